Background: an optimization exercise with open tools, aiming at small area. Do not read the settings as production practice. In this exercise RTL edits were held to simulation tests only and were not proved equivalent to the original. The runs stand in the order in which they began. Some may have run side by side, so a run need not build on the results above it, and the first need not be the original design. Not every run is shown, and edits may drop behaviour that the tests do not exercise. Power and IR drop assume default switching activity.

==> design.v <==
`timescale 1ns/1ns
package tg_cfg_pkg;
  typedef enum logic [2:0] {
    PAT_RANDOM     = 3'd0,
    PAT_COMPLEMENT = 3'd1,
    PAT_TRANSPOSE  = 3'd2,
    PAT_NEIGHBOR   = 3'd3,
    PAT_TORNADO    = 3'd4
  } pattern_e;
  localparam int RAND_W = 32;
  localparam int TXN_W = 16;
  localparam int STAT_W = 16;
  localparam logic [RAND_W-1:0] LFSR_RESET_SEED = 32'h0000_0001;
endpackage
`timescale 1ns/1ns
package tg_noc_pkg;
  typedef logic [1:0] coord_t;
  typedef logic [0:0] port_t;
  typedef enum logic [2:0] {
    DIR_N = 3'd0,
    DIR_S = 3'd1,
    DIR_E = 3'd2,
    DIR_W = 3'd3,
    DIR_L = 3'd4  
  } dir_e;
endpackage
`timescale 1ns/1ns
module tg_lfsr (
  input  logic                          clk,
  input  logic                          rstn,
  input  logic                          en_i,
  input  logic                          load_i,
  input  logic [tg_cfg_pkg::RAND_W-1:0] seed_i,
  output logic [tg_cfg_pkg::RAND_W-1:0] word_o
);
  logic [tg_cfg_pkg::RAND_W-1:0] lfsr_q;
  logic                          fb;
  assign fb = lfsr_q[31] ^ lfsr_q[21] ^ lfsr_q[1] ^ lfsr_q[0];
  always_ff @(posedge clk or negedge rstn) begin
    if (!rstn) begin
      lfsr_q <= tg_cfg_pkg::LFSR_RESET_SEED;
    end else if (load_i) begin  
      lfsr_q <= seed_i;
    end else if (en_i) begin
      lfsr_q <= {lfsr_q[tg_cfg_pkg::RAND_W-2:0], fb};
    end
  end
  assign word_o = lfsr_q;
endmodule
`timescale 1ns/1ns
module tg_pattern_gen #(
  parameter int MESH_X      = 4,
  parameter int MESH_Y      = 4,
  parameter int LOCAL_PORTS = 2
) (
  input  tg_cfg_pkg::pattern_e          pattern_i,
  input  logic [tg_cfg_pkg::RAND_W-1:0] src_word_i,
  input  logic [tg_cfg_pkg::RAND_W-1:0] tgt_word_i,
  output tg_noc_pkg::coord_t            src_x_o,
  output tg_noc_pkg::coord_t            src_y_o,
  output tg_noc_pkg::coord_t            tgt_x_o,
  output tg_noc_pkg::coord_t            tgt_y_o,
  output tg_noc_pkg::port_t             src_port_o,
  output tg_noc_pkg::port_t             tgt_port_o,
  output tg_noc_pkg::dir_e              route_o,
  output logic                          cand_vld_o
);
  localparam int TOP = tg_cfg_pkg::RAND_W - 1;
  localparam int TORNADO_OFS = (MESH_X + 1) / 2 - 1;  
  tg_noc_pkg::coord_t src_x;
  tg_noc_pkg::coord_t src_y;
  tg_noc_pkg::coord_t tgt_x;
  tg_noc_pkg::coord_t tgt_y;
  assign src_x = tg_noc_pkg::coord_t'(src_word_i[2:0] % MESH_X);
  assign src_y = tg_noc_pkg::coord_t'(src_word_i[TOP -: 3] % MESH_Y);
  assign src_port_o = tg_noc_pkg::port_t'((src_word_i[1:0] ^ tgt_word_i[TOP -: 2]) % LOCAL_PORTS);
  assign tgt_port_o = tg_noc_pkg::port_t'((src_word_i[TOP -: 2] ^ tgt_word_i[1:0]) % LOCAL_PORTS);
  always_comb begin
    case (pattern_i)
      tg_cfg_pkg::PAT_COMPLEMENT: begin
        tgt_x = tg_noc_pkg::coord_t'(MESH_X - 1 - int'(src_x));
        tgt_y = tg_noc_pkg::coord_t'(MESH_Y - 1 - int'(src_y));
      end
      tg_cfg_pkg::PAT_TRANSPOSE: begin
        tgt_x = tg_noc_pkg::coord_t'(int'(src_y) % MESH_X);
        tgt_y = tg_noc_pkg::coord_t'(int'(src_x) % MESH_Y);
      end
      tg_cfg_pkg::PAT_NEIGHBOR: begin
        tgt_x = tg_noc_pkg::coord_t'((int'(src_x) + 1) % MESH_X);
        tgt_y = src_y;
      end
      tg_cfg_pkg::PAT_TORNADO: begin
        tgt_x = tg_noc_pkg::coord_t'((int'(src_x) + TORNADO_OFS) % MESH_X);
        tgt_y = src_y;
      end
      default: begin  
        tgt_x = tg_noc_pkg::coord_t'(tgt_word_i[2:0] % MESH_X);
        tgt_y = tg_noc_pkg::coord_t'(tgt_word_i[TOP -: 3] % MESH_Y);
      end
    endcase
  end
  always_comb begin
    if (tgt_x > src_x) begin
      route_o = tg_noc_pkg::DIR_E;
    end else if (tgt_x < src_x) begin
      route_o = tg_noc_pkg::DIR_W;
    end else if (tgt_y > src_y) begin
      route_o = tg_noc_pkg::DIR_N;
    end else if (tgt_y < src_y) begin
      route_o = tg_noc_pkg::DIR_S;
    end else begin
      route_o = tg_noc_pkg::DIR_L;
    end
  end
  assign cand_vld_o = (src_x != tgt_x) || (src_y != tgt_y);  
  assign src_x_o = src_x;
  assign src_y_o = src_y;
  assign tgt_x_o = tgt_x;
  assign tgt_y_o = tgt_y;
endmodule
`timescale 1ns/1ns
module tg_credit_dispatch #(
  parameter int MESH_X      = 4,
  parameter int MESH_Y      = 4,
  parameter int LOCAL_PORTS = 2,
  parameter int SENDER_NUM  = MESH_X * MESH_Y * LOCAL_PORTS,
  parameter int CREDIT_NUM  = 2,
  localparam int IDX_W      = (SENDER_NUM > 1) ? $clog2(SENDER_NUM) : 1
) (
  input  logic                         clk,
  input  logic                         rstn,
  input  tg_noc_pkg::coord_t           cand_src_x_i,
  input  tg_noc_pkg::coord_t           cand_src_y_i,
  input  tg_noc_pkg::port_t            cand_src_port_i,
  input  tg_noc_pkg::coord_t           cand_tgt_x_i,
  input  tg_noc_pkg::coord_t           cand_tgt_y_i,
  input  tg_noc_pkg::port_t            cand_tgt_port_i,
  input  tg_noc_pkg::dir_e             cand_route_i,
  input  logic                         cand_vld_i,
  input  logic [SENDER_NUM-1:0]        credit_return_i,
  output logic [SENDER_NUM-1:0]        test_vld_o,
  output tg_noc_pkg::coord_t           test_tgt_x_o,
  output tg_noc_pkg::coord_t           test_tgt_y_o,
  output tg_noc_pkg::port_t            test_tgt_port_o,
  output tg_noc_pkg::dir_e             test_route_o,
  output logic [tg_cfg_pkg::TXN_W-1:0] test_txn_id_o,
  output logic                         gen_pulse_o,
  output logic                         sent_pulse_o,
  output logic [IDX_W-1:0]             sent_idx_o
);
  localparam int CRD_W = $clog2(CREDIT_NUM + 1);
  logic [IDX_W-1:0]             idx_d;
  logic [IDX_W-1:0]             idx_q;
  logic                         vld_q;
  tg_noc_pkg::coord_t           tgt_x_q;
  tg_noc_pkg::coord_t           tgt_y_q;
  tg_noc_pkg::port_t            tgt_port_q;
  tg_noc_pkg::dir_e             route_q;
  logic [tg_cfg_pkg::TXN_W-1:0] txn_q;
  logic [CRD_W-1:0]             credit_q [SENDER_NUM];
  logic [SENDER_NUM-1:0]        crd_full;
  logic                         issue;
  assign idx_d = IDX_W'((int'(cand_src_x_i) * MESH_Y + int'(cand_src_y_i)) * LOCAL_PORTS +
                        int'(cand_src_port_i));
  always_ff @(posedge clk or negedge rstn) begin
    if (!rstn) begin
      vld_q <= 1'b0;
    end else begin
      vld_q <= cand_vld_i;  
    end
  end
  always_ff @(posedge clk) begin
    idx_q      <= idx_d;
    tgt_x_q    <= cand_tgt_x_i;
    tgt_y_q    <= cand_tgt_y_i;
    tgt_port_q <= cand_tgt_port_i;
    route_q    <= cand_route_i;
  end
  assign issue = vld_q && (credit_q[idx_q] != '0);  
  always_comb begin
    test_vld_o = '0;
    if (issue) begin
      test_vld_o[idx_q] = 1'b1;
    end
  end
  for (genvar s = 0; s < SENDER_NUM; s++) begin : g_credit
    always_ff @(posedge clk or negedge rstn) begin
      if (!rstn) begin
        credit_q[s] <= CRD_W'(CREDIT_NUM);
      end else if (test_vld_o[s] && !credit_return_i[s]) begin
        credit_q[s] <= credit_q[s] - 1'b1;
      end else if (!test_vld_o[s] && credit_return_i[s]) begin
        credit_q[s] <= credit_q[s] + 1'b1;
      end
    end
    assign crd_full[s] = (credit_q[s] == CRD_W'(CREDIT_NUM));
  end
  always_ff @(posedge clk or negedge rstn) begin
    if (!rstn) begin
      txn_q <= '0;
    end else if (issue) begin
      txn_q <= txn_q + 1'b1;
    end
  end
  assign test_tgt_x_o    = tgt_x_q;
  assign test_tgt_y_o    = tgt_y_q;
  assign test_tgt_port_o = tgt_port_q;
  assign test_route_o    = route_q;
  assign test_txn_id_o   = txn_q;
  assign gen_pulse_o  = vld_q;
  assign sent_pulse_o = issue;
  assign sent_idx_o   = idx_q;
endmodule
`timescale 1ns/1ns
module tg_traffic_stats #(
  parameter int SENDER_NUM = 32,
  localparam int IDX_W     = (SENDER_NUM > 1) ? $clog2(SENDER_NUM) : 1
) (
  input  logic                          clk,
  input  logic                          rstn,
  input  logic                          gen_pulse_i,
  input  logic                          sent_pulse_i,
  input  logic [IDX_W-1:0]              sent_idx_i,
  input  logic [IDX_W-1:0]              stat_sel_i,
  output logic [tg_cfg_pkg::STAT_W-1:0] gen_total_o,
  output logic [tg_cfg_pkg::STAT_W-1:0] sent_total_o,
  output logic [tg_cfg_pkg::STAT_W-1:0] stat_sent_o
);
  logic [tg_cfg_pkg::STAT_W-1:0] gen_total_q;
  logic [tg_cfg_pkg::STAT_W-1:0] sent_total_q;
  logic [tg_cfg_pkg::STAT_W-1:0] sent_cnt_q [SENDER_NUM];
  always_ff @(posedge clk or negedge rstn) begin
    if (!rstn) begin
      gen_total_q  <= '0;
      sent_total_q <= '0;
    end else begin
      if (gen_pulse_i) begin
        gen_total_q <= gen_total_q + 1'b1;  
      end
      if (sent_pulse_i) begin
        sent_total_q <= sent_total_q + 1'b1;
      end
    end
  end
  for (genvar s = 0; s < SENDER_NUM; s++) begin : g_sent_cnt
    always_ff @(posedge clk or negedge rstn) begin
      if (!rstn) begin
        sent_cnt_q[s] <= '0;
      end else if (sent_pulse_i && (sent_idx_i == IDX_W'(s))) begin
        sent_cnt_q[s] <= sent_cnt_q[s] + 1'b1;
      end
    end
  end
  assign gen_total_o  = gen_total_q;
  assign sent_total_o = sent_total_q;
  assign stat_sent_o  = (int'(stat_sel_i) < SENDER_NUM) ? sent_cnt_q[stat_sel_i] : '0;
endmodule
`timescale 1ns/1ns
module tg_traffic_gen_top #(
  parameter int MESH_X      = 4,
  parameter int MESH_Y      = 4,
  parameter int LOCAL_PORTS = 2,
  parameter int SENDER_NUM  = MESH_X * MESH_Y * LOCAL_PORTS,
  parameter int CREDIT_NUM  = 2,
  localparam int IDX_W      = (SENDER_NUM > 1) ? $clog2(SENDER_NUM) : 1
) (
  input  logic                          clk,
  input  logic                          rstn,
  input  logic                          run_i,
  input  logic                          seed_load_i,
  input  logic [tg_cfg_pkg::RAND_W-1:0] seed_src_i,
  input  logic [tg_cfg_pkg::RAND_W-1:0] seed_tgt_i,
  input  logic [2:0]                    pattern_i,
  input  logic [SENDER_NUM-1:0]         credit_return_i,
  input  logic [IDX_W-1:0]              stat_sel_i,
  output logic [SENDER_NUM-1:0]         test_vld_o,
  output tg_noc_pkg::coord_t            test_tgt_x_o,
  output tg_noc_pkg::coord_t            test_tgt_y_o,
  output tg_noc_pkg::port_t             test_tgt_port_o,
  output logic [2:0]                    test_route_o,
  output logic [tg_cfg_pkg::TXN_W-1:0]  test_txn_id_o,
  output logic [tg_cfg_pkg::STAT_W-1:0] gen_total_o,
  output logic [tg_cfg_pkg::STAT_W-1:0] sent_total_o,
  output logic [tg_cfg_pkg::STAT_W-1:0] stat_sent_o
);
  logic [tg_cfg_pkg::RAND_W-1:0] src_word;
  logic [tg_cfg_pkg::RAND_W-1:0] tgt_word;
  tg_noc_pkg::coord_t            cand_src_x;
  tg_noc_pkg::coord_t            cand_src_y;
  tg_noc_pkg::coord_t            cand_tgt_x;
  tg_noc_pkg::coord_t            cand_tgt_y;
  tg_noc_pkg::port_t             cand_src_port;
  tg_noc_pkg::port_t             cand_tgt_port;
  tg_noc_pkg::dir_e              cand_route;
  logic                          cand_vld;
  logic                          gen_pulse;
  logic                          sent_pulse;
  logic [IDX_W-1:0]              sent_idx;
  tg_lfsr i_src_lfsr (
    .clk    (clk),
    .rstn   (rstn),
    .en_i   (run_i),
    .load_i (seed_load_i),
    .seed_i (seed_src_i),
    .word_o (src_word)
  );
  tg_lfsr i_tgt_lfsr (
    .clk    (clk),
    .rstn   (rstn),
    .en_i   (run_i),
    .load_i (seed_load_i),
    .seed_i (seed_tgt_i),
    .word_o (tgt_word)
  );
  tg_pattern_gen #(
    .MESH_X      (MESH_X),
    .MESH_Y      (MESH_Y),
    .LOCAL_PORTS (LOCAL_PORTS)
  ) i_pattern_gen (
    .pattern_i  (tg_cfg_pkg::pattern_e'(pattern_i)),
    .src_word_i (src_word),
    .tgt_word_i (tgt_word),
    .src_x_o    (cand_src_x),
    .src_y_o    (cand_src_y),
    .tgt_x_o    (cand_tgt_x),
    .tgt_y_o    (cand_tgt_y),
    .src_port_o (cand_src_port),
    .tgt_port_o (cand_tgt_port),
    .route_o    (cand_route),
    .cand_vld_o (cand_vld)
  );
  tg_credit_dispatch #(
    .MESH_X      (MESH_X),
    .MESH_Y      (MESH_Y),
    .LOCAL_PORTS (LOCAL_PORTS),
    .SENDER_NUM  (SENDER_NUM),
    .CREDIT_NUM  (CREDIT_NUM)
  ) i_dispatch (
    .clk             (clk),
    .rstn            (rstn),
    .cand_src_x_i    (cand_src_x),
    .cand_src_y_i    (cand_src_y),
    .cand_src_port_i (cand_src_port),
    .cand_tgt_x_i    (cand_tgt_x),
    .cand_tgt_y_i    (cand_tgt_y),
    .cand_tgt_port_i (cand_tgt_port),
    .cand_route_i    (cand_route),
    .cand_vld_i      (cand_vld),
    .credit_return_i (credit_return_i),
    .test_vld_o      (test_vld_o),
    .test_tgt_x_o    (test_tgt_x_o),
    .test_tgt_y_o    (test_tgt_y_o),
    .test_tgt_port_o (test_tgt_port_o),
    .test_route_o    (test_route_o),
    .test_txn_id_o   (test_txn_id_o),
    .gen_pulse_o     (gen_pulse),
    .sent_pulse_o    (sent_pulse),
    .sent_idx_o      (sent_idx)
  );
  tg_traffic_stats #(
    .SENDER_NUM (SENDER_NUM)
  ) i_stats (
    .clk          (clk),
    .rstn         (rstn),
    .gen_pulse_i  (gen_pulse),
    .sent_pulse_i (sent_pulse),
    .sent_idx_i   (sent_idx),
    .stat_sel_i   (stat_sel_i),
    .gen_total_o  (gen_total_o),
    .sent_total_o (sent_total_o),
    .stat_sent_o  (stat_sent_o)
  );
endmodule
==> run.sh <==
#!/bin/bash
# synth_recipe.tcl (not shown) runs the flow's synth.tcl, then flattens the netlist and writes it again
# the make line also repeats each setting of config.mk as NAME=value (left out here)
make -C /OpenROAD-flow-scripts/flow DESIGN_CONFIG=/design/flow/config.mk WORK_HOME=/design/flow/orfs CLKGATE_MAP_FILE= SYNTH_SCRIPT=/design/flow/synth_recipe.tcl finish
==> config.mk <==
export PLATFORM = sky130hd
export DESIGN_NAME = tg_traffic_gen_top
export DESIGN_NICKNAME = tg_traffic_gen_top
export VERILOG_FILES = /design/flow/design.v
export SDC_FILE = /design/flow/constraint.sdc
export NUM_CORES = 4
export LEC_CHECK = 0
export CAP_MARGIN = 20
export CORE_MARGIN = 2
export CORE_UTILIZATION = 40
export SLEW_MARGIN = 20
==> constraint.sdc <==
create_clock -name core_clock -period 5.5 [get_ports {clk}]
set_input_delay 1.1000 -clock core_clock [delete_from_list [all_inputs] [get_ports {clk}]]
set_output_delay 1.1000 -clock core_clock [all_outputs]
set_load 0.01 [all_outputs]
==> results_dict.tcl, run 1 <==
set metrics [dict create \
    hpwlAfterDp_um 110000 \
    synthCells 3531 \
    vdd_drop_max_uv 592 \
    synth.yosys.seq_area_share_pct 48.1 \
    final_layout_size_suffix_gt1_share_pct 8.82 \
    first_global_vias 28600 \
    post_synth.cell_area_avg_um2 10.3 \
    yosys.area.top_type_share_pct 44.9 \
    report.final.slew_viol_count 0 \
    final_estimated_routing_congestion_in_global_placement 1.02 \
    die_width_um 306 \
    cts_num_sinks 702 \
    cts_max_level 3 \
    critical_path.reg2reg.startpoint "i_dispatch.idx_q[0]" \
    synth_top_cell_by_area "sky130_fd_sc_hd__dfrtp_1" \
    setup.worst_path.class "reg2out" \
    clock_latency_ns 0.65 \
    share_comb_of_total_power_pct 27.3 \
    wire_per_inst_um 28.7 \
    synth-main-ff-cell "sky130_fd_sc_hd__dfrtp_1" \
    combined_area_of_the_multi_input_logic_cells_um2 17900 \
    vias_per_cell 5.90 \
    fin_skew_ns 0.0230 \
    grt_pass1_wl_um 206000 \
    ant_nets 0 \
    portion_of_total_power_attributed_to_sequential_cells_pct 40.2 \
    synth.yosys.warnings 6 \
    cp_slowest_stage_delay_ns 0.51 \
    antenna_found_initial 4 \
    worst_path_max_delay_cell "sky130_fd_sc_hd__clkdlybuf4s50_1" \
    switching_power_uw 6590 \
    timing.hold.ws_ns 0.460 \
    fp-row-count 110 \
    postCtsSetupBuffers 0 \
    final_util_pct 47.7 \
    critical_path.endpoint_type "primary output" \
    clock_transition_at_the_register_clock_pins_on_the_worst_setup_and_hold_paths_after_cts_ns 0.05 \
    slew_headroom_pct 17.7 \
    place_inst 4850 \
    die_y_um 306 \
    pin_count_of_the_biggest_net_entering_global_routing 127 \
    timing.final.crit_share_pct 98.0 \
    cts_inserted_buffers 83 \
    place.port_buffers 211 \
    fp.dieArea_um2 93700 \
    flow.area_growth_from_synthesis_pct 18.0 \
    asyncSetResetFlopFracSynth_pct 98.1 \
    critical_path.cell_chain "inv_1, ha_1, buf_4, and4b_2, a22oi_1, nand3_1, a2111o_1, nor3_4, a21o_4, or3_1, nor2_1, clkdlybuf4s50_1" \
    run_status "complete, no violations" \
    synth.cells.most_frequent "sky130_fd_sc_hd__dfrtp_1, sky130_fd_sc_hd__xnor2_1, sky130_fd_sc_hd__xor2_1" \
    synth.distinct_cells 73 \
    nNetsFinal 3944 \
    top_level_ports 212 \
    regArea_um2 17500 \
    worstHoldPathType "reg2reg" \
    setup_total_negative_slack_ns 0 \
    holdBufCountCts 0 \
    clock_tree_from_tritoncts "done" \
    yosysMostFrequentCell "sky130_fd_sc_hd__dfrtp_1" \
    synth_enable_flop_cells 0 \
    num-fill-cells 8522 \
    post_cts_resized 0 \
    setup_viol 0 \
    final_min_period_ns 5.39 \
    timing.critical_path.arrival_ns 4.29 \
    core_um2 90300 \
    tightestPinTransition_ns 1.23 \
    clkPwrFrac_pct 32.5 \
    power_leakage_uw 0.0194 \
    switching_part_of_the_total_power_pct 37.3 \
    via_count 29500 \
    timing.critical_path.from "i_dispatch.idx_q[0]" \
    timing.critical_path.required_ns 4.40 \
    syn_nets 3716 \
    number_of_drc_markers_in_iteration_0 3314 \
    critical_path.max_fanout 21 \
    firstDrtPassIters 7 \
    totalWireLength_um 144000 \
    critPathLaunchType "register" \
    grt_util_all_layers_pct 30.4 \
    layout.cells.non_filler 5003 \
    clock_tree.buffer_depth 3 \
    cell_chosen_for_the_clock_root "sky130_fd_sc_hd__clkbuf_16" \
    fmaxAchievable_mhz 186 \
    synth_seq_cells 702 \
    synth.cell_area_um2 36500 \
    internal_power_uw 11100 \
    cap_violations 0 \
    synth_area_leaders "sky130_fd_sc_hd__dfrtp_1, sky130_fd_sc_hd__xnor2_1, sky130_fd_sc_hd__xor2_1, sky130_fd_sc_hd__nand4_1, sky130_fd_sc_hd__nand3_1" \
    global_route.overflow_total 0 \
    route.detailed.drc 0 \
    hold_violations 0 \
    start_util_pct 40.4 \
    power_density_nw_per_um2 410 \
    worst_hold_startpoint "i_dispatch.txn_q[15]" \
]
-- worst max-delay path, delay by kind of cell (launching register included) --
kind	cells	cell delay, ns
adder cells (fa/ha/maj)	1	0.23
flip-flops	1	0.50
AND/OR/NAND/NOR	5	1.15
AO/OA/AOI/OAI	3	0.93
buffers and inverters	3	0.82
-- layout make-up --
class / instances / share of cell area [%]
flip-flops and latches: 702 / 40.8
diodes: 4 / 0.0232
repair buffers: 309 / 6.91
multi-input cells: 2582 / 41.6
clock inverters: 22 / 0.805
inverters: 81 / 0.706
clock buffers: 127 / 5.75
well taps: 1176 / 3.42
-- cells by family after synthesis --
group	synth area share (%)
flops	48.1
simple gates	20.0
fa+ha+maj	2.64
buf+inv	3.05
xor+xnor	15.2
mux	2.95
compound gates	8.08
-- through the flow --
stage	setup slack, ns	total power (µW)	area [µm²]
2_1_floorplan	1.33	9900	36500
3_3_place_gp	0.298	11800	40200
3_5_place_dp	0.276	11900	40200
4_1_cts	0.00167	17700	43000
5_1_grt	-0.0131	18400	43000
6_report	0.111	17600	43100
-- final timing paths --
kind / end / cells past startpoint / slack [ns]
max: test_vld_o[10] / 12 / 0.11
min: i_dispatch.txn_q[15] / 1 / 0.46
max reg2reg: i_stats.sent_cnt_q[28][15] / 13 / 0.83
min reg2reg: i_dispatch.txn_q[15] / 1 / 0.46
max in group asynchronous: i_src_lfsr.lfsr_q[14] / 2 / 3.67
min in group asynchronous: i_stats.sent_cnt_q[11][11] / 1 / 0.57
-- per-layer routing --
layer	track usage (%)	vias up	wire, µm
li1	-	13100	-
met1	40.5	14700	60000
met2	46.1	1305	63200
met3	4.61	363	9300
met4	20.3	4	11200
met5	0	-	25
-- state kept, by name, summed over array words and instances (netlist names) --
name                   count
i_dispatch.tgt_x_q         2
i_src_lfsr.lfsr_q         32
i_dispatch.idx_q           5
i_dispatch.credit_q       64
i_dispatch.route_q         3
i_dispatch.tgt_port_q      1
i_dispatch.txn_q          16
i_stats.sent_cnt_q       512
i_stats.sent_total_q      16
i_dispatch.tgt_y_q         2
i_dispatch.vld_q           1
i_stats.gen_total_q       16
i_tgt_lfsr.lfsr_q         32
-- power by group through the flow --
stage                     clock [µW]  combinational (µW)  sequential [µW]
final                           5730                4810             7100
after global routing            6030                5160             7170
after CTS                       5830                4750             7080
after detailed placement           0                4720             7160
after global placement             0                4660             7150
after floorplan                    0                3180             6720
-- cell usage in the layout (no fill, tap or decap), types with 4 or more instances in the layout --
cell type / instances
sky130_fd_sc_hd__a21oi_1: 29
sky130_fd_sc_hd__a221oi_1: 76
sky130_fd_sc_hd__nor2_1: 202
sky130_fd_sc_hd__xnor2_1: 324
sky130_fd_sc_hd__mux2i_1: 66
sky130_fd_sc_hd__nand4_1: 195
sky130_fd_sc_hd__dfstp_2: 34
sky130_fd_sc_hd__or3_1: 12
sky130_fd_sc_hd__nor4_1: 48
sky130_fd_sc_hd__dfxtp_1: 13
sky130_fd_sc_hd__nand2_1: 271
sky130_fd_sc_hd__clkbuf_1: 25
sky130_fd_sc_hd__buf_4: 90
sky130_fd_sc_hd__o32a_1: 16
sky130_fd_sc_hd__inv_1: 81
sky130_fd_sc_hd__clkdlybuf4s50_1: 207
sky130_fd_sc_hd__dfrtp_1: 655
sky130_fd_sc_hd__and2_1: 24
sky130_fd_sc_hd__nor3_1: 161
sky130_fd_sc_hd__nand2b_1: 13
sky130_fd_sc_hd__mux2_2: 6
sky130_fd_sc_hd__nor2b_1: 11
sky130_fd_sc_hd__ha_1: 77
sky130_fd_sc_hd__mux2_1: 31
sky130_fd_sc_hd__diode_2: 4
sky130_fd_sc_hd__nand3_1: 223
sky130_fd_sc_hd__a22o_1: 80
sky130_fd_sc_hd__clkbuf_16: 87
sky130_fd_sc_hd__a22oi_1: 91
sky130_fd_sc_hd__and3_1: 124
sky130_fd_sc_hd__xor2_1: 309
sky130_fd_sc_hd__clkbuf_8: 15
sky130_fd_sc_hd__o21ai_0: 67
sky130_fd_sc_hd__bufinv_16: 9
sky130_fd_sc_hd__nor4b_1: 4
sky130_fd_sc_hd__nor4_2: 24
sky130_fd_sc_hd__and4_1: 16
sky130_fd_sc_hd__buf_12: 10
sky130_fd_sc_hd__clkinv_2: 10
sky130_fd_sc_hd__nor3_2: 24
==> run 2, diff against run 1 <==
==> design.v (replaced) <==
`timescale 1ns/1ns
package tg_cfg_pkg;
  typedef enum logic [2:0] {
    PAT_RANDOM     = 3'd0,
    PAT_COMPLEMENT = 3'd1,
    PAT_TRANSPOSE  = 3'd2,
    PAT_NEIGHBOR   = 3'd3,
    PAT_TORNADO    = 3'd4
  } pattern_e;
  localparam int RAND_W = 32;
  localparam int TXN_W = 16;
  localparam int STAT_W = 16;
  localparam logic [RAND_W-1:0] LFSR_RESET_SEED = 32'h0000_0001;
endpackage
`timescale 1ns/1ns
package tg_noc_pkg;
  typedef logic [1:0] coord_t;
  typedef logic [0:0] port_t;
  typedef enum logic [2:0] {
    DIR_N = 3'd0,
    DIR_S = 3'd1,
    DIR_E = 3'd2,
    DIR_W = 3'd3,
    DIR_L = 3'd4  
  } dir_e;
endpackage
`timescale 1ns/1ns
`timescale 1ns/1ns
`timescale 1ns/1ns
`timescale 1ns/1ns
module tg_aoi222 (
  input  logic a1,
  input  logic a2,
  input  logic b1,
  input  logic b2,
  input  logic c1,
  input  logic c2,
  output logic y
);
  assign y = ~((a1 & a2) | (b1 & b2) | (c1 & c2));
endmodule
module tg_aoi22 (
  input  logic a1,
  input  logic a2,
  input  logic b1,
  input  logic b2,
  output logic y
);
  assign y = ~((a1 & a2) | (b1 & b2));
endmodule
`timescale 1ns/1ns
module tg_traffic_gen_top #(
  parameter int MESH_X      = 4,
  parameter int MESH_Y      = 4,
  parameter int LOCAL_PORTS = 2,
  parameter int SENDER_NUM  = MESH_X * MESH_Y * LOCAL_PORTS,
  parameter int CREDIT_NUM  = 2,
  localparam int IDX_W      = (SENDER_NUM > 1) ? $clog2(SENDER_NUM) : 1
) (
  input  logic                          clk,
  input  logic                          rstn,
  input  logic                          run_i,
  input  logic                          seed_load_i,
  input  logic [tg_cfg_pkg::RAND_W-1:0] seed_src_i,
  input  logic [tg_cfg_pkg::RAND_W-1:0] seed_tgt_i,
  input  logic [2:0]                    pattern_i,
  input  logic [SENDER_NUM-1:0]         credit_return_i,
  input  logic [IDX_W-1:0]              stat_sel_i,
  output logic [SENDER_NUM-1:0]         test_vld_o,
  output tg_noc_pkg::coord_t            test_tgt_x_o,
  output tg_noc_pkg::coord_t            test_tgt_y_o,
  output tg_noc_pkg::port_t             test_tgt_port_o,
  output logic [2:0]                    test_route_o,
  output logic [tg_cfg_pkg::TXN_W-1:0]  test_txn_id_o,
  output logic [tg_cfg_pkg::STAT_W-1:0] gen_total_o,
  output logic [tg_cfg_pkg::STAT_W-1:0] sent_total_o,
  output logic [tg_cfg_pkg::STAT_W-1:0] stat_sent_o
);
  localparam int RW = tg_cfg_pkg::RAND_W;
  localparam int SW = tg_cfg_pkg::STAT_W;
  localparam int TW = tg_cfg_pkg::TXN_W;
  logic [RW-1:0] src_q;
  logic [RW-1:0] tgt_q;
  logic [RW-1:0] src_d, tgt_d;
  logic          lfsr_ld, lfsr_sh, lfsr_hd;
  assign lfsr_ld = seed_load_i;  
  assign lfsr_sh = !seed_load_i && run_i;
  assign lfsr_hd = !seed_load_i && !run_i;
  for (genvar i = 0; i < RW; i++) begin : g_lfsr
    logic src_in, tgt_in, src_n, tgt_n;
    if (i == 0) begin : g_fb
      assign src_in = src_q[31] ^ src_q[21] ^ src_q[1] ^ src_q[0];
      assign tgt_in = tgt_q[31] ^ tgt_q[21] ^ tgt_q[1] ^ tgt_q[0];
    end else begin : g_sh
      assign src_in = src_q[i-1];
      assign tgt_in = tgt_q[i-1];
    end
    tg_aoi222 u_src (
      .a1 (lfsr_ld), .a2 (seed_src_i[i]),
      .b1 (lfsr_sh), .b2 (src_in),
      .c1 (lfsr_hd), .c2 (src_q[i]),
      .y  (src_n)
    );
    tg_aoi222 u_tgt (
      .a1 (lfsr_ld), .a2 (seed_tgt_i[i]),
      .b1 (lfsr_sh), .b2 (tgt_in),
      .c1 (lfsr_hd), .c2 (tgt_q[i]),
      .y  (tgt_n)
    );
    assign src_d[i] = ~src_n;
    assign tgt_d[i] = ~tgt_n;
  end
  always_ff @(posedge clk or negedge rstn) begin
    if (!rstn) begin
      src_q <= tg_cfg_pkg::LFSR_RESET_SEED;
      tgt_q <= tg_cfg_pkg::LFSR_RESET_SEED;
    end else begin
      src_q <= src_d;
      tgt_q <= tgt_d;
    end
  end
  tg_noc_pkg::coord_t cx, cy, ctx, cty;
  logic               cport, ctport;
  assign cx     = src_q[1:0];
  assign cy     = src_q[30:29];
  assign cport  = src_q[0] ^ tgt_q[30];
  assign ctport = src_q[30] ^ tgt_q[0];
  always_comb begin
    case (pattern_i)
      3'd1: begin  
        ctx = 2'd3 - cx;
        cty = 2'd3 - cy;
      end
      3'd2: begin  
        ctx = cy;
        cty = cx;
      end
      3'd3, 3'd4: begin  
        ctx = cx + 2'd1;
        cty = cy;
      end
      default: begin  
        ctx = tgt_q[1:0];
        cty = tgt_q[30:29];
      end
    endcase
  end
  logic             live_q;
  logic [IDX_W-1:0] idx_q;
  logic [1:0]       tx_q, ty_q;
  logic             tport_q;
  logic [1:0]       sx, sy;
  logic             vld;
  logic             issue;
  logic [2:0]       route;
  always_ff @(posedge clk or negedge rstn) begin
    if (!rstn) begin
      live_q <= 1'b0;
    end else begin
      live_q <= 1'b1;
    end
  end
  always_ff @(posedge clk) begin
    idx_q   <= {cx, cy, cport};
    tx_q    <= ctx;
    ty_q    <= cty;
    tport_q <= ctport;
  end
  assign sx = idx_q[4:3];
  assign sy = idx_q[2:1];
  always_comb begin
    if (tx_q > sx) begin
      route = 3'd2;  
    end else if (tx_q < sx) begin
      route = 3'd3;  
    end else if (ty_q > sy) begin
      route = 3'd0;  
    end else if (ty_q < sy) begin
      route = 3'd1;  
    end else begin
      route = 3'd4;  
    end
  end
  assign vld = live_q && ((tx_q != sx) || (ty_q != sy));  
  logic [SENDER_NUM-1:0] crd0_q;
  logic [SENDER_NUM-1:0] crd_n1_q;
  logic [SENDER_NUM-1:0] crd_nz;
  assign crd_nz = crd0_q | ~crd_n1_q;
  assign issue  = vld && crd_nz[idx_q];  
  always_comb begin
    test_vld_o = '0;
    if (issue) begin
      test_vld_o[idx_q] = 1'b1;
    end
  end
  for (genvar s = 0; s < SENDER_NUM; s++) begin : g_credit
    logic chg;
    logic t1;
    assign chg = test_vld_o[s] ^ credit_return_i[s];
    assign t1  = chg & ~(crd0_q[s] ^ credit_return_i[s]);
    always_ff @(posedge clk or negedge rstn) begin
      if (!rstn) begin
        crd0_q[s]   <= 1'b0;
        crd_n1_q[s] <= 1'b0;
      end else begin
        crd0_q[s]   <= crd0_q[s] ^ chg;
        crd_n1_q[s] <= crd_n1_q[s] ^ t1;
      end
    end
  end
  logic [TW-1:0] txn_q;       
  logic [SW-1:0] gen_q;       
  logic [SW-1:0] cnt_q [SENDER_NUM];
  logic [TW:0]   txn_cy;
  logic [SW:0]   gen_cy;
  assign txn_cy[0] = issue;
  assign gen_cy[0] = vld;  
  for (genvar i = 0; i < SW; i++) begin : g_tot
    assign txn_cy[i+1] = txn_cy[i] & txn_q[i];
    assign gen_cy[i+1] = gen_cy[i] & gen_q[i];
  end
  always_ff @(posedge clk or negedge rstn) begin
    if (!rstn) begin
      txn_q <= '0;
      gen_q <= '0;
    end else begin
      txn_q <= txn_q ^ txn_cy[TW-1:0];
      gen_q <= gen_q ^ gen_cy[SW-1:0];
    end
  end
  for (genvar s = 0; s < SENDER_NUM; s++) begin : g_cnt
    logic [SW:0] cyc;
    assign cyc[0] = test_vld_o[s];
    for (genvar i = 0; i < SW; i++) begin : g_bit
      assign cyc[i+1] = cyc[i] & cnt_q[s][i];
    end
    always_ff @(posedge clk or negedge rstn) begin
      if (!rstn) begin
        cnt_q[s] <= '0;
      end else begin
        cnt_q[s] <= cnt_q[s] ^ cyc[SW-1:0];
      end
    end
  end
  localparam int GRP = (SENDER_NUM + 2) / 3;
  logic [3*GRP-1:0]  sel_oh;
  logic [SW-1:0]     grp_n [GRP];
  logic [SW-1:0]     cnt_x [3*GRP];
  for (genvar s = 0; s < 3 * GRP; s++) begin : g_sel
    if (s < SENDER_NUM) begin : g_used
      assign sel_oh[s] = (stat_sel_i == IDX_W'(s));
      assign cnt_x[s]  = cnt_q[s];
    end else begin : g_pad
      assign sel_oh[s] = 1'b0;
      assign cnt_x[s]  = '0;
    end
  end
  for (genvar k = 0; k < GRP; k++) begin : g_grp
    for (genvar b = 0; b < SW; b++) begin : g_bit
      if (3 * k + 2 < SENDER_NUM) begin : g_three
        tg_aoi222 u_aoi (
          .a1 (sel_oh[3*k]),   .a2 (cnt_x[3*k][b]),
          .b1 (sel_oh[3*k+1]), .b2 (cnt_x[3*k+1][b]),
          .c1 (sel_oh[3*k+2]), .c2 (cnt_x[3*k+2][b]),
          .y  (grp_n[k][b])
        );
      end else begin : g_two
        tg_aoi22 u_aoi (
          .a1 (sel_oh[3*k]),   .a2 (cnt_x[3*k][b]),
          .b1 (sel_oh[3*k+1]), .b2 (cnt_x[3*k+1][b]),
          .y  (grp_n[k][b])
        );
      end
    end
  end
  always_comb begin
    stat_sent_o = '0;
    for (int k = 0; k < GRP; k++) begin
      stat_sent_o = stat_sent_o | ~grp_n[k];
    end
  end
  assign test_tgt_x_o    = tx_q;
  assign test_tgt_y_o    = ty_q;
  assign test_tgt_port_o = tport_q;
  assign test_route_o    = route;
  assign test_txn_id_o   = txn_q;
  assign gen_total_o     = gen_q;
  assign sent_total_o    = txn_q;
endmodule
--- a/config.mk
+++ b/config.mk
@@ -7,5 +7,8 @@
 export LEC_CHECK = 0
 export CAP_MARGIN = 20
 export CORE_MARGIN = 2
-export CORE_UTILIZATION = 40
+export CORE_UTILIZATION = 60
+export CTS_BUF_LIST = sky130_fd_sc_hd__clkbuf_8
 export SLEW_MARGIN = 20
+export SYNTH_HIERARCHICAL = 1
+export SYNTH_MINIMUM_KEEP_SIZE = 0
==> run 2 against run 1 <==
  * Sequential share of layout area grew 5.1 points
  * Clock skew is 0.020 ns higher
  * Still clean
  * Core utilization grew 26 points
  * Total power shrank 27%
  * Register-to-register slack got worse by 0.70 ns
  * First-iteration DRC count is 24% lower
  * Largest cell class is now registers
  * Non-clock buffer count increased by 13
  * Synthesized cell count shrank 38%
  * Clock-buffer cell count increased by 21
  * Critical endpoint is now stat_sent_o[11]
==> results_dict.tcl, run 2 <==
set metrics [dict create \
    run_status "complete, no violations" \
    clock_tree.buffer_depth 3 \
    critical_path.max_fanout 16 \
    clock_transition_at_the_register_clock_pins_on_the_worst_setup_and_hold_paths_after_cts_ns 0.06 \
    setup.worst_path.class "in2out" \
    pin_count_of_the_biggest_net_entering_global_routing 115 \
    ff2ff_path_depth 25 \
    grt_util_all_layers_pct 28.4 \
    critical_path.reg2reg.startpoint "idx_q[0]" \
    cell_chosen_for_the_clock_root "sky130_fd_sc_hd__clkbuf_8" \
    vias_per_cell 6.17 \
    start_util_pct 60.9 \
    cap_violations 0 \
    final_estimated_routing_congestion_in_global_placement 0.921 \
    via_count 20600 \
    grt_pass1_wl_um 117000 \
    antenna_found_initial 2 \
    synth.yosys.warnings 12 \
    clock_tree_from_tritoncts "done" \
    cp_slowest_stage_delay_ns 0.55 \
    final_min_period_ns 5.42 \
    critical_path.endpoint_type "primary output" \
    hpwlAfterDp_um 54300 \
    worst_hold_startpoint "crd_n1_q[28]" \
    power.total_uw 12900 \
    vdd_drop_max_uv 222 \
    place.port_buffers 211 \
    fmaxAchievable_mhz 185 \
    final_layout_size_suffix_gt1_share_pct 17.8 \
    hold_violations 0 \
    firstDrtPassIters 9 \
    ant_nets 0 \
    synth.cell_area_um2 30600 \
    fp.dieArea_um2 52800 \
    reg2reg_to "cnt_q[14][15]" \
    clock_latency_ns 0.72 \
    worstHoldPathType "reg2reg" \
    synth-main-ff-cell "sky130_fd_sc_hd__dfrtp_1" \
    synthCells 2185 \
    largest_reg_by_ff_count "cnt_q" \
    timing.hold.ws_ns 0.460 \
    setup_viol 0 \
    cts_inserted_buffers 109 \
    fp-row-count 82 \
    asyncSetResetFlopFracSynth_pct 98.5 \
    route.detailed.drc 0 \
    synth_enable_flop_cells 0 \
    totalWireLength_um 73800 \
    timing.final.crit_share_pct 98.5 \
    core_um2 50200 \
    syn_nets 2810 \
    min_to "crd_n1_q[28]" \
    die_width_um 230 \
    global_route.overflow_total 0 \
    yosysMostFrequentCell "sky130_fd_sc_hd__dfrtp_1" \
    flow.area_growth_from_synthesis_pct 21.7 \
    final_common_cell "sky130_fd_sc_hd__dfrtp_1" \
    number_of_flip_flops_under_the_largest_register_name 512 \
    final.setup.worst_slack_ns 0.0817 \
    synth.distinct_cells 65 \
    critPathLaunchType "input pin" \
    number_of_drc_markers_in_iteration_0 2506 \
    synth.yosys.seq_area_share_pct 55.8 \
    report.final.slew_viol_count 0 \
    tightestPinTransition_ns 1.01 \
    synth.cells.most_frequent "sky130_fd_sc_hd__dfrtp_1, sky130_fd_sc_hd__ha_1, sky130_fd_sc_hd__a222oi_1" \
    cts_max_level 3 \
    post_synth.cell_area_avg_um2 14.0 \
    synth_top_cell_by_area "sky130_fd_sc_hd__dfrtp_1" \
    fin_skew_ns 0.0431 \
    power_leakage_uw 0.0199 \
    wire_per_inst_um 22.1 \
    critical-path-top-delay-family "buffers and inverters" \
    dpl_worst_slack_ns -0.177 \
    synth_area_leaders "sky130_fd_sc_hd__dfrtp_1, sky130_fd_sc_hd__ha_1, sky130_fd_sc_hd__a222oi_1, sky130_fd_sc_hd__xnor2_1, sky130_fd_sc_hd__xor2_1" \
    top_level_ports 212 \
    cts_num_sinks 683 \
    rsz_0062_raised_after_global_routing "yes" \
    power_density_nw_per_um2 348 \
    nNetsFinal 3207 \
    worst_path_max_delay_cell "sky130_fd_sc_hd__clkdlybuf4s50_1" \
    critical_path.cell_chain "clkdlybuf4s50_1, buf_4, nand3b_1, nor2_2, a222oi_1, nand4_1, nor2_1, buf_4, nand4_1, clkdlybuf4s50_1" \
    yosys.area.top_type_share_pct 54.9 \
    timing.critical_path.arrival_ns 4.32 \
    timing.critical_path.required_ns 4.40 \
    min_delay_path_depth 1 \
    leading_cell_types_in_the_layout_fill_and_taps_excluded "sky130_fd_sc_hd__dfrtp_1, sky130_fd_sc_hd__ha_1, sky130_fd_sc_hd__a222oi_1, sky130_fd_sc_hd__clkdlybuf4s50_1, sky130_fd_sc_hd__clkbuf_8" \
    slew_headroom_pct 32.3 \
    worstSetupPathDepth 10 \
    worst-path-buf-inv 4 \
    die_y_um 230 \
    first_global_vias 21600 \
    regToRegSetupSlack_ns 0.13 \
    synth_seq_cells 683 \
]
==> run 2: cell types whose count changed in the layout (fill, tap and decap cells not counted), moves of 90 or more <==
cell,previous run,this run
sky130_fd_sc_hd__clkbuf_8,15,148
sky130_fd_sc_hd__a22oi_1,91,1
sky130_fd_sc_hd__and3_1,124,5
sky130_fd_sc_hd__ha_1,77,426
sky130_fd_sc_hd__nor2_1,202,78
sky130_fd_sc_hd__nand4_1,195,51
sky130_fd_sc_hd__xnor2_1,324,77
sky130_fd_sc_hd__xor2_1,309,47
sky130_fd_sc_hd__nand3_1,223,22
sky130_fd_sc_hd__a222oi_1,0,224
sky130_fd_sc_hd__nor3_1,161,24
sky130_fd_sc_hd__nand2_1,271,59
sky130_fd_sc_hd__ha_2,0,91
==> run 2: what timing repair did <==
item	in CTS	in global routing
gates cloned	0	3
resized for setup	17	156
hold buffers	0	0
endpoints found under the setup margin	29	68
setup buffers	0	13
pin swaps	1	7
==> run 2: cell families (layout without fill, tap and decap cells) <==
family          after synthesis  count (layout)  share of synthesized area, %
other cells                   1               2                        0.0123
simple gates                354             354                          5.96
buf+inv                     127             613                          1.89
xor+xnor                    124             124                          3.55
fa+ha+maj                   517             517                          21.2
flops                       683             683                          55.8
compound gates              364             364                          11.2
mux                          15              15                         0.495
==> run 2: final cells by class <==
class                   instances  area, µm²
flip-flops and latches        683      17000
multi-input cells            1375      13500
fillers                      3321      13000
repair buffers                322       3140
clock buffers                 148       2040
well taps                     672        841
inverters                      91        344
clock inverters                52        299
diodes                          1       2.50
==> run 2: Yosys stat by module (local to each module, per instance) <==
module | copies in the design | area [µm²] | cells inside | flops+latches
tg_aoi22 | 16 | 12.5 | 1 | 0
tg_aoi222 | 224 | 10.0 | 1 | 0
tg_traffic_gen_top | 1 | 28100 | 1945 | 683
==> run 2: power breakdown <==
part,total [µW],internal (µW),switching [µW]
clock,4470,2490,1990
combinational,2350,1160,1190
sequential,6100,5590,512
==> run 2: worst max-delay path by stage <==
stage,slack [ns],startpoint,to
floorplan,0.17,idx_q[0],cnt_q[31][15]
global placement,-0.13,stat_sel_i[1],stat_sent_o[9]
detailed placement,-0.18,stat_sel_i[2],stat_sent_o[12]
CTS,0.01,idx_q[0],cnt_q[29][15]
global route,-0.04,idx_q[0],txn_q[15]
finish,0.08,stat_sel_i[3],stat_sent_o[11]
==> run 2: per-stage QoR <==
stage | setup TNS [ns] | area [µm²] | utilization (%) | instances
finish | 0 | 37200 | 74.1 | 3344
global route | -0.115 | 37200 | 74.1 | 3344
CTS | 0 | 36500 | 72.7 | 3326
detailed placement | -2.35 | 34100 | 68.0 | 3126
global placement | -1.24 | 34100 | 68.0 | 3126
floorplan | 0 | 30600 | - | 2185
==> run 2: metal layers <==
layer  up-vias  global-route usage (%)  share of wire (%)
li1       9274                       -                  -
met1     10400                    38.4                 42
met2       758                    45.1                 48
met3       190                    5.16                6.1
met4         2                    13.1                4.5
met5         -                       0              0.018
==> run 3, diff against run 2 <==
--- a/config.mk
+++ b/config.mk
@@ -7,8 +7,8 @@
 export LEC_CHECK = 0
 export CAP_MARGIN = 20
 export CORE_MARGIN = 2
-export CORE_UTILIZATION = 60
-export CTS_BUF_LIST = sky130_fd_sc_hd__clkbuf_8
+export CORE_UTILIZATION = 40
+export CTS_BUF_LIST = sky130_fd_sc_hd__clkbuf_4
 export SLEW_MARGIN = 20
 export SYNTH_HIERARCHICAL = 1
 export SYNTH_MINIMUM_KEEP_SIZE = 0
==> run 3 against run 2 <==
  * Cell count up 13%
  * Combinational power up 2%
  * Maximum frequency up 1.4%
  * Still clean
  * Sequential power about the same
==> results_dict.tcl, run 3 <==
set metrics [dict create \
    firstDrtPassIters 9 \
    power_density_nw_per_um2 346 \
    report.final.slew_viol_count 0 \
    synth.cell_area_um2 30600 \
    via_count 20600 \
    final_min_period_ns 5.35 \
    timing.hold.ws_ns 0.447 \
    combined_area_of_the_multi_input_logic_cells_um2 13400 \
    tightestPinTransition_ns 1.08 \
    crit_path_frequent_cell "sky130_fd_sc_hd__ha_1" \
    critical_path.endpoint_type "register" \
    wire_per_inst_um 19.0 \
    vias_per_cell 5.44 \
    fmaxAchievable_mhz 187 \
    regArea_um2 17100 \
    clock_transition_at_the_register_clock_pins_on_the_worst_setup_and_hold_paths_after_cts_ns 0.06 \
    hold_violations 0 \
    pin_count_of_the_biggest_net_entering_global_routing 124 \
    grt_pass1_wl_um 118000 \
    nNetsFinal 3290 \
    final_estimated_routing_congestion_in_global_placement 0.900 \
    cp_slowest_stage_delay_ns 0.36 \
    timing.final.crit_share_pct 97.2 \
    leading_cell_types_in_the_layout_fill_and_taps_excluded "sky130_fd_sc_hd__dfrtp_1, sky130_fd_sc_hd__ha_1, sky130_fd_sc_hd__clkbuf_4, sky130_fd_sc_hd__a222oi_1, sky130_fd_sc_hd__clkdlybuf4s50_1" \
    num-fill-cells 6726 \
    clock_tree.buffer_depth 3 \
    number_of_drc_markers_in_iteration_0 2157 \
    cts_max_level 4 \
    synth_top_cell_by_area "sky130_fd_sc_hd__dfrtp_1" \
    route.detailed.drc 0 \
    yosys.area.top_type_share_pct 54.9 \
    top_level_ports 212 \
    first_global_vias 21900 \
    post_synth.cell_area_avg_um2 14.0 \
    die_y_um 280 \
    worst_path_max_delay_cell "sky130_fd_sc_hd__or3b_4" \
    antenna_found_initial 5 \
    synth.yosys.seq_area_share_pct 55.8 \
    clock_latency_ns 1.02 \
    fin_skew_ns 0.0893 \
    synth_area_leaders "sky130_fd_sc_hd__dfrtp_1, sky130_fd_sc_hd__ha_1, sky130_fd_sc_hd__a222oi_1, sky130_fd_sc_hd__xnor2_1, sky130_fd_sc_hd__xor2_1" \
    critical_path.max_fanout 8 \
    ant_nets 0 \
    totalWireLength_um 71800 \
    cell_chosen_for_the_clock_root "sky130_fd_sc_hd__clkbuf_4" \
    cts_num_sinks 683 \
    start_util_pct 40.3 \
    fp-row-count 101 \
    timing.critical_path.required_ns 6.39 \
    setup_viol 0 \
    synth.distinct_cells 65 \
    global_route.overflow_total 0 \
    largest_reg_by_ff_count "cnt_q" \
    run_status "complete, no violations" \
    vdd_drop_max_uv 181 \
    synth-main-ff-cell "sky130_fd_sc_hd__dfrtp_1" \
    synth.yosys.warnings 12 \
    place.port_buffers 211 \
    placed_cell_area_um2 34500 \
    setup.worst_path.class "reg2reg" \
    yosysMostFrequentCell "sky130_fd_sc_hd__dfrtp_1" \
    core_um2 75800 \
    number_of_flip_flops_under_the_largest_register_name 512 \
    grt_util_all_layers_pct 18.8 \
    asyncSetResetFlopFracSynth_pct 98.5 \
    worstHoldPathType "reg2reg" \
    cap_violations 0 \
    timing.critical_path.arrival_ns 6.24 \
    flow.area_growth_from_synthesis_pct 22.9 \
    fin_area_um2 37600 \
    synth_seq_cells 683 \
    final_util_pct 49.6 \
    clock_tree_from_tritoncts "done" \
    synthCells 2185 \
    final_common_cell "sky130_fd_sc_hd__dfrtp_1" \
    power.total_uw 13000 \
    final_layout_size_suffix_gt1_share_pct 21.1 \
    synth.cells.most_frequent "sky130_fd_sc_hd__dfrtp_1, sky130_fd_sc_hd__ha_1, sky130_fd_sc_hd__a222oi_1" \
    hpwlAfterDp_um 53600 \
    syn_nets 2810 \
    critPathLaunchType "register" \
    slew_headroom_pct 28.2 \
    synth_enable_flop_cells 0 \
    rsz_0062_raised_after_global_routing "yes" \
    power_leakage_uw 0.0202 \
    cts_inserted_buffers 183 \
    die_width_um 280 \
    fp.dieArea_um2 78600 \
]
run 3: cell types whose count changed in the layout (fill, tap and decap cells not counted), sizes merged:
| cell | before | now |
|---|---|---|
| diode | 1 | 3 |
| inv | 129 | 99 |
| bufbuf | 0 | 1 |
| dlygate4sd3 | 0 | 1 |
| buf | 109 | 119 |
| clkbuf | 152 | 275 |
| clkinv | 7 | 34 |
| clkinvlp | 5 | 1 |
run 3: final timing paths:
check / to / cells past startpoint / from / slack (ns)
worst max-delay path: cnt_q[29][15] / 25 / idx_q[0] / 0.15
worst max register to register: cnt_q[29][15] / 25 / idx_q[0] / 0.15
worst min-delay path: src_q[27] / 2 / src_q[26] / 0.45
worst min register to register: src_q[27] / 2 / src_q[26] / 0.45
max in group asynchronous: crd0_q[4] / 4 / rstn / 3.37
min in group asynchronous: cnt_q[23][14] / 2 / rstn / 0.57
run 3: stage by stage:
stage                     TNS (ns)  setup WS (ns)  instances
final                            0          0.155       3780
after global routing       -0.0240       -0.00988       3779
after CTS                  -0.0168        -0.0168       3767
after detailed placement     -1.01         -0.139       3438
after global placement      -0.238        -0.0776       3436
after floorplan                  0          0.167       2185
run 3: worst max-delay path, delay by kind of cell (launching register included):
| kind | cells | cell delay (ns) |
|---|---|---|
| fa+ha+maj | 15 | 3.07 |
| simple gates | 3 | 0.72 |
| compound gates | 3 | 0.55 |
| buf+inv | 3 | 0.39 |
| flops | 1 | 0.35 |
| xor+xnor | 1 | 0.15 |
run 3: logic make-up after synthesis:
family	synth area share (%)
other cells	0.0123
compound gates	11.2
xor+xnor	3.55
fa+ha+maj	21.2
simple gates	5.96
flops	55.8
mux	0.495
buf+inv	1.89
run 3: report_power, final:
| group | switching, µW | internal, µW | total [µW] |
|---|---|---|---|
| logic | 1190 | 1200 | 2390 |
| clock network | 2110 | 2390 | 4500 |
| registers | 502 | 5590 | 6090 |
run 3: layout make-up:
class                   instances  share of cell area [%]
flip-flops and latches        683                    45.4
diodes                          3                  0.0200
multi-input cells            1375                    35.7
repair buffers                331                    8.38
clock buffers                 274                    5.47
clock inverters                45                   0.826
well taps                     978                    3.26
inverters                      91                   0.909
run 3: layer usage:
layer	GRT usage, %	share of wire, %
met1	23.1	42
met5	0	0.056
met2	31.1	49
met3	5.32	6.8
met4	7.68	2.8
run 3: Yosys stat by module, one instance, submodules excluded:
module,flip-flops and latches,copies in the design
tg_aoi22,0,16
tg_aoi222,0,224
tg_traffic_gen_top,683,1
run 3: timing repair:
item,in CTS,in global routing
endpoints found under the hold margin,0,33
setup endpoints to repair,37,70
setup buffers,9,8
hold buffers,0,1
pin swaps,5,10
cloned,1,1
resized for setup,35,99
==> run 4, diff against run 3 <==
--- a/design.v
+++ b/design.v
@@ -182,30 +182,22 @@
     end
   end
   assign vld = live_q && ((tx_q != sx) || (ty_q != sy));  
-  logic [SENDER_NUM-1:0] crd0_q;
-  logic [SENDER_NUM-1:0] crd_n1_q;
-  logic [SENDER_NUM-1:0] crd_nz;
-  assign crd_nz = crd0_q | ~crd_n1_q;
-  assign issue  = vld && crd_nz[idx_q];  
+  logic [SENDER_NUM-1:0] out1_q;
+  logic [SENDER_NUM-1:0] out2_q;
+  assign issue = vld && !out2_q[idx_q];  
   always_comb begin
     test_vld_o = '0;
     if (issue) begin
       test_vld_o[idx_q] = 1'b1;
     end
   end
-  for (genvar s = 0; s < SENDER_NUM; s++) begin : g_credit
-    logic chg;
-    logic t1;
-    assign chg = test_vld_o[s] ^ credit_return_i[s];
-    assign t1  = chg & ~(crd0_q[s] ^ credit_return_i[s]);
-    always_ff @(posedge clk or negedge rstn) begin
-      if (!rstn) begin
-        crd0_q[s]   <= 1'b0;
-        crd_n1_q[s] <= 1'b0;
-      end else begin
-        crd0_q[s]   <= crd0_q[s] ^ chg;
-        crd_n1_q[s] <= crd_n1_q[s] ^ t1;
-      end
+  always_ff @(posedge clk or negedge rstn) begin
+    if (!rstn) begin
+      out1_q <= '0;
+      out2_q <= '0;
+    end else begin
+      out1_q <= test_vld_o | out2_q | (out1_q & ~credit_return_i);
+      out2_q <= ~credit_return_i & (out2_q | (out1_q & test_vld_o));
     end
   end
   logic [TW-1:0] txn_q;       
--- a/config.mk
+++ b/config.mk
@@ -8,7 +8,9 @@
 export CAP_MARGIN = 20
 export CORE_MARGIN = 2
 export CORE_UTILIZATION = 40
-export CTS_BUF_LIST = sky130_fd_sc_hd__clkbuf_4
+export CTS_BUF_LIST = sky130_fd_sc_hd__clkbuf_16
+export CTS_CLUSTER_DIAMETER = 120
+export CTS_CLUSTER_SIZE = 24
 export SLEW_MARGIN = 20
 export SYNTH_HIERARCHICAL = 1
 export SYNTH_MINIMUM_KEEP_SIZE = 0
==> run 4 against run 3 <==
  * Core utilization decreased by 2.9 points
  * Sequential power decreased by 9.2%
  * Sequential share of layout area increased by 4.7 points
  * Worst hold slack improved by 0.024 ns
  * Maximum frequency increased by 2.8%
  * Worst setup slack improved by 0.15 ns
  * Synthesized cell count decreased by 7.3%
  * Non-clock buffer count decreased by 49
  * Clock power decreased by 38%
  * Wire length decreased by 5.1%
  * Critical endpoint is now cnt_q[4][15]
  * Highest routed layer unchanged
==> results_dict.tcl, run 4 <==
set metrics [dict create \
    run_status "complete, no violations" \
    post_synth_fa_ha_maj_area_fraction_pct 22.0 \
    fmaxAchievable_mhz 192 \
    critical_path.endpoint_type "register" \
    internal_power_uw 6980 \
    wire_per_inst_um 20.9 \
    antenna_found_initial 3 \
    critPathLaunchType "register" \
    yosys.area.top_type_share_pct 57.0 \
    largest_reg_by_ff_count "cnt_q" \
    syn_nets 2651 \
    final.setup.worst_slack_ns 0.300 \
    grt_util_all_layers_pct 18.0 \
    dpl_worst_slack_ns 0.00483 \
    hold_violations 0 \
    slew_headroom_pct 35.1 \
    synth_top_cell_by_area "sky130_fd_sc_hd__dfrtp_1" \
    die_y_um 275 \
    placed_cell_area_um2 33000 \
    yosysMostFrequentCell "sky130_fd_sc_hd__dfrtp_1" \
    route.detailed.drc 0 \
    synth.cell_area_um2 29400 \
    synth_enable_flop_cells 0 \
    asyncSetResetFlopFracSynth_pct 98.5 \
    share_comb_of_total_power_pct 12.2 \
    post_synth.cell_area_avg_um2 14.5 \
    power_leakage_uw 0.0187 \
    cts_num_sinks 683 \
    firstDrtPassIters 6 \
    via_count 18400 \
    post_synth_and_or_nand_nor_area_fraction_pct 4.72 \
    vdd_drop_max_uv 202 \
    leading_cell_types_in_the_layout_fill_and_taps_excluded "sky130_fd_sc_hd__dfrtp_1, sky130_fd_sc_hd__ha_1, sky130_fd_sc_hd__a222oi_1, sky130_fd_sc_hd__clkdlybuf4s50_1, sky130_fd_sc_hd__inv_1" \
    switching_part_of_the_total_power_pct 26.3 \
    number_of_flip_flops_under_the_largest_register_name 512 \
    cts_max_level 2 \
    totalWireLength_um 68200 \
    clock_tree_from_tritoncts "done" \
    fin_skew_ns 0.0337 \
    grt_pass1_wl_um 108000 \
    setup.worst_path.class "reg2reg" \
    ff2ff_path_depth 23 \
    clkPwrFrac_pct 29.4 \
    first_global_vias 19500 \
    flow.area_growth_from_synthesis_pct 15.7 \
    synth.cells.most_frequent "sky130_fd_sc_hd__dfrtp_1, sky130_fd_sc_hd__ha_1, sky130_fd_sc_hd__a222oi_1" \
    timing.critical_path.arrival_ns 5.69 \
    reg2reg_to "cnt_q[4][15]" \
    synth-main-ff-cell "sky130_fd_sc_hd__dfrtp_1" \
    tightestPinTransition_ns 0.974 \
    timing.hold.ws_ns 0.471 \
    portion_of_total_power_attributed_to_sequential_cells_pct 58.4 \
    worst_hold_startpoint "cnt_q[24][15]" \
    synthCells 2026 \
    holdBufCountCts 0 \
    final_layout_size_suffix_gt1_share_pct 6.74 \
    worstHoldPathType "reg2reg" \
    timing.critical_path.from "idx_q[0]" \
    synth.yosys.seq_area_share_pct 57.9 \
    switching_power_uw 2490 \
    rsz_0062_raised_after_global_routing "no" \
    setup_total_negative_slack_ns 0 \
    timing.critical_path.required_ns 5.99 \
    cap_violations 0 \
    synth.yosys.warnings 12 \
    start_util_pct 40.3 \
    nNetsFinal 2918 \
    power_density_nw_per_um2 278 \
    cts_inserted_buffers 34 \
    regToRegSetupSlack_ns 0.30 \
    die_width_um 275 \
    critical_path.max_fanout 21 \
    top_level_ports 212 \
    share_of_synthesized_area_spent_on_multiplexers_pct 0.578 \
    global_route.overflow_total 0 \
    final_min_period_ns 5.20 \
    pin_count_of_the_biggest_net_entering_global_routing 148 \
    cell_chosen_for_the_clock_root "sky130_fd_sc_hd__clkbuf_16" \
    core_um2 73000 \
    synth.distinct_cells 46 \
    post_synth_xor_area_fraction_pct 1.28 \
    report.final.slew_viol_count 0 \
    final_common_cell "sky130_fd_sc_hd__dfrtp_1" \
    hpwlAfterDp_um 52200 \
    place.port_buffers 211 \
    number_of_drc_markers_in_iteration_0 2066 \
    synth_seq_cells 683 \
    fp-row-count 99 \
    end_of_the_critical_path "cnt_q[4][15]" \
    clock_tree.buffer_depth 3 \
    synth_compound_gate_area_share_pct 11.2 \
    clock_transition_at_the_register_clock_pins_on_the_worst_setup_and_hold_paths_after_cts_ns 0.10 \
    critical_path.reg2reg.startpoint "idx_q[0]" \
    synth_comb_area_leader "adder cells" \
    final_estimated_routing_congestion_in_global_placement 0.836 \
    vias_per_cell 5.63 \
    setup_viol 0 \
    fin_area_um2 34100 \
    fp.dieArea_um2 75800 \
    timing.final.crit_share_pct 94.5 \
    synth_area_leaders "sky130_fd_sc_hd__dfrtp_1, sky130_fd_sc_hd__ha_1, sky130_fd_sc_hd__a222oi_1, sky130_fd_sc_hd__inv_1, sky130_fd_sc_hd__nand2b_1" \
    clock_latency_ns 0.59 \
    ant_nets 0 \
]
## run 4: cell count changes after synthesis, sizes merged, moves of 17 or more
cell,delta
nand2b,+48
o21ai,-18
o311ai,+27
nor2,-32
nand3,-19
xnor2,-73
o41ai,+27
nand2,-42
and2,-17
## run 4: cells by family after synthesis
kind of cell,count (synthesis)
xor gates and xnor gates,43
AOI/OAI and AO/OA,346
and+or+nand+nor,262
DFF,683
buffers and inverters,157
muxes,17
adders and majority gates,517
other,1
## run 4: worst min-delay path by stage
stage / to / slack, ns / cells after the start
after floorplan: cnt_q[0][15] / 0.44 / 1
after global placement: cnt_q[11][15] / 0.45 / 1
after detailed placement: cnt_q[24][15] / 0.45 / 1
after CTS: cnt_q[12][15] / 0.47 / 1
after global routing: cnt_q[12][15] / 0.48 / 1
final: cnt_q[24][15] / 0.47 / 1
## run 4: critical path, stage by stage, from the launching register on
cell	delay, ns
sky130_fd_sc_hd__dfxtp_2	0.44
sky130_fd_sc_hd__buf_12	0.18
sky130_fd_sc_hd__mux2i_1	0.10
sky130_fd_sc_hd__a22oi_1	0.20
sky130_fd_sc_hd__a21oi_1	0.13
sky130_fd_sc_hd__nor4_4	0.37
sky130_fd_sc_hd__buf_12	0.21
sky130_fd_sc_hd__nor3_1	0.10
sky130_fd_sc_hd__ha_1	0.22
sky130_fd_sc_hd__ha_1	0.20
sky130_fd_sc_hd__ha_1	0.21
sky130_fd_sc_hd__ha_1	0.23
sky130_fd_sc_hd__ha_1	0.22
sky130_fd_sc_hd__ha_1	0.21
sky130_fd_sc_hd__ha_1	0.22
sky130_fd_sc_hd__ha_1	0.21
sky130_fd_sc_hd__ha_1	0.20
sky130_fd_sc_hd__ha_1	0.21
sky130_fd_sc_hd__ha_1	0.21
sky130_fd_sc_hd__ha_1	0.20
sky130_fd_sc_hd__ha_1	0.21
sky130_fd_sc_hd__ha_1	0.23
sky130_fd_sc_hd__ha_1	0.23
sky130_fd_sc_hd__xor2_1	0.16
## run 4: area by class of cell
type	instances	area, µm²
multi-input cells	1186	11700
flip-flops and latches	683	17000
diodes	1	2.50
fillers	6407	38900
repair buffers	282	2720
well taps	959	1200
inverters	106	398
clock inverters	9	63.8
clock buffers	35	876
## run 4: timing repair
action                     4_1_cts  5_1_grt
setup buffers                    0        1
resized for setup                1        6
gates cloned                     0        1
pin swaps                        0        1
setup endpoints to repair        1       26
## run 4: layer usage
| layer | wire length (µm) | track usage [%] | up-vias |
|---|---|---|---|
| met4 | 1690 | 4.77 | 4 |
| met3 | 3850 | 3.13 | 93 |
| met2 | 33300 | 31.2 | 527 |
| met5 | 23 | 0 | - |
| met1 | 29300 | 23.4 | 9328 |
| li1 | - | - | 8402 |
## run 4: Yosys stat by module, one instance, submodules excluded
module              cells inside  flip-flops and latches
tg_aoi22                       1                       0
tg_traffic_gen_top          1786                     683
tg_aoi222                      1                       0
## run 4: per-stage QoR
step                      power [µW]  instances  utilization, %
after floorplan                 6120       2026               -
after global placement          6710       3211            45.3
after detailed placement        6770       3212            45.3
after CTS                       9580       3256            46.6
after global routing            9910       3261            46.7
final                           9470       3261            46.7
## run 4: power by group through the flow
stage	clock network [µW]	logic, µW	registers [µW]
5_1_grt	3070	1280	5560
3_5_place_dp	0	1140	5630
3_3_place_gp	0	1100	5620
6_report	2780	1160	5530
2_1_floorplan	0	547	5570
4_1_cts	2900	1150	5530
==> run 5, diff against run 4 <==
--- a/config.mk
+++ b/config.mk
@@ -8,9 +8,9 @@
 export CAP_MARGIN = 20
 export CORE_MARGIN = 2
 export CORE_UTILIZATION = 40
-export CTS_BUF_LIST = sky130_fd_sc_hd__clkbuf_16
-export CTS_CLUSTER_DIAMETER = 120
-export CTS_CLUSTER_SIZE = 24
+export CTS_BUF_LIST = sky130_fd_sc_hd__clkbuf_8
+export CTS_CLUSTER_DIAMETER = 80
+export CTS_CLUSTER_SIZE = 16
 export SLEW_MARGIN = 20
 export SYNTH_HIERARCHICAL = 1
 export SYNTH_MINIMUM_KEEP_SIZE = 0
==> run 5 against run 4 <==
  * Worst hold slack improved by 0.0040 ns
  * Critical path type unchanged
  * Critical endpoint unchanged
  * Synthesized cell count unchanged
  * First-iteration DRC count increased by 2.6%
  * Highest routed layer unchanged
  * Core utilization decreased by 0.20 points
==> results_dict.tcl, run 5 <==
set metrics [dict create \
    run_status "complete, no violations" \
    firstDrtPassIters 8 \
    clkPwrFrac_pct 27.0 \
    worst_hold_startpoint "cnt_q[24][15]" \
    cap_violations 0 \
    vias_per_cell 5.63 \
    synth_seq_cells 683 \
    die_y_um 275 \
    flow.area_growth_from_synthesis_pct 15.2 \
    critical_path.max_fanout 21 \
    rsz_0062_raised_after_global_routing "no" \
    final_layout_size_suffix_gt1_share_pct 7.36 \
    fin_skew_ns 0.0625 \
    yosysMostFrequentCell "sky130_fd_sc_hd__dfrtp_1" \
    die_width_um 275 \
    critical_path.reg2reg.startpoint "idx_q[0]" \
    nNetsFinal 2933 \
    number_of_flip_flops_under_the_largest_register_name 512 \
    first_global_vias 19700 \
    grt_util_all_layers_pct 18.2 \
    cts_max_level 2 \
    syn_nets 2651 \
    timing.critical_path.from "idx_q[0]" \
    worstHoldPathType "reg2reg" \
    final_common_cell "sky130_fd_sc_hd__dfrtp_1" \
    fp-row-count 99 \
    final_util_pct 46.5 \
    largest_reg_by_ff_count "cnt_q" \
    fmaxAchievable_mhz 191 \
    clock_tree_from_tritoncts "done" \
    cts_num_sinks 683 \
    leading_cell_types_in_the_layout_fill_and_taps_excluded "sky130_fd_sc_hd__dfrtp_1, sky130_fd_sc_hd__ha_1, sky130_fd_sc_hd__a222oi_1, sky130_fd_sc_hd__clkdlybuf4s50_1, sky130_fd_sc_hd__inv_1" \
    clock_latency_ns 0.71 \
    final_min_period_ns 5.24 \
    synth.yosys.warnings 12 \
    hpwlAfterDp_um 52200 \
    holdBufCountCts 0 \
    critical_path.endpoint_type "register" \
    switching_part_of_the_total_power_pct 27.1 \
    synth-main-ff-cell "sky130_fd_sc_hd__dfrtp_1" \
    timing.critical_path.required_ns 6.09 \
    synth.distinct_cells 46 \
    synth_enable_flop_cells 0 \
    critPathLaunchType "register" \
    number_of_drc_markers_in_iteration_0 2119 \
    route.detailed.drc 0 \
    clock_tree.buffer_depth 3 \
    fp.dieArea_um2 75800 \
    timing.critical_path.arrival_ns 5.84 \
    post_synth.cell_area_avg_um2 14.5 \
    synth.yosys.seq_area_share_pct 57.9 \
    yosys.area.top_type_share_pct 57.0 \
    clock_transition_at_the_register_clock_pins_on_the_worst_setup_and_hold_paths_after_cts_ns 0.10 \
    setup_total_negative_slack_ns 0 \
    asyncSetResetFlopFracSynth_pct 98.5 \
    tightestPinTransition_ns 0.962 \
    place.port_buffers 211 \
    start_util_pct 40.3 \
    timing.final.crit_share_pct 95.4 \
    pin_count_of_the_biggest_net_entering_global_routing 148 \
    via_count 18500 \
    cts_inserted_buffers 49 \
    totalWireLength_um 68600 \
    synth_area_leaders "sky130_fd_sc_hd__dfrtp_1, sky130_fd_sc_hd__ha_1, sky130_fd_sc_hd__a222oi_1, sky130_fd_sc_hd__inv_1, sky130_fd_sc_hd__nand2b_1" \
    grt_pass1_wl_um 109000 \
    synthCells 2026 \
    switching_power_uw 2480 \
    hold_violations 0 \
    vdd_drop_max_uv 199 \
    setup.worst_path.class "reg2reg" \
    report.final.slew_viol_count 0 \
    power.total_uw 9150 \
    slew_headroom_pct 35.9 \
    power_leakage_uw 0.0187 \
    synth_top_cell_by_area "sky130_fd_sc_hd__dfrtp_1" \
    global_route.overflow_total 0 \
    synth.cell_area_um2 29400 \
    final_estimated_routing_congestion_in_global_placement 0.836 \
    portion_of_total_power_attributed_to_sequential_cells_pct 60.4 \
    setup_viol 0 \
    internal_power_uw 6670 \
    core_um2 73000 \
    ant_nets 0 \
    antenna_found_initial 3 \
    cell_chosen_for_the_clock_root "sky130_fd_sc_hd__clkbuf_8" \
    top_level_ports 212 \
    share_comb_of_total_power_pct 12.6 \
    wire_per_inst_um 20.9 \
    power_density_nw_per_um2 270 \
    synth.cells.most_frequent "sky130_fd_sc_hd__dfrtp_1, sky130_fd_sc_hd__ha_1, sky130_fd_sc_hd__a222oi_1" \
]
==> run 5: cell counts after synthesis <==
No cell type changed its count.
==> run 5: final cells by class <==
| class | count | area [µm²] |
|---|---|---|
| multi-input combinational | 1186 | 11700 |
| fill | 6462 | 39100 |
| timing repair buffer | 282 | 2720 |
| clock inverter | 16 | 85.1 |
| clock buffer | 51 | 702 |
| sequential | 683 | 17000 |
| tap | 959 | 1200 |
| antenna | 3 | 7.51 |
| inverter | 106 | 398 |
==> run 5: power by group through the flow <==
stage	clock network (µW)	registers, µW	logic [µW]
3_3_place_gp	0	5620	1100
3_5_place_dp	0	5630	1140
6_report	2470	5530	1150
4_1_cts	2590	5530	1150
2_1_floorplan	0	5570	547
5_1_grt	2770	5560	1280
==> run 5: path summary, 6_finish.rpt <==
path | endpoint | slack [ns] | cells after the start
setup / recovery | cnt_q[4][15] | 0.26 | 23
min in group asynchronous | cnt_q[17][14] | 0.49 | 1
setup reg to reg | cnt_q[4][15] | 0.26 | 23
hold / removal | cnt_q[24][15] | 0.47 | 1
max in group asynchronous | cnt_q[31][12] | 3.62 | 2
hold reg to reg | cnt_q[24][15] | 0.47 | 1
==> run 5: routing by layer <==
layer | routed length [µm] | vias to the layer above | track usage [%]
li1 | - | 8433 | -
met1 | 29500 | 9413 | 23.5
met2 | 33500 | 534 | 31.3
met3 | 3920 | 104 | 3.18
met4 | 1740 | 4 | 5.43
met5 | 23 | - | 0
==> run 5: what timing repair did <==
action                     4_1_cts  5_1_grt
gates resized for setup          0        6
setup endpoints to repair        0       28
setup buffers                    0        1
hold endpoints to repair         0        0
==> run 5: per-module statistics from Yosys (local to each module, per instance) <==
| module | cells | times used | flops+latches | area, µm² |
|---|---|---|---|---|
| tg_traffic_gen_top | 1786 | 1 | 683 | 27000 |
| tg_aoi222 | 1 | 224 | 0 | 10.0 |
| tg_aoi22 | 1 | 16 | 0 | 12.5 |
==> run 5: stage by stage <==
| step | setup WS (ns) | std cells | cell area [µm²] | hold WS, ns |
|---|---|---|---|---|
| floorplan | 0.436 | 2026 | 29400 | 0.437 |
| global placement | 0.0911 | 3211 | 33000 | 0.452 |
| detailed placement | 0.00483 | 3212 | 33000 | 0.455 |
| CTS | 0.000923 | 3279 | 33800 | 0.476 |
| global route | 0.0410 | 3285 | 33900 | 0.490 |
| finish | 0.256 | 3286 | 33900 | 0.475 |
==> run 5: logic make-up after synthesis <==
logic type                 after synthesis  synth area share [%]
other                                    1                0.0127
muxes                                   17                 0.578
DFF                                    683                  57.9
AOI/OAI and AO/OA                      346                  11.2
and+or+nand+nor                        262                  4.72
buffers and inverters                  157                  2.35
adders and majority gates              517                  22.0
xor gates and xnor gates                43                  1.28
==> run 5: worst max-delay path, cell delays in order (launching register included) <==
cell	delay, ns
sky130_fd_sc_hd__dfxtp_2	0.45
sky130_fd_sc_hd__buf_12	0.18
sky130_fd_sc_hd__mux2i_1	0.13
sky130_fd_sc_hd__a22oi_1	0.17
sky130_fd_sc_hd__a21oi_1	0.13
sky130_fd_sc_hd__nor4_4	0.38
sky130_fd_sc_hd__buf_12	0.21
sky130_fd_sc_hd__nor3_1	0.10
sky130_fd_sc_hd__ha_1	0.22
sky130_fd_sc_hd__ha_1	0.20
sky130_fd_sc_hd__ha_1	0.22
sky130_fd_sc_hd__ha_1	0.23
sky130_fd_sc_hd__ha_1	0.21
sky130_fd_sc_hd__ha_1	0.20
sky130_fd_sc_hd__ha_1	0.22
sky130_fd_sc_hd__ha_1	0.21
sky130_fd_sc_hd__ha_1	0.20
sky130_fd_sc_hd__ha_1	0.21
sky130_fd_sc_hd__ha_1	0.22
sky130_fd_sc_hd__ha_1	0.21
sky130_fd_sc_hd__ha_1	0.21
sky130_fd_sc_hd__ha_1	0.23
sky130_fd_sc_hd__ha_1	0.23
sky130_fd_sc_hd__xor2_1	0.16
==> run 6, diff against run 5 <==
==> flow/run.sh (new file) <==
#!/bin/bash
# Standard ORFS layout, with the port buffers made from the smallest buffer
# cell instead of the delay cell buffer_ports picks by default.
set -euo pipefail
export BUFFER_PORTS_ARGS="-buffer_cell sky130_fd_sc_hd__buf_1"
bash standard.sh finish > standard.log 2>&1
==> standard.sh (new file) <==
#!/bin/bash
# synth_recipe.tcl (not shown) runs the flow's synth.tcl, then flattens the netlist and writes it again
# the make line also repeats each setting of config.mk as NAME=value (left out here)
make -C /OpenROAD-flow-scripts/flow DESIGN_CONFIG=/design/flow/config.mk WORK_HOME=/design/flow/orfs CLKGATE_MAP_FILE= SYNTH_SCRIPT=/design/flow/synth_recipe.tcl "${@:-finish}"
removed: run.sh
==> run 6 against run 5 <==
  * Core utilization shrank 1.9 points
  * Still clean
  * Area after synthesis is the same
  * Clock power shrank 2%
  * Via count shrank 1.4%
  * Sequential power is essentially flat
  * Maximum frequency shrank 0.46%
  * Total power shrank 2.4%
  * Clock-buffer cell count is the same
  * Clock skew shrank 0.024 ns
  * Non-clock buffer count shrank 15
  * Sequential cell count is the same
  * Combinational power shrank 14%
==> results_dict.tcl, run 6 <==
set metrics [dict create \
    run_status "complete, no violations" \
    clock_tree_from_tritoncts "done" \
    rsz_0062_raised_after_global_routing "no" \
    vias_per_cell 5.57 \
    fp.dieArea_um2 75800 \
    core_um2 73000 \
    crit_path_frequent_cell "sky130_fd_sc_hd__ha_1" \
    cts_inserted_buffers 48 \
    worstHoldPathType "in2async" \
    cell_chosen_for_the_clock_root "sky130_fd_sc_hd__clkbuf_8" \
    setup_total_negative_slack_ns 0 \
    firstDrtPassIters 7 \
    synthCells 2026 \
    start_util_pct 40.3 \
    critical_path.cell_chain "inv_1, ha_1, o21ai_0, o32a_1, o32a_1, nor3_1, buf_4, ha_1, ha_1, ha_1, ha_1, ha_1, ha_1, ha_1, ha_1, ha_1, ha_1, ha_1, ha_1, ha_1, ha_1, ha_1, xor2_1" \
    power_leakage_uw 0.0181 \
    synth_seq_cells 683 \
    holdBufCountCts 0 \
    share_of_synthesized_area_spent_on_multiplexers_pct 0.578 \
    largest_reg_by_ff_count "cnt_q" \
    synth_area_leaders "sky130_fd_sc_hd__dfrtp_1, sky130_fd_sc_hd__ha_1, sky130_fd_sc_hd__a222oi_1, sky130_fd_sc_hd__inv_1, sky130_fd_sc_hd__nand2b_1" \
    setup_viol 0 \
    synth.cell_area_um2 29400 \
    synth_enable_flop_cells 0 \
    met3RoutedLength_um 3810 \
    ff2ff_path_depth 23 \
    final_estimated_routing_congestion_in_global_placement 0.873 \
    layout.cells.non_filler 3275 \
    post_synth_and_or_nand_nor_area_fraction_pct 4.72 \
    totalWireLength_um 65000 \
    yosys.area.top_type_share_pct 57.0 \
    post_synth_xor_area_fraction_pct 1.28 \
    synth-main-ff-cell "sky130_fd_sc_hd__dfrtp_1" \
    synth.distinct_cells 46 \
    wire_per_inst_um 19.8 \
    clock_transition_at_the_register_clock_pins_on_the_worst_setup_and_hold_paths_after_cts_ns 0.10 \
    synth_comb_area_leader "adder cells" \
    worst_path_max_delay_cell "sky130_fd_sc_hd__dfxtp_1" \
    final_min_period_ns 5.27 \
    die_y_um 275 \
    cap_violations 0 \
    fmaxAchievable_mhz 190 \
    place_inst 3197 \
    setup.worst_path.class "reg2reg" \
    grt_pass1_wl_um 104000 \
    final_common_cell "sky130_fd_sc_hd__dfrtp_1" \
    tightestPinTransition_ns 0.815 \
    power.total_uw 8930 \
    place.port_buffers 211 \
    clock_tree.buffer_depth 3 \
    die_width_um 275 \
    clock_latency_ns 0.67 \
    critical-path-top-delay-family "adder cells" \
    syn_nets 2651 \
    leading_cell_types_in_the_layout_fill_and_taps_excluded "sky130_fd_sc_hd__dfrtp_1, sky130_fd_sc_hd__ha_1, sky130_fd_sc_hd__a222oi_1, sky130_fd_sc_hd__buf_1, sky130_fd_sc_hd__inv_1" \
    synth_top_cell_by_area "sky130_fd_sc_hd__dfrtp_1" \
    top_level_ports 212 \
    highest_layer "met4" \
    cts_max_level 2 \
    timing.critical_path.required_ns 6.04 \
    pin_count_of_the_biggest_net_entering_global_routing 146 \
    grt_util_all_layers_pct 17.3 \
    hpwlAfterDp_um 49300 \
    post_synth.cell_area_avg_um2 14.5 \
    critical_path.reg2reg.startpoint "idx_q[1]" \
    hold_violations 0 \
    yosysMostFrequentCell "sky130_fd_sc_hd__dfrtp_1" \
    detailroute.wirelength.met2_um 31400 \
    fp-row-count 99 \
    nNetsFinal 2917 \
    route.detailed.drc 0 \
    number_of_drc_markers_in_iteration_0 2010 \
    first_global_vias 19300 \
    cts_num_sinks 683 \
    final_layout_size_suffix_gt1_share_pct 7.17 \
    antenna_found_initial 1 \
    critical_path.endpoint_type "register" \
    synth.yosys.seq_area_share_pct 57.9 \
    critPathLaunchType "register" \
    final_util_pct 44.6 \
    flow.area_growth_from_synthesis_pct 10.6 \
    ant_nets 0 \
    synth_compound_gate_area_share_pct 11.2 \
    power_density_nw_per_um2 274 \
    num-fill-cells 6598 \
    met1_length_um 27600 \
    global_route.overflow_total 0 \
    vdd_drop_max_uv 185 \
    asyncSetResetFlopFracSynth_pct 98.5 \
    fin_skew_ns 0.0382 \
    worst-path-buf-inv 2 \
    slew_headroom_pct 45.6 \
    timing.hold.ws_ns 0.431 \
    synth.yosys.warnings 12 \
    timing.critical_path.arrival_ns 5.81 \
    cp_slowest_stage_delay_ns 0.57 \
    post_synth_fa_ha_maj_area_fraction_pct 22.0 \
    critical_path.max_fanout 12 \
    number_of_flip_flops_under_the_largest_register_name 512 \
    via_count 18200 \
    report.final.slew_viol_count 0 \
    timing.final.crit_share_pct 95.8 \
    synth.cells.most_frequent "sky130_fd_sc_hd__dfrtp_1, sky130_fd_sc_hd__ha_1, sky130_fd_sc_hd__a222oi_1" \
    regToRegSetupSlack_ns 0.23 \
    reg2reg_to "cnt_q[20][15]" \
]
[run 6: per-layer routing]
layer / vias to the layer above / track usage (%)
met4: 0 / 6.33
met1: 9201 / 22.1
met3: 112 / 3.44
li1: 8412 / -
met2: 512 / 29.2
met5: - / 0
[run 6: how the worst max path moves through the flow]
stage | startpoint | end | slack [ns] | cells past startpoint
2_1_floorplan | idx_q[2] | cnt_q[6][15] | 0.44 | 27
3_3_place_gp | idx_q[1] | cnt_q[6][15] | 0.27 | 22
3_5_place_dp | idx_q[0] | cnt_q[6][15] | 0.16 | 23
4_1_cts | idx_q[1] | cnt_q[6][15] | 0.13 | 22
5_1_grt | idx_q[0] | cnt_q[6][15] | 0.01 | 23
6_report | idx_q[1] | cnt_q[20][15] | 0.23 | 23
[run 6: what timing repair did]
item	in CTS	in global routing
setup buffers	0	2
endpoints found under the setup margin	0	21
gates resized for setup	0	5
[run 6: report_power, final]
part | switching (µW) | leakage (µW) | internal [µW]
Combinational | 659 | 0.00831 | 335
Sequential | 195 | 0.00931 | 5310
Clock | 1580 | 0.000476 | 852
[run 6: area by class of cell]
type | instances | area (µm²) | share of cell area, %
Sequential cell | 683 | 17000 | 52.4
Clock buffer | 51 | 702 | 2.16
Multi-Input combinational cell | 1186 | 11800 | 36.2
Timing Repair Buffer | 267 | 1320 | 4.04
Inverter | 106 | 398 | 1.22
Clock inverter | 21 | 85.1 | 0.261
Tap cell | 959 | 1200 | 3.69
Antenna cell | 2 | 5.00 | 0.0154
[run 6: modules after synthesis (local to each module, per instance)]
module              cell area, µm²  copies in the design  cells inside  flops+latches
tg_aoi22                      12.5                    16             1              0
tg_aoi222                     10.0                   224             1              0
tg_traffic_gen_top           27000                     1          1786            683
[run 6: cells by family after synthesis]
kind of cell | count (synthesis)
muxes | 17
adders and majority gates | 517
AOI/OAI and AO/OA | 346
xor gates and xnor gates | 43
and+or+nand+nor | 262
other | 1
buffers and inverters | 157
DFF | 683
[run 6: stage by stage]
stage          setup WS, ns  cell area [µm²]
6_report              0.232            32500
4_1_cts               0.132            32400
3_3_place_gp          0.271            31600
3_5_place_dp          0.164            31600
2_1_floorplan         0.436            29400
5_1_grt              0.0132            32500
==> run 7, diff against run 6 <==
--- a/config.mk
+++ b/config.mk
@@ -7,10 +7,10 @@
 export LEC_CHECK = 0
 export CAP_MARGIN = 20
 export CORE_MARGIN = 2
-export CORE_UTILIZATION = 40
+export CORE_UTILIZATION = 65
 export CTS_BUF_LIST = sky130_fd_sc_hd__clkbuf_8
-export CTS_CLUSTER_DIAMETER = 80
-export CTS_CLUSTER_SIZE = 16
+export CTS_CLUSTER_DIAMETER = 60
+export CTS_CLUSTER_SIZE = 20
 export SLEW_MARGIN = 20
 export SYNTH_HIERARCHICAL = 1
 export SYNTH_MINIMUM_KEEP_SIZE = 0
==> run 7 against run 6 <==
  * Largest cell class unchanged
  * Sequential cell count unchanged
  * Sequential power about the same
  * Clock-buffer cell count down 1
  * Worst hold slack better by 0.043 ns
  * First-iteration DRC count up 18%
  * Clock power up 19%
  * Cell count down 11%
  * Area after synthesis unchanged
  * Die area down 38%
  * Critical path type unchanged
  * Core utilization up 28 points
  * Synthesized cell count unchanged
  * Maximum frequency up 0.34%
  * Highest routed layer unchanged
==> results_dict.tcl, run 7 <==
set metrics [dict create \
    timing.critical_path.arrival_ns 5.79 \
    synth_top_cell_by_area "sky130_fd_sc_hd__dfrtp_1" \
    wire_per_inst_um 21.0 \
    place.port_buffers 211 \
    start_util_pct 66.3 \
    number_of_flip_flops_under_the_largest_register_name 512 \
    run_status "complete, no violations" \
    fp.dieArea_um2 47000 \
    cts_num_sinks 683 \
    report.final.slew_viol_count 0 \
    cap_violations 0 \
    final_estimated_routing_congestion_in_global_placement 0.864 \
    final_min_period_ns 5.25 \
    antenna_found_initial 0 \
    met2_usage_pct 45.7 \
    cts_max_level 2 \
    crit_path_frequent_cell "sky130_fd_sc_hd__ha_1" \
    global_route.overflow_total 0 \
    synthCells 2026 \
    die_width_um 217 \
    first_global_vias 19200 \
    postCtsSetupBuffers 0 \
    grtUsageMet3_pct 4.49 \
    post_synth.cell_area_avg_um2 14.5 \
    grt_util_all_layers_pct 26.9 \
    power_density_nw_per_um2 289 \
    timing.final.crit_share_pct 95.5 \
    worst-path-buf-inv 1 \
    leading_cell_types_in_the_layout_fill_and_taps_excluded "sky130_fd_sc_hd__dfrtp_1, sky130_fd_sc_hd__ha_1, sky130_fd_sc_hd__a222oi_1, sky130_fd_sc_hd__buf_1, sky130_fd_sc_hd__inv_1" \
    cts_inserted_buffers 47 \
    synth_enable_flop_cells 0 \
    cp_slowest_stage_delay_ns 0.60 \
    top_level_ports 212 \
    critPathLaunchType "register" \
    synth_seq_cells 683 \
    asyncSetResetFlopFracSynth_pct 98.5 \
    die_y_um 217 \
    final_layout_size_suffix_gt1_share_pct 7.73 \
    num_antenna_cells 0 \
    synth-main-ff-cell "sky130_fd_sc_hd__dfrtp_1" \
    yosysMostFrequentCell "sky130_fd_sc_hd__dfrtp_1" \
    synth_area_leaders "sky130_fd_sc_hd__dfrtp_1, sky130_fd_sc_hd__ha_1, sky130_fd_sc_hd__a222oi_1, sky130_fd_sc_hd__inv_1, sky130_fd_sc_hd__nand2b_1" \
    critical_path.endpoint_type "register" \
    tightestPinTransition_ns 0.839 \
    fp-row-count 77 \
    synth.yosys.warnings 12 \
    syn_nets 2651 \
    setup_total_negative_slack_ns 0 \
    worst_path_max_delay_cell "sky130_fd_sc_hd__dfxtp_1" \
    setup.worst_path.class "reg2reg" \
    pin_count_of_the_biggest_net_entering_global_routing 139 \
    clock_tree.buffer_depth 3 \
    grt_pass1_wl_um 100000 \
    totalWireLength_um 61300 \
    critical_path.max_fanout 12 \
    dpl_worst_slack_ns 0.260 \
    setup_viol 0 \
    hpwlAfterDp_um 46500 \
    largest_reg_by_ff_count "cnt_q" \
    critical-path-top-delay-family "adder cells" \
    use_met1_pct 35.3 \
    nNetsFinal 2922 \
    synth.cell_area_um2 29400 \
    fmaxAchievable_mhz 190 \
    critical_path.cell_chain "inv_1, ha_1, o21ai_0, o32a_1, o32a_1, nor3_1, ha_1, ha_1, ha_1, ha_1, ha_1, ha_1, ha_1, ha_1, ha_1, ha_1, ha_1, ha_1, ha_1, ha_1, ha_1, xor2_1" \
    synth.cells.most_frequent "sky130_fd_sc_hd__dfrtp_1, sky130_fd_sc_hd__ha_1, sky130_fd_sc_hd__a222oi_1" \
    vdd_drop_max_uv 323 \
    holdBufCountCts 0 \
    firstDrtPassIters 9 \
    number_of_drc_markers_in_iteration_0 2368 \
    flow.area_growth_from_synthesis_pct 9.94 \
    clock_latency_ns 0.66 \
    num-fill-cells 3058 \
    via_count 18600 \
    rsz_0062_raised_after_global_routing "no" \
    clock_tree_from_tritoncts "done" \
    power_leakage_uw 0.0182 \
    cell_chosen_for_the_clock_root "sky130_fd_sc_hd__clkbuf_8" \
    vias_per_cell 6.36 \
    yosys.area.top_type_share_pct 57.0 \
    slew_headroom_pct 44.0 \
    synth.distinct_cells 46 \
    worstHoldPathType "reg2reg" \
    top_usage_layer "met2" \
    hold_violations 0 \
    final_common_cell "sky130_fd_sc_hd__dfrtp_1" \
    synth.yosys.seq_area_share_pct 57.9 \
    ant_nets 0 \
    final.setup.worst_slack_ns 0.250 \
    timing.critical_path.required_ns 6.04 \
    clock_transition_at_the_register_clock_pins_on_the_worst_setup_and_hold_paths_after_cts_ns 0.12 \
    route.detailed.drc 0 \
    fin_skew_ns 0.0309 \
    core_um2 44400 \
]
## run 7: cell counts after synthesis
Identical to the previous run, type by type.
## run 7: worst register-to-register path: cells and delay by family (launching register included)
family / cells / cell delay, ns
xor+xnor: 1 / 0.16
simple gates: 1 / 0.20
fa+ha+maj: 16 / 3.34
buf+inv: 1 / 0.15
compound gates: 3 / 0.69
flops: 1 / 0.60
## run 7: final cells by class
class                           count  area, µm²  area share [%]
Clock buffer                       50        688            2.13
Clock inverter                     32        400            1.24
Inverter                          106        398            1.23
Multi-Input combinational cell   1186      11800            36.3
Sequential cell                   683      17000            52.7
Tap cell                          592        741            2.29
Timing Repair Buffer              273       1340            4.13
## run 7: Yosys stat by module, one instance, submodules excluded
| module | cells inside | flip-flops and latches | copies in the design |
|---|---|---|---|
| tg_traffic_gen_top | 1786 | 683 | 1 |
| tg_aoi22 | 1 | 0 | 16 |
| tg_aoi222 | 1 | 0 | 224 |
## run 7: logic make-up after synthesis
| kind of cell | after synthesis | share of synthesized area (%) |
|---|---|---|
| flip-flops | 683 | 57.9 |
| adder cells (fa/ha/maj) | 517 | 22.0 |
| AO/OA/AOI/OAI | 346 | 11.2 |
| AND/OR/NAND/NOR | 262 | 4.72 |
| buffers and inverters | 157 | 2.35 |
| XOR/XNOR | 43 | 1.28 |
| multiplexers | 17 | 0.578 |
| other | 1 | 0.0127 |
## run 7: final timing paths
kind,startpoint,slack [ns],cells past startpoint,endpoint
hold reg to reg,cnt_q[12][15],0.47,1,cnt_q[12][15]
max in group asynchronous,rstn,3.51,3,cnt_q[2][1]
min in group asynchronous,rstn,0.56,1,cnt_q[13][12]
setup reg to reg,idx_q[1],0.25,22,cnt_q[4][15]
setup / recovery,idx_q[1],0.25,22,cnt_q[4][15]
hold / removal,cnt_q[12][15],0.47,1,cnt_q[12][15]
## run 7: report_power, final
part	switching [µW]	internal (µW)
Sequential	200	5310
Clock	1660	1230
Combinational	633	321
Total	2490	6850
## run 7: repair_timing
action	CTS	global route
endpoints found under the setup margin	0	11
resized for setup	0	1
hold endpoints to repair	0	0
## run 7: metal layers
layer,part of all wire (%),up-vias
li1,-,8427
met1,41,9526
met2,50,532
met3,5.6,110
met4,3.2,0
met5,0,-
## run 7: per-stage QoR
step | std cells | util (%) | power [µW] | hold WS [ns] | instance area, µm²
final | 2922 | 72.9 | 9350 | 0.474 | 32400
after global routing | 2922 | 72.9 | 9780 | 0.488 | 32400
after CTS | 2922 | 72.8 | 9460 | 0.476 | 32300
after detailed placement | 2840 | 70.3 | 6560 | 0.455 | 31200
after global placement | 2840 | 70.3 | 6500 | 0.452 | 31200
after floorplan | 2026 | - | 6120 | 0.437 | 29400
==> run 8, diff against run 7 <==
==> flow/run.sh (replaced) <==
#!/bin/bash
# Standard ORFS layout, with the port buffers made from the smallest buffer
# cell instead of the delay cell buffer_ports picks by default, and with
# power recovery (downsizing cells on paths with positive slack) after
# global routing.
set -euo pipefail
export BUFFER_PORTS_ARGS="-buffer_cell sky130_fd_sc_hd__buf_1"
export RECOVER_POWER=100
bash standard.sh finish > standard.log 2>&1
--- a/config.mk
+++ b/config.mk
@@ -7,10 +7,10 @@
 export LEC_CHECK = 0
 export CAP_MARGIN = 20
 export CORE_MARGIN = 2
-export CORE_UTILIZATION = 65
+export CORE_UTILIZATION = 40
 export CTS_BUF_LIST = sky130_fd_sc_hd__clkbuf_8
-export CTS_CLUSTER_DIAMETER = 60
-export CTS_CLUSTER_SIZE = 20
+export CTS_CLUSTER_DIAMETER = 80
+export CTS_CLUSTER_SIZE = 16
 export SLEW_MARGIN = 20
 export SYNTH_HIERARCHICAL = 1
 export SYNTH_MINIMUM_KEEP_SIZE = 0
==> run 8 against run 7 <==
  * Now fails the layout checks on capacitance limit, slew limit
  * Global-route usage decreased by 9.6 points
  * Cell count increased by 12%
  * Clock power shrank 16%
  * Non-clock buffer count is 6 lower
  * Critical path type unchanged
==> results_dict.tcl, run 8 <==
set metrics [dict create \
    fmaxAchievable_mhz 190 \
    crit_path_frequent_cell "sky130_fd_sc_hd__ha_1" \
    number_of_drc_markers_in_iteration_0 1905 \
    synth.yosys.warnings 12 \
    worst_path_max_delay_cell "sky130_fd_sc_hd__dfxtp_1" \
    regToRegSetupSlack_ns 0.23 \
    clock_tree.buffer_depth 3 \
    totalWireLength_um 64900 \
    synth_enable_flop_cells 0 \
    regArea_um2 17000 \
    fp.dieArea_um2 75800 \
    nNetsFinal 2917 \
    antenna_found_initial 1 \
    synth.distinct_cells 46 \
    route.detailed.drc 0 \
    synth_area_leaders "sky130_fd_sc_hd__dfrtp_1, sky130_fd_sc_hd__ha_1, sky130_fd_sc_hd__a222oi_1, sky130_fd_sc_hd__inv_1, sky130_fd_sc_hd__nand2b_1" \
    cell_chosen_for_the_clock_root "sky130_fd_sc_hd__clkbuf_8" \
    synth_top_cell_by_area "sky130_fd_sc_hd__dfrtp_1" \
    combined_area_of_the_multi_input_logic_cells_um2 11800 \
    vdd_drop_max_uv 185 \
    die_y_um 275 \
    synth_seq_cells 683 \
    num-fill-cells 6620 \
    critical_path.reg2reg.startpoint "idx_q[1]" \
    portion_of_total_power_attributed_to_sequential_cells_pct 61.7 \
    check-failures "capacitance limit, slew limit" \
    reg2reg_to "cnt_q[20][15]" \
    slew_headroom_pct -81.3 \
    cts_inserted_buffers 48 \
    ff2ff_path_depth 23 \
    critical_path.endpoint_type "register" \
    final_layout_size_suffix_gt1_share_pct 6.31 \
    ant_nets 0 \
    worstHoldPathType "reg2reg" \
    critPathLaunchType "register" \
    critical_path.max_fanout 12 \
    synthCells 2026 \
    syn_nets 2651 \
    critical-path-top-delay-family "adder cells" \
    tightestPinTransition_ns 2.72 \
    timing.critical_path.required_ns 6.04 \
    final_estimated_routing_congestion_in_global_placement 0.873 \
    flow.area_growth_from_synthesis_pct 10.2 \
    cp_slowest_stage_delay_ns 0.57 \
    start_util_pct 40.3 \
    timing.critical_path.arrival_ns 5.81 \
    global_route.overflow_total 0 \
    largest_reg_by_ff_count "cnt_q" \
    clkPwrFrac_pct 27.3 \
    worst_hold_startpoint "cnt_q[27][15]" \
    share_comb_of_total_power_pct 11.0 \
    cts_max_level 2 \
    min_to "cnt_q[27][15]" \
    cap_violations 6 \
    firstDrtPassIters 6 \
    die_width_um 275 \
    wire_per_inst_um 19.8 \
    number_of_flip_flops_under_the_largest_register_name 512 \
    synth.yosys.seq_area_share_pct 57.9 \
    power_leakage_uw 0.0180 \
    place.port_buffers 211 \
    grt_util_all_layers_pct 17.3 \
    run_status "complete, but fails checks" \
    synth.cells.most_frequent "sky130_fd_sc_hd__dfrtp_1, sky130_fd_sc_hd__ha_1, sky130_fd_sc_hd__a222oi_1" \
    min_delay_path_depth 1 \
    critical_path.cell_chain "inv_1, ha_1, o21ai_0, o32a_1, o32a_1, nor3_1, buf_4, ha_1, ha_1, ha_1, ha_1, ha_1, ha_1, ha_1, ha_1, ha_1, ha_1, ha_1, ha_1, ha_1, ha_1, ha_1, xor2_1" \
    setup.worst_path.class "reg2reg" \
    via_count 18200 \
    fp-row-count 99 \
    rsz_0062_raised_after_global_routing "no" \
    internal_power_uw 6480 \
    core_um2 73000 \
    worst-path-buf-inv 2 \
    final_common_cell "sky130_fd_sc_hd__dfrtp_1" \
    leading_cell_types_in_the_layout_fill_and_taps_excluded "sky130_fd_sc_hd__dfrtp_1, sky130_fd_sc_hd__ha_1, sky130_fd_sc_hd__a222oi_1, sky130_fd_sc_hd__buf_1, sky130_fd_sc_hd__inv_1" \
    first_global_vias 19300 \
    pin_count_of_the_biggest_net_entering_global_routing 146 \
    vias_per_cell 5.57 \
    timing.final.crit_share_pct 95.9 \
    report.final.slew_viol_count 342 \
    post_synth.cell_area_avg_um2 14.5 \
    grt_pass1_wl_um 104000 \
    fin_skew_ns 0.0376 \
    hpwlAfterDp_um 49300 \
    switching_part_of_the_total_power_pct 27.3 \
    yosysMostFrequentCell "sky130_fd_sc_hd__dfrtp_1" \
    cts_num_sinks 683 \
    power.total_uw 8910 \
    final_min_period_ns 5.27 \
    clock_transition_at_the_register_clock_pins_on_the_worst_setup_and_hold_paths_after_cts_ns 0.10 \
    power_density_nw_per_um2 275 \
    yosys.area.top_type_share_pct 57.0 \
    asyncSetResetFlopFracSynth_pct 98.5 \
    hold_violations 0 \
    clock_latency_ns 0.67 \
    setup_total_negative_slack_ns 0 \
    synth.cell_area_um2 29400 \
    synth-main-ff-cell "sky130_fd_sc_hd__dfrtp_1" \
    top_level_ports 212 \
    clock_tree_from_tritoncts "done" \
    setup_viol 0 \
    switching_power_uw 2430 \
]
-- run 8: cell types whose count changed in the layout (fill, tap and decap cells not counted), moves of 4 or more --
cell,change
sky130_fd_sc_hd__inv_1,+12
sky130_fd_sc_hd__buf_4,-28
sky130_fd_sc_hd__clkbuf_1,+20
sky130_fd_sc_hd__clkbuf_4,+5
sky130_fd_sc_hd__nor2_1,-11
sky130_fd_sc_hd__clkinv_4,-4
sky130_fd_sc_hd__nor2_2,+9
sky130_fd_sc_hd__inv_6,-5
sky130_fd_sc_hd__bufinv_16,-7
-- run 8: layout make-up --
| class | instances | share of cell area [%] |
|---|---|---|
| clock inverters | 21 | 0.262 |
| clock buffers | 51 | 2.16 |
| repair buffers | 267 | 3.75 |
| well taps | 959 | 3.70 |
| inverters | 106 | 1.23 |
| diodes | 2 | 0.0154 |
| multi-input cells | 1186 | 36.3 |
| flip-flops and latches | 683 | 52.5 |
-- run 8: per-layer routing --
layer	wire (µm)	GRT usage, %	part of all wire, %
met5	0	0	0
met3	3820	3.44	5.9
met4	2160	6.33	3.3
met1	27500	22.1	42
met2	31400	29.2	48
-- run 8: worst max-delay path by stage --
stage | start | endpoint | slack [ns] | depth (start not counted)
final | idx_q[1] | cnt_q[20][15] | 0.23 | 23
after global routing | idx_q[4] | cnt_q[21][15] | 0.01 | 25
after CTS | idx_q[1] | cnt_q[6][15] | 0.13 | 22
after detailed placement | idx_q[0] | cnt_q[6][15] | 0.16 | 23
after global placement | idx_q[1] | cnt_q[6][15] | 0.27 | 22
after floorplan | idx_q[2] | cnt_q[6][15] | 0.44 | 27
-- run 8: logic make-up (layout without fill, tap and decap cells) --
family                     after synthesis  in the layout  synth area share (%)
DFF                                    683            683                  57.9
adders and majority gates              517            517                  22.0
AOI/OAI and AO/OA                      346            346                  11.2
and+or+nand+nor                        262            262                  4.72
buffers and inverters                  157            445                  2.35
xor gates and xnor gates                43             43                  1.28
muxes                                   17             17                 0.578
other                                    1              3                0.0127
-- run 8: through the flow --
step,hold WS [ns],instances,worst slack [ns],cell area [µm²],util (%)
floorplan,0.437,2026,0.436,29400,-
global placement,0.453,3196,0.271,31600,43.3
detailed placement,0.458,3197,0.164,31600,43.4
CTS,0.376,3269,0.132,32400,44.4
global route,0.490,3275,0.0106,32400,44.5
finish,0.468,3275,0.227,32400,44.5
-- run 8: power groups by stage --
stage / Clock (µW) / Sequential (µW) / Combinational (µW)
4_1_cts: 2560 / 5500 / 980
6_report: 2430 / 5500 / 977
2_1_floorplan: 0 / 5570 / 547
3_3_place_gp: 0 / 5590 / 934
5_1_grt: 2750 / 5540 / 1100
3_5_place_dp: 0 / 5600 / 977
-- run 8: modules after synthesis, one instance, submodules excluded --
module              cells  area (µm²)  flops+latches
tg_aoi22                1        12.5              0
tg_aoi222               1        10.0              0
tg_traffic_gen_top   1786       27000            683
-- run 8: timing repair --
item	4_1_cts	5_1_grt
hold buffers	0	0
gates resized for setup	0	5
endpoints found under the setup margin	0	21
setup buffers	0	2
endpoints found under the hold margin	0	0
==> run 9, diff against run 8 <==
==> flow/run.sh (replaced) <==
#!/bin/bash
# Standard ORFS layout, with the port buffers made from the smallest buffer
# cell instead of the delay cell buffer_ports picks by default, and a clock
# tree without dummy balancing loads.
set -euo pipefail
export BUFFER_PORTS_ARGS="-buffer_cell sky130_fd_sc_hd__buf_1"
export CTS_ARGS="-sink_clustering_enable -repair_clock_nets -sink_clustering_size 16 -sink_clustering_max_diameter 80 -buf_list sky130_fd_sc_hd__clkbuf_8 -dont_use_dummy_load"
bash standard.sh finish > standard.log 2>&1
==> run 9 against run 8 <==
  * The run now finishes clean
  * Clock power decreased by 5%
  * Cell count is 0.73% lower
  * Area after synthesis unchanged
  * Register-to-register slack improved by 0.04 ns
  * Sequential cell count stayed put
  * Synthesized cell count stayed put
  * Clock skew rose by 0.020 ns
  * Sequential share of layout area is essentially flat
  * Highest routed layer unchanged
==> results_dict.tcl, run 9 <==
set metrics [dict create \
    run_status "complete, no violations" \
    switching_power_uw 2380 \
    start_util_pct 40.3 \
    number_of_flip_flops_under_the_largest_register_name 512 \
    share_comb_of_total_power_pct 11.3 \
    slew_headroom_pct 46.9 \
    vias_per_cell 5.59 \
    totalWireLength_um 65100 \
    setup.worst_path.class "reg2reg" \
    number_of_drc_markers_in_iteration_0 1859 \
    fp-row-count 99 \
    cts_inserted_buffers 48 \
    power_leakage_uw 0.0180 \
    share_of_synthesized_area_spent_on_multiplexers_pct 0.578 \
    setup_viol 0 \
    worstHoldPathType "in2async" \
    wire_per_inst_um 20.0 \
    timing.critical_path.arrival_ns 5.75 \
    layout.cells.non_filler 3251 \
    clock_transition_at_the_register_clock_pins_on_the_worst_setup_and_hold_paths_after_cts_ns 0.10 \
    synth_enable_flop_cells 0 \
    cap_violations 0 \
    timing.final.crit_share_pct 95.1 \
    cts_max_level 2 \
    placed_cell_area_um2 31600 \
    post_synth.cell_area_avg_um2 14.5 \
    clock_latency_ns 0.67 \
    place_inst 3197 \
    crit_path_frequent_cell "sky130_fd_sc_hd__ha_1" \
    post_synth_xor_area_fraction_pct 1.28 \
    critical_path.endpoint_type "register" \
    leading_cell_types_in_the_layout_fill_and_taps_excluded "sky130_fd_sc_hd__dfrtp_1, sky130_fd_sc_hd__ha_1, sky130_fd_sc_hd__a222oi_1, sky130_fd_sc_hd__buf_1, sky130_fd_sc_hd__inv_1" \
    critPathLaunchType "register" \
    final_estimated_routing_congestion_in_global_placement 0.873 \
    cts_num_sinks 683 \
    cell_chosen_for_the_clock_root "sky130_fd_sc_hd__clkbuf_8" \
    worst_path_max_delay_cell "sky130_fd_sc_hd__dfxtp_1" \
    synth_comb_area_leader "adder cells" \
    yosysMostFrequentCell "sky130_fd_sc_hd__dfrtp_1" \
    final_min_period_ns 5.23 \
    fmaxAchievable_mhz 191 \
    cp_slowest_stage_delay_ns 0.39 \
    synth.yosys.warnings 12 \
    synth-main-ff-cell "sky130_fd_sc_hd__dfrtp_1" \
    timing.critical_path.from "idx_q[0]" \
    report.final.slew_viol_count 0 \
    clock_tree_from_tritoncts "done" \
    firstDrtPassIters 6 \
    synth.cells.most_frequent "sky130_fd_sc_hd__dfrtp_1, sky130_fd_sc_hd__ha_1, sky130_fd_sc_hd__a222oi_1" \
    critical_path.reg2reg.startpoint "idx_q[0]" \
    power_density_nw_per_um2 272 \
    clock_tree.buffer_depth 3 \
    core_um2 73000 \
    pin_count_of_the_biggest_net_entering_global_routing 146 \
    ant_nets 0 \
    final_layout_size_suffix_gt1_share_pct 7.07 \
    place.port_buffers 211 \
    critical_path.cell_chain "buf_6, mux2i_1, a22oi_1, a21oi_1, nor4_4, clkbuf_16, nor3_1, ha_1, ha_1, ha_1, ha_1, ha_1, ha_1, ha_1, ha_1, ha_1, ha_1, ha_1, ha_1, ha_1, ha_1, ha_1, xor2_1" \
    yosys.area.top_type_share_pct 57.0 \
    timing.critical_path.required_ns 6.02 \
    vdd_drop_max_uv 173 \
    top_level_ports 212 \
    synth_top_cell_by_area "sky130_fd_sc_hd__dfrtp_1" \
    synth_compound_gate_area_share_pct 11.2 \
    grt_util_all_layers_pct 17.3 \
    fin_area_um2 32400 \
    synth_seq_cells 683 \
    holdBufCountCts 0 \
    switching_part_of_the_total_power_pct 27.0 \
    clkPwrFrac_pct 26.2 \
    synth.distinct_cells 46 \
    setup_total_negative_slack_ns 0 \
    grt_pass1_wl_um 104000 \
    die_y_um 275 \
    synth.yosys.seq_area_share_pct 57.9 \
    post_synth_and_or_nand_nor_area_fraction_pct 4.72 \
    hpwlAfterDp_um 49300 \
    synth.cell_area_um2 29400 \
    post_synth_fa_ha_maj_area_fraction_pct 22.0 \
    flow.area_growth_from_synthesis_pct 10.1 \
    global_route.overflow_total 0 \
    syn_nets 2651 \
    tightestPinTransition_ns 0.795 \
    via_count 18200 \
    internal_power_uw 6430 \
    fp.dieArea_um2 75800 \
    first_global_vias 19300 \
    hold_violations 0 \
    portion_of_total_power_attributed_to_sequential_cells_pct 62.5 \
    synth_area_leaders "sky130_fd_sc_hd__dfrtp_1, sky130_fd_sc_hd__ha_1, sky130_fd_sc_hd__a222oi_1, sky130_fd_sc_hd__inv_1, sky130_fd_sc_hd__nand2b_1" \
    route.detailed.drc 0 \
    final_common_cell "sky130_fd_sc_hd__dfrtp_1" \
    die_width_um 275 \
    antenna_found_initial 1 \
    critical_path.max_fanout 18 \
    nNetsFinal 2917 \
    largest_reg_by_ff_count "cnt_q" \
    fin_skew_ns 0.0577 \
    asyncSetResetFlopFracSynth_pct 98.5 \
    synthCells 2026 \
]
-- run 9: changes by cell type in the layout (fill, tap and decap cells not counted), moves of 2 or more --
cell / change
sky130_fd_sc_hd__dfstp_1: -2
sky130_fd_sc_hd__inv_1: -19
sky130_fd_sc_hd__clkbuf_1: -20
sky130_fd_sc_hd__dfstp_2: +2
sky130_fd_sc_hd__o311ai_0: -3
sky130_fd_sc_hd__clkbuf_8: -3
sky130_fd_sc_hd__o311ai_1: +3
sky130_fd_sc_hd__clkbuf_4: -5
sky130_fd_sc_hd__buf_4: +19
sky130_fd_sc_hd__buf_1: +3
-- run 9: area by class of cell --
cell class,instances,area [µm²]
antenna,2,5.00
sequential,683,17000
clock buffer,48,661
timing repair buffer,267,1320
multi-input combinational,1186,11800
fill,6603,40500
tap,959,1200
inverter,106,398
-- run 9: final timing paths --
kind                       slack (ns)           end  depth (start not counted)
max reg2reg                      0.27  cnt_q[6][15]                         23
min reg2reg                      0.47     src_q[10]                          2
max in group asynchronous        3.72   cnt_q[9][7]                          3
max                              0.27  cnt_q[6][15]                         23
min in group core_clock          0.47     src_q[10]                          2
min                              0.43  cnt_q[14][6]                          1
-- run 9: repair_timing --
item                                    4_1_cts  5_1_grt
resized for setup                             0        6
setup buffers                                 0        2
endpoints found under the setup margin        0       24
-- run 9: metal layers --
layer	global-route usage [%]	part of all wire, %	vias up
met5	0	0	-
met4	6.61	3.4	0
met3	3.11	5.7	106
met2	29.4	49	514
met1	22.0	42	9172
li1	-	-	8385
-- run 9: power groups by stage --
stage | registers [µW] | clock network [µW] | logic, µW
floorplan | 5570 | 0 | 547
global placement | 5590 | 0 | 934
detailed placement | 5600 | 0 | 977
CTS | 5500 | 2450 | 980
global route | 5540 | 2630 | 1120
finish | 5500 | 2310 | 995
-- run 9: worst max-delay path, delay by kind of cell, from the launching register on --
family                   cells  cell delay [ns]
AND/OR/NAND/NOR              2             0.50
XOR/XNOR                     1             0.16
adder cells (fa/ha/maj)     15             3.08
multiplexers                 1             0.12
buffers and inverters        2             0.46
flip-flops                   1             0.39
AO/OA/AOI/OAI                2             0.35
-- run 9: cells by family after synthesis --
kind of cell | count (synthesis)
AO/OA/AOI/OAI | 346
XOR/XNOR | 43
adder cells (fa/ha/maj) | 517
buffers and inverters | 157
flip-flops | 683
multiplexers | 17
other | 1
AND/OR/NAND/NOR | 262
-- run 9: metrics by stage --
stage | util, % | worst slack [ns] | power [µW] | hold slack (ns)
after floorplan | - | 0.436 | 6120 | 0.437
after global placement | 43.3 | 0.271 | 6520 | 0.453
after detailed placement | 43.4 | 0.164 | 6580 | 0.458
after CTS | 44.3 | 0.101 | 8930 | 0.383
after global routing | 44.4 | -0.0202 | 9290 | 0.420
final | 44.4 | 0.269 | 8810 | 0.435
-- run 9: Yosys stat by module (local to each module, per instance) --
module,cell area [µm²],flip-flops and latches,copies in the design
tg_aoi22,12.5,0,16
tg_aoi222,10.0,0,224
tg_traffic_gen_top,27000,683,1
==> run 10, diff against run 9 <==
--- a/config.mk
+++ b/config.mk
@@ -11,6 +11,7 @@
 export CTS_BUF_LIST = sky130_fd_sc_hd__clkbuf_8
 export CTS_CLUSTER_DIAMETER = 80
 export CTS_CLUSTER_SIZE = 16
+export GPL_TIMING_DRIVEN = 0
 export SLEW_MARGIN = 20
 export SYNTH_HIERARCHICAL = 1
 export SYNTH_MINIMUM_KEEP_SIZE = 0
==> run 10 against run 9 <==
  * Still clean on timing, DRC and antenna
  * Worst setup slack lost 0.12 ns
  * Register-to-register slack lost 0.12 ns
  * Cell count grew 1.2%
  * Critical path depth grew 2
  * Worst hold slack lost 0.084 ns
  * Core utilization grew 1.1 points
  * Synthesized cell count is the same
  * Via count grew 1.8%
  * Maximum frequency shrank 2.2%
  * Critical endpoint is now cnt_q[1][15]
==> results_dict.tcl, run 10 <==
set metrics [dict create \
    cts_max_level 2 \
    synth.distinct_cells 46 \
    top_level_ports 212 \
    synth_top_cell_by_area "sky130_fd_sc_hd__dfrtp_1" \
    fp.dieArea_um2 75800 \
    worstHoldPathType "in2async" \
    firstDrtPassIters 10 \
    asyncSetResetFlopFracSynth_pct 98.5 \
    nNetsFinal 2955 \
    tightestPinTransition_ns 0.827 \
    critical-path-top-delay-family "adder cells" \
    global_route.overflow_total 0 \
    ff2ff_path_depth 25 \
    cts_num_sinks 683 \
    route.detailed.drc 0 \
    number_of_flip_flops_under_the_largest_register_name 512 \
    largest_reg_by_ff_count "cnt_q" \
    clock_transition_at_the_register_clock_pins_on_the_worst_setup_and_hold_paths_after_cts_ns 0.10 \
    worst-path-buf-inv 4 \
    setup.worst_path.class "reg2reg" \
    post_synth.cell_area_avg_um2 14.5 \
    cp_slowest_stage_delay_ns 0.39 \
    clock_tree.buffer_depth 3 \
    end_of_the_critical_path "cnt_q[1][15]" \
    timing.critical_path.arrival_ns 5.91 \
    number_of_drc_markers_in_iteration_0 1898 \
    fin_skew_ns 0.111 \
    switching_part_of_the_total_power_pct 27.4 \
    critical_path.reg2reg.startpoint "idx_q[0]" \
    internal_power_uw 6560 \
    regToRegSetupSlack_ns 0.15 \
    clock_tree_from_tritoncts "done" \
    setup_viol 0 \
    flow.area_growth_from_synthesis_pct 13.0 \
    cap_violations 0 \
    final_common_cell "sky130_fd_sc_hd__dfrtp_1" \
    synth-main-ff-cell "sky130_fd_sc_hd__dfrtp_1" \
    final_layout_size_suffix_gt1_share_pct 11.0 \
    share_comb_of_total_power_pct 13.2 \
    final.setup.worst_slack_ns 0.151 \
    fmaxAchievable_mhz 187 \
    start_util_pct 40.3 \
    hold_violations 0 \
    clock_latency_ns 0.70 \
    synth_area_leaders "sky130_fd_sc_hd__dfrtp_1, sky130_fd_sc_hd__ha_1, sky130_fd_sc_hd__a222oi_1, sky130_fd_sc_hd__inv_1, sky130_fd_sc_hd__nand2b_1" \
    worstSetupPathDepth 25 \
    die_y_um 275 \
    yosysMostFrequentCell "sky130_fd_sc_hd__dfrtp_1" \
    synth.cells.most_frequent "sky130_fd_sc_hd__dfrtp_1, sky130_fd_sc_hd__ha_1, sky130_fd_sc_hd__a222oi_1" \
    critical_path.endpoint_type "register" \
    pin_count_of_the_biggest_net_entering_global_routing 41 \
    worst_path_max_delay_cell "sky130_fd_sc_hd__nor4_4" \
    yosys.area.top_type_share_pct 57.0 \
    antenna_found_initial 1 \
    report.final.slew_viol_count 0 \
    timing.critical_path.required_ns 6.06 \
    reg2reg_to "cnt_q[1][15]" \
    hpwlAfterDp_um 51000 \
    via_count 18500 \
    final_util_pct 45.6 \
    fp-row-count 99 \
    power_density_nw_per_um2 272 \
    power_leakage_uw 0.0182 \
    place.port_buffers 209 \
    synth.cell_area_um2 29400 \
    cell_chosen_for_the_clock_root "sky130_fd_sc_hd__clkbuf_8" \
    synth_enable_flop_cells 0 \
    dpl_worst_slack_ns -1.10 \
    crit_path_frequent_cell "sky130_fd_sc_hd__ha_1" \
    grt_util_all_layers_pct 17.6 \
    synth.yosys.warnings 12 \
    leading_cell_types_in_the_layout_fill_and_taps_excluded "sky130_fd_sc_hd__dfrtp_1, sky130_fd_sc_hd__ha_1, sky130_fd_sc_hd__a222oi_1, sky130_fd_sc_hd__buf_1, sky130_fd_sc_hd__inv_1" \
    critPathLaunchType "register" \
    ant_nets 0 \
    final_estimated_routing_congestion_in_global_placement 0.874 \
    totalWireLength_um 66100 \
    syn_nets 2651 \
    synthCells 2026 \
    num-fill-cells 6569 \
    run_status "complete, no violations" \
    die_width_um 275 \
    critical_path.max_fanout 10 \
    slew_headroom_pct 44.8 \
    rsz_0062_raised_after_global_routing "yes" \
    wire_per_inst_um 20.1 \
    first_global_vias 19200 \
    grt_pass1_wl_um 107000 \
    vdd_drop_max_uv 187 \
    vias_per_cell 5.63 \
    timing.critical_path.from "idx_q[0]" \
    synth.yosys.seq_area_share_pct 57.9 \
    switching_power_uw 2480 \
    portion_of_total_power_attributed_to_sequential_cells_pct 60.9 \
    final_min_period_ns 5.35 \
    power.total_uw 9040 \
    clkPwrFrac_pct 25.8 \
    synth_seq_cells 683 \
    setup_total_negative_slack_ns 0 \
    timing.final.crit_share_pct 97.3 \
    cts_inserted_buffers 49 \
    core_um2 73000 \
]
==> run 10: cell count changes in the layout (fill, tap and decap cells not counted), sizes merged <==
cell and delta:
clkbuf +6, buf +32
==> run 10: cells by family after synthesis <==
family,after synthesis,synth area share (%)
adders and majority gates,517,22.0
DFF,683,57.9
xor gates and xnor gates,43,1.28
and+or+nand+nor,262,4.72
AOI/OAI and AO/OA,346,11.2
other,1,0.0127
muxes,17,0.578
buffers and inverters,157,2.35
==> run 10: area by class of cell <==
class,count,area (µm²),area share (%)
diodes,2,5.00,0.0151
plain buffers,45,352,1.06
clock buffers,49,674,2.03
inverters,106,398,1.20
multi-input cells,1186,12100,36.3
flip-flops and latches,683,17000,51.3
well taps,959,1200,3.61
repair buffers,259,1520,4.56
==> run 10: what timing repair did <==
action,in CTS,in global routing
gates cloned,0,1
setup buffers,2,13
endpoints found under the setup margin,129,52
gates resized for setup,33,77
pin swaps,1,7
hold buffers,0,0
==> run 10: worst min path at each step <==
stage	from	end	slack (ns)	cells after the start
after CTS	rstn	cnt_q[17][15]	0.30	1
after global routing	rstn	cnt_q[17][15]	0.31	1
final	rstn	cnt_q[17][15]	0.35	1
after detailed placement	cnt_q[7][15]	cnt_q[7][15]	0.45	1
after global placement	cnt_q[18][15]	cnt_q[18][15]	0.45	1
after floorplan	cnt_q[0][15]	cnt_q[0][15]	0.44	1
==> run 10: routing by layer <==
| metal | global-route usage (%) | vias up | part of all wire, % |
|---|---|---|---|
| met2 | 29.3 | 586 | 49 |
| met1 | 23.6 | 9351 | 43 |
| met4 | 4.86 | 0 | 2.3 |
| li1 | - | 8463 | - |
| met3 | 3.09 | 108 | 6.1 |
| met5 | 0 | - | 0 |
==> run 10: power groups by stage <==
| stage | logic, µW | clock network [µW] | registers, µW |
|---|---|---|---|
| global placement | 968 | 0 | 5610 |
| floorplan | 547 | 0 | 5570 |
| global route | 1330 | 2630 | 5540 |
| finish | 1200 | 2340 | 5510 |
| detailed placement | 1060 | 0 | 5600 |
| CTS | 1110 | 2460 | 5500 |
==> run 10: per-stage QoR <==
step / instances / instance area [µm²] / hold slack (ns)
2_1_floorplan: 2026 / 29400 / 0.437
3_3_place_gp: 3194 / 31400 / 0.451
3_5_place_dp: 3228 / 32100 / 0.453
4_1_cts: 3274 / 32800 / 0.297
5_1_grt: 3289 / 33300 / 0.315
6_report: 3289 / 33300 / 0.351
==> run 10: Yosys stat by module (local to each module, per instance) <==
module              cell area [µm²]  copies in the design  cells inside
tg_aoi222                      10.0                   224             1
tg_traffic_gen_top            27000                     1          1786
tg_aoi22                       12.5                    16             1
==> run 11, diff against run 10 <==
--- a/config.mk
+++ b/config.mk
@@ -5,13 +5,12 @@
 export SDC_FILE = /design/flow/constraint.sdc
 export NUM_CORES = 4
 export LEC_CHECK = 0
-export CAP_MARGIN = 20
+export CAP_MARGIN = 5
 export CORE_MARGIN = 2
 export CORE_UTILIZATION = 40
 export CTS_BUF_LIST = sky130_fd_sc_hd__clkbuf_8
 export CTS_CLUSTER_DIAMETER = 80
 export CTS_CLUSTER_SIZE = 16
-export GPL_TIMING_DRIVEN = 0
-export SLEW_MARGIN = 20
+export SLEW_MARGIN = 5
 export SYNTH_HIERARCHICAL = 1
 export SYNTH_MINIMUM_KEEP_SIZE = 0
==> run 11 against run 10 <==
  * Sequential share of layout area grew 1.5 points
  * Worst setup slack gained 0.11 ns
  * Still clean
  * Register-to-register slack gained 0.11 ns
  * Cell count shrank 1.2%
  * Sequential power is essentially flat
  * Largest cell class unchanged
  * Maximum frequency grew 2.1%
  * Synthesized cell count is the same
  * Sequential cell count is the same
  * Non-clock buffer count shrank 37
  * Area after synthesis is the same
==> results_dict.tcl, run 11 <==
set metrics [dict create \
    final_estimated_routing_congestion_in_global_placement 0.873 \
    share_comb_of_total_power_pct 11.3 \
    vdd_drop_max_uv 199 \
    synth.distinct_cells 46 \
    worstHoldPathType "reg2reg" \
    start_util_pct 40.3 \
    synth-main-ff-cell "sky130_fd_sc_hd__dfrtp_1" \
    first_global_vias 19400 \
    clock_latency_ns 0.67 \
    worstSetupPathDepth 23 \
    top_level_ports 212 \
    place.port_buffers 211 \
    grt_util_all_layers_pct 17.4 \
    post_synth.cell_area_avg_um2 14.5 \
    synth_area_leaders "sky130_fd_sc_hd__dfrtp_1, sky130_fd_sc_hd__ha_1, sky130_fd_sc_hd__a222oi_1, sky130_fd_sc_hd__inv_1, sky130_fd_sc_hd__nand2b_1" \
    synth.cell_area_um2 29400 \
    critical_path.cell_chain "inv_1, ha_1, o21ai_0, o32a_1, o32a_1, nor3_1, buf_4, ha_1, ha_1, ha_1, ha_1, ha_1, ha_1, ha_1, ha_1, ha_1, ha_1, ha_1, ha_1, ha_1, ha_1, ha_1, xor2_1" \
    final_common_cell "sky130_fd_sc_hd__dfrtp_1" \
    flow.area_growth_from_synthesis_pct 9.85 \
    final_min_period_ns 5.24 \
    die_width_um 275 \
    regArea_um2 17000 \
    hpwlAfterDp_um 49000 \
    power_leakage_uw 0.0180 \
    run_status "complete, no violations" \
    hold_violations 0 \
    yosys.area.top_type_share_pct 57.0 \
    min_delay_path_depth 1 \
    nNetsFinal 2917 \
    cts_num_sinks 683 \
    combined_area_of_the_multi_input_logic_cells_um2 11700 \
    synth.cells.most_frequent "sky130_fd_sc_hd__dfrtp_1, sky130_fd_sc_hd__ha_1, sky130_fd_sc_hd__a222oi_1" \
    synthCells 2026 \
    ant_nets 0 \
    synth_top_cell_by_area "sky130_fd_sc_hd__dfrtp_1" \
    totalWireLength_um 65200 \
    internal_power_uw 6430 \
    fin_skew_ns 0.0877 \
    post_synth_fa_ha_maj_area_fraction_pct 22.0 \
    portion_of_total_power_attributed_to_sequential_cells_pct 62.4 \
    setup_total_negative_slack_ns 0 \
    crit_path_frequent_cell "sky130_fd_sc_hd__ha_1" \
    clock_tree.buffer_depth 3 \
    firstDrtPassIters 8 \
    global_route.overflow_total 0 \
    route.detailed.drc 0 \
    post_synth_and_or_nand_nor_area_fraction_pct 4.72 \
    power.total_uw 8820 \
    cap_violations 0 \
    slew_headroom_pct 12.7 \
    number_of_drc_markers_in_iteration_0 1948 \
    switching_part_of_the_total_power_pct 27.1 \
    vias_per_cell 5.61 \
    pin_count_of_the_biggest_net_entering_global_routing 146 \
    antenna_found_initial 1 \
    number_of_flip_flops_under_the_largest_register_name 512 \
    cts_max_level 2 \
    clkPwrFrac_pct 26.3 \
    worst-path-buf-inv 2 \
    synth_compound_gate_area_share_pct 11.2 \
    final_layout_size_suffix_gt1_share_pct 6.11 \
    syn_nets 2651 \
    switching_power_uw 2390 \
    power_density_nw_per_um2 273 \
    synth_enable_flop_cells 0 \
    worst_path_max_delay_cell "sky130_fd_sc_hd__o32a_1" \
    timing.critical_path.required_ns 5.99 \
    critical-path-top-delay-family "adder cells" \
    setup.worst_path.class "reg2reg" \
    asyncSetResetFlopFracSynth_pct 98.5 \
    post_synth_xor_area_fraction_pct 1.28 \
    tightestPinTransition_ns 1.30 \
    setup_viol 0 \
    critPathLaunchType "register" \
    cts_inserted_buffers 48 \
    yosysMostFrequentCell "sky130_fd_sc_hd__dfrtp_1" \
    fp.dieArea_um2 75800 \
    ff2ff_path_depth 23 \
    rsz_0062_raised_after_global_routing "no" \
    timing.critical_path.arrival_ns 5.73 \
    synth.yosys.seq_area_share_pct 57.9 \
    synth_comb_area_leader "adder cells" \
    via_count 18200 \
    cp_slowest_stage_delay_ns 0.56 \
    fmaxAchievable_mhz 191 \
    grt_pass1_wl_um 105000 \
    critical_path.max_fanout 12 \
    leading_cell_types_in_the_layout_fill_and_taps_excluded "sky130_fd_sc_hd__dfrtp_1, sky130_fd_sc_hd__ha_1, sky130_fd_sc_hd__a222oi_1, sky130_fd_sc_hd__buf_1, sky130_fd_sc_hd__inv_1" \
    num-fill-cells 6612 \
    core_um2 73000 \
    cell_chosen_for_the_clock_root "sky130_fd_sc_hd__clkbuf_8" \
    critical_path.endpoint_type "register" \
    wire_per_inst_um 20.1 \
    clock_transition_at_the_register_clock_pins_on_the_worst_setup_and_hold_paths_after_cts_ns 0.11 \
    timing.final.crit_share_pct 95.3 \
    clock_tree_from_tritoncts "done" \
    fp-row-count 99 \
    synth_seq_cells 683 \
    share_of_synthesized_area_spent_on_multiplexers_pct 0.578 \
    largest_reg_by_ff_count "cnt_q" \
    holdBufCountCts 0 \
    synth.yosys.warnings 12 \
    die_y_um 275 \
    report.final.slew_viol_count 0 \
]
==> run 11: timing repair <==
item,CTS,global route
resized for setup,0,6
setup buffers,0,3
endpoints found under the setup margin,0,35
==> run 11: layout make-up <==
| type | count | area share [%] |
|---|---|---|
| Sequential cell | 683 | 52.7 |
| Multi-Input combinational cell | 1186 | 36.3 |
| Timing Repair Buffer | 267 | 4.01 |
| Tap cell | 959 | 3.71 |
| Clock buffer | 48 | 2.04 |
| Inverter | 106 | 1.23 |
| Antenna cell | 1 | 0.00774 |
==> run 11: cells by family after synthesis <==
family / count (synthesis)
fa+ha+maj: 517
other cells: 1
compound gates: 346
simple gates: 262
buf+inv: 157
xor+xnor: 43
mux: 17
flops: 683
==> run 11: power by group through the flow <==
| stage | combinational (µW) | sequential [µW] | clock (µW) |
|---|---|---|---|
| 2_1_floorplan | 547 | 5570 | 0 |
| 3_3_place_gp | 934 | 5590 | 0 |
| 3_5_place_dp | 977 | 5600 | 0 |
| 4_1_cts | 982 | 5500 | 2450 |
| 5_1_grt | 1120 | 5540 | 2650 |
| 6_report | 998 | 5500 | 2320 |
==> run 11: final timing paths <==
check,startpoint,end,slack [ns]
max in group asynchronous,rstn,cnt_q[28][2],3.46
min in group asynchronous,rstn,cnt_q[10][4],0.70
worst max register to register,idx_q[1],cnt_q[20][15],0.26
worst min-delay path,cnt_q[27][15],cnt_q[27][15],0.47
worst min register to register,cnt_q[27][15],cnt_q[27][15],0.47
worst max-delay path,idx_q[1],cnt_q[20][15],0.26
==> run 11: metrics by stage <==
| step | worst slack, ns | utilization (%) | hold slack [ns] | cell area, µm² | instances |
|---|---|---|---|---|---|
| global route | 0.0292 | 44.3 | 0.485 | 32300 | 3250 |
| finish | 0.260 | 44.3 | 0.469 | 32300 | 3250 |
| floorplan | 0.436 | - | 0.437 | 29400 | 2026 |
| global placement | 0.271 | 43.3 | 0.453 | 31600 | 3196 |
| detailed placement | 0.152 | 43.3 | 0.457 | 31600 | 3196 |
| CTS | 0.0434 | 44.2 | 0.477 | 32300 | 3244 |
==> run 11: layer usage <==
layer | track usage (%) | wire, µm | vias to the layer above
met5 | 0 | 0 | -
met4 | 6.81 | 2570 | 0
met3 | 3.42 | 3810 | 131
met2 | 29.1 | 31200 | 509
met1 | 22.4 | 27600 | 9209
li1 | - | - | 8372
==> run 11: worst reg2reg max path: stages (launching register included) <==
cell and delay (ns):
sky130_fd_sc_hd__dfxtp_2 0.46, sky130_fd_sc_hd__inv_1 0.11, sky130_fd_sc_hd__ha_1 0.26, sky130_fd_sc_hd__o21ai_0 0.15
sky130_fd_sc_hd__o32a_1 0.20, sky130_fd_sc_hd__o32a_1 0.56, sky130_fd_sc_hd__nor3_1 0.19, sky130_fd_sc_hd__buf_4 0.20
sky130_fd_sc_hd__ha_1 0.17, sky130_fd_sc_hd__ha_1 0.18, sky130_fd_sc_hd__ha_1 0.19, sky130_fd_sc_hd__ha_1 0.19
sky130_fd_sc_hd__ha_1 0.18, sky130_fd_sc_hd__ha_1 0.18, sky130_fd_sc_hd__ha_1 0.18, sky130_fd_sc_hd__ha_1 0.19
sky130_fd_sc_hd__ha_1 0.18, sky130_fd_sc_hd__ha_1 0.18, sky130_fd_sc_hd__ha_1 0.19, sky130_fd_sc_hd__ha_1 0.19
sky130_fd_sc_hd__ha_1 0.18, sky130_fd_sc_hd__ha_1 0.19, sky130_fd_sc_hd__ha_1 0.19, sky130_fd_sc_hd__xor2_1 0.16
==> run 11: modules after synthesis, one instance, submodules excluded <==
module              cells  times used  cell area [µm²]
tg_aoi222               1         224             10.0
tg_aoi22                1          16             12.5
tg_traffic_gen_top   1786           1            27000
==> run 12, diff against run 11 <==
==> flow/run.sh (replaced) <==
#!/bin/bash
# Standard ORFS layout, with the port buffers made from the smallest buffer
# cell instead of the delay cell buffer_ports picks by default, and a clock
# tree without dummy balancing loads.
set -euo pipefail
export BUFFER_PORTS_ARGS="-buffer_cell sky130_fd_sc_hd__buf_1"
export CTS_ARGS="-sink_clustering_enable -repair_clock_nets -sink_clustering_size 18 -sink_clustering_max_diameter 90 -buf_list sky130_fd_sc_hd__clkbuf_8 -dont_use_dummy_load"
bash standard.sh finish > standard.log 2>&1
==> config.mk (replaced) <==
export PLATFORM = sky130hd
export DESIGN_NAME = tg_traffic_gen_top
export DESIGN_NICKNAME = tg_traffic_gen_top
export VERILOG_FILES = /design/flow/design.v
export SDC_FILE = /design/flow/constraint.sdc
export NUM_CORES = 4
export LEC_CHECK = 0
export CAP_MARGIN = 20
export CORE_MARGIN = 2
export CORE_UTILIZATION = 40
export CTS_BUF_LIST = sky130_fd_sc_hd__clkbuf_8
export CTS_CLUSTER_DIAMETER = 90
export CTS_CLUSTER_SIZE = 18
export SLEW_MARGIN = 20
export SYNTH_HIERARCHICAL = 1
export SYNTH_MINIMUM_KEEP_SIZE = 0
==> run 12 against run 11 <==
  * Non-clock buffer count unchanged
  * Core utilization barely moved
  * Worst setup slack improved by 0.012 ns
  * Via count hardly changed
  * Global-route usage shrank 0.17 points
  * Total power shrank 1.1%
  * Clock-buffer cell count is 4 lower
  * Design area hardly changed
  * Maximum frequency increased by 0.23%
  * Critical path depth unchanged
  * Clock power fell by 4%
  * Die area unchanged
  * Critical path type unchanged
  * Largest cell class unchanged
==> results_dict.tcl, run 12 <==
set metrics [dict create \
    run_status "complete, no violations" \
    synth_enable_flop_cells 0 \
    final_min_period_ns 5.23 \
    yosysMostFrequentCell "sky130_fd_sc_hd__dfrtp_1" \
    place_inst 3197 \
    top_level_ports 212 \
    cts_max_level 2 \
    vdd_drop_max_uv 214 \
    portion_of_total_power_attributed_to_sequential_cells_pct 63.1 \
    synth.cell_area_um2 29400 \
    timing.critical_path.arrival_ns 5.73 \
    synth_top_cell_by_area "sky130_fd_sc_hd__dfrtp_1" \
    cell_chosen_for_the_clock_root "sky130_fd_sc_hd__clkbuf_8" \
    worst_path_max_delay_cell "sky130_fd_sc_hd__dfxtp_1" \
    switching_part_of_the_total_power_pct 27.0 \
    synth.yosys.seq_area_share_pct 57.9 \
    synth-main-ff-cell "sky130_fd_sc_hd__dfrtp_1" \
    nNetsFinal 2913 \
    final_estimated_routing_congestion_in_global_placement 0.873 \
    vias_per_cell 5.61 \
    critical_path.endpoint_type "register" \
    cp_slowest_stage_delay_ns 0.40 \
    clock_tree.buffer_depth 3 \
    final_util_pct 44.4 \
    cts_inserted_buffers 44 \
    critPathLaunchType "register" \
    synth_seq_cells 683 \
    switching_power_uw 2360 \
    hpwlAfterDp_um 49300 \
    largest_reg_by_ff_count "cnt_q" \
    slew_headroom_pct 45.9 \
    yosys.area.top_type_share_pct 57.0 \
    setup_viol 0 \
    placed_cell_area_um2 31600 \
    die_width_um 275 \
    number_of_drc_markers_in_iteration_0 2045 \
    pin_count_of_the_biggest_net_entering_global_routing 146 \
    synth.cells.most_frequent "sky130_fd_sc_hd__dfrtp_1, sky130_fd_sc_hd__ha_1, sky130_fd_sc_hd__a222oi_1" \
    place.port_buffers 211 \
    timing.final.crit_share_pct 95.0 \
    fin_area_um2 32400 \
    cts_num_sinks 683 \
    fin_skew_ns 0.0682 \
    antenna_found_initial 1 \
    power_leakage_uw 0.0179 \
    synthCells 2026 \
    die_y_um 275 \
    first_global_vias 19300 \
    timing.critical_path.from "idx_q[0]" \
    global_route.overflow_total 0 \
    crit_path_frequent_cell "sky130_fd_sc_hd__ha_1" \
    leading_cell_types_in_the_layout_fill_and_taps_excluded "sky130_fd_sc_hd__dfrtp_1, sky130_fd_sc_hd__ha_1, sky130_fd_sc_hd__a222oi_1, sky130_fd_sc_hd__buf_1, sky130_fd_sc_hd__inv_1" \
    post_synth.cell_area_avg_um2 14.5 \
    clock_tree_from_tritoncts "done" \
    synth.yosys.warnings 12 \
    clock_latency_ns 0.66 \
    number_of_flip_flops_under_the_largest_register_name 512 \
    route.detailed.drc 0 \
    critical-path-top-delay-family "adder cells" \
    core_um2 73000 \
    worstHoldPathType "in2async" \
    power.total_uw 8720 \
    critical_path.reg2reg.startpoint "idx_q[0]" \
    flow.area_growth_from_synthesis_pct 9.95 \
    asyncSetResetFlopFracSynth_pct 98.5 \
    syn_nets 2651 \
    internal_power_uw 6370 \
    timing.critical_path.required_ns 6.01 \
    grt_pass1_wl_um 104000 \
    wire_per_inst_um 19.9 \
    critical_path.max_fanout 18 \
    ant_nets 0 \
    clkPwrFrac_pct 25.5 \
    critical_path.cell_chain "buf_6, mux2i_1, a22oi_1, a21oi_1, nor4_4, clkbuf_16, nor3_1, ha_1, ha_1, ha_1, ha_1, ha_1, ha_1, ha_1, ha_1, ha_1, ha_1, ha_1, ha_1, ha_1, ha_1, ha_1, xor2_1" \
    share_comb_of_total_power_pct 11.4 \
    worst-path-buf-inv 2 \
    fp.dieArea_um2 75800 \
    setup.worst_path.class "reg2reg" \
    start_util_pct 40.3 \
    hold_violations 0 \
    clock_transition_at_the_register_clock_pins_on_the_worst_setup_and_hold_paths_after_cts_ns 0.11 \
    final_common_cell "sky130_fd_sc_hd__dfrtp_1" \
    final_layout_size_suffix_gt1_share_pct 6.91 \
    totalWireLength_um 64700 \
    grt_util_all_layers_pct 17.3 \
    firstDrtPassIters 8 \
    fmaxAchievable_mhz 191 \
    synth_area_leaders "sky130_fd_sc_hd__dfrtp_1, sky130_fd_sc_hd__ha_1, sky130_fd_sc_hd__a222oi_1, sky130_fd_sc_hd__inv_1, sky130_fd_sc_hd__nand2b_1" \
    layout.cells.non_filler 3246 \
    tightestPinTransition_ns 0.811 \
    fp-row-count 99 \
    synth.distinct_cells 46 \
    report.final.slew_viol_count 0 \
    holdBufCountCts 0 \
    via_count 18200 \
    power_density_nw_per_um2 270 \
    cap_violations 0 \
]
-- run 12: changes by cell type in the layout (fill, tap and decap cells not counted) --
cell                       previous run  this run
sky130_fd_sc_hd__buf_16               0         1
sky130_fd_sc_hd__nor2_2               5        25
sky130_fd_sc_hd__clkbuf_8            48        44
sky130_fd_sc_hd__nor2_4               1         3
sky130_fd_sc_hd__buf_4               48        47
sky130_fd_sc_hd__nor2_1              61        39
-- run 12: final timing paths --
path / to / slack (ns) / cells after the start
max: cnt_q[6][15] / 0.27 / 23
min: cnt_q[14][6] / 0.43 / 1
max reg2reg: cnt_q[6][15] / 0.27 / 23
min reg2reg: src_q[10] / 0.43 / 2
max in group asynchronous: out2_q[21] / 3.72 / 3
min in group core_clock: src_q[10] / 0.43 / 2
-- run 12: repair_timing --
item | 4_1_cts | 5_1_grt
endpoints found under the hold margin | 0 | 0
setup endpoints to repair | 0 | 20
resized for setup | 0 | 6
setup buffers | 0 | 2
-- run 12: Yosys stat by module (local to each module, per instance) --
module              copies in the design  flops+latches  cells inside
tg_aoi222                            224              0             1
tg_traffic_gen_top                     1            683          1786
tg_aoi22                              16              0             1
-- run 12: kinds of logic (layout without fill, tap and decap cells) --
kind of cell	after synthesis	in the layout	share of synthesized area, %
xor gates and xnor gates	43	43	1.28
muxes	17	17	0.578
DFF	683	683	57.9
and+or+nand+nor	262	262	4.72
other	1	2	0.0127
AOI/OAI and AO/OA	346	346	11.2
adders and majority gates	517	517	22.0
buffers and inverters	157	417	2.35
-- run 12: layout make-up --
class / instances / area, µm²
fillers: 6612 / 40600
flip-flops and latches: 683 / 17000
multi-input cells: 1186 / 11800
repair buffers: 267 / 1320
well taps: 959 / 1200
clock buffers: 44 / 606
inverters: 106 / 398
diodes: 1 / 2.50
-- run 12: routing by layer --
layer | global-route usage [%] | vias up | part of all wire, %
met4 | 6.26 | 0 | 3.5
met1 | 22.0 | 9224 | 42
li1 | - | 8375 | -
met2 | 29.2 | 510 | 49
met3 | 3.43 | 108 | 6.0
met5 | 0 | - | 0
-- run 12: per-stage QoR --
step | TNS [ns] | hold slack (ns) | setup slack (ns)
2_1_floorplan | 0 | 0.437 | 0.436
5_1_grt | -0.0231 | 0.398 | -0.0231
3_3_place_gp | 0 | 0.453 | 0.271
6_report | 0 | 0.429 | 0.272
4_1_cts | 0 | 0.370 | 0.0833
3_5_place_dp | 0 | 0.458 | 0.164
-- run 12: power groups by stage --
stage	sequential, µW	clock (µW)	combinational, µW
2_1_floorplan	5570	0	547
5_1_grt	5540	2540	1120
3_3_place_gp	5590	0	934
3_5_place_dp	5600	0	977
4_1_cts	5500	2350	980
6_report	5500	2220	997
==> run 13, diff against run 12 <==
--- a/design.v
+++ b/design.v
@@ -27,6 +27,17 @@
 `timescale 1ns/1ns
 `timescale 1ns/1ns
 `timescale 1ns/1ns
+module tg_credit_next (
+  input  logic vld_i,
+  input  logic ret_i,
+  input  logic out1_i,
+  input  logic out2_i,
+  output logic out1_o,
+  output logic out2_o
+);
+  assign out1_o = vld_i | out2_i | (out1_i & ~ret_i);
+  assign out2_o = ~ret_i & (out2_i | (out1_i & vld_i));
+endmodule
 `timescale 1ns/1ns
 module tg_aoi222 (
   input  logic a1,
@@ -191,13 +202,25 @@
       test_vld_o[idx_q] = 1'b1;
     end
   end
+  logic [SENDER_NUM-1:0] out1_d;
+  logic [SENDER_NUM-1:0] out2_d;
+  for (genvar s = 0; s < SENDER_NUM; s++) begin : g_credit
+    tg_credit_next u_next (
+      .vld_i  (test_vld_o[s]),
+      .ret_i  (credit_return_i[s]),
+      .out1_i (out1_q[s]),
+      .out2_i (out2_q[s]),
+      .out1_o (out1_d[s]),
+      .out2_o (out2_d[s])
+    );
+  end
   always_ff @(posedge clk or negedge rstn) begin
     if (!rstn) begin
       out1_q <= '0;
       out2_q <= '0;
     end else begin
-      out1_q <= test_vld_o | out2_q | (out1_q & ~credit_return_i);
-      out2_q <= ~credit_return_i & (out2_q | (out1_q & test_vld_o));
+      out1_q <= out1_d;
+      out2_q <= out2_d;
     end
   end
   logic [TW-1:0] txn_q;       
==> flow/run.sh (replaced) <==
#!/bin/bash
# Standard ORFS layout, with the port buffers made from the smallest buffer
# cell instead of the delay cell buffer_ports picks by default, and a clock
# tree without dummy balancing loads.
set -euo pipefail
export BUFFER_PORTS_ARGS="-buffer_cell sky130_fd_sc_hd__buf_1"
export CTS_ARGS="-sink_clustering_enable -repair_clock_nets -sink_clustering_size 16 -sink_clustering_max_diameter 80 -buf_list sky130_fd_sc_hd__clkbuf_8 -dont_use_dummy_load"
bash standard.sh finish > standard.log 2>&1
--- a/config.mk
+++ b/config.mk
@@ -9,8 +9,8 @@
 export CORE_MARGIN = 2
 export CORE_UTILIZATION = 40
 export CTS_BUF_LIST = sky130_fd_sc_hd__clkbuf_8
-export CTS_CLUSTER_DIAMETER = 90
-export CTS_CLUSTER_SIZE = 18
+export CTS_CLUSTER_DIAMETER = 80
+export CTS_CLUSTER_SIZE = 16
 export SLEW_MARGIN = 20
 export SYNTH_HIERARCHICAL = 1
 export SYNTH_MINIMUM_KEEP_SIZE = 0
==> run 13 against run 12 <==
  * Worst hold slack gained 0.038 ns
  * Clock skew is 0.011 ns higher
  * First-iteration DRC count shrank 6.9%
  * Largest cell class unchanged
  * Global-route usage increased by 0.55 points
  * Cell count increased by 0.18%
  * Critical endpoint is now cnt_q[20][15]
  * Design area fell by 0.17%
  * Still clean on timing, DRC and antenna
==> results_dict.tcl, run 13 <==
set metrics [dict create \
    critical_path.endpoint_type "register" \
    firstDrtPassIters 8 \
    start_util_pct 40.3 \
    setup_viol 0 \
    critical_path.cell_chain "buf_4, nor4_1, nor3_1, o211ai_1, a21oi_1, ha_1, ha_1, ha_1, ha_1, ha_1, ha_1, ha_1, ha_1, ha_1, ha_1, ha_1, ha_1, ha_1, ha_1, ha_1, xor2_1" \
    yosys.area.top_type_share_pct 57.3 \
    fin_area_um2 32300 \
    cell_chosen_for_the_clock_root "sky130_fd_sc_hd__clkbuf_8" \
    antenna_found_initial 1 \
    place.port_buffers 211 \
    pin_count_of_the_biggest_net_entering_global_routing 140 \
    fp.dieArea_um2 75400 \
    place_inst 3203 \
    cap_violations 0 \
    critical_path.max_fanout 16 \
    synth.cells.most_frequent "sky130_fd_sc_hd__dfrtp_1, sky130_fd_sc_hd__ha_1, sky130_fd_sc_hd__a222oi_1" \
    vdd_drop_max_uv 251 \
    num-fill-cells 6610 \
    num_antenna_cells 0 \
    worst_hold_startpoint "gen_q[15]" \
    flow.area_growth_from_synthesis_pct 10.3 \
    synth_area_leaders "sky130_fd_sc_hd__dfrtp_1, sky130_fd_sc_hd__ha_1, sky130_fd_sc_hd__a222oi_1, sky130_fd_sc_hd__nor2_1, sky130_fd_sc_hd__inv_1" \
    timing.final.crit_share_pct 95.2 \
    cts_max_level 2 \
    totalWireLength_um 65800 \
    fmaxAchievable_mhz 191 \
    synth.cell_area_um2 29300 \
    synth.yosys.seq_area_share_pct 58.2 \
    combined_area_of_the_multi_input_logic_cells_um2 11700 \
    fp-row-count 99 \
    report.final.slew_viol_count 0 \
    timing.critical_path.required_ns 5.99 \
    ant_nets 0 \
    die_width_um 275 \
    cts_num_sinks 683 \
    leading_cell_types_in_the_layout_fill_and_taps_excluded "sky130_fd_sc_hd__dfrtp_1, sky130_fd_sc_hd__ha_1, sky130_fd_sc_hd__a222oi_1, sky130_fd_sc_hd__buf_1, sky130_fd_sc_hd__inv_1" \
    setup.worst_path.class "reg2reg" \
    tightestPinTransition_ns 1.16 \
    hpwlAfterDp_um 50700 \
    global_route.overflow_total 0 \
    clock_transition_at_the_register_clock_pins_on_the_worst_setup_and_hold_paths_after_cts_ns 0.11 \
    cp_slowest_stage_delay_ns 0.55 \
    final_common_cell "sky130_fd_sc_hd__dfrtp_1" \
    core_um2 72700 \
    reg2reg_to "cnt_q[20][15]" \
    regToRegSetupSlack_ns 0.26 \
    worst_path_max_delay_cell "sky130_fd_sc_hd__nor4_1" \
    min_delay_path_depth 1 \
    wire_per_inst_um 20.2 \
    fin_skew_ns 0.0792 \
    synth.distinct_cells 65 \
    synth_enable_flop_cells 0 \
    grt_util_all_layers_pct 17.8 \
    synth_seq_cells 683 \
    cts_inserted_buffers 49 \
    number_of_flip_flops_under_the_largest_register_name 512 \
    critPathLaunchType "register" \
    synth-main-ff-cell "sky130_fd_sc_hd__dfrtp_1" \
    final_estimated_routing_congestion_in_global_placement 0.942 \
    largest_reg_by_ff_count "cnt_q" \
    grt_pass1_wl_um 107000 \
    regArea_um2 17000 \
    min_to "gen_q[15]" \
    syn_nets 2645 \
    ff2ff_path_depth 21 \
    clock_tree.buffer_depth 3 \
    first_global_vias 19300 \
    power_leakage_uw 0.0180 \
    critical_path.reg2reg.startpoint "idx_q[3]" \
    nNetsFinal 2920 \
    holdBufCountCts 0 \
    slew_headroom_pct 22.7 \
    crit_path_frequent_cell "sky130_fd_sc_hd__ha_1" \
    synthCells 2020 \
    number_of_drc_markers_in_iteration_0 1904 \
    via_count 18100 \
    clock_tree_from_tritoncts "done" \
    postCtsSetupBuffers 0 \
    run_status "complete, no violations" \
    placed_cell_area_um2 31500 \
    post_synth.cell_area_avg_um2 14.5 \
    synth_top_cell_by_area "sky130_fd_sc_hd__dfrtp_1" \
    layout.cells.non_filler 3252 \
    asyncSetResetFlopFracSynth_pct 98.5 \
    timing.critical_path.arrival_ns 5.73 \
    rsz_0062_raised_after_global_routing "no" \
    synth.yosys.warnings 12 \
    yosysMostFrequentCell "sky130_fd_sc_hd__dfrtp_1" \
    worst-path-buf-inv 1 \
    route.detailed.drc 0 \
    worstHoldPathType "reg2reg" \
    power_density_nw_per_um2 270 \
    top_level_ports 212 \
    clock_latency_ns 0.67 \
    critical-path-top-delay-family "adder cells" \
    vias_per_cell 5.55 \
    hold_violations 0 \
    die_y_um 275 \
    final_min_period_ns 5.24 \
    setup_total_negative_slack_ns 0 \
    final_layout_size_suffix_gt1_share_pct 7.98 \
]
## run 13: changes by cell type in the layout (fill, tap and decap cells not counted), moves of 16 or more
cell                       before  now
sky130_fd_sc_hd__o311ai_0      24    0
sky130_fd_sc_hd__nor2_1        39  100
sky130_fd_sc_hd__o211ai_1       1   22
sky130_fd_sc_hd__a21oi_1       12   54
sky130_fd_sc_hd__nor3_1        35    4
sky130_fd_sc_hd__nand2_1       22    6
sky130_fd_sc_hd__o41ai_1       27    0
sky130_fd_sc_hd__o21ai_1        1   33
sky130_fd_sc_hd__nand2b_1      61    6
## run 13: worst max-delay path by stage
| stage | start | to | slack [ns] | depth (start not counted) |
|---|---|---|---|---|
| global placement | idx_q[0] | cnt_q[31][15] | 0.36 | 23 |
| CTS | idx_q[1] | cnt_q[31][15] | 0.17 | 22 |
| finish | idx_q[3] | cnt_q[20][15] | 0.26 | 21 |
| floorplan | idx_q[0] | cnt_q[25][15] | 0.59 | 25 |
| global route | idx_q[3] | cnt_q[20][15] | 0.01 | 21 |
| detailed placement | idx_q[1] | cnt_q[31][15] | 0.25 | 22 |
## run 13: final cells by class
type	count	area share, %
repair buffers	260	3.89
multi-input cells	1196	36.3
clock buffers	49	2.09
flip-flops and latches	683	52.8
inverters	105	1.22
well taps	959	3.71
## run 13: metal layers
layer	track usage (%)	vias to the layer above	part of all wire [%]
met4	7.24	2	3.8
li1	-	8327	-
met1	22.2	9120	42
met3	4.22	114	6.2
met2	29.8	488	48
met5	0	-	0.020
## run 13: per-module statistics from Yosys (local to each module, per instance)
module	times used	cell area (µm²)	flops+latches
tg_aoi22	16	12.5	0
tg_traffic_gen_top	1	26200	683
tg_credit_next	32	21.3	0
tg_aoi222	224	10.0	0
## run 13: metrics by stage
step / util, % / power [µW] / setup WS [ns] / hold slack (ns)
floorplan: - / 6080 / 0.589 / 0.435
global placement: 43.4 / 6450 / 0.356 / 0.452
detailed placement: 43.4 / 6510 / 0.255 / 0.454
CTS: 44.3 / 8870 / 0.166 / 0.471
global route: 44.4 / 9230 / 0.0114 / 0.480
finish: 44.4 / 8730 / 0.262 / 0.466
## run 13: logic make-up (layout without fill, tap and decap cells)
| kind of cell | count (synthesis) | count (layout) | share of synthesized area, % |
|---|---|---|---|
| AND/OR/NAND/NOR | 222 | 222 | 3.78 |
| adder cells (fa/ha/maj) | 518 | 518 | 22.1 |
| AO/OA/AOI/OAI | 401 | 401 | 11.8 |
| multiplexers | 11 | 11 | 0.645 |
| other | 1 | 1 | 0.0128 |
| XOR/XNOR | 43 | 43 | 1.29 |
| flip-flops | 683 | 683 | 58.2 |
| buffers and inverters | 141 | 414 | 2.19 |
## run 13: repair_timing
action                                  in CTS  in global routing
endpoints found under the hold margin        0                  0
gates resized for setup                      0                  9
endpoints found under the setup margin       0                 29
## run 13: report_power, final
group	switching, µW	internal (µW)	leakage [µW]	total (µW)
combinational	570	306	0.00833	876
clock	1520	800	0.000352	2320
sequential	210	5320	0.00930	5530
total	2300	6430	0.0180	8730
==> run 14, diff against run 13 <==
==> flow/run.sh (replaced) <==
#!/bin/bash
# Standard ORFS layout, with the port buffers made from the smallest buffer
# cell instead of the delay cell buffer_ports picks by default, and a clock
# tree of small leaf buffers without dummy balancing loads.
set -euo pipefail
export BUFFER_PORTS_ARGS="-buffer_cell sky130_fd_sc_hd__buf_1"
export CTS_ARGS="-sink_clustering_enable -repair_clock_nets -sink_clustering_size 10 -sink_clustering_max_diameter 60 -buf_list {sky130_fd_sc_hd__clkbuf_4 sky130_fd_sc_hd__clkbuf_8} -sink_clustering_buffer sky130_fd_sc_hd__clkbuf_4 -dont_use_dummy_load"
bash standard.sh finish > standard.log 2>&1
--- a/config.mk
+++ b/config.mk
@@ -8,9 +8,9 @@
 export CAP_MARGIN = 20
 export CORE_MARGIN = 2
 export CORE_UTILIZATION = 40
-export CTS_BUF_LIST = sky130_fd_sc_hd__clkbuf_8
-export CTS_CLUSTER_DIAMETER = 80
-export CTS_CLUSTER_SIZE = 16
+export CTS_BUF_LIST = sky130_fd_sc_hd__clkbuf_4 sky130_fd_sc_hd__clkbuf_8
+export CTS_CLUSTER_DIAMETER = 60
+export CTS_CLUSTER_SIZE = 10
 export SLEW_MARGIN = 20
 export SYNTH_HIERARCHICAL = 1
 export SYNTH_MINIMUM_KEEP_SIZE = 0
==> run 14 against run 13 <==
  * Cell count increased by 0.95%
  * Maximum frequency grew 0.11%
  * Worst setup slack better by 0.0056 ns
  * Sequential cell count unchanged
  * Sequential power is essentially flat
  * Clock-buffer cell count grew 31
  * Largest power group unchanged
  * Worst hold slack improved by 0.0031 ns
  * Highest routed layer unchanged
==> results_dict.tcl, run 14 <==
set metrics [dict create \
    synth-main-ff-cell "sky130_fd_sc_hd__dfrtp_1" \
    synth.yosys.warnings 12 \
    die_width_um 275 \
    holdBufCountCts 0 \
    timing.hold.ws_ns 0.469 \
    totalWireLength_um 66100 \
    clock_latency_ns 0.67 \
    cts_inserted_buffers 80 \
    switching_power_uw 2330 \
    rsz_0062_raised_after_global_routing "yes" \
    timing.critical_path.required_ns 6.00 \
    yosys.area.top_type_share_pct 57.3 \
    die_y_um 275 \
    power_density_nw_per_um2 270 \
    critical_path.max_fanout 8 \
    firstDrtPassIters 9 \
    cts_max_level 3 \
    fmaxAchievable_mhz 191 \
    synth_top_cell_by_area "sky130_fd_sc_hd__dfrtp_1" \
    clock_transition_at_the_register_clock_pins_on_the_worst_setup_and_hold_paths_after_cts_ns 0.10 \
    share_comb_of_total_power_pct 10.0 \
    post_synth.cell_area_avg_um2 14.5 \
    start_util_pct 40.3 \
    report.final.slew_viol_count 0 \
    crit_path_frequent_cell "sky130_fd_sc_hd__ha_1" \
    wire_per_inst_um 20.1 \
    num_antenna_cells 0 \
    place_inst 3203 \
    clock_tree.buffer_depth 3 \
    place.port_buffers 211 \
    synth.yosys.seq_area_share_pct 58.2 \
    yosysMostFrequentCell "sky130_fd_sc_hd__dfrtp_1" \
    hpwlAfterDp_um 50700 \
    vias_per_cell 5.58 \
    synth.cell_area_um2 29300 \
    slew_headroom_pct 20.3 \
    num-fill-cells 6640 \
    antenna_found_initial 2 \
    synth.cells.most_frequent "sky130_fd_sc_hd__dfrtp_1, sky130_fd_sc_hd__ha_1, sky130_fd_sc_hd__a222oi_1" \
    first_global_vias 19600 \
    number_of_flip_flops_under_the_largest_register_name 512 \
    nNetsFinal 2951 \
    final_estimated_routing_congestion_in_global_placement 0.942 \
    largest_reg_by_ff_count "cnt_q" \
    synth_seq_cells 683 \
    post_cts_resized 0 \
    fp.dieArea_um2 75400 \
    pin_count_of_the_biggest_net_entering_global_routing 140 \
    via_count 18300 \
    power_leakage_uw 0.0180 \
    vdd_drop_max_uv 192 \
    worstHoldPathType "reg2reg" \
    synth_area_leaders "sky130_fd_sc_hd__dfrtp_1, sky130_fd_sc_hd__ha_1, sky130_fd_sc_hd__a222oi_1, sky130_fd_sc_hd__nor2_1, sky130_fd_sc_hd__inv_1" \
    final_min_period_ns 5.23 \
    final_layout_size_suffix_gt1_share_pct 8.95 \
    dpl_worst_slack_ns 0.255 \
    critical_path.endpoint_type "register" \
    internal_power_uw 6380 \
    global_route.overflow_total 0 \
    run_status "complete, no violations" \
    setup.worst_path.class "reg2reg" \
    synthCells 2020 \
    syn_nets 2645 \
    switching_part_of_the_total_power_pct 26.7 \
    clkPwrFrac_pct 26.4 \
    timing.critical_path.arrival_ns 5.73 \
    number_of_drc_markers_in_iteration_0 1922 \
    cell_chosen_for_the_clock_root "sky130_fd_sc_hd__clkbuf_8" \
    hold_violations 0 \
    tightestPinTransition_ns 1.19 \
    setup_viol 0 \
    leading_cell_types_in_the_layout_fill_and_taps_excluded "sky130_fd_sc_hd__dfrtp_1, sky130_fd_sc_hd__ha_1, sky130_fd_sc_hd__a222oi_1, sky130_fd_sc_hd__buf_1, sky130_fd_sc_hd__inv_1" \
    flow.area_growth_from_synthesis_pct 10.1 \
    critPathLaunchType "register" \
    critical_path.cell_chain "inv_1, ha_1, and4_1, and3b_1, o211ai_1, a21oi_2, ha_1, ha_1, ha_1, ha_1, ha_1, ha_1, ha_1, ha_1, ha_1, ha_1, ha_1, ha_1, ha_1, ha_1, ha_1, xor2_1" \
    layout.cells.non_filler 3283 \
    clock_tree_from_tritoncts "done" \
    ant_nets 0 \
    timing.final.crit_share_pct 95.1 \
    portion_of_total_power_attributed_to_sequential_cells_pct 63.6 \
    fin_skew_ns 0.0634 \
    cts_num_sinks 683 \
    synth_enable_flop_cells 0 \
    top_level_ports 212 \
    final_common_cell "sky130_fd_sc_hd__dfrtp_1" \
    cp_slowest_stage_delay_ns 0.36 \
    asyncSetResetFlopFracSynth_pct 98.5 \
    synth.distinct_cells 65 \
    cap_violations 0 \
    route.detailed.drc 0 \
    core_um2 72700 \
    postCtsSetupBuffers 0 \
    final.setup.worst_slack_ns 0.267 \
    grt_pass1_wl_um 108000 \
    worst_path_max_delay_cell "sky130_fd_sc_hd__ha_1" \
    fp-row-count 99 \
    grt_util_all_layers_pct 18.0 \
]
[run 14: cell types whose count changed in the layout (fill, tap and decap cells not counted), sizes merged]
| cell | change |
|---|---|
| clkbuf | +31 |
[run 14: through the flow]
stage               TNS, ns  utilization, %  cell area (µm²)  power [µW]
floorplan                 0               -            29300        6080
global placement          0            43.4            31500        6450
detailed placement        0            43.4            31500        6510
CTS                       0            44.3            32200        8870
global route          -1.32            44.4            32300        9220
finish                    0            44.4            32300        8700
[run 14: worst max-delay path, delay by kind of cell (launching register included)]
kind                     cells  cell delay [ns]
AO/OA/AOI/OAI                2             0.36
XOR/XNOR                     1             0.16
adder cells (fa/ha/maj)     16             3.43
buffers and inverters        1             0.13
flip-flops                   1             0.35
AND/OR/NAND/NOR              2             0.65
[run 14: cells by family (layout without fill, tap and decap cells)]
| logic type | after synthesis | after routing | share of synthesized area [%] |
|---|---|---|---|
| flip-flops | 683 | 683 | 58.2 |
| AND/OR/NAND/NOR | 222 | 222 | 3.78 |
| buffers and inverters | 141 | 445 | 2.19 |
| multiplexers | 11 | 11 | 0.645 |
| XOR/XNOR | 43 | 43 | 1.29 |
| adder cells (fa/ha/maj) | 518 | 518 | 22.1 |
| AO/OA/AOI/OAI | 401 | 401 | 11.8 |
| other | 1 | 1 | 0.0128 |
[run 14: area by class of cell]
| class | instances | area (µm²) | share of cell area, % |
|---|---|---|---|
| repair buffers | 260 | 1250 | 3.88 |
| inverters | 105 | 394 | 1.22 |
| multi-input cells | 1196 | 11700 | 36.3 |
| well taps | 959 | 1200 | 3.72 |
| flip-flops and latches | 683 | 17000 | 52.8 |
| clock buffers | 80 | 657 | 2.04 |
[run 14: per-module statistics from Yosys (local to each module, per instance)]
module / cell area (µm²) / cells / flip-flops and latches
tg_aoi222: 10.0 / 1 / 0
tg_credit_next: 21.3 / 5 / 0
tg_traffic_gen_top: 26200 / 1620 / 683
tg_aoi22: 12.5 / 1 / 0
[run 14: layer usage]
layer  global-route usage (%)  vias to the layer above  share of wire (%)
li1                         -                     8416                  -
met3                     4.52                      135                7.1
met5                        0                        -              0.041
met2                     30.2                      578                 48
met4                     7.88                        4                3.9
met1                     22.1                     9201                 41
[run 14: path summary, 6_finish.rpt]
check	from	endpoint	slack [ns]	cells past startpoint
max	idx_q[4]	cnt_q[30][15]	0.27	22
min	gen_q[15]	gen_q[15]	0.47	1
max reg2reg	idx_q[4]	cnt_q[30][15]	0.27	22
min reg2reg	gen_q[15]	gen_q[15]	0.47	1
max in group asynchronous	rstn	src_q[18]	3.65	2
min in group asynchronous	rstn	cnt_q[15][14]	0.57	1
[run 14: power by group through the flow]
| stage | clock network (µW) | registers [µW] | logic [µW] |
|---|---|---|---|
| after detailed placement | 0 | 5630 | 878 |
| after CTS | 2450 | 5530 | 881 |
| after global placement | 0 | 5620 | 836 |
| after floorplan | 0 | 5590 | 484 |
| final | 2300 | 5530 | 870 |
| after global routing | 2650 | 5570 | 999 |
==> run 15, diff against run 14 <==
--- a/design.v
+++ b/design.v
@@ -30,13 +30,14 @@
 module tg_credit_next (
   input  logic vld_i,
   input  logic ret_i,
+  input  logic live_i,
   input  logic out1_i,
   input  logic out2_i,
   output logic out1_o,
   output logic out2_o
 );
-  assign out1_o = vld_i | out2_i | (out1_i & ~ret_i);
-  assign out2_o = ~ret_i & (out2_i | (out1_i & vld_i));
+  assign out1_o = live_i & (vld_i | out2_i | (out1_i & ~ret_i));
+  assign out2_o = live_i & ~ret_i & (out2_i | (out1_i & vld_i));
 endmodule
 `timescale 1ns/1ns
 module tg_aoi222 (
@@ -90,52 +91,73 @@
   localparam int RW = tg_cfg_pkg::RAND_W;
   localparam int SW = tg_cfg_pkg::STAT_W;
   localparam int TW = tg_cfg_pkg::TXN_W;
-  logic [RW-1:0] src_q;
-  logic [RW-1:0] tgt_q;
+  logic live_q;
+  always_ff @(posedge clk or negedge rstn) begin
+    if (!rstn) begin
+      live_q <= 1'b0;
+    end else begin
+      live_q <= 1'b1;
+    end
+  end
+  logic [RW-1:0] src_q, tgt_q;
+  logic [RW-1:0] src_w, tgt_w;
   logic [RW-1:0] src_d, tgt_d;
-  logic          lfsr_ld, lfsr_sh, lfsr_hd;
-  assign lfsr_ld = seed_load_i;  
-  assign lfsr_sh = !seed_load_i && run_i;
-  assign lfsr_hd = !seed_load_i && !run_i;
+  assign src_w = live_q ? src_q : tg_cfg_pkg::LFSR_RESET_SEED;
+  assign tgt_w = live_q ? tgt_q : tg_cfg_pkg::LFSR_RESET_SEED;
+  logic lfsr_ld, lfsr_sh, lfsr_hd, lfsr_sh_w, lfsr_hd_w;
+  assign lfsr_ld   = seed_load_i;  
+  assign lfsr_sh   = !seed_load_i && run_i;
+  assign lfsr_hd   = !seed_load_i && !run_i;
+  assign lfsr_sh_w = lfsr_sh && live_q;
+  assign lfsr_hd_w = lfsr_hd && live_q;
   for (genvar i = 0; i < RW; i++) begin : g_lfsr
-    logic src_in, tgt_in, src_n, tgt_n;
+    logic src_in, tgt_in, src_self, tgt_self, sh, hd, src_n, tgt_n;
     if (i == 0) begin : g_fb
-      assign src_in = src_q[31] ^ src_q[21] ^ src_q[1] ^ src_q[0];
-      assign tgt_in = tgt_q[31] ^ tgt_q[21] ^ tgt_q[1] ^ tgt_q[0];
+      assign src_in = src_w[31] ^ src_w[21] ^ src_w[1] ^ src_w[0];
+      assign tgt_in = tgt_w[31] ^ tgt_w[21] ^ tgt_w[1] ^ tgt_w[0];
+    end else if (i == 1) begin : g_sh1
+      assign src_in = src_w[0];
+      assign tgt_in = tgt_w[0];
     end else begin : g_sh
-      assign src_in = src_q[i-1];
+      assign src_in = src_q[i-1];  
       assign tgt_in = tgt_q[i-1];
     end
+    if (i < 2) begin : g_low
+      assign src_self = src_w[i];
+      assign tgt_self = tgt_w[i];
+      assign sh       = lfsr_sh;
+      assign hd       = lfsr_hd;
+    end else begin : g_high
+      assign src_self = src_q[i];
+      assign tgt_self = tgt_q[i];
+      assign sh       = lfsr_sh_w;
+      assign hd       = lfsr_hd_w;
+    end
     tg_aoi222 u_src (
       .a1 (lfsr_ld), .a2 (seed_src_i[i]),
-      .b1 (lfsr_sh), .b2 (src_in),
-      .c1 (lfsr_hd), .c2 (src_q[i]),
+      .b1 (sh),      .b2 (src_in),
+      .c1 (hd),      .c2 (src_self),
       .y  (src_n)
     );
     tg_aoi222 u_tgt (
       .a1 (lfsr_ld), .a2 (seed_tgt_i[i]),
-      .b1 (lfsr_sh), .b2 (tgt_in),
-      .c1 (lfsr_hd), .c2 (tgt_q[i]),
+      .b1 (sh),      .b2 (tgt_in),
+      .c1 (hd),      .c2 (tgt_self),
       .y  (tgt_n)
     );
     assign src_d[i] = ~src_n;
     assign tgt_d[i] = ~tgt_n;
   end
-  always_ff @(posedge clk or negedge rstn) begin
-    if (!rstn) begin
-      src_q <= tg_cfg_pkg::LFSR_RESET_SEED;
-      tgt_q <= tg_cfg_pkg::LFSR_RESET_SEED;
-    end else begin
-      src_q <= src_d;
-      tgt_q <= tgt_d;
-    end
+  always_ff @(posedge clk) begin
+    src_q <= src_d;
+    tgt_q <= tgt_d;
   end
   tg_noc_pkg::coord_t cx, cy, ctx, cty;
   logic               cport, ctport;
-  assign cx     = src_q[1:0];
-  assign cy     = src_q[30:29];
-  assign cport  = src_q[0] ^ tgt_q[30];
-  assign ctport = src_q[30] ^ tgt_q[0];
+  assign cx     = src_w[1:0];
+  assign cy     = src_w[30:29];
+  assign cport  = src_w[0] ^ tgt_w[30];
+  assign ctport = src_w[30] ^ tgt_w[0];
   always_comb begin
     case (pattern_i)
       3'd1: begin  
@@ -151,12 +173,11 @@
         cty = cy;
       end
       default: begin  
-        ctx = tgt_q[1:0];
-        cty = tgt_q[30:29];
+        ctx = tgt_w[1:0];
+        cty = tgt_w[30:29];
       end
     endcase
   end
-  logic             live_q;
   logic [IDX_W-1:0] idx_q;
   logic [1:0]       tx_q, ty_q;
   logic             tport_q;
@@ -164,13 +185,6 @@
   logic             vld;
   logic             issue;
   logic [2:0]       route;
-  always_ff @(posedge clk or negedge rstn) begin
-    if (!rstn) begin
-      live_q <= 1'b0;
-    end else begin
-      live_q <= 1'b1;
-    end
-  end
   always_ff @(posedge clk) begin
     idx_q   <= {cx, cy, cport};
     tx_q    <= ctx;
@@ -208,20 +222,16 @@
     tg_credit_next u_next (
       .vld_i  (test_vld_o[s]),
       .ret_i  (credit_return_i[s]),
+      .live_i (live_q),
       .out1_i (out1_q[s]),
       .out2_i (out2_q[s]),
       .out1_o (out1_d[s]),
       .out2_o (out2_d[s])
     );
   end
-  always_ff @(posedge clk or negedge rstn) begin
-    if (!rstn) begin
-      out1_q <= '0;
-      out2_q <= '0;
-    end else begin
-      out1_q <= out1_d;
-      out2_q <= out2_d;
-    end
+  always_ff @(posedge clk) begin
+    out1_q <= out1_d;
+    out2_q <= out2_d;
   end
   logic [TW-1:0] txn_q;       
   logic [SW-1:0] gen_q;       
==> run 15 against run 14 <==
  * Via count down 0.62%
  * Design area is 1.1% lower
  * Critical path type unchanged
  * Largest power group unchanged
  * Still clean on timing, DRC and antenna
  * Critical endpoint is now cnt_q[19][15]
  * Critical path depth increased by 1
  * Worst setup slack improved by 0.036 ns
==> results_dict.tcl, run 15 <==
set metrics [dict create \
    global_route.overflow_total 0 \
    synth.cell_area_um2 29000 \
    cts_num_sinks 683 \
    critical-path-top-delay-family "adder cells" \
    post_synth.cell_area_avg_um2 14.5 \
    worst_path_max_delay_cell "sky130_fd_sc_hd__dfxtp_1" \
    synth-main-ff-cell "sky130_fd_sc_hd__dfrtp_1" \
    final_min_period_ns 5.20 \
    final_util_pct 44.6 \
    clock_transition_at_the_register_clock_pins_on_the_worst_setup_and_hold_paths_after_cts_ns 0.11 \
    clock_tree.buffer_depth 3 \
    power_density_nw_per_um2 263 \
    setup_total_negative_slack_ns 0 \
    final_common_cell "sky130_fd_sc_hd__dfrtp_1" \
    die_y_um 273 \
    cts_max_level 3 \
    grt_pass1_wl_um 106000 \
    syn_nets 2623 \
    run_status "complete, no violations" \
    timing.critical_path.required_ns 6.03 \
    yosys.area.top_type_share_pct 47.0 \
    crit_path_frequent_cell "sky130_fd_sc_hd__ha_1" \
    start_util_pct 40.5 \
    regArea_um2 16400 \
    worst-path-buf-inv 3 \
    totalWireLength_um 65400 \
    timing.critical_path.arrival_ns 5.73 \
    cp_slowest_stage_delay_ns 0.37 \
    clock_latency_ns 0.67 \
    hold_violations 0 \
    route.detailed.drc 0 \
    number_of_flip_flops_under_the_largest_register_name 512 \
    power_leakage_uw 0.0174 \
    critical_path.cell_chain "buf_4, mux4_2, o22ai_1, o311ai_4, buf_12, a21oi_1, buf_4, ha_1, ha_1, ha_1, ha_1, ha_1, ha_1, ha_1, ha_1, ha_1, ha_1, ha_1, ha_1, ha_1, ha_1, ha_1, xor2_1" \
    grt_util_all_layers_pct 17.8 \
    synth.yosys.seq_area_share_pct 56.6 \
    antenna_found_initial 6 \
    critPathLaunchType "register" \
    place.port_buffers 211 \
    holdBufCountCts 0 \
    die_width_um 273 \
    fmaxAchievable_mhz 192 \
    cap_violations 0 \
    largest_reg_by_ff_count "cnt_q" \
    synth_top_cell_by_area "sky130_fd_sc_hd__dfrtp_1" \
    vdd_drop_max_uv 179 \
    critical_path.max_fanout 28 \
    synth.distinct_cells 61 \
    leading_cell_types_in_the_layout_fill_and_taps_excluded "sky130_fd_sc_hd__dfrtp_1, sky130_fd_sc_hd__ha_1, sky130_fd_sc_hd__a222oi_1, sky130_fd_sc_hd__buf_1, sky130_fd_sc_hd__dfxtp_1" \
    flow.area_growth_from_synthesis_pct 10.1 \
    fp.dieArea_um2 74700 \
    synth_area_leaders "sky130_fd_sc_hd__dfrtp_1, sky130_fd_sc_hd__ha_1, sky130_fd_sc_hd__dfxtp_1, sky130_fd_sc_hd__a222oi_1, sky130_fd_sc_hd__xor2_1" \
    cell_chosen_for_the_clock_root "sky130_fd_sc_hd__clkbuf_8" \
    final_estimated_routing_congestion_in_global_placement 0.916 \
    ant_nets 0 \
    wire_per_inst_um 20.1 \
    pin_count_of_the_biggest_net_entering_global_routing 163 \
    slew_headroom_pct 37.5 \
    nNetsFinal 2928 \
    vias_per_cell 5.60 \
    combined_area_of_the_multi_input_logic_cells_um2 12200 \
    hpwlAfterDp_um 50300 \
    placed_cell_area_um2 31100 \
    yosysMostFrequentCell "sky130_fd_sc_hd__dfrtp_1" \
    asyncSetResetFlopFracSynth_pct 79.8 \
    clock_tree_from_tritoncts "done" \
    cts_inserted_buffers 80 \
    rsz_0062_raised_after_global_routing "no" \
    critical_path.endpoint_type "register" \
    timing.final.crit_share_pct 94.5 \
    synth_seq_cells 683 \
    number_of_drc_markers_in_iteration_0 1949 \
    synth_enable_flop_cells 0 \
    fp-row-count 98 \
    num-fill-cells 6614 \
    via_count 18200 \
    synth.cells.most_frequent "sky130_fd_sc_hd__dfrtp_1, sky130_fd_sc_hd__ha_1, sky130_fd_sc_hd__a222oi_1" \
    setup_viol 0 \
    top_level_ports 212 \
    setup.worst_path.class "reg2reg" \
    worstHoldPathType "reg2reg" \
    synthCells 1998 \
    final_layout_size_suffix_gt1_share_pct 9.78 \
    first_global_vias 19200 \
    power.total_uw 8400 \
    synth.yosys.warnings 12 \
    report.final.slew_viol_count 0 \
    fin_area_um2 31900 \
    fin_skew_ns 0.0816 \
    core_um2 71600 \
    firstDrtPassIters 10 \
    tightestPinTransition_ns 0.931 \
]
-- run 15: cell count changes in the layout (fill, tap and decap cells not counted), moves of 3 or more --
cell and delta:
sky130_fd_sc_hd__dfrtp_1 -127, sky130_fd_sc_hd__dfxtp_1 +127, sky130_fd_sc_hd__nor2_1 -60, sky130_fd_sc_hd__o31a_1 +32, sky130_fd_sc_hd__inv_1 -31, sky130_fd_sc_hd__o21ai_1 -31, sky130_fd_sc_hd__nor2b_1 +30, sky130_fd_sc_hd__nor3b_1 +30
sky130_fd_sc_hd__a21oi_1 -10, sky130_fd_sc_hd__a21oi_2 +10, sky130_fd_sc_hd__nand2_1 +5, sky130_fd_sc_hd__and2_1 +4, sky130_fd_sc_hd__a22o_1 -3, sky130_fd_sc_hd__buf_12 -3
-- run 15: logic make-up after synthesis --
group,Yosys count,share of synthesized area (%)
simple gates,232,4.63
flops,683,56.6
fa+ha+maj,517,22.3
other cells,1,0.0129
buf+inv,111,1.85
xor+xnor,45,1.36
compound gates,397,12.6
mux,12,0.712
-- run 15: area by class of cell --
cell class                      instances  share of cell area, %
Antenna cell                            2                 0.0157
Sequential cell                       683                   51.4
Inverter                               74                  0.871
Clock buffer                           80                   2.06
Tap cell                              950                   3.73
Multi-Input combinational cell       1204                   38.1
Timing Repair Buffer                  260                   3.81
-- run 15: per-layer routing --
metal  wire (µm)  track usage, %  vias to the layer above
li1            -               -                     8448
met1       27400            22.4                     9094
met2       31600            29.8                      570
met3        4570            4.24                      101
met4        1690            6.43                        8
met5          53               0                        -
-- run 15: timing repair --
action	CTS	global route
resized for setup	0	6
setup buffers	0	2
endpoints found under the setup margin	0	27
-- run 15: modules after synthesis, one instance, submodules excluded --
module,cells,area [µm²],times used,flops+latches
tg_traffic_gen_top,1630,25700,1,683
tg_credit_next,4,27.5,32,0
tg_aoi22,1,12.5,16,0
tg_aoi222,1,10.0,224,0
-- run 15: path summary, 6_finish.rpt --
check                      startpoint             to  slack (ns)  cells after the start
setup / recovery             idx_q[0]  cnt_q[19][15]        0.30                     23
hold / removal              src_q[23]      src_q[24]        0.44                      2
setup reg to reg             idx_q[0]  cnt_q[19][15]        0.30                     23
hold reg to reg             src_q[23]      src_q[24]        0.44                      2
max in group asynchronous        rstn   cnt_q[0][15]        3.55                      2
min in group asynchronous        rstn      txn_q[10]        0.57                      1
-- run 15: power breakdown --
part / switching, µW / total [µW] / internal (µW) / leakage [µW]
Clock: 1570 / 2320 / 750 / 0.000391
Sequential: 154 / 5390 / 5240 / 0.00869
Combinational: 448 / 687 / 239 / 0.00836
-- run 15: worst min-delay path, stage by stage, from the launching register on --
cell and delay [ns]:
sky130_fd_sc_hd__dfxtp_1 0.33, sky130_fd_sc_hd__a222oi_1 0.06, sky130_fd_sc_hd__inv_1 0.05
-- run 15: through the flow --
stage,worst slack (ns),std cells,hold slack [ns]
after detailed placement,0.0907,3169,0.451
after global routing,0.0284,3252,0.474
after global placement,0.205,3168,0.439
after CTS,0.0693,3249,0.444
final,0.303,3253,0.438
after floorplan,0.273,1998,0.433

## re-timing with driven ports
No port has a modelled driver above. Below, the same layouts with a new extraction and two added sets of constraints.
Step 1 sets driving cells, clkbuf_16 on the clock port and buf_2 on the other inputs (assumed; they add their load-dependent delay and slew).
Step 2 also shifts input and output timing later by t, the mid clock arrival at the registers, as if the neighbouring blocks saw the same clock.
a / b / c = ideal / step 1 / step 2; a / b = the first two.
run | shift t [ns] | setup slack, ns | worst data-port slew with drivers (ns)
run 1 | 0.704 | 0.111 / 0.042 / 0.090 | 0.06
run 2 | 0.756 | 0.082 / 0.004 / 0.004 | 0.09
run 3 | 1.036 | 0.155 / 0.155 / 0.155 | 0.08
run 4 | 0.635 | 0.300 / 0.251 / 0.251 | 0.08
run 5 | 0.738 | 0.256 / 0.256 / 0.256 | 0.08
run 6 | 0.710 | 0.232 / 0.232 / 0.232 | 0.07
run 7 | 0.707 | 0.250 / 0.250 / 0.250 | 0.07
run 8 | 0.712 | 0.227 / 0.227 / 0.227 | 0.07
run 9 | 0.698 | 0.269 / 0.269 / 0.269 | 0.07
run 10 | 0.701 | 0.151 / 0.151 / 0.151 | 0.07
run 11 | 0.684 | 0.260 / 0.260 / 0.260 | 0.07
run 12 | 0.691 | 0.272 / 0.272 / 0.272 | 0.07
run 13 | 0.683 | 0.262 / 0.262 / 0.262 | 0.07
run 14 | 0.692 | 0.267 / 0.267 / 0.267 | 0.07
run 15 | 0.697 | 0.303 / 0.303 / 0.303 | 0.09
The setup slack of run 2, which loses most, moves by -0.078 ns with the drivers and by -0.078 ns with both steps.
